Context: an optimization exercise on an open-source flow, tuned for small area. The choices shown serve that exercise and are no tape-out recipe. Where RTL was checked, it was by simulation tests only, not by an equivalence proof against the original. The runs stand in the order in which they began. Some may have run side by side, so a run need not build on the results above it, and the first need not be the original design. Not every run is shown, and edits may drop behaviour that the tests do not exercise. Function not checked in runs 9, 10 and 15: the RTL went through the layout flow alone. Power and IR drop assume default switching activity.

===== flow/config.mk =====
export PLATFORM = sky130hd
export DESIGN_NAME = gf256_mul_pipe
export DESIGN_NICKNAME = gf256_mul_pipe
export VERILOG_FILES = /design/flow/design.v
export SDC_FILE = /design/flow/constraint.sdc
export NUM_CORES = 4
export LEC_CHECK = 0
export CAP_MARGIN = 20
export CELL_PAD_IN_SITES_DETAIL_PLACEMENT = 1
export CELL_PAD_IN_SITES_GLOBAL_PLACEMENT = 2
export CORE_MARGIN = 2
export CORE_UTILIZATION = 30
export PLACE_DENSITY = 0.4
export SLEW_MARGIN = 20
export SYNTH_HIERARCHICAL = 1
export SYNTH_MINIMUM_KEEP_SIZE = 0

===== flow/constraint.sdc =====
create_clock -name core_clock -period 4.0 [get_ports {clk}]
set_input_delay 0.8000 -clock core_clock [delete_from_list [all_inputs] [get_ports {clk}]]
set_output_delay 0.8000 -clock core_clock [all_outputs]
set_load 0.01 [all_outputs]

===== flow/design.v =====
`default_nettype none
package kuz_gf_pkg;
  localparam logic [8:0] KUZ_POLY = 9'h1C3;
  typedef logic [7:0] gf_byte_t;
  function automatic gf_byte_t gf_xtime(input gf_byte_t x, input logic [8:0] poly);
    logic [8:0] t;
    t = {x, 1'b0};
    if (t[8]) begin
      t = t ^ poly;
    end
    gf_xtime = t[7:0];
  endfunction
  function automatic gf_byte_t gf_mul(input gf_byte_t a, input gf_byte_t b,
                                      input logic [8:0] poly);
    logic [14:0] c;
    logic [7:0]  r;
    logic [7:0]  xk;
    c = 15'd0;
    for (int i = 0; i < 8; i++) begin
      for (int j = 0; j < 8; j++) begin
        c[i+j] = c[i+j] ^ (a[i] & b[j]);
      end
    end
    r  = c[7:0];
    xk = gf_xtime(8'h80, poly);    
    for (int k = 8; k < 15; k++) begin
      if (c[k]) begin
        r = r ^ xk;
      end
      xk = gf_xtime(xk, poly);
    end
    gf_mul = r;
  endfunction
endpackage
`default_nettype wire
`default_nettype none
module gf256_mul_lane
#(
  parameter logic [8:0] POLY = kuz_gf_pkg::KUZ_POLY
) (
  input  logic     clk,
  input  logic     i_en1,
  input  logic     i_en2,
  input  logic     i_en3,
  input  kuz_gf_pkg::gf_byte_t i_a,
  input  kuz_gf_pkg::gf_byte_t i_b,
  output kuz_gf_pkg::gf_byte_t o_p
);
  kuz_gf_pkg::gf_byte_t w_p0;
  kuz_gf_pkg::gf_byte_t r_p1;
  kuz_gf_pkg::gf_byte_t r_p2;
  kuz_gf_pkg::gf_byte_t r_p3;
  gf256_mul_core u_mul (
    .a (i_a),
    .b (i_b),
    .p (w_p0)
  );
  always_ff @(posedge clk) begin
    if (i_en1) begin
      r_p1 <= w_p0;
    end
    if (i_en2) begin
      r_p2 <= r_p1;
    end
    if (i_en3) begin
      r_p3 <= r_p2;
    end
  end
  assign o_p = r_p3;
endmodule
module gf256_mul_core (
  input  logic [7:0] a,
  input  logic [7:0] b,
  output logic [7:0] p
);
  logic ax_0, ax_1, ax_2, ax_3, bx_0, bx_1, bx_2, bx_3, m0, m1, m2, m3, m4, m5, m6, m7, m8, m9, m10, m11, m12, m13, m14, m15, m16, m17, m18, m19, m20, m21, m22, m23, m24, m25, m26, m27, m28, m29, m30, m31, m32, m33, m34, m35, m36, m37, m38, m39, m40, m41, m42, m43, m44, m45, m46, m47, s0, s1, s2, s3, s4, s5, s6, s7, s8, s9, s10, s11, s12, s13, s14, s15, s16, s17, s18, s19, s20, s21, s22, s23, s24, s25, s26, s27, s28, s29, s30, s31, s32, s33, s34, s35, s36, s37, s38, s39, s40, s41, s42, s43, s44, s45, s46, s47, s48, s49, s50, s51, s52, s53, s54, s55, s56, s57, s58, s59;
  gf_xor2 u0 (.a(a[5]), .b(a[1]), .y(ax_0));
  gf_xor2 u1 (.a(a[6]), .b(a[2]), .y(ax_1));
  gf_xor2 u2 (.a(a[7]), .b(a[3]), .y(ax_2));
  gf_xor2 u3 (.a(a[4]), .b(a[0]), .y(ax_3));
  gf_xor2 u4 (.a(b[5]), .b(b[1]), .y(bx_0));
  gf_xor2 u5 (.a(b[6]), .b(b[2]), .y(bx_1));
  gf_xor2 u6 (.a(b[7]), .b(b[3]), .y(bx_2));
  gf_xor2 u7 (.a(b[4]), .b(b[0]), .y(bx_3));
  gf_nand2 u8 (.a(a[0]), .b(b[0]), .y(m0));
  gf_nand2 u9 (.a(a[0]), .b(b[1]), .y(m1));
  gf_nand2 u10 (.a(a[0]), .b(b[2]), .y(m2));
  gf_nand2 u11 (.a(a[0]), .b(b[3]), .y(m3));
  gf_nand2 u12 (.a(a[1]), .b(b[0]), .y(m4));
  gf_nand2 u13 (.a(a[1]), .b(b[1]), .y(m5));
  gf_nand2 u14 (.a(a[1]), .b(b[2]), .y(m6));
  gf_nand2 u15 (.a(a[1]), .b(b[3]), .y(m7));
  gf_nand2 u16 (.a(a[2]), .b(b[0]), .y(m8));
  gf_nand2 u17 (.a(a[2]), .b(b[1]), .y(m9));
  gf_nand2 u18 (.a(a[2]), .b(b[2]), .y(m10));
  gf_nand2 u19 (.a(a[2]), .b(b[3]), .y(m11));
  gf_nand2 u20 (.a(a[3]), .b(b[0]), .y(m12));
  gf_nand2 u21 (.a(a[3]), .b(b[1]), .y(m13));
  gf_nand2 u22 (.a(a[3]), .b(b[2]), .y(m14));
  gf_nand2 u23 (.a(a[3]), .b(b[3]), .y(m15));
  gf_nand2 u24 (.a(a[4]), .b(b[4]), .y(m16));
  gf_nand2 u25 (.a(a[4]), .b(b[5]), .y(m17));
  gf_nand2 u26 (.a(a[4]), .b(b[6]), .y(m18));
  gf_nand2 u27 (.a(a[4]), .b(b[7]), .y(m19));
  gf_nand2 u28 (.a(a[5]), .b(b[4]), .y(m20));
  gf_nand2 u29 (.a(a[5]), .b(b[5]), .y(m21));
  gf_nand2 u30 (.a(a[5]), .b(b[6]), .y(m22));
  gf_nand2 u31 (.a(a[5]), .b(b[7]), .y(m23));
  gf_nand2 u32 (.a(a[6]), .b(b[4]), .y(m24));
  gf_nand2 u33 (.a(a[6]), .b(b[5]), .y(m25));
  gf_nand2 u34 (.a(a[6]), .b(b[6]), .y(m26));
  gf_nand2 u35 (.a(a[6]), .b(b[7]), .y(m27));
  gf_nand2 u36 (.a(a[7]), .b(b[4]), .y(m28));
  gf_nand2 u37 (.a(a[7]), .b(b[5]), .y(m29));
  gf_nand2 u38 (.a(a[7]), .b(b[6]), .y(m30));
  gf_nand2 u39 (.a(a[7]), .b(b[7]), .y(m31));
  gf_nand2 u40 (.a(ax_3), .b(bx_3), .y(m32));
  gf_nand2 u41 (.a(ax_3), .b(bx_0), .y(m33));
  gf_nand2 u42 (.a(ax_3), .b(bx_1), .y(m34));
  gf_nand2 u43 (.a(ax_3), .b(bx_2), .y(m35));
  gf_nand2 u44 (.a(ax_0), .b(bx_3), .y(m36));
  gf_nand2 u45 (.a(ax_0), .b(bx_0), .y(m37));
  gf_nand2 u46 (.a(ax_0), .b(bx_1), .y(m38));
  gf_nand2 u47 (.a(ax_0), .b(bx_2), .y(m39));
  gf_nand2 u48 (.a(ax_1), .b(bx_3), .y(m40));
  gf_nand2 u49 (.a(ax_1), .b(bx_0), .y(m41));
  gf_nand2 u50 (.a(ax_1), .b(bx_1), .y(m42));
  gf_nand2 u51 (.a(ax_1), .b(bx_2), .y(m43));
  gf_nand2 u52 (.a(ax_2), .b(bx_3), .y(m44));
  gf_nand2 u53 (.a(ax_2), .b(bx_0), .y(m45));
  gf_nand2 u54 (.a(ax_2), .b(bx_1), .y(m46));
  gf_nand2 u55 (.a(ax_2), .b(bx_2), .y(m47));
  gf_xor2 u56 (.a(m27), .b(m30), .y(s0));
  gf_xor2 u57 (.a(m10), .b(m7), .y(s1));
  gf_xor2 u58 (.a(m13), .b(s1), .y(s2));
  gf_xor2 u59 (.a(m22), .b(m28), .y(s3));
  gf_xor2 u60 (.a(m19), .b(s3), .y(s4));
  gf_xor2 u61 (.a(m26), .b(m29), .y(s5));
  gf_xor2 u62 (.a(m31), .b(s0), .y(s6));
  gf_xor2 u63 (.a(m25), .b(s4), .y(s7));
  gf_xor2 u64 (.a(m16), .b(s2), .y(s8));
  gf_xor2 u65 (.a(m23), .b(s5), .y(s9));
  gf_xor2 u66 (.a(m21), .b(m24), .y(s10));
  gf_xor2 u67 (.a(m17), .b(m20), .y(s11));
  gf_xor2 u68 (.a(m42), .b(m45), .y(s12));
  gf_xor2 u69 (.a(s7), .b(s8), .y(s13));
  gf_xor2 u70 (.a(m18), .b(s10), .y(s14));
  gf_xor2 u71 (.a(m15), .b(s14), .y(s15));
  gf_xor2 u72 (.a(m14), .b(s11), .y(s16));
  gf_xor2 u73 (.a(m39), .b(s12), .y(s17));
  gf_xor2 u74 (.a(m11), .b(s16), .y(s18));
  gf_xor2 u75 (.a(m43), .b(m46), .y(s19));
  gf_xor2 u76 (.a(s6), .b(s9), .y(s20));
  gf_xor2 u77 (.a(s13), .b(s17), .y(s21));
  gf_xor2 u78 (.a(m47), .b(s15), .y(s22));
  gf_xor2 u79 (.a(s18), .b(s19), .y(s23));
  gf_xor2 u80 (.a(m8), .b(s23), .y(s24));
  gf_xor2 u81 (.a(m3), .b(m6), .y(s25));
  gf_xor2 u82 (.a(m9), .b(s25), .y(s26));
  gf_xor2 u83 (.a(m12), .b(s22), .y(s27));
  gf_xor2 u84 (.a(m1), .b(s9), .y(s28));
  gf_xor2 u85 (.a(m2), .b(m5), .y(s29));
  gf_xor2 u86 (.a(m4), .b(s28), .y(s30));
  gf_xor2 u87 (.a(s24), .b(s29), .y(s31));
  gf_xor2 u88 (.a(m0), .b(s6), .y(s32));
  gf_xor2 u89 (.a(s20), .b(s26), .y(s33));
  gf_xor2 u90 (.a(s27), .b(s33), .y(s34));
  gf_xor2 u91 (.a(s32), .b(s23), .y(s35));
  gf_xnor2 u92 (.a(s35), .b(s21), .y(s36));
  gf_xor2 u93 (.a(s30), .b(s22), .y(s37));
  gf_xor2 u94 (.a(s37), .b(s21), .y(s38));
  gf_xnor2 u95 (.a(s38), .b(s0), .y(s39));
  gf_xor2 u96 (.a(s7), .b(s31), .y(s40));
  gf_xnor2 u97 (.a(s40), .b(s20), .y(s41));
  gf_xor2 u98 (.a(s32), .b(s13), .y(s42));
  gf_xnor2 u99 (.a(s42), .b(m32), .y(s43));
  gf_xor2 u100 (.a(s30), .b(s18), .y(s44));
  gf_xor2 u101 (.a(s44), .b(m36), .y(s45));
  gf_xor2 u102 (.a(s45), .b(m33), .y(s46));
  gf_xor2 u103 (.a(s46), .b(m31), .y(s47));
  gf_xor2 u104 (.a(s31), .b(s21), .y(s48));
  gf_xor2 u105 (.a(s48), .b(s15), .y(s49));
  gf_xor2 u106 (.a(s49), .b(m40), .y(s50));
  gf_xor2 u107 (.a(s50), .b(m37), .y(s51));
  gf_xor2 u108 (.a(s51), .b(m34), .y(s52));
  gf_xor2 u109 (.a(s52), .b(m31), .y(s53));
  gf_xor2 u110 (.a(s8), .b(s34), .y(s54));
  gf_xor2 u111 (.a(s54), .b(s17), .y(s55));
  gf_xor2 u112 (.a(s55), .b(m44), .y(s56));
  gf_xor2 u113 (.a(s56), .b(m41), .y(s57));
  gf_xor2 u114 (.a(s57), .b(m38), .y(s58));
  gf_xor2 u115 (.a(s58), .b(m35), .y(s59));
  assign p[0] = s36;
  assign p[1] = s39;
  assign p[2] = s41;
  gf_inv1 ui3 (.a(s34), .y(p[3]));
  assign p[4] = s43;
  assign p[5] = s47;
  assign p[6] = s53;
  assign p[7] = s59;
endmodule
module gf_xor2 (input logic a, input logic b, output logic y);
  assign y = a ^ b;
endmodule
module gf_xnor2 (input logic a, input logic b, output logic y);
  assign y = ~(a ^ b);
endmodule
module gf_nand2 (input logic a, input logic b, output logic y);
  assign y = ~(a & b);
endmodule
module gf_inv1 (input logic a, output logic y);
  assign y = ~a;
endmodule
`default_nettype wire
`default_nettype none
module gf256_mul_pipe
#(
  parameter int         LANES = 16,
  parameter logic [8:0] POLY  = kuz_gf_pkg::KUZ_POLY
) (
  input  logic               clk,
  input  logic               rst,
  input  logic               in_valid,
  output logic               in_ready,
  input  logic [8*LANES-1:0] in_a,
  input  logic [8*LANES-1:0] in_b,
  output logic               out_valid,
  input  logic               out_ready,
  output logic [8*LANES-1:0] out_p
);
  logic r_v1;
  logic r_v2;
  logic r_v3;
  logic w_ld1;
  logic w_ld2;
  logic w_ld3;
  logic w_en1;
  logic w_en2;
  logic w_en3;
  logic [8*LANES-1:0] w_p3;
  assign w_ld3 = !r_v3 || out_ready;
  assign w_ld2    = !r_v2 || w_ld3;
  assign w_ld1    = !r_v1 || w_ld2;
  assign in_ready = w_ld1;
  assign w_en1 = w_ld1 && in_valid;
  assign w_en2 = w_ld2 && r_v1;
  assign w_en3 = w_ld3 && r_v2;
  always_ff @(posedge clk or posedge rst) begin
    if (rst) begin
      r_v1 <= 1'b0;
      r_v2 <= 1'b0;
      r_v3 <= 1'b0;
    end else begin
      if (w_ld1) begin
        r_v1 <= in_valid;
      end
      if (w_ld2) begin
        r_v2 <= r_v1;
      end
      if (w_ld3) begin
        r_v3 <= r_v2;
      end
    end
  end
  genvar gi;
  generate
    for (gi = 0; gi < LANES; gi++) begin : g_lane
      gf256_mul_lane #(
        .POLY (POLY)
      ) u_lane (
        .clk   (clk),
        .i_en1 (w_en1),
        .i_en2 (w_en2),
        .i_en3 (w_en3),
        .i_a   (in_a[8*gi +: 8]),
        .i_b   (in_b[8*gi +: 8]),
        .o_p   (w_p3[8*gi +: 8])
      );
    end : g_lane
  endgenerate
  assign out_valid = r_v3;
  assign out_p     = w_p3;
endmodule
`default_nettype wire

===== flow/run.sh =====
#!/bin/bash
# synth_recipe.tcl (not shown) runs the flow's synth.tcl, then flattens the netlist and writes it again
# the make line also repeats each setting of config.mk as NAME=value (left out here)
make -C /OpenROAD-flow-scripts/flow DESIGN_CONFIG=/design/flow/config.mk WORK_HOME=/design/flow/orfs CLKGATE_MAP_FILE= SYNTH_SCRIPT=/design/flow/synth_recipe.tcl finish

==> metrics.yaml, run 1 <==
yosys:
  syn_area_um2: 24990
  synth_area_per_cell_um2: 10.50
  synth_top_area_share_pct: 46.14
  async_reset_ff_share_pct: 0.7752
  synth_edf_count: 384
  yosysSeqAreaShare_pct: 46.44
  netlist_instances: 2381
  ys_types: 14
  yosys.area.top_type: "edfxtp_1"
  synth_area_leaders: "edfxtp_1 46%, xor2_1 36%, nand2_1 12%, buf_4 3.4%, xnor2_1 2.2%"
  synthTopCellsByCount: "1024 x xor2_1, 768 x nand2_1, 384 x edfxtp_1"
  synth_ff_type: "edfxtp_1"
  ys_ff_latch: 387
  synth_warnings: 8
  synth_most_common_cell: "xor2_1"
detailed_routing:
  routed_wl_um: 71150
  ant_nets: 0
  wl_per_cell_um: 16.28
  dr.pass1.iters: 4
  drtIter0Drc: 418
  drc: 0
  vias: 18310
  vias_per_cell: 4.188
power:
  leakage_nw: 14.33
  peakVddDrop_v: 0.0002766
  p_per_area_nw_per_um2: 550.8
worst_setup_path:
  critical_path_peak_fanout: 5
  crit_path_end_kind: "flip-flop"
  critical_path.startpoint: "in_a[94]"
  crit_type: "input pin to flip-flop"
  required_ns: 4.32
  r2r-start: "r_v2"
  start_kind: "input pin"
  arrival_ns: 4.05
placed_design:
  gp_congestion: 0.7980
  hpwl_um: 59320
  io_buffers: 389
  dpl_worst_slack_ns: -0.3567
  dp.cells: 4279
status:
  outcome: "no timing/DRC/antenna violations"
sta:
  setup_viol: 0
  period_needed_ns: 3.729
  period_share_pct: 93.21
  finalMaxSlewViolations: 0
  worstMarginPinSlew_ns: 0.5710
  hold_violations: 0
  rsz0062_at_grt: "false"
  layout_setup_ws_ns: 0.2714
  slew_headroom_pct: 61.94
  fin_tns_setup_ns: 0
  holdWs_ns: 0.3933
  fin_skew_ns: 0.02133
  max_freq_ghz: 0.2682
layout:
  nFillCells: 9250
  final_nets: 3517
  multi_input_area_um2: 12500
  fin_cells: 4371
  finalCoreUtilization_pct: 42.58
  regArea_um2: 11610
  area_growth_pct: 40.11
  drive_gt1_share_pct: 18.92
cts:
  cts_tree: "done"
  clk_pin_slew_ns: 0.06
  numCtsBuffers: 45
  clock_latency_ns: 0.58
  clockBufferDepth: 3
  numClockSinks: 387
  htree_levels: 2
  cts_root_buffer: "clkbuf_16"
global_routing:
  grt.total_usage_pct: 16.53
  grt_max_degree: 81
  grt_pass1_wl_um: 111000
  grt_pass1_vias: 19930
  grt_overflow: 0
  grt_antenna_before_repair: 18
floorplan:
  dieArea_um2: 85640
  dieHeight_um: 292.6
  ios: 390
  die_w_um: 292.6
  start_util_pct: 30.39
  core_um2: 82240
  rows: 105
job:
  drv_cap: 0
min_path:
  hold_class: "input pin to asynchronous set/reset pin"
-- flip-flops by register name, summed over array words and instances, names as in the netlist --
register / count
g_lane.u_lane.r_p1: 128
g_lane.u_lane.r_p2: 128
g_lane.u_lane.r_p3: 128
r_v1: 1
r_v2: 1
r_v3: 1
-- layer usage --
layer	wire length (um)	vias up	track usage [%]
met1	28910	8646	19.21
met5	135	-	0
li1	-	9232	-
met3	3492	113	3.642
met2	36900	292	30.32
met4	1713	22	4.715
-- cells in the final DEF (no fill, tap or decap), drive strengths merged --
master,count
nor2b,1
xnor2,64
and2,2
nand2,768
clkinvlp,4
clkbuf,57
a21o,1
nand2b,3
nand4b,1
clkdlybuf4s50,389
a21boi,1
xor2,1024
diode,9
buf,552
clkinv,16
inv,21
bufinv,1
edfxtp,384
dfrtp,3
-- worst paths after layout --
check                                                  to  slack, ns  cells after the start
worst min-delay path                                 r_v1       0.39                      2
worst max register to register   g_lane[0].u_lane.r_p1[5]       2.16                      3
worst min register to register   g_lane[4].u_lane.r_p3[3]       0.41                      0
max in group asynchronous                            r_v3       3.47                      2
min in group core_clock          g_lane[4].u_lane.r_p3[3]       0.41                      0
worst max-delay path            g_lane[11].u_lane.r_p1[7]       0.27                     14
-- worst max-delay path, cell delays in order --
cell	delay, ns
clkdlybuf4s50_1	0.59
nand2_1	0.10
xor2_1	0.19
xor2_1	0.23
xor2_1	0.24
xor2_1	0.27
xor2_1	0.21
xor2_1	0.29
xor2_1	0.21
xor2_1	0.20
xor2_1	0.23
xor2_1	0.21
xor2_1	0.19
xor2_1	0.08
-- per-module statistics from Yosys (local to each module, per instance), a selection --
module	copies in the design	flip-flops and latches	area, um^2	cells
gf256_mul_core	16	0	52.55	7
gf256_mul_pipe	1	3	148.9	13
gf_inv1	16	0	3.754	1
gf_nand2	768	0	3.754	1
gf_xnor2	64	0	8.758	1
gf_xor2	1024	0	8.758	1
-- cell type report --
type	count	area share (%)
multi-input combinational	1865	35.71
clock inverter	25	0.5324
sequential	387	33.15
inverter	17	0.1822
antenna	9	0.06432
tap	1070	3.823
clock buffer	57	3.373
timing repair buffer	941	23.17
-- stage by stage --
step                      total power [W]  instance area (um^2)
final                             0.01929                 35020
after global routing              0.02071                 35010
after CTS                         0.01971                 34980
after detailed placement          0.01574                 33610
after global placement            0.01556                 33610
after floorplan                   0.01403                 25010
-- cells by family after synthesis --
family | synth area share, %
simple gates | 11.75
xor+xnor | 38.13
compound gates | 0.06510
buf+inv | 3.620
flops | 46.44
-- report_power, final --
group	total [W]	switching, W	internal (W)
Combinational	0.00868	0.00434	0.00434
Sequential	0.00680	0.000333	0.00647
Clock	0.00381	0.00164	0.00217
Total	0.0193	0.00631	0.0130
-- timing repair --
| item | 4_1_cts | 5_1_grt |
|---|---|---|
| resized for setup | 0 | 1 |
| setup endpoints to repair | 0 | 2 |
| setup buffers | 0 | 1 |
| hold buffers | 0 | 0 |
==> run 2, diff against run 1 <==
--- a/flow/config.mk
+++ b/flow/config.mk
@@ -7,9 +7,10 @@
 export LEC_CHECK = 0
 export CAP_MARGIN = 20
-export CELL_PAD_IN_SITES_DETAIL_PLACEMENT = 1
-export CELL_PAD_IN_SITES_GLOBAL_PLACEMENT = 2
+export CELL_PAD_IN_SITES_DETAIL_PLACEMENT = 0
+export CELL_PAD_IN_SITES_GLOBAL_PLACEMENT = 0
 export CORE_MARGIN = 2
-export CORE_UTILIZATION = 30
-export PLACE_DENSITY = 0.4
+export CORE_UTILIZATION = 55
+export GPL_TIMING_DRIVEN = 0
+export PLACE_DENSITY = 0.65
 export SLEW_MARGIN = 20
 export SYNTH_HIERARCHICAL = 1
==> run 2 against run 1 <==
- design area shrank 9.6%
- critical path type unchanged
- still clean on timing, DRC and antenna
- synthesized cell count unchanged
- routed wire length shrank 26%
==> metrics.yaml, run 2 <==
sta:
  worstMarginPinSlew_ns: 0.7420
  period_share_pct: 97.17
  slew_headroom_pct: 50.41
  max_freq_ghz: 0.2573
  setup_viol: 0
  hold_violations: 0
  finalMaxSlewViolations: 0
  fin_skew_ns: 0.01779
  period_needed_ns: 3.887
yosys:
  synth_most_common_cell: "xor2_1"
  synthSimpleGateAreaFrac_pct: 11.75
  synthXorXnorAreaFrac_pct: 38.13
  syn_area_um2: 24990
  synth_compound_area_share_pct: 0.06508
  synth_area_per_cell_um2: 10.50
  synth_top_area_share_pct: 46.14
  synth_warnings: 8
  yosysSeqAreaShare_pct: 46.44
  synthTopCellsByCount: "1024 x xor2_1, 768 x nand2_1, 384 x edfxtp_1"
  synth_edf_count: 384
  ys_ff_latch: 387
  synth_ff_type: "edfxtp_1"
  netlist_instances: 2381
  synthAdderAreaFrac_pct: 0
  synth_area_leaders: "edfxtp_1 46%, xor2_1 36%, nand2_1 12%, buf_4 3.4%, xnor2_1 2.2%"
  muxShareOfSynthArea_pct: 0
  yosys.area.top_type: "edfxtp_1"
  ys_types: 14
  synth_comb_area_leader: "XOR/XNOR gates"
  async_reset_ff_share_pct: 0.7752
worst_setup_path:
  crit_path_end_kind: "flip-flop"
  critical_path_peak_fanout: 5
  r2r-start: "r_v3"
  crit_type: "input pin to flip-flop"
  start_kind: "input pin"
  timing.rr.end: "g_lane[7].u_lane.r_p2[6]"
  r2r.worst_path.cells: 5
  rrSetupSlack_ns: 1.85
  required_ns: 4.32
  arrival_ns: 4.20
layout:
  largestRegisters: "g_lane.u_lane.r_p1 (128), g_lane.u_lane.r_p2 (128), g_lane.u_lane.r_p3 (128)"
  drive_gt1_share_pct: 8.296
  fin_cells: 3498
  finalCoreUtilization_pct: 70.17
  layout_commonest_cell: "xor2_1"
  final_nets: 3111
  area_growth_pct: 26.59
  final_cell_mix: "998 x xor2_1, 768 x nand2_1, 384 x edfxtp_1, 368 x clkdlybuf4s50_1, 141 x buf_4"
floorplan:
  ios: 390
  start_util_pct: 55.43
  die_w_um: 217.2
  dieHeight_um: 217.2
  core_um2: 45090
  rows: 78
  dieArea_um2: 47160
placed_design:
  io_buffers: 389
  gp_congestion: 0.9291
  hpwl_um: 41650
  dp.cells: 3380
global_routing:
  grt_overflow: 0
  grt_pass1_wl_um: 82920
  grt_antenna_before_repair: 28
  grt.total_usage_pct: 21.93
  grt_pass1_vias: 16620
  grt_max_degree: 55
power:
  p_per_area_nw_per_um2: 618.4
  peakVddDrop_v: 0.0004104
  leakage_nw: 12.60
job:
  drv_cap: 0
detailed_routing:
  vias_per_cell: 4.812
  drc: 0
  vias: 16830
  drtIter0Drc: 836
  wl_per_cell_um: 15.15
  ant_nets: 0
  routed_wl_um: 52990
  dr.pass1.iters: 5
cts:
  htree_levels: 2
  numCtsBuffers: 40
  numClockSinks: 387
  clock_latency_ns: 0.55
  clk_pin_slew_ns: 0.07
  cts_tree: "done"
  clockBufferDepth: 3
  cts_root_buffer: "clkbuf_16"
  hold_buffers: 0
min_path:
  hp-start: "g_lane[8].u_lane.r_p1[6]"
  hold_end: "g_lane[8].u_lane.r_p2[6]"
  hold_class: "flip-flop to flip-flop"
  hold_depth: 0
status:
  outcome: "no timing/DRC/antenna violations"
[run 2: worst max-delay path, cell delays in order]
cell and delay [ns]:
clkdlybuf4s50_1 0.62, nand2_1 0.11, xor2_1 0.20, xor2_1 0.19, xor2_1 0.36, xor2_1 0.31
xor2_1 0.37, xor2_1 0.22, xor2_1 0.19, xor2_1 0.21, xor2_1 0.21, xor2_1 0.19
xor2_1 0.08, buf_4 0.13
[run 2: repair_timing]
item                       in CTS  in global routing
setup endpoints to repair       0                 26
setup buffers                   0                 29
resized for setup               0                 47
[run 2: report_power, final]
group / internal, W / switching (W)
sequential: 0.00647 / 0.000290
combinational: 0.00500 / 0.00437
clock: 0.00195 / 0.00150
[run 2: routing by layer]
layer	GRT usage (%)	vias to the layer above	share of wire (%)
met4	8.311	24	3.4
met2	37.81	400	50
li1	-	8415	-
met1	25.64	7874	39
met3	6.723	120	7.5
met5	0	-	0.28
[run 2: worst max path at each step]
| stage | startpoint | to | cells past startpoint |
|---|---|---|---|
| final | in_a[127] | g_lane[15].u_lane.r_p1[6] | 14 |
| after global routing | in_b[76] | g_lane[9].u_lane.r_p1[7] | 15 |
| after CTS | in_b[116] | g_lane[14].u_lane.r_p1[7] | 15 |
| after detailed placement | in_b[92] | g_lane[11].u_lane.r_p1[7] | 15 |
| after global placement | out_ready | g_lane[7].u_lane.r_p2[3] | 3 |
| after floorplan | in_a[4] | g_lane[0].u_lane.r_p1[6] | 14 |
[run 2: through the flow]
step | power [W] | hold slack [ns] | setup TNS (ns) | instance area (um^2) | setup WS (ns)
5_1_grt | 0.02086 | 0.4167 | -0.2531 | 31630 | -0.09345
2_1_floorplan | 0.01403 | 0.4003 | 0 | 25010 | 0.5369
3_5_place_dp | 0.01603 | 0.4045 | -12.34 | 29920 | -0.4877
4_1_cts | 0.01956 | 0.4090 | 0 | 31130 | 0.07977
3_3_place_gp | 0.01574 | 0.4002 | -210.13 | 29650 | -1.024
6_report | 0.01957 | 0.4099 | 0 | 31640 | 0.1132
[run 2: cell families (layout without fill, tap and decap cells)]
| logic type | after synthesis | count (layout) |
|---|---|---|
| AO/OA/AOI/OAI | 2 | 2 |
| XOR/XNOR | 1088 | 1088 |
| buffers and inverters | 129 | 629 |
| flip-flops | 387 | 387 |
| other | 0 | 17 |
| AND/OR/NAND/NOR | 775 | 775 |
[run 2: final cells by class]
type,count,area [um^2]
timing repair buffer,428,4432
sequential,387,11610
fill,3509,13450
buffer,112,840.8
antenna,17,42.54
clock inverter,26,166.4
tap,600,750.7
multi-input combinational,1865,12690
inverter,17,63.81
clock buffer,46,1045
[run 2: modules after synthesis, one instance, submodules excluded, excerpt]
| module | flip-flops and latches | cell area [um^2] | cells inside |
|---|---|---|---|
| gf_nand2 | 0 | 3.754 | 1 |
| gf_xor2 | 0 | 8.758 | 1 |
| gf256_mul_core | 0 | 52.55 | 7 |
| gf256_mul_pipe | 3 | 148.9 | 13 |
| gf_inv1 | 0 | 3.754 | 1 |
| gf_xnor2 | 0 | 8.758 | 1 |
==> run 3, diff against run 2 <==
==> flow/flow/run.sh (new file) <==
#!/bin/bash
# Standard ORFS layout, with the port buffers made of the smallest buffer cell
# (sky130_fd_sc_hd__buf_1) instead of the delay buffer buffer_ports picks.
set -euo pipefail
export BUFFER_PORTS_ARGS="-buffer_cell sky130_fd_sc_hd__buf_1"
bash standard.sh "BUFFER_PORTS_ARGS=$BUFFER_PORTS_ARGS" finish > make_finish.log 2>&1
==> flow/standard.sh (new file) <==
#!/bin/bash
# synth_recipe.tcl (not shown) runs the flow's synth.tcl, then flattens the netlist and writes it again
# the make line also repeats each setting of config.mk as NAME=value (left out here)
make -C /OpenROAD-flow-scripts/flow DESIGN_CONFIG=/design/flow/config.mk WORK_HOME=/design/flow/orfs CLKGATE_MAP_FILE= SYNTH_SCRIPT=/design/flow/synth_recipe.tcl "${@:-finish}"
removed: flow/run.sh
==> run 3 against run 2 <==
- still clean on timing, DRC and antenna
- non-clock buffer count decreased by 29
- first-iteration DRC count down 7.2%
- die area did not move
- power decreased by 3.7%
- clock-buffer cell count rose by 10
- worst hold slack lost 0.28 ns
- register-to-register slack got worse by 0.17 ns
- maximum frequency grew 7.1%
- critical path type unchanged
- largest power group unchanged
- highest routed layer unchanged
==> metrics.yaml, run 3 <==
cts:
  numCtsBuffers: 40
  clk_pin_slew_ns: 0.06
  clock_latency_ns: 0.54
  post_cts_buffers: 0
  clockBufferDepth: 3
  cts_root_buffer: "clkbuf_16"
  cts_tree: "done"
  numClockSinks: 387
  cts.repair.resized: 0
  hold_buffers: 0
  htree_levels: 2
floorplan:
  dieArea_um2: 47160
  start_util_pct: 55.43
  core_um2: 45090
  dieHeight_um: 217.2
  die_w_um: 217.2
  rows: 78
  ios: 390
yosys:
  synthAdderAreaFrac_pct: 0
  syn_area_um2: 24990
  synth_warnings: 8
  synth_comb_area_leader: "XOR/XNOR gates"
  synth_edf_count: 384
  async_reset_ff_share_pct: 0.7752
  synth_top_area_share_pct: 46.14
  netlist_instances: 2381
  synthXorXnorAreaFrac_pct: 38.13
  yosys.area.top_type: "edfxtp_1"
  synth_most_common_cell: "xor2_1"
  ys_ff_latch: 387
  synth_ff_type: "edfxtp_1"
  ys_types: 14
  synth_area_leaders: "edfxtp_1 46%, xor2_1 36%, nand2_1 12%, buf_4 3.4%, xnor2_1 2.2%"
  synth_compound_area_share_pct: 0.06508
  yosysSeqAreaShare_pct: 46.44
  muxShareOfSynthArea_pct: 0
  synth_area_per_cell_um2: 10.50
  synthSimpleGateAreaFrac_pct: 11.75
  synthTopCellsByCount: "1024 x xor2_1, 768 x nand2_1, 384 x edfxtp_1"
power:
  p_total_w: 0.01884
  pwr-share-clk_pct: 17.9
  p_comb_share_pct: 46.3
  switching_share_pct: 32.00
  p_sw_w: 0.006028
  p_per_area_nw_per_um2: 656.6
  pwr-share-seq_pct: 35.8
  leakage_nw: 11.16
  p_int_w: 0.01281
  peakVddDrop_v: 0.0004588
worst_setup_path:
  crit_path_end_kind: "flip-flop"
  r2r.worst_path.cells: 6
  rrSetupSlack_ns: 1.68
  crit_type: "input pin to flip-flop"
  r2r-start: "r_v3"
  timing.rr.end: "g_lane[7].u_lane.r_p2[0]"
  start_kind: "input pin"
  critical_path_peak_fanout: 5
  arrival_ns: 3.93
  required_ns: 4.30
detailed_routing:
  dr.pass1.iters: 5
  routed_wl_um: 50760
  vias: 16630
  ant_nets: 0
  vias_per_cell: 4.806
  drc: 0
  wl_per_cell_um: 14.67
  drtIter0Drc: 776
global_routing:
  grt_pass1_vias: 16340
  grt.total_usage_pct: 21.22
  grt_pass1_wl_um: 80430
  grt_overflow: 0
  grt_max_degree: 52
  grt_antenna_before_repair: 16
sta:
  finalMaxSlewViolations: 0
  fin_tns_setup_ns: 0
  fin_skew_ns: 0.01488
  holdWs_ns: 0.1297
  worstMarginPinSlew_ns: 0.7516
  rsz0062_at_grt: "false"
  hold_violations: 0
  period_share_pct: 90.70
  slew_headroom_pct: 49.76
  setup_viol: 0
  max_freq_ghz: 0.2756
  period_needed_ns: 3.628
layout:
  final_nets: 3082
  drive_gt1_share_pct: 6.314
  largestRegisters: "g_lane.u_lane.r_p1 (128), g_lane.u_lane.r_p2 (128), g_lane.u_lane.r_p3 (128)"
  final_cell_mix: "1024 x xor2_1, 768 x nand2_1, 389 x buf_1, 384 x edfxtp_1, 112 x buf_4"
  layout_commonest_cell: "xor2_1"
  fin_cells: 3461
  area_growth_pct: 14.79
placed_design:
  hpwl_um: 40300
  dp.cells: 3380
  io_buffers: 389
  gp_congestion: 0.9080
min_path:
  hold_class: "input pin to asynchronous set/reset pin"
status:
  outcome: "no timing/DRC/antenna violations"
job:
  drv_cap: 0
==> run 3: cell types whose count changed in the layout (fill, tap and decap cells not counted), sizes merged, moves of 4 or more <==
cell / before / now
buf: 151 / 511
clkbuf: 46 / 56
clkdlybuf4s50: 368 / 0
clkinv: 19 / 14
diode: 17 / 10
dlymetal6s2s: 21 / 0
inv: 21 / 17
==> run 3: worst max-delay path, stage by stage <==
cell and delay, ns:
buf_1 0.22, nand2_1 0.11, xor2_1 0.19, xor2_1 0.19, xor2_1 0.33, xor2_1 0.29, xor2_1 0.23, xor2_1 0.30
xor2_1 0.25, xor2_1 0.22, xor2_1 0.19, xor2_1 0.20, xor2_1 0.19, xor2_1 0.09, buf_4 0.13
==> run 3: metal layers <==
layer / GRT usage, % / vias to the layer above / share of wire, %
met4: 10.59 / 18 / 4.5
met5: 0 / - / 0.24
li1: - / 8366 / -
met2: 35.92 / 379 / 48
met1: 24.71 / 7729 / 40
met3: 5.982 / 141 / 7.5
==> run 3: worst max path at each step <==
stage                   start                         to  slack, ns
floorplan             in_a[4]   g_lane[0].u_lane.r_p1[6]       0.54
global placement    out_ready  g_lane[14].u_lane.r_p2[3]      -0.64
detailed placement   in_b[84]  g_lane[10].u_lane.r_p1[7]      -0.10
CTS                 in_a[126]  g_lane[15].u_lane.r_p1[7]       0.46
global route        in_b[124]  g_lane[15].u_lane.r_p1[7]       0.14
finish              in_a[126]  g_lane[15].u_lane.r_p1[7]       0.37
==> run 3: cells by family after synthesis <==
kind of cell,count (synthesis)
flops,387
buf+inv,129
compound gates,2
simple gates,775
xor+xnor,1088
==> run 3: cell type report <==
type	instances	area [um^2]
antenna	10	25.02
buffer	112	840.8
clock buffer	56	1112
clock inverter	15	73.82
fill	3797	16400
inverter	17	63.81
multi-input combinational	1865	12500
sequential	387	11610
tap	600	750.7
timing repair buffer	399	1720
==> run 3: power by group through the flow <==
stage	logic, W	clock network (W)	registers (W)
5_1_grt	0.00964	0.00364	0.00687
6_report	0.00872	0.00336	0.00675
3_5_place_dp	0.00876	0	0.00685
2_1_floorplan	0.00715	0	0.00688
4_1_cts	0.00881	0.00349	0.00677
3_3_place_gp	0.00850	0	0.00682
==> run 3: per-module statistics from Yosys (local to each module, per instance), excerpt <==
module          area (um^2)  cells  flip-flops and latches  times used
gf256_mul_core        52.55      7                       0          16
gf256_mul_pipe        148.9     13                       3           1
gf_inv1               3.754      1                       0          16
gf_nand2              3.754      1                       0         768
gf_xnor2              8.758      1                       0          64
gf_xor2               8.758      1                       0        1024
==> run 3: through the flow <==
stage                     worst slack (ns)  cell area, um^2  utilization (%)
after global placement             -0.6375            27220            60.36
after floorplan                     0.5369            25010                -
after CTS                           0.4610            28670            63.58
after detailed placement           -0.1010            27480            60.94
final                               0.3718            28690            63.63
after global routing                0.1392            28680            63.60
==> run 4, diff against run 3 <==
--- a/flow/design.v
+++ b/flow/design.v
@@ -74,5 +74,5 @@
   output logic [7:0] p
 );
-  logic ax_0, ax_1, ax_2, ax_3, bx_0, bx_1, bx_2, bx_3, m0, m1, m2, m3, m4, m5, m6, m7, m8, m9, m10, m11, m12, m13, m14, m15, m16, m17, m18, m19, m20, m21, m22, m23, m24, m25, m26, m27, m28, m29, m30, m31, m32, m33, m34, m35, m36, m37, m38, m39, m40, m41, m42, m43, m44, m45, m46, m47, s0, s1, s2, s3, s4, s5, s6, s7, s8, s9, s10, s11, s12, s13, s14, s15, s16, s17, s18, s19, s20, s21, s22, s23, s24, s25, s26, s27, s28, s29, s30, s31, s32, s33, s34, s35, s36, s37, s38, s39, s40, s41, s42, s43, s44, s45, s46, s47, s48, s49, s50, s51, s52, s53, s54, s55, s56, s57, s58, s59;
+  logic ax_0, ax_1, ax_2, ax_3, bx_0, bx_1, bx_2, bx_3, m0, m1, m2, m3, m4, m5, m6, m7, m8, m9, m10, m11, m12, m13, m14, m15, m16, m17, m18, m19, m20, m21, m22, m23, m24, m25, m26, m27, m28, m29, m30, m31, m32, m33, m34, m35, m36, m37, m38, m39, m40, m41, m42, m43, m44, m45, m46, m47, s0, s1, s2, s3, s4, s5, s6, s7, s8, s9, s10, s11, s12, s13, s14, s15, s16, s17, s18, s19, s20, s21, s22, s23, s24, s25, s26, s27, s28, s29, s30, s31, s32, s33, s34, s35, s36, s37, s38, s39, s40, s41, s42, s43, s44, s45, s46, s47, s48, s49, s50, s51, s52, s53, s54, s55, s56, s57, s58;
   gf_xor2 u0 (.a(a[5]), .b(a[1]), .y(ax_0));
   gf_xor2 u1 (.a(a[6]), .b(a[2]), .y(ax_1));
@@ -131,72 +131,71 @@
   gf_nand2 u54 (.a(ax_2), .b(bx_1), .y(m46));
   gf_nand2 u55 (.a(ax_2), .b(bx_2), .y(m47));
-  gf_xor2 u56 (.a(m27), .b(m30), .y(s0));
-  gf_xor2 u57 (.a(m10), .b(m7), .y(s1));
-  gf_xor2 u58 (.a(m13), .b(s1), .y(s2));
-  gf_xor2 u59 (.a(m22), .b(m28), .y(s3));
-  gf_xor2 u60 (.a(m19), .b(s3), .y(s4));
-  gf_xor2 u61 (.a(m26), .b(m29), .y(s5));
-  gf_xor2 u62 (.a(m31), .b(s0), .y(s6));
-  gf_xor2 u63 (.a(m25), .b(s4), .y(s7));
-  gf_xor2 u64 (.a(m16), .b(s2), .y(s8));
-  gf_xor2 u65 (.a(m23), .b(s5), .y(s9));
-  gf_xor2 u66 (.a(m21), .b(m24), .y(s10));
-  gf_xor2 u67 (.a(m17), .b(m20), .y(s11));
-  gf_xor2 u68 (.a(m42), .b(m45), .y(s12));
-  gf_xor2 u69 (.a(s7), .b(s8), .y(s13));
-  gf_xor2 u70 (.a(m18), .b(s10), .y(s14));
-  gf_xor2 u71 (.a(m15), .b(s14), .y(s15));
-  gf_xor2 u72 (.a(m14), .b(s11), .y(s16));
-  gf_xor2 u73 (.a(m39), .b(s12), .y(s17));
-  gf_xor2 u74 (.a(m11), .b(s16), .y(s18));
-  gf_xor2 u75 (.a(m43), .b(m46), .y(s19));
-  gf_xor2 u76 (.a(s6), .b(s9), .y(s20));
-  gf_xor2 u77 (.a(s13), .b(s17), .y(s21));
-  gf_xor2 u78 (.a(m47), .b(s15), .y(s22));
-  gf_xor2 u79 (.a(s18), .b(s19), .y(s23));
-  gf_xor2 u80 (.a(m8), .b(s23), .y(s24));
-  gf_xor2 u81 (.a(m3), .b(m6), .y(s25));
-  gf_xor2 u82 (.a(m9), .b(s25), .y(s26));
-  gf_xor2 u83 (.a(m12), .b(s22), .y(s27));
-  gf_xor2 u84 (.a(m1), .b(s9), .y(s28));
-  gf_xor2 u85 (.a(m2), .b(m5), .y(s29));
-  gf_xor2 u86 (.a(m4), .b(s28), .y(s30));
-  gf_xor2 u87 (.a(s24), .b(s29), .y(s31));
-  gf_xor2 u88 (.a(m0), .b(s6), .y(s32));
-  gf_xor2 u89 (.a(s20), .b(s26), .y(s33));
-  gf_xor2 u90 (.a(s27), .b(s33), .y(s34));
-  gf_xor2 u91 (.a(s32), .b(s23), .y(s35));
-  gf_xnor2 u92 (.a(s35), .b(s21), .y(s36));
-  gf_xor2 u93 (.a(s30), .b(s22), .y(s37));
-  gf_xor2 u94 (.a(s37), .b(s21), .y(s38));
-  gf_xnor2 u95 (.a(s38), .b(s0), .y(s39));
-  gf_xor2 u96 (.a(s7), .b(s31), .y(s40));
-  gf_xnor2 u97 (.a(s40), .b(s20), .y(s41));
-  gf_xor2 u98 (.a(s32), .b(s13), .y(s42));
-  gf_xnor2 u99 (.a(s42), .b(m32), .y(s43));
-  gf_xor2 u100 (.a(s30), .b(s18), .y(s44));
-  gf_xor2 u101 (.a(s44), .b(m36), .y(s45));
-  gf_xor2 u102 (.a(s45), .b(m33), .y(s46));
-  gf_xor2 u103 (.a(s46), .b(m31), .y(s47));
-  gf_xor2 u104 (.a(s31), .b(s21), .y(s48));
-  gf_xor2 u105 (.a(s48), .b(s15), .y(s49));
-  gf_xor2 u106 (.a(s49), .b(m40), .y(s50));
-  gf_xor2 u107 (.a(s50), .b(m37), .y(s51));
-  gf_xor2 u108 (.a(s51), .b(m34), .y(s52));
-  gf_xor2 u109 (.a(s52), .b(m31), .y(s53));
-  gf_xor2 u110 (.a(s8), .b(s34), .y(s54));
-  gf_xor2 u111 (.a(s54), .b(s17), .y(s55));
-  gf_xor2 u112 (.a(s55), .b(m44), .y(s56));
-  gf_xor2 u113 (.a(s56), .b(m41), .y(s57));
-  gf_xor2 u114 (.a(s57), .b(m38), .y(s58));
-  gf_xor2 u115 (.a(s58), .b(m35), .y(s59));
+  gf_xnor2 u56 (.a(m27), .b(m30), .y(s0));
+  gf_xor2 u57 (.a(m17), .b(m31), .y(s1));
+  gf_xnor2 u58 (.a(m10), .b(m13), .y(s2));
+  gf_xor2 u59 (.a(m23), .b(m26), .y(s3));
+  gf_xor2 u60 (.a(m19), .b(m28), .y(s4));
+  gf_xor2 u61 (.a(m22), .b(m25), .y(s5));
+  gf_xor2 u62 (.a(m16), .b(m7), .y(s6));
+  gf_xor2 u63 (.a(m29), .b(s3), .y(s7));
+  gf_xor2 u64 (.a(s4), .b(s5), .y(s8));
+  gf_xor2 u65 (.a(s2), .b(s6), .y(s9));
+  gf_xor2 u66 (.a(m15), .b(m24), .y(s10));
+  gf_xor2 u67 (.a(m39), .b(m42), .y(s11));
+  gf_xor2 u68 (.a(m14), .b(m20), .y(s12));
+  gf_xor2 u69 (.a(m18), .b(m21), .y(s13));
+  gf_xor2 u70 (.a(m45), .b(s11), .y(s14));
+  gf_xor2 u71 (.a(m11), .b(s12), .y(s15));
+  gf_xor2 u72 (.a(s10), .b(s13), .y(s16));
+  gf_xor2 u73 (.a(s0), .b(s7), .y(s17));
+  gf_xor2 u74 (.a(s1), .b(s15), .y(s18));
+  gf_xnor2 u75 (.a(s8), .b(s9), .y(s19));
+  gf_xor2 u76 (.a(m43), .b(m46), .y(s20));
+  gf_xor2 u77 (.a(m47), .b(s16), .y(s21));
+  gf_xor2 u78 (.a(m3), .b(m9), .y(s22));
+  gf_xor2 u79 (.a(s14), .b(s19), .y(s23));
+  gf_xor2 u80 (.a(s18), .b(s20), .y(s24));
+  gf_xor2 u81 (.a(s17), .b(s21), .y(s25));
+  gf_xor2 u82 (.a(m12), .b(m31), .y(s26));
+  gf_xor2 u83 (.a(m1), .b(m4), .y(s27));
+  gf_xor2 u84 (.a(m5), .b(m8), .y(s28));
+  gf_xor2 u85 (.a(m6), .b(s26), .y(s29));
+  gf_xor2 u86 (.a(m0), .b(s0), .y(s30));
+  gf_xor2 u87 (.a(m2), .b(s28), .y(s31));
+  gf_xor2 u88 (.a(s22), .b(s29), .y(s32));
+  gf_xor2 u89 (.a(s25), .b(s32), .y(s33));
+  gf_xor2 u90 (.a(s24), .b(s31), .y(s34));
+  gf_xor2 u91 (.a(s30), .b(s24), .y(s35));
+  gf_xor2 u92 (.a(s23), .b(s35), .y(s36));
+  gf_xor2 u93 (.a(s27), .b(s25), .y(s37));
+  gf_xor2 u94 (.a(s23), .b(s37), .y(s38));
+  gf_xor2 u95 (.a(s8), .b(s17), .y(s39));
+  gf_xor2 u96 (.a(s39), .b(s34), .y(s40));
+  gf_xor2 u97 (.a(m32), .b(m31), .y(s41));
+  gf_xor2 u98 (.a(s41), .b(s30), .y(s42));
+  gf_xor2 u99 (.a(s19), .b(s42), .y(s43));
+  gf_xor2 u100 (.a(m33), .b(m36), .y(s44));
+  gf_xor2 u101 (.a(s27), .b(s44), .y(s45));
+  gf_xor2 u102 (.a(s45), .b(s7), .y(s46));
+  gf_xor2 u103 (.a(s46), .b(s18), .y(s47));
+  gf_xor2 u104 (.a(m34), .b(m37), .y(s48));
+  gf_xor2 u105 (.a(m40), .b(s48), .y(s49));
+  gf_xor2 u106 (.a(s49), .b(s16), .y(s50));
+  gf_xor2 u107 (.a(s50), .b(s23), .y(s51));
+  gf_xor2 u108 (.a(s34), .b(s51), .y(s52));
+  gf_xor2 u109 (.a(m38), .b(m41), .y(s53));
+  gf_xor2 u110 (.a(m35), .b(m44), .y(s54));
+  gf_xor2 u111 (.a(s53), .b(s54), .y(s55));
+  gf_xor2 u112 (.a(s55), .b(s9), .y(s56));
+  gf_xor2 u113 (.a(s14), .b(s56), .y(s57));
+  gf_xor2 u114 (.a(s57), .b(s33), .y(s58));
   assign p[0] = s36;
-  assign p[1] = s39;
-  assign p[2] = s41;
-  gf_inv1 ui3 (.a(s34), .y(p[3]));
+  assign p[1] = s38;
+  assign p[2] = s40;
+  assign p[3] = s33;
   assign p[4] = s43;
   assign p[5] = s47;
-  assign p[6] = s53;
-  assign p[7] = s59;
+  assign p[6] = s52;
+  assign p[7] = s58;
 endmodule
 module gf_xor2 (input logic a, input logic b, output logic y);
==> flow/flow/run.sh (replaced) <==
#!/bin/bash
# Standard ORFS layout with three changes to how it is built:
#  - the port buffers use the smallest buffer cell (sky130_fd_sc_hd__buf_1)
#    instead of the delay buffer buffer_ports picks by default;
#  - the buffers ABC adds during synthesis are removed at floorplan;
#  - CTS inserts no dummy loads (clock buffers come from CTS_BUF_LIST).
set -euo pipefail
export BUFFER_PORTS_ARGS="-buffer_cell sky130_fd_sc_hd__buf_1"
export REMOVE_ABC_BUFFERS=1
export CTS_ARGS="-sink_clustering_enable -repair_clock_nets -buf_list sky130_fd_sc_hd__clkbuf_4 -dont_use_dummy_load"
bash standard.sh "BUFFER_PORTS_ARGS=$BUFFER_PORTS_ARGS" "REMOVE_ABC_BUFFERS=$REMOVE_ABC_BUFFERS" "CTS_ARGS=$CTS_ARGS" finish > make_finish.log 2>&1
--- a/flow/config.mk
+++ b/flow/config.mk
@@ -11,4 +11,5 @@
 export CORE_MARGIN = 2
 export CORE_UTILIZATION = 55
+export CTS_BUF_LIST = sky130_fd_sc_hd__clkbuf_4
 export GPL_TIMING_DRIVEN = 0
 export PLACE_DENSITY = 0.65
==> run 4 against run 3 <==
- worst setup slack improved by 1.3 ns
- die area fell by 0.32%
- worst hold slack improved by 0.18 ns
- largest power group is now registers
==> metrics.yaml, run 4 <==
status:
  outcome: "no timing/DRC/antenna violations"
worst_setup_path:
  r2r.worst_path.cells: 4
  required_ns: 3.20
  arrival_ns: 1.53
  crit_path_end_kind: "primary output"
  timing.rr.end: "g_lane[1].u_lane.r_p1[6]"
  critical_path.startpoint: "r_v2"
  start_kind: "flip-flop"
  rrSetupSlack_ns: 1.87
  critical_path_peak_fanout: 5
  endpoint: "in_ready"
  crit_type: "flip-flop to primary output"
  r2r-start: "r_v2"
placed_design:
  gp_congestion: 0.9342
  hpwl_um: 40100
  io_buffers: 389
  placed_area_um2: 26440
  dp.cells: 3228
yosys:
  synth_area_per_cell_um2: 10.53
  synth_edf_count: 384
  yosys.area.top_type: "edfxtp_1"
  synth_area_leaders: "edfxtp_1 46%, xor2_1 36%, nand2_1 12%, buf_4 3.9%, xnor2_1 1.7%"
  async_reset_ff_share_pct: 0.7752
  ys_ff_latch: 387
  synth_top_area_share_pct: 46.29
  syn_area_um2: 24910
  synth_most_common_cell: "xor2_1"
  netlist_instances: 2365
  synthTopCellsByCount: "1024 x xor2_1, 768 x nand2_1, 384 x edfxtp_1"
  synth_ff_type: "edfxtp_1"
  ys_types: 14
  synth_warnings: 8
  yosysSeqAreaShare_pct: 46.59
layout:
  multi_input_area_um2: 12360
  fin_cells: 3337
  drive_gt1_share_pct: 4.061
  final_cell_mix: "1024 x xor2_1, 768 x nand2_1, 389 x buf_1, 384 x edfxtp_1, 96 x clkbuf_4"
  nFillCells: 3839
  largestRegisters: "g_lane.u_lane.r_p1 (128), g_lane.u_lane.r_p2 (128), g_lane.u_lane.r_p3 (128)"
  regArea_um2: 11610
  final_nets: 2995
  design_area_um2: 27200
  area_growth_pct: 9.196
  finalCoreUtilization_pct: 61.12
  layout_commonest_cell: "xor2_1"
floorplan:
  core_um2: 44510
  die_w_um: 216.8
  dieHeight_um: 216.8
  start_util_pct: 55.97
  dieArea_um2: 47010
  rows: 77
  ios: 390
sta:
  finalMaxSlewViolations: 0
  max_freq_ghz: 0.4291
  rsz0062_at_grt: "false"
  fin_skew_ns: 0.04377
  slew_headroom_pct: 59.30
  setup_viol: 0
  worstMarginPinSlew_ns: 0.6089
  period_needed_ns: 2.330
  period_share_pct: 58.26
  hold_violations: 0
  fin_tns_setup_ns: 0
global_routing:
  grt.total_usage_pct: 21.28
  grt_pass1_wl_um: 79980
  grt_max_degree: 50
  grt_pass1_vias: 16210
  grt_overflow: 0
  grt_antenna_before_repair: 16
detailed_routing:
  routedLengthMet1_um: 20040
  routed_wl_um: 50000
  vias: 16360
  ant_nets: 0
  drc: 0
  dr.pass1.iters: 5
  vias_per_cell: 4.903
  dr_wl_met2_um: 24380
  wl_met3_um: 3955
  drtIter0Drc: 826
  top_layer: "met5"
  wl_per_cell_um: 14.98
cts:
  clk_pin_slew_ns: 0.06
  cts_tree: "done"
  clockBufferDepth: 3
  cts_root_buffer: "clkbuf_4"
  numCtsBuffers: 96
  htree_levels: 3
  clock_latency_ns: 0.76
  numClockSinks: 387
  post_cts_buffers: 0
min_path:
  hold_class: "input pin to flip-flop"
power:
  p_per_area_nw_per_um2: 512.1
  peakVddDrop_v: 0.0002209
  leakage_nw: 10.56
job:
  drv_cap: 0
-- run 4: area by class of cell --
type,count,area share [%]
inverters,1,0.01380
clock buffers,96,2.649
diodes,12,0.1104
flip-flops and latches,387,42.66
repair buffers,400,6.416
well taps,592,2.723
multi-input cells,1849,45.42
-- run 4: worst min-delay path by stage --
stage,depth (start not counted),to,startpoint
after floorplan,0,g_lane[0].u_lane.r_p2[0],g_lane[0].u_lane.r_p1[0]
after global placement,0,g_lane[0].u_lane.r_p3[7],g_lane[0].u_lane.r_p2[7]
after detailed placement,0,g_lane[0].u_lane.r_p2[3],g_lane[0].u_lane.r_p1[3]
after CTS,2,r_v1,in_valid
after global routing,2,r_v1,in_valid
final,2,r_v1,in_valid
-- run 4: logic make-up (layout without fill, tap and decap cells) --
kind of cell	Yosys count	after routing	synth area share [%]
xor+xnor	1072	1072	37.69
other cells	0	12	0
compound gates	2	2	0.06531
flops	387	387	46.59
simple gates	775	775	11.79
buf+inv	129	497	3.872
-- run 4: layer usage --
metal,GRT usage (%),vias up
met1,24.71,7626
met5,0,-
met2,35.71,441
met4,10.39,8
li1,-,8185
met3,6.723,102
-- run 4: critical path: stages (launching register included) --
cell and delay (ns):
dfrtp_1 0.46, nand4b_2 0.17, buf_1 0.16
-- run 4: modules after synthesis (local to each module, per instance), excerpt --
module | flops+latches | cell area (um^2) | cells inside
gf256_mul_pipe | 3 | 148.9 | 13
gf_xnor2 | 0 | 8.758 | 1
gf_xor2 | 0 | 8.758 | 1
gf256_mul_core | 0 | 60.06 | 8
gf_nand2 | 0 | 3.754 | 1
-- run 4: power breakdown --
part / internal, W / total (W) / switching, W / leakage (nW)
sequential: 0.00646 / 0.00675 / 0.000288 / 3.74
clock: 0.00108 / 0.00237 / 0.00129 / 0.442
combinational: 0.00188 / 0.00481 / 0.00293 / 6.37
-- run 4: repair_timing --
item / in CTS / in global routing
hold endpoints to repair: 3 / 0
resized for setup: 0 / 0
hold buffers: 1 / 0
-- run 4: per-stage QoR --
stage               hold WS, ns  power, W  setup WS [ns]
floorplan                0.4003   0.01047         -6.904
global placement         0.4004   0.01156         -11.61
detailed placement       0.4045   0.01170          1.042
CTS                      0.2035   0.01417          1.557
global route             0.2539   0.01497          1.549
finish                   0.3129   0.01393          1.670
==> run 5, diff against run 4 <==
--- a/flow/flow/run.sh
+++ b/flow/flow/run.sh
@@ -8,4 +8,4 @@
 export BUFFER_PORTS_ARGS="-buffer_cell sky130_fd_sc_hd__buf_1"
 export REMOVE_ABC_BUFFERS=1
-export CTS_ARGS="-sink_clustering_enable -repair_clock_nets -buf_list sky130_fd_sc_hd__clkbuf_4 -dont_use_dummy_load"
+export CTS_ARGS="-sink_clustering_enable -repair_clock_nets -buf_list sky130_fd_sc_hd__clkbuf_8 -sink_clustering_size 20 -sink_clustering_max_diameter 60 -dont_use_dummy_load"
 bash standard.sh "BUFFER_PORTS_ARGS=$BUFFER_PORTS_ARGS" "REMOVE_ABC_BUFFERS=$REMOVE_ABC_BUFFERS" "CTS_ARGS=$CTS_ARGS" finish > make_finish.log 2>&1
==> run 5 against run 4 <==
- global-route usage fell by 0.74 points
- still clean on timing, DRC and antenna
- routed wire length fell by 1.6%
- worst setup slack got worse by 0.11 ns
- die area did not move
- register-to-register slack barely moved
==> metrics.yaml, run 5 <==
min_path:
  hold_class: "flip-flop to flip-flop"
cts:
  cts_tree: "done"
  cts.repair.resized: 0
  clock_latency_ns: 0.62
  cts_root_buffer: "clkbuf_8"
  post_cts_buffers: 0
  clockBufferDepth: 3
  htree_levels: 1
  numCtsBuffers: 29
  clk_pin_slew_ns: 0.10
  numClockSinks: 387
  hold_buffers: 1
power:
  peakVddDrop_v: 0.0002901
  p_total_w: 0.01329
  leakage_nw: 10.32
  p_per_area_nw_per_um2: 494.5
sta:
  rsz0062_at_grt: "false"
  fin_tns_setup_ns: 0
  holdWs_ns: 0.3384
  hold_violations: 0
  period_needed_ns: 2.440
  worstMarginPinSlew_ns: 0.6064
  max_freq_ghz: 0.4098
  fin_skew_ns: 0.08800
  slew_headroom_pct: 59.47
  setup_viol: 0
  period_share_pct: 61.00
  finalMaxSlewViolations: 0
floorplan:
  ios: 390
  die_w_um: 216.8
  rows: 77
  core_um2: 44510
  start_util_pct: 55.97
  dieArea_um2: 47010
  dieHeight_um: 216.8
layout:
  multi_input_area_um2: 12360
  fin_cells: 3270
  largestRegisters: "g_lane.u_lane.r_p1 (128), g_lane.u_lane.r_p2 (128), g_lane.u_lane.r_p3 (128)"
  layout_commonest_cell: "xor2_1"
  nFillCells: 3828
  drive_gt1_share_pct: 1.650
  area_growth_pct: 7.905
  regArea_um2: 11610
  final_nets: 2928
  final_cell_mix: "1024 x xor2_1, 768 x nand2_1, 389 x buf_1, 384 x edfxtp_1, 48 x xnor2_1"
  design_area_um2: 26880
placed_design:
  placed_area_um2: 26440
  gp_congestion: 0.9342
  dp.cells: 3228
  hpwl_um: 40100
  io_buffers: 389
detailed_routing:
  drtIter0Drc: 836
  dr.pass1.iters: 5
  drc: 0
  wl_per_cell_um: 15.05
  routed_wl_um: 49210
  ant_nets: 0
  vias: 16010
  vias_per_cell: 4.896
yosys:
  synth_compound_area_share_pct: 0.06529
  yosysSeqAreaShare_pct: 46.59
  synth_edf_count: 384
  synth_comb_area_leader: "XOR/XNOR gates"
  muxShareOfSynthArea_pct: 0
  synthAdderAreaFrac_pct: 0
  ys_types: 14
  syn_area_um2: 24910
  synthSimpleGateAreaFrac_pct: 11.79
  synth_area_leaders: "edfxtp_1 46%, xor2_1 36%, nand2_1 12%, buf_4 3.9%, xnor2_1 1.7%"
  synth_ff_type: "edfxtp_1"
  synth_top_area_share_pct: 46.29
  netlist_instances: 2365
  yosys.area.top_type: "edfxtp_1"
  synth_warnings: 8
  synth_most_common_cell: "xor2_1"
  synth_area_per_cell_um2: 10.53
  synthXorXnorAreaFrac_pct: 37.69
  async_reset_ff_share_pct: 0.7752
  synthTopCellsByCount: "1024 x xor2_1, 768 x nand2_1, 384 x edfxtp_1"
  ys_ff_latch: 387
global_routing:
  grt_pass1_wl_um: 78470
  grt.total_usage_pct: 20.54
  grt_overflow: 0
  grt_antenna_before_repair: 15
  grt_max_degree: 50
  grt_pass1_vias: 15640
worst_setup_path:
  crit_type: "input pin to flip-flop"
  cp_cell_sequence: "buf_1, xor2_1, nand2_1, xor2_1, xor2_1, xor2_1, xor2_1, xor2_1"
  critical_path_buf_inv_count: 1
  critical-path-top-delay-family: "XOR/XNOR gates"
  critPathMaxStageDelay_ns: 0.37
  critPathMostFrequentCell: "xor2_1"
  slowest_stage: "xor2_1"
  required_ns: 4.27
  crit_path_end_kind: "flip-flop"
  critical_path_peak_fanout: 5
  start_kind: "input pin"
  arrival_ns: 2.71
job:
  drv_cap: 0
status:
  outcome: "no timing/DRC/antenna violations"
==> run 5: changes by cell type in the layout (fill, tap and decap cells not counted), sizes merged <==
cell	previous run	this run
clkbuf	96	29
==> run 5: layout make-up <==
cell class	count	area share (%)
Sequential cell	387	43.17
Multi-Input combinational cell	1849	45.97
Inverter	1	0.01396
Clock buffer	29	1.485
Timing Repair Buffer	400	6.493
Antenna cell	12	0.1117
Tap cell	592	2.755
==> run 5: kinds of logic (layout without fill, tap and decap cells) <==
group           count (synthesis)  in the layout
buf+inv                       129            430
other cells                     0             12
flops                         387            387
compound gates                  2              2
simple gates                  775            775
xor+xnor                     1072           1072
==> run 5: report_power, final <==
group / switching, W / total (W) / internal (W)
Combinational: 0.00293 / 0.00481 / 0.00188
Sequential: 0.000289 / 0.00673 / 0.00644
Clock: 0.00111 / 0.00175 / 0.000644
Total: 0.00432 / 0.0133 / 0.00897
==> run 5: path summary, 6_finish.rpt <==
check                                          start                        end  slack [ns]  cells past startpoint
min in group asynchronous                        rst                       r_v2        0.55                      3
min reg2reg                g_lane[13].u_lane.r_p1[5]  g_lane[13].u_lane.r_p2[5]        0.34                      0
min                        g_lane[13].u_lane.r_p1[5]  g_lane[13].u_lane.r_p2[5]        0.34                      0
max in group asynchronous                        rst                       r_v1        3.28                      3
max                                        in_b[106]  g_lane[13].u_lane.r_p1[6]        1.56                      8
max reg2reg                                     r_v2  g_lane[14].u_lane.r_p1[2]        1.88                      4
==> run 5: per-layer routing <==
metal  part of all wire, %  vias to the layer above  global-route usage [%]  wire, um
li1                      -                     7996                       -         -
met1                    41                     7532                   24.68     19940
met2                    49                      388                   35.58     24040
met3                   7.6                       87                   5.465      3731
met4                   3.0                        8                   7.306      1457
met5                 0.093                        -                       0        46
==> run 5: worst reg2reg max path: stages (launching register included) <==
cell and delay (ns):
dfrtp_1 0.47, nand4b_2 0.16, and2_4 0.49, buf_16 0.32, buf_16 0.28
==> run 5: metrics by stage <==
stage,util (%),setup WS [ns]
finish,60.40,1.560
global route,60.38,1.439
CTS,60.33,1.624
detailed placement,59.41,1.042
global placement,58.76,-11.61
floorplan,-,-6.904
==> run 5: Yosys stat by module, one instance, submodules excluded, a selection <==
module,cells inside,area (um^2),times used
gf_xor2,1,8.758,1024
gf_nand2,1,3.754,768
gf256_mul_pipe,13,148.9,1
gf_xnor2,1,8.758,48
gf256_mul_core,8,60.06,16
==> run 6, diff against run 5 <==
--- a/flow/flow/run.sh
+++ b/flow/flow/run.sh
@@ -8,4 +8,4 @@
 export BUFFER_PORTS_ARGS="-buffer_cell sky130_fd_sc_hd__buf_1"
 export REMOVE_ABC_BUFFERS=1
-export CTS_ARGS="-sink_clustering_enable -repair_clock_nets -buf_list sky130_fd_sc_hd__clkbuf_8 -sink_clustering_size 20 -sink_clustering_max_diameter 60 -dont_use_dummy_load"
+export CTS_ARGS="-sink_clustering_enable -repair_clock_nets -buf_list {sky130_fd_sc_hd__clkbuf_4 sky130_fd_sc_hd__clkbuf_8} -sink_clustering_size 16 -sink_clustering_max_diameter 50 -dont_use_dummy_load"
 bash standard.sh "BUFFER_PORTS_ARGS=$BUFFER_PORTS_ARGS" "REMOVE_ABC_BUFFERS=$REMOVE_ABC_BUFFERS" "CTS_ARGS=$CTS_ARGS" finish > make_finish.log 2>&1
==> run 6 against run 5 <==
- area after synthesis unchanged
- critical path type unchanged
- largest power group unchanged
- register-to-register slack got worse by 0.03 ns
- sequential cell count unchanged
- clock-buffer cell count grew 8
==> metrics.yaml, run 6 <==
layout:
  area_growth_pct: 8.297
  fin_cells: 3276
  largestRegisters: "g_lane.u_lane.r_p1 (128), g_lane.u_lane.r_p2 (128), g_lane.u_lane.r_p3 (128)"
  layout_commonest_cell: "xor2_1"
  nFillCells: 3823
  design_area_um2: 26980
  drive_gt1_share_pct: 1.945
  final_cell_mix: "1024 x xor2_1, 768 x nand2_1, 389 x buf_1, 384 x edfxtp_1, 48 x xnor2_1"
  final_nets: 2935
sta:
  period_share_pct: 60.82
  slew_headroom_pct: 60.06
  fin_skew_ns: 0.08726
  rsz0062_at_grt: "false"
  max_freq_ghz: 0.4111
  worstMarginPinSlew_ns: 0.5976
  setup_viol: 0
  hold_violations: 0
  layout_setup_ws_ns: 1.567
  period_needed_ns: 2.433
  finalMaxSlewViolations: 0
yosys:
  synth_ff_type: "edfxtp_1"
  syn_area_um2: 24910
  synth_edf_count: 384
  async_reset_ff_share_pct: 0.7752
  yosys.area.top_type: "edfxtp_1"
  ys_types: 14
  synthTopCellsByCount: "1024 x xor2_1, 768 x nand2_1, 384 x edfxtp_1"
  synth_top_area_share_pct: 46.29
  ys_ff_latch: 387
  synth_area_leaders: "edfxtp_1 46%, xor2_1 36%, nand2_1 12%, buf_4 3.9%, xnor2_1 1.7%"
  yosysSeqAreaShare_pct: 46.59
  netlist_instances: 2365
  synth_area_per_cell_um2: 10.53
  synth_most_common_cell: "xor2_1"
  synth_warnings: 8
worst_setup_path:
  critical_path_peak_fanout: 5
  arrival_ns: 2.67
  required_ns: 4.23
  critPathMostFrequentCell: "xor2_1"
  crit_path_end_kind: "flip-flop"
  start_kind: "input pin"
  critical_path.startpoint: "in_b[6]"
  critPathMaxStageDelay_ns: 0.37
  crit_type: "input pin to flip-flop"
  slowest_stage: "xor2_1"
  r2r-start: "r_v2"
  cp_cell_sequence: "buf_1, xor2_1, nand2_1, xor2_1, xor2_1, xor2_1, xor2_1, xor2_1"
detailed_routing:
  vias_per_cell: 4.908
  ant_nets: 0
  dr.pass1.iters: 5
  drc: 0
  wl_per_cell_um: 15.07
  routed_wl_um: 49380
  drtIter0Drc: 964
  vias: 16080
placed_design:
  io_buffers: 389
  dpl_worst_slack_ns: 1.042
  placed_area_um2: 26440
  gp_congestion: 0.9342
  hpwl_um: 40100
  dp.cells: 3228
cts:
  cts_tree: "done"
  cts_root_buffer: "clkbuf_8"
  numCtsBuffers: 37
  post_cts_buffers: 0
  htree_levels: 2
  clock_latency_ns: 0.57
  hold_buffers: 0
  numClockSinks: 387
  clk_pin_slew_ns: 0.09
  cts.repair.resized: 0
  clockBufferDepth: 3
job:
  drv_cap: 0
floorplan:
  die_w_um: 216.8
  dieArea_um2: 47010
  core_um2: 44510
  rows: 77
  dieHeight_um: 216.8
  ios: 390
  start_util_pct: 55.97
min_path:
  hold_class: "input pin to asynchronous set/reset pin"
power:
  leakage_nw: 10.38
  p_per_area_nw_per_um2: 501.0
  peakVddDrop_v: 0.0002609
global_routing:
  grt_antenna_before_repair: 14
  grt_pass1_vias: 15690
  grt_pass1_wl_um: 78720
  grt.total_usage_pct: 20.70
  grt_max_degree: 50
  grt_overflow: 0
status:
  outcome: "no timing/DRC/antenna violations"
-- run 6: cell type report --
type | count | area (um^2) | share of cell area [%]
sequential | 387 | 11610 | 43.02
antenna | 11 | 27.53 | 0.1020
inverter | 1 | 3.754 | 0.01391
clock buffer | 37 | 509.2 | 1.887
multi-input combinational | 1849 | 12360 | 45.80
timing repair buffer | 399 | 1735 | 6.432
tap | 592 | 740.7 | 2.745
-- run 6: worst paths after layout --
check / end / slack, ns / cells past startpoint
setup reg to reg: g_lane[14].u_lane.r_p1[0] / 1.85 / 4
hold / removal: r_v3 / 0.06 / 2
hold reg to reg: g_lane[0].u_lane.r_p3[2] / 0.33 / 0
max in group asynchronous: r_v1 / 3.81 / 2
setup / recovery: g_lane[0].u_lane.r_p1[6] / 1.57 / 8
min in group core_clock: g_lane[0].u_lane.r_p3[2] / 0.33 / 0
-- run 6: critical path, delay by kind of cell --
family                    cells  cell delay, ns
xor gates and xnor gates      6            1.50
buffers and inverters         1            0.25
and+or+nand+nor               1            0.11
-- run 6: where the power goes --
part           total (W)  switching (W)  internal, W
logic            0.00481        0.00292      0.00188
clock network    0.00197        0.00115     0.000824
registers        0.00674       0.000290      0.00645
-- run 6: cell families (layout without fill, tap and decap cells) --
logic type | after synthesis | after routing | synth area share, %
AOI/OAI and AO/OA | 2 | 2 | 0.06531
other | 0 | 11 | 0
DFF | 387 | 387 | 46.59
xor gates and xnor gates | 1072 | 1072 | 37.69
and+or+nand+nor | 775 | 775 | 11.79
buffers and inverters | 129 | 437 | 3.872
-- run 6: through the flow --
| stage | hold WS (ns) | setup TNS (ns) | utilization (%) | total power, W |
|---|---|---|---|---|
| after floorplan | 0.4003 | -940.02 | - | 0.01047 |
| after global routing | 0.03464 | 0 | 60.60 | 0.01448 |
| after CTS | 0.008136 | 0 | 60.55 | 0.01371 |
| after detailed placement | 0.4045 | 0 | 59.41 | 0.01170 |
| after global placement | 0.4004 | -1738.32 | 58.76 | 0.01156 |
| final | 0.05765 | 0 | 60.61 | 0.01352 |
-- run 6: layer usage --
layer / vias up / routed length, um / track usage, %
met1: 7541 / 19830 / 24.70
met3: 100 / 3954 / 6.038
met2: 424 / 23960 / 35.54
met4: 8 / 1591 / 7.603
met5: - / 45 / 0
li1: 8007 / - / -
-- run 6: modules after synthesis, one instance, submodules excluded, a selection --
module	cells inside	flip-flops and latches	area, um^2
gf256_mul_pipe	13	3	148.9
gf_xor2	1	0	8.758
gf_xnor2	1	0	8.758
gf256_mul_core	8	0	60.06
gf_nand2	1	0	3.754
==> run 7, diff against run 6 <==
--- a/flow/flow/run.sh
+++ b/flow/flow/run.sh
@@ -8,4 +8,4 @@
 export BUFFER_PORTS_ARGS="-buffer_cell sky130_fd_sc_hd__buf_1"
 export REMOVE_ABC_BUFFERS=1
-export CTS_ARGS="-sink_clustering_enable -repair_clock_nets -buf_list {sky130_fd_sc_hd__clkbuf_4 sky130_fd_sc_hd__clkbuf_8} -sink_clustering_size 16 -sink_clustering_max_diameter 50 -dont_use_dummy_load"
+export CTS_ARGS="-sink_clustering_enable -repair_clock_nets -buf_list sky130_fd_sc_hd__clkbuf_4 -sink_clustering_size 10 -sink_clustering_max_diameter 40 -dont_use_dummy_load"
 bash standard.sh "BUFFER_PORTS_ARGS=$BUFFER_PORTS_ARGS" "REMOVE_ABC_BUFFERS=$REMOVE_ABC_BUFFERS" "CTS_ARGS=$CTS_ARGS" finish > make_finish.log 2>&1
==> run 7 against run 6 <==
- die area unchanged
- clock-buffer cell count is 18 higher
- worst setup slack improved by 0.062 ns
- largest cell class unchanged
- critical endpoint is now in_ready
==> metrics.yaml, run 7 <==
status:
  outcome: "no timing/DRC/antenna violations"
cts:
  htree_levels: 2
  cts_tree: "done"
  post_cts_buffers: 0
  clock_latency_ns: 0.77
  clockBufferDepth: 3
  cts_root_buffer: "clkbuf_4"
  clk_pin_slew_ns: 0.09
  numCtsBuffers: 55
  numClockSinks: 387
min_path:
  hold_depth: 2
  hold_class: "input pin to flip-flop"
sta:
  fin_tns_setup_ns: 0
  hold_violations: 0
  rsz0062_at_grt: "false"
  layout_setup_ws_ns: 1.629
  max_freq_ghz: 0.4218
  setup_viol: 0
  finalMaxSlewViolations: 0
  holdWs_ns: 0.2853
  slew_headroom_pct: 59.70
  period_share_pct: 59.28
  worstMarginPinSlew_ns: 0.6030
  fin_skew_ns: 0.08521
  period_needed_ns: 2.371
global_routing:
  grt.total_usage_pct: 20.94
  grt_pass1_wl_um: 79210
  grt_antenna_before_repair: 17
  grt_max_degree: 50
  grt_overflow: 0
  grt_pass1_vias: 15860
yosys:
  synth_edf_count: 384
  synth_comb_area_leader: "XOR/XNOR gates"
  netlist_instances: 2365
  synth_ff_type: "edfxtp_1"
  synthXorXnorAreaFrac_pct: 37.69
  synth_compound_area_share_pct: 0.06529
  ys_ff_latch: 387
  synthTopCellsByCount: "1024 x xor2_1, 768 x nand2_1, 384 x edfxtp_1"
  synth_warnings: 8
  muxShareOfSynthArea_pct: 0
  synth_area_per_cell_um2: 10.53
  ys_types: 14
  syn_area_um2: 24910
  yosys.area.top_type: "edfxtp_1"
  synth_top_area_share_pct: 46.29
  synthSimpleGateAreaFrac_pct: 11.79
  async_reset_ff_share_pct: 0.7752
  synthAdderAreaFrac_pct: 0
  synth_most_common_cell: "xor2_1"
  yosysSeqAreaShare_pct: 46.59
  synth_area_leaders: "edfxtp_1 46%, xor2_1 36%, nand2_1 12%, buf_4 3.9%, xnor2_1 1.7%"
placed_design:
  dpl_worst_slack_ns: 1.042
  gp_congestion: 0.9342
  io_buffers: 389
  hpwl_um: 40100
  placed_area_um2: 26440
detailed_routing:
  dr.pass1.iters: 5
  ant_nets: 0
  wl_per_cell_um: 15.07
  drtIter0Drc: 902
  routed_wl_um: 49710
  drc: 0
  vias: 16180
  vias_per_cell: 4.905
floorplan:
  ios: 390
  start_util_pct: 55.97
  core_um2: 44510
  die_w_um: 216.8
  dieHeight_um: 216.8
  rows: 77
  dieArea_um2: 47010
power:
  p_per_area_nw_per_um2: 495.9
  p_int_w: 0.008953
  pwr-share-clk_pct: 13.5
  peakVddDrop_v: 0.0002374
  pwr-share-seq_pct: 50.5
  p_comb_share_pct: 36.1
  leakage_nw: 10.37
  p_sw_w: 0.004389
  switching_share_pct: 32.89
layout:
  final_cell_mix: "1024 x xor2_1, 768 x nand2_1, 389 x buf_1, 384 x edfxtp_1, 55 x clkbuf_4"
  design_area_um2: 26900
  area_growth_pct: 7.991
  layout_commonest_cell: "xor2_1"
  largestRegisters: "g_lane.u_lane.r_p1 (128), g_lane.u_lane.r_p2 (128), g_lane.u_lane.r_p3 (128)"
  finalCoreUtilization_pct: 60.44
  drive_gt1_share_pct: 2.600
  final_nets: 2954
worst_setup_path:
  required_ns: 3.20
  r2r.worst_path.cells: 4
  crit_path_end_kind: "primary output"
  critical_path_peak_fanout: 5
  crit_type: "flip-flop to primary output"
  arrival_ns: 1.57
  start_kind: "flip-flop"
job:
  drv_cap: 0
## run 7: cell counts after synthesis
Identical to the previous run, type by type.
## run 7: power by group through the flow
stage / Sequential [W] / Clock (W) / Combinational (W)
finish: 0.00673 / 0.00180 / 0.00481
global route: 0.00685 / 0.00207 / 0.00539
CTS: 0.00675 / 0.00193 / 0.00487
detailed placement: 0.00685 / 0 / 0.00485
global placement: 0.00688 / 0 / 0.00468
floorplan: 0.00691 / 0 / 0.00356
## run 7: per-stage QoR
| stage | total power (W) | instances |
|---|---|---|
| after CTS | 0.01355 | 3284 |
| after detailed placement | 0.01170 | 3228 |
| after global routing | 0.01431 | 3294 |
| final | 0.01334 | 3299 |
| after global placement | 0.01156 | 3218 |
| after floorplan | 0.01047 | 2237 |
## run 7: cell families after synthesis
kind of cell,count (synthesis)
xor gates and xnor gates,1072
and+or+nand+nor,775
DFF,387
buffers and inverters,129
AOI/OAI and AO/OA,2
## run 7: worst paths after layout
| check | from | slack [ns] | endpoint |
|---|---|---|---|
| min in group asynchronous | rst | 0.41 | r_v2 |
| min reg2reg | g_lane[13].u_lane.r_p1[5] | 0.34 | g_lane[13].u_lane.r_p2[5] |
| max | r_v2 | 1.63 | in_ready |
| min | in_valid | 0.29 | r_v1 |
| max reg2reg | r_v2 | 1.85 | g_lane[14].u_lane.r_p1[5] |
| max in group asynchronous | rst | 3.45 | r_v1 |
## run 7: area by class of cell
class	count	area [um^2]
Fill cell	3835	17610
Multi-Input combinational cell	1849	12360
Sequential cell	387	11610
Timing Repair Buffer	400	1745
Tap cell	592	740.7
Clock buffer	55	412.9
Antenna cell	15	37.54
Inverter	1	3.754
## run 7: layer usage
| layer | GRT usage (%) | wire [um] | up-vias |
|---|---|---|---|
| met5 | 0 | 64 | - |
| met4 | 8.014 | 1634 | 10 |
| met3 | 6.639 | 3848 | 99 |
| met2 | 35.53 | 24090 | 404 |
| met1 | 24.85 | 20070 | 7591 |
| li1 | - | - | 8078 |
## run 7: repair_timing
action	CTS	global route
hold endpoints to repair	3	0
resized for setup	0	0
hold buffers	1	0
setup endpoints to repair	0	0
## run 7: worst max-delay path: stages (launching register included)
cell      delay (ns)
dfrtp_1         0.47
nand4b_2        0.17
buf_1           0.16
## run 7: modules after synthesis (local to each module, per instance), excerpt
module | copies in the design | area, um^2 | flops+latches
gf_xor2 | 1024 | 8.758 | 0
gf_xnor2 | 48 | 8.758 | 0
gf256_mul_pipe | 1 | 148.9 | 3
gf_nand2 | 768 | 3.754 | 0
gf256_mul_core | 16 | 60.06 | 0
==> run 8, diff against run 7 <==
--- a/flow/flow/run.sh
+++ b/flow/flow/run.sh
@@ -8,4 +8,4 @@
 export BUFFER_PORTS_ARGS="-buffer_cell sky130_fd_sc_hd__buf_1"
 export REMOVE_ABC_BUFFERS=1
-export CTS_ARGS="-sink_clustering_enable -repair_clock_nets -buf_list sky130_fd_sc_hd__clkbuf_4 -sink_clustering_size 10 -sink_clustering_max_diameter 40 -dont_use_dummy_load"
+export CTS_ARGS="-sink_clustering_enable -repair_clock_nets -buf_list sky130_fd_sc_hd__clkbuf_8 -sink_clustering_size 20 -sink_clustering_max_diameter 60 -dont_use_dummy_load"
 bash standard.sh "BUFFER_PORTS_ARGS=$BUFFER_PORTS_ARGS" "REMOVE_ABC_BUFFERS=$REMOVE_ABC_BUFFERS" "CTS_ARGS=$CTS_ARGS" finish > make_finish.log 2>&1
--- a/flow/config.mk
+++ b/flow/config.mk
@@ -10,8 +10,8 @@
 export CELL_PAD_IN_SITES_GLOBAL_PLACEMENT = 0
 export CORE_MARGIN = 2
-export CORE_UTILIZATION = 55
+export CORE_UTILIZATION = 70
 export CTS_BUF_LIST = sky130_fd_sc_hd__clkbuf_4
 export GPL_TIMING_DRIVEN = 0
-export PLACE_DENSITY = 0.65
+export PLACE_DENSITY = 0.8
 export SLEW_MARGIN = 20
 export SYNTH_HIERARCHICAL = 1
==> run 8 against run 7 <==
- worst hold slack gained 0.094 ns
- cell count fell by 5.0%
- sequential power hardly changed
- first-iteration DRC count is 9.6% lower
- critical endpoint is now g_lane[12].u_lane.r_p1[6]
- clock skew fell by 0.027 ns
- largest cell class unchanged
- clock-buffer cell count fell by 26
- critical path type is now input pin to flip-flop
==> metrics.yaml, run 8 <==
status:
  outcome: "no timing/DRC/antenna violations"
floorplan:
  dieArea_um2: 37110
  core_um2: 35310
  rows: 69
  start_util_pct: 70.55
  die_w_um: 192.7
  ios: 390
  dieHeight_um: 192.7
worst_setup_path:
  rrSetupSlack_ns: 1.71
  critical_path_peak_fanout: 5
  timing.rr.end: "g_lane[3].u_lane.r_p2[4]"
  crit_path_end_kind: "flip-flop"
  r2r.worst_path.cells: 6
  start_kind: "input pin"
  required_ns: 4.38
  arrival_ns: 2.79
  r2r-start: "r_v3"
  crit_type: "input pin to flip-flop"
  cp_cell_sequence: "buf_1, xor2_1, nand2_1, xor2_1, xor2_1, xor2_1, xor2_1, xor2_1"
  slowest_stage: "xor2_1"
  critPathMaxStageDelay_ns: 0.42
  critPathMostFrequentCell: "xor2_1"
cts:
  hold_buffers: 1
  numCtsBuffers: 29
  cts.repair.resized: 0
  post_cts_buffers: 0
  cts_root_buffer: "clkbuf_8"
  cts_tree: "done"
  clockBufferDepth: 3
  clk_pin_slew_ns: 0.11
  numClockSinks: 387
  clock_latency_ns: 0.65
  htree_levels: 1
layout:
  final_cell_mix: "1024 x xor2_1, 768 x nand2_1, 389 x buf_1, 384 x edfxtp_1, 48 x xnor2_1"
  largestRegisters: "g_lane.u_lane.r_p1 (128), g_lane.u_lane.r_p2 (128), g_lane.u_lane.r_p3 (128)"
  area_growth_pct: 7.147
  drive_gt1_share_pct: 1.650
  final_nets: 2928
  design_area_um2: 26690
  layout_commonest_cell: "xor2_1"
sta:
  fin_skew_ns: 0.05800
  period_share_pct: 60.22
  setup_viol: 0
  rsz0062_at_grt: "false"
  max_freq_ghz: 0.4151
  period_needed_ns: 2.409
  worstMarginPinSlew_ns: 0.7204
  hold_violations: 0
  slew_headroom_pct: 51.85
  finalMaxSlewViolations: 0
  holdWs_ns: 0.3791
yosys:
  synth_area_per_cell_um2: 10.53
  ys_ff_latch: 387
  synth_compound_area_share_pct: 0.06529
  synth_area_leaders: "edfxtp_1 46%, xor2_1 36%, nand2_1 12%, buf_4 3.9%, xnor2_1 1.7%"
  synthTopCellsByCount: "1024 x xor2_1, 768 x nand2_1, 384 x edfxtp_1"
  synth_most_common_cell: "xor2_1"
  ys_types: 14
  synth_warnings: 8
  yosys.area.top_type: "edfxtp_1"
  synth_top_area_share_pct: 46.29
  syn_area_um2: 24910
  synth_ff_type: "edfxtp_1"
  synth_edf_count: 384
  synth_comb_area_leader: "XOR/XNOR gates"
  async_reset_ff_share_pct: 0.7752
  synthAdderAreaFrac_pct: 0
  yosysSeqAreaShare_pct: 46.59
  synthXorXnorAreaFrac_pct: 37.69
  muxShareOfSynthArea_pct: 0
  synthSimpleGateAreaFrac_pct: 11.79
  netlist_instances: 2365
global_routing:
  use_met1_pct: 30.63
  grt_pass1_vias: 15810
  grt_pass1_wl_um: 77260
  grt.total_usage_pct: 26.12
  use_met2_pct: 46.90
  grt_overflow: 0
  grt-busiest-layer: "met2"
  grt_max_degree: 61
  grt_antenna_before_repair: 14
  grtUsageMet3_pct: 6.401
placed_design:
  io_buffers: 389
  placed_area_um2: 26260
  gp_congestion: 0.9390
  hpwl_um: 39670
min_path:
  hold_end: "g_lane[11].u_lane.r_p3[6]"
  hp-start: "g_lane[11].u_lane.r_p2[6]"
  hold_class: "flip-flop to flip-flop"
  hold_depth: 0
detailed_routing:
  drc: 0
  dr.pass1.iters: 5
  routed_wl_um: 49060
  vias_per_cell: 5.151
  vias: 16150
  drtIter0Drc: 815
  ant_nets: 0
  wl_per_cell_um: 15.65
power:
  peakVddDrop_v: 0.0004034
  leakage_nw: 10.32
  p_per_area_nw_per_um2: 500.9
job:
  drv_cap: 0
==> run 8: cell counts after synthesis <==
No cell type changed its count.
==> run 8: kinds of logic after synthesis <==
family,count (synthesis)
buffers and inverters,129
AOI/OAI and AO/OA,2
xor gates and xnor gates,1072
DFF,387
and+or+nand+nor,775
==> run 8: area by class of cell <==
type                       instances  area (um^2)
sequential                       387        11610
tap                              461        576.8
antenna                            8        20.02
multi-input combinational       1849        12360
inverter                           1        3.754
timing repair buffer             400         1730
fill                            2460         8617
clock buffer                      29        399.1
==> run 8: how the worst max path moves through the flow <==
stage / startpoint / to / slack (ns) / cells past startpoint
floorplan: out_ready / g_lane[0].u_lane.r_p2[0] / -6.90 / 2
global placement: out_ready / g_lane[8].u_lane.r_p2[5] / -10.94 / 3
detailed placement: in_b[99] / g_lane[12].u_lane.r_p1[6] / 0.96 / 8
CTS: in_b[18] / g_lane[2].u_lane.r_p1[6] / 1.65 / 8
global route: in_b[18] / g_lane[2].u_lane.r_p1[6] / 1.46 / 8
finish: in_b[99] / g_lane[12].u_lane.r_p1[6] / 1.59 / 8
==> run 8: metal layers <==
layer	vias to the layer above	routed length, um
li1	8001	-
met1	7556	18720
met2	492	24890
met3	90	4075
met4	10	1308
met5	-	73
==> run 8: critical path, delay by kind of cell <==
family | cells | cell delay [ns]
buffers and inverters | 1 | 0.21
and+or+nand+nor | 1 | 0.17
xor gates and xnor gates | 6 | 1.60
==> run 8: where the power goes <==
part | switching [W] | total, W | internal, W
registers | 0.000306 | 0.00675 | 0.00645
clock network | 0.00111 | 0.00175 | 0.000645
logic | 0.00298 | 0.00486 | 0.00188
total | 0.00440 | 0.0134 | 0.00897
==> run 8: per-module statistics from Yosys (local to each module, per instance), a selection <==
module          area, um^2  times used  flops+latches  cells
gf256_mul_pipe       148.9           1              3     13
gf256_mul_core       60.06          16              0      8
gf_xnor2             8.758          48              0      1
gf_xor2              8.758        1024              0      1
gf_nand2             3.754         768              0      1
==> run 8: through the flow <==
step | instances | setup TNS, ns | worst slack, ns | total power [W] | util (%)
2_1_floorplan | 2237 | -940.02 | -6.904 | 0.01047 | -
3_3_place_gp | 3087 | -1622.99 | -10.94 | 0.01146 | 73.60
3_5_place_dp | 3097 | 0 | 0.9551 | 0.01174 | 74.38
4_1_cts | 3127 | 0 | 1.654 | 0.01349 | 75.54
5_1_grt | 3133 | 0 | 1.458 | 0.01421 | 75.58
6_report | 3135 | 0 | 1.591 | 0.01337 | 75.60
==> run 9, diff against run 8 <==
==> flow/design.v (replaced) <==
`default_nettype none
package kuz_gf_pkg;
  localparam logic [8:0] KUZ_POLY = 9'h1C3;
  typedef logic [7:0] gf_byte_t;
  function automatic gf_byte_t gf_xtime(input gf_byte_t x, input logic [8:0] poly);
    logic [8:0] t;
    t = {x, 1'b0};
    if (t[8]) begin
      t = t ^ poly;
    end
    gf_xtime = t[7:0];
  endfunction
  function automatic gf_byte_t gf_mul(input gf_byte_t a, input gf_byte_t b,
                                      input logic [8:0] poly);
    logic [14:0] c;
    logic [7:0]  r;
    logic [7:0]  xk;
    c = 15'd0;
    for (int i = 0; i < 8; i++) begin
      for (int j = 0; j < 8; j++) begin
        c[i+j] = c[i+j] ^ (a[i] & b[j]);
      end
    end
    r  = c[7:0];
    xk = gf_xtime(8'h80, poly);    
    for (int k = 8; k < 15; k++) begin
      if (c[k]) begin
        r = r ^ xk;
      end
      xk = gf_xtime(xk, poly);
    end
    gf_mul = r;
  endfunction
endpackage
`default_nettype wire
`default_nettype none
module gf256_mul_lane
#(
  parameter logic [8:0] POLY = kuz_gf_pkg::KUZ_POLY
) (
  input  logic     clk,
  input  logic     i_en1,
  input  logic     i_en2,
  input  logic     i_en3,
  input  kuz_gf_pkg::gf_byte_t i_a,
  input  kuz_gf_pkg::gf_byte_t i_b,
  output kuz_gf_pkg::gf_byte_t o_p
);
  kuz_gf_pkg::gf_byte_t w_p0;
  kuz_gf_pkg::gf_byte_t r_p1;
  kuz_gf_pkg::gf_byte_t r_p2;
  kuz_gf_pkg::gf_byte_t r_p3;
  gf256_mul_core u_mul (
    .a (i_a),
    .b (i_b),
    .p (w_p0)
  );
  always_ff @(posedge clk) begin
    if (i_en1) begin
      r_p1 <= w_p0;
    end
    if (i_en2) begin
      r_p2 <= r_p1;
    end
    if (i_en3) begin
      r_p3 <= r_p2;
    end
  end
  assign o_p = r_p3;
endmodule
module gf256_mul_core (
  input  logic [7:0] a,
  input  logic [7:0] b,
  output logic [7:0] p
);
  logic am0, bm0, am1, bm1, am2, bm2, am3, bm3, pL00, pL01, pL02, pL03, pL10, pL11, pL12, pL13, pL20, pL21, pL22, pL23, pL30, pL31, pL32, pL33, cL1_0, cL2_0, cL2_1, cL3_0, cL3_1, cL3_2, cL4_0, cL4_1, cL5_0, pH00, pH01, pH02, pH03, pH10, pH11, pH12, pH13, pH20, pH21, pH22, pH23, pH30, pH31, pH32, pH33, cH1_0, cH2_0, cH2_1, cH3_0, cH3_1, cH3_2, cH4_0, cH4_1, cH5_0, pM00, pM01, pM02, pM03, pM10, pM11, pM12, pM13, pM20, pM21, pM22, pM23, pM30, pM31, pM32, pM33, cM1_0, cM2_0, cM2_1, cM3_0, cM3_1, cM3_2, cM4_0, cM4_1, cM5_0, s0, s1, s2, s3, s4, s5, s6, s7, s8, s9, s10, s11, s12, s13, s14, s15, s16, s17, s18, s19, s20, s21, s22, s23, s24, s25, s26, s27, s28, s29, s30;
  gf_xor2 u0 (.a(a[0]), .b(a[4]), .y(am0));
  gf_xor2 u1 (.a(b[0]), .b(b[4]), .y(bm0));
  gf_xor2 u2 (.a(a[1]), .b(a[5]), .y(am1));
  gf_xor2 u3 (.a(b[1]), .b(b[5]), .y(bm1));
  gf_xor2 u4 (.a(a[2]), .b(a[6]), .y(am2));
  gf_xor2 u5 (.a(b[2]), .b(b[6]), .y(bm2));
  gf_xor2 u6 (.a(a[3]), .b(a[7]), .y(am3));
  gf_xor2 u7 (.a(b[3]), .b(b[7]), .y(bm3));
  gf_nand2 u8 (.a(a[0]), .b(b[0]), .y(pL00));
  gf_nand2 u9 (.a(a[0]), .b(b[1]), .y(pL01));
  gf_nand2 u10 (.a(a[0]), .b(b[2]), .y(pL02));
  gf_nand2 u11 (.a(a[0]), .b(b[3]), .y(pL03));
  gf_nand2 u12 (.a(a[1]), .b(b[0]), .y(pL10));
  gf_nand2 u13 (.a(a[1]), .b(b[1]), .y(pL11));
  gf_nand2 u14 (.a(a[1]), .b(b[2]), .y(pL12));
  gf_nand2 u15 (.a(a[1]), .b(b[3]), .y(pL13));
  gf_nand2 u16 (.a(a[2]), .b(b[0]), .y(pL20));
  gf_nand2 u17 (.a(a[2]), .b(b[1]), .y(pL21));
  gf_nand2 u18 (.a(a[2]), .b(b[2]), .y(pL22));
  gf_nand2 u19 (.a(a[2]), .b(b[3]), .y(pL23));
  gf_nand2 u20 (.a(a[3]), .b(b[0]), .y(pL30));
  gf_nand2 u21 (.a(a[3]), .b(b[1]), .y(pL31));
  gf_nand2 u22 (.a(a[3]), .b(b[2]), .y(pL32));
  gf_nand2 u23 (.a(a[3]), .b(b[3]), .y(pL33));
  gf_xor2 u24 (.a(pL01), .b(pL10), .y(cL1_0));
  gf_xnor2 u25 (.a(pL02), .b(pL11), .y(cL2_0));
  gf_xor2 u26 (.a(pL20), .b(cL2_0), .y(cL2_1));
  gf_xnor2 u27 (.a(pL03), .b(pL12), .y(cL3_0));
  gf_xor2 u28 (.a(pL21), .b(pL30), .y(cL3_1));
  gf_xor2 u29 (.a(cL3_0), .b(cL3_1), .y(cL3_2));
  gf_xnor2 u30 (.a(pL13), .b(pL22), .y(cL4_0));
  gf_xor2 u31 (.a(pL31), .b(cL4_0), .y(cL4_1));
  gf_xor2 u32 (.a(pL23), .b(pL32), .y(cL5_0));
  gf_nand2 u33 (.a(a[4]), .b(b[4]), .y(pH00));
  gf_nand2 u34 (.a(a[4]), .b(b[5]), .y(pH01));
  gf_nand2 u35 (.a(a[4]), .b(b[6]), .y(pH02));
  gf_nand2 u36 (.a(a[4]), .b(b[7]), .y(pH03));
  gf_nand2 u37 (.a(a[5]), .b(b[4]), .y(pH10));
  gf_nand2 u38 (.a(a[5]), .b(b[5]), .y(pH11));
  gf_nand2 u39 (.a(a[5]), .b(b[6]), .y(pH12));
  gf_nand2 u40 (.a(a[5]), .b(b[7]), .y(pH13));
  gf_nand2 u41 (.a(a[6]), .b(b[4]), .y(pH20));
  gf_nand2 u42 (.a(a[6]), .b(b[5]), .y(pH21));
  gf_nand2 u43 (.a(a[6]), .b(b[6]), .y(pH22));
  gf_nand2 u44 (.a(a[6]), .b(b[7]), .y(pH23));
  gf_nand2 u45 (.a(a[7]), .b(b[4]), .y(pH30));
  gf_nand2 u46 (.a(a[7]), .b(b[5]), .y(pH31));
  gf_nand2 u47 (.a(a[7]), .b(b[6]), .y(pH32));
  gf_nand2 u48 (.a(a[7]), .b(b[7]), .y(pH33));
  gf_xor2 u49 (.a(pH01), .b(pH10), .y(cH1_0));
  gf_xor2 u50 (.a(pH02), .b(pH11), .y(cH2_0));
  gf_xor2 u51 (.a(pH20), .b(cH2_0), .y(cH2_1));
  gf_xor2 u52 (.a(pH03), .b(pH12), .y(cH3_0));
  gf_xor2 u53 (.a(pH21), .b(pH30), .y(cH3_1));
  gf_xor2 u54 (.a(cH3_0), .b(cH3_1), .y(cH3_2));
  gf_xor2 u55 (.a(pH13), .b(pH22), .y(cH4_0));
  gf_xor2 u56 (.a(pH31), .b(cH4_0), .y(cH4_1));
  gf_xor2 u57 (.a(pH23), .b(pH32), .y(cH5_0));
  gf_nand2 u58 (.a(am0), .b(bm0), .y(pM00));
  gf_nand2 u59 (.a(am0), .b(bm1), .y(pM01));
  gf_nand2 u60 (.a(am0), .b(bm2), .y(pM02));
  gf_nand2 u61 (.a(am0), .b(bm3), .y(pM03));
  gf_nand2 u62 (.a(am1), .b(bm0), .y(pM10));
  gf_nand2 u63 (.a(am1), .b(bm1), .y(pM11));
  gf_nand2 u64 (.a(am1), .b(bm2), .y(pM12));
  gf_nand2 u65 (.a(am1), .b(bm3), .y(pM13));
  gf_nand2 u66 (.a(am2), .b(bm0), .y(pM20));
  gf_nand2 u67 (.a(am2), .b(bm1), .y(pM21));
  gf_nand2 u68 (.a(am2), .b(bm2), .y(pM22));
  gf_nand2 u69 (.a(am2), .b(bm3), .y(pM23));
  gf_nand2 u70 (.a(am3), .b(bm0), .y(pM30));
  gf_nand2 u71 (.a(am3), .b(bm1), .y(pM31));
  gf_nand2 u72 (.a(am3), .b(bm2), .y(pM32));
  gf_nand2 u73 (.a(am3), .b(bm3), .y(pM33));
  gf_xor2 u74 (.a(pM01), .b(pM10), .y(cM1_0));
  gf_xor2 u75 (.a(pM02), .b(pM11), .y(cM2_0));
  gf_xor2 u76 (.a(pM20), .b(cM2_0), .y(cM2_1));
  gf_xor2 u77 (.a(pM03), .b(pM12), .y(cM3_0));
  gf_xor2 u78 (.a(pM21), .b(pM30), .y(cM3_1));
  gf_xor2 u79 (.a(cM3_0), .b(cM3_1), .y(cM3_2));
  gf_xor2 u80 (.a(pM13), .b(pM22), .y(cM4_0));
  gf_xor2 u81 (.a(pM31), .b(cM4_0), .y(cM4_1));
  gf_xor2 u82 (.a(pM23), .b(pM32), .y(cM5_0));
  gf_xor2 u83 (.a(cH5_0), .b(pH33), .y(s0));
  gf_xor2 u84 (.a(cL4_1), .b(pH00), .y(s1));
  gf_xor2 u85 (.a(cL5_0), .b(cH1_0), .y(s2));
  gf_xor2 u86 (.a(cH3_2), .b(s1), .y(s3));
  gf_xor2 u87 (.a(pL33), .b(cH2_1), .y(s4));
  gf_xor2 u88 (.a(cH4_1), .b(s0), .y(s5));
  gf_xor2 u89 (.a(pM33), .b(s4), .y(s6));
  gf_xor2 u90 (.a(s5), .b(s6), .y(s7));
  gf_xor2 u91 (.a(cL3_2), .b(s7), .y(s8));
  gf_xor2 u92 (.a(cM5_0), .b(s2), .y(s9));
  gf_xor2 u93 (.a(cM4_1), .b(s3), .y(s10));
  gf_xor2 u94 (.a(pL00), .b(s0), .y(s11));
  gf_xor2 u95 (.a(cL1_0), .b(pH33), .y(s12));
  gf_xor2 u96 (.a(s9), .b(s10), .y(s13));
  gf_xor2 u97 (.a(s11), .b(s13), .y(s14));
  gf_xor2 u98 (.a(pM00), .b(s3), .y(s15));
  gf_xor2 u99 (.a(s11), .b(s15), .y(s16));
  gf_xor2 u100 (.a(cH3_2), .b(s10), .y(s17));
  gf_xor2 u101 (.a(cL2_1), .b(s13), .y(s18));
  gf_xor2 u102 (.a(s7), .b(s10), .y(s19));
  gf_xor2 u103 (.a(s12), .b(s19), .y(s20));
  gf_xor2 u104 (.a(cM3_2), .b(s17), .y(s21));
  gf_xor2 u105 (.a(s8), .b(s21), .y(s22));
  gf_xor2 u106 (.a(s5), .b(s17), .y(s23));
  gf_xor2 u107 (.a(s18), .b(s23), .y(s24));
  gf_xor2 u108 (.a(cM1_0), .b(s12), .y(s25));
  gf_xor2 u109 (.a(pH33), .b(cM2_1), .y(s26));
  gf_xor2 u110 (.a(s18), .b(s26), .y(s27));
  gf_xor2 u111 (.a(s4), .b(s27), .y(s28));
  gf_xor2 u112 (.a(cH4_1), .b(s2), .y(s29));
  gf_xor2 u113 (.a(s25), .b(s29), .y(s30));
  assign p[0] = s14;
  assign p[1] = s20;
  assign p[2] = s24;
  assign p[3] = s8;
  assign p[4] = s16;
  assign p[5] = s30;
  assign p[6] = s28;
  assign p[7] = s22;
endmodule
module gf_xor2 (input logic a, input logic b, output logic y);
  assign y = a ^ b;
endmodule
module gf_xnor2 (input logic a, input logic b, output logic y);
  assign y = ~(a ^ b);
endmodule
module gf_nand2 (input logic a, input logic b, output logic y);
  assign y = ~(a & b);
endmodule
module gf_inv1 (input logic a, output logic y);
  assign y = ~a;
endmodule
`default_nettype wire
`default_nettype none
module gf256_mul_pipe
#(
  parameter int         LANES = 16,
  parameter logic [8:0] POLY  = kuz_gf_pkg::KUZ_POLY
) (
  input  logic               clk,
  input  logic               rst,
  input  logic               in_valid,
  output logic               in_ready,
  input  logic [8*LANES-1:0] in_a,
  input  logic [8*LANES-1:0] in_b,
  output logic               out_valid,
  input  logic               out_ready,
  output logic [8*LANES-1:0] out_p
);
  logic r_v1;
  logic r_v2;
  logic r_v3;
  logic w_ld1;
  logic w_ld2;
  logic w_ld3;
  logic w_en1;
  logic w_en2;
  logic w_en3;
  logic [8*LANES-1:0] w_p3;
  assign w_ld3 = !r_v3 || out_ready;
  assign w_ld2    = !r_v2 || w_ld3;
  assign w_ld1    = !r_v1 || w_ld2;
  assign in_ready = w_ld1;
  assign w_en1 = w_ld1 && in_valid;
  assign w_en2 = w_ld2 && r_v1;
  assign w_en3 = w_ld3 && r_v2;
  always_ff @(posedge clk or posedge rst) begin
    if (rst) begin
      r_v1 <= 1'b0;
      r_v2 <= 1'b0;
      r_v3 <= 1'b0;
    end else begin
      if (w_ld1) begin
        r_v1 <= in_valid;
      end
      if (w_ld2) begin
        r_v2 <= r_v1;
      end
      if (w_ld3) begin
        r_v3 <= r_v2;
      end
    end
  end
  genvar gi;
  generate
    for (gi = 0; gi < LANES; gi++) begin : g_lane
      gf256_mul_lane #(
        .POLY (POLY)
      ) u_lane (
        .clk   (clk),
        .i_en1 (w_en1),
        .i_en2 (w_en2),
        .i_en3 (w_en3),
        .i_a   (in_a[8*gi +: 8]),
        .i_b   (in_b[8*gi +: 8]),
        .o_p   (w_p3[8*gi +: 8])
      );
    end : g_lane
  endgenerate
  assign out_valid = r_v3;
  assign out_p     = w_p3;
endmodule
`default_nettype wire
--- a/flow/flow/run.sh
+++ b/flow/flow/run.sh
@@ -8,4 +8,4 @@
 export BUFFER_PORTS_ARGS="-buffer_cell sky130_fd_sc_hd__buf_1"
 export REMOVE_ABC_BUFFERS=1
-export CTS_ARGS="-sink_clustering_enable -repair_clock_nets -buf_list sky130_fd_sc_hd__clkbuf_8 -sink_clustering_size 20 -sink_clustering_max_diameter 60 -dont_use_dummy_load"
+export CTS_ARGS="-sink_clustering_enable -repair_clock_nets -buf_list sky130_fd_sc_hd__clkbuf_4 -sink_clustering_size 10 -sink_clustering_max_diameter 40 -dont_use_dummy_load"
 bash standard.sh "BUFFER_PORTS_ARGS=$BUFFER_PORTS_ARGS" "REMOVE_ABC_BUFFERS=$REMOVE_ABC_BUFFERS" "CTS_ARGS=$CTS_ARGS" finish > make_finish.log 2>&1
==> run 9 against run 8 <==
- still clean
- sequential cell count is the same
- clock power decreased by 4%
- sequential power grew 1%
- critical path type unchanged
==> metrics.yaml, run 9 <==
cts:
  cts_root_buffer: "clkbuf_4"
  post_cts_buffers: 0
  numClockSinks: 387
  cts_tree: "done"
  clk_pin_slew_ns: 0.10
  htree_levels: 2
  numCtsBuffers: 48
  clockBufferDepth: 3
  clock_latency_ns: 0.69
placed_design:
  io_buffers: 389
  gp_congestion: 0.9448
  hpwl_um: 39840
  dpl_worst_slack_ns: 0.3226
  dp.cells: 3075
detailed_routing:
  routed_wl_um: 49070
  wl_per_cell_um: 15.66
  drc: 0
  vias: 16300
  vias_per_cell: 5.202
  dr.pass1.iters: 5
  drtIter0Drc: 892
  ant_nets: 0
job:
  drv_cap: 0
worst_setup_path:
  start_kind: "input pin"
  critical-path-top-delay-family: "XOR/XNOR gates"
  critical_path_buf_inv_count: 1
  arrival_ns: 3.48
  rrSetupSlack_ns: 1.82
  crit_path_end_kind: "flip-flop"
  cp_cell_sequence: "buf_1, nand2_1, xnor2_1, xor2_1, xor2_1, xor2_1, xor2_1, xor2_1, xor2_1, xor2_1, xor2_1"
  critPathMaxStageDelay_ns: 0.36
  critical_path_peak_fanout: 5
  r2r.worst_path.cells: 5
  required_ns: 4.45
  critPathMostFrequentCell: "xor2_1"
  crit_type: "input pin to flip-flop"
  slowest_stage: "xor2_1"
  path_depth: 11
yosys:
  synth_area_leaders: "edfxtp_1 47%, xor2_1 36%, nand2_1 12%, buf_4 3.9%, xnor2_1 1.7%"
  synth_most_common_cell: "xor2_1"
  ys_types: 14
  synth_area_per_cell_um2: 10.55
  yosysSeqAreaShare_pct: 46.85
  async_reset_ff_share_pct: 0.7752
  synth_warnings: 8
  netlist_instances: 2349
  ys_ff_latch: 387
  syn_area_um2: 24770
  yosys.area.top_type: "edfxtp_1"
  synth_ff_type: "edfxtp_1"
  synthTopCellsByCount: "1008 x xor2_1, 768 x nand2_1, 384 x edfxtp_1"
  synth_top_area_share_pct: 46.55
  synth_edf_count: 384
layout:
  finalCoreUtilization_pct: 76.33
  final_nets: 2931
  area_growth_pct: 6.960
  layout_commonest_cell: "xor2_1"
  largestRegisters: "g_lane.u_lane.r_p1 (128), g_lane.u_lane.r_p2 (128), g_lane.u_lane.r_p3 (128)"
  fin_cells: 3133
  final_cell_mix: "1008 x xor2_1, 768 x nand2_1, 389 x buf_1, 384 x edfxtp_1"
  drive_gt1_share_pct: 2.360
floorplan:
  ios: 390
  start_util_pct: 71.36
  dieArea_um2: 36910
  core_um2: 34710
  die_w_um: 192.1
  rows: 68
  dieHeight_um: 192.1
power:
  leakage_nw: 10.23
  peakVddDrop_v: 0.0003074
  p_per_area_nw_per_um2: 539.6
  p_total_w: 0.01430
sta:
  period_share_pct: 75.83
  worstMarginPinSlew_ns: 0.6951
  layout_setup_ws_ns: 0.9666
  setup_viol: 0
  finalMaxSlewViolations: 0
  rsz0062_at_grt: "false"
  hold_violations: 0
  max_freq_ghz: 0.3297
  holdWs_ns: 0.3306
  period_needed_ns: 3.033
  fin_skew_ns: 0.08140
  slew_headroom_pct: 53.54
global_routing:
  grtUsageMet3_pct: 6.834
  grt-busiest-layer: "met2"
  grt_antenna_before_repair: 17
  use_met1_pct: 31.59
  grt_pass1_vias: 16070
  use_met2_pct: 46.35
  grt_overflow: 0
  grt.total_usage_pct: 26.58
  grt_max_degree: 56
  grt_pass1_wl_um: 77940
min_path:
  hold_class: "flip-flop to flip-flop"
  hold_depth: 0
status:
  outcome: "no timing/DRC/antenna violations"
[run 9: changes by cell type after synthesis]
cell / before / now
xor2_1: 1024 / 1008
[run 9: path summary, 6_finish.rpt]
path | startpoint | to
worst max register to register | r_v3 | g_lane[0].u_lane.r_p2[3]
worst min-delay path | g_lane[13].u_lane.r_p1[2] | g_lane[13].u_lane.r_p2[2]
max in group asynchronous | rst | r_v1
worst max-delay path | in_a[74] | g_lane[9].u_lane.r_p1[6]
worst min register to register | g_lane[13].u_lane.r_p1[2] | g_lane[13].u_lane.r_p2[2]
min in group asynchronous | rst | r_v3
[run 9: timing repair]
item,CTS,global route
hold buffers,1,0
hold endpoints to repair,3,0
gates resized for setup,0,0
[run 9: per-module statistics from Yosys, one instance, submodules excluded, a selection]
| module | copies in the design | cells inside |
|---|---|---|
| gf256_mul_pipe | 1 | 13 |
| gf256_mul_core | 16 | 8 |
| gf_xnor2 | 48 | 1 |
| gf_xor2 | 1008 | 1 |
| gf_nand2 | 768 | 1 |
[run 9: cells by family (layout without fill, tap and decap cells)]
| logic type | after synthesis | in the layout | synth area share, % |
|---|---|---|---|
| other | 0 | 9 | 0 |
| and+or+nand+nor | 775 | 775 | 11.85 |
| DFF | 387 | 387 | 46.85 |
| xor gates and xnor gates | 1056 | 1056 | 37.34 |
| buffers and inverters | 129 | 449 | 3.894 |
| AOI/OAI and AO/OA | 2 | 2 | 0.06568 |
[run 9: worst register-to-register path, delay by kind of cell (launching register included)]
family / cells / cell delay [ns]
buffers and inverters: 3 / 0.63
AOI/OAI and AO/OA: 1 / 0.58
DFF: 1 / 0.43
and+or+nand+nor: 1 / 0.20
[run 9: routing by layer]
layer / wire length [um] / part of all wire [%]
met1: 18680 / 38
met2: 24250 / 49
met3: 4304 / 8.8
met4: 1723 / 3.5
met5: 106 / 0.22
[run 9: cell type report]
cell class	count	area (um^2)
fill	2363	8217
clock buffer	48	360.3
tap	455	569.3
antenna	9	22.52
inverter	1	3.754
sequential	387	11610
multi-input combinational	1833	12220
timing repair buffer	400	1718
[run 9: metrics by stage]
| stage | cell area [um^2] | TNS [ns] |
|---|---|---|
| after detailed placement | 26100 | 0 |
| after CTS | 26470 | 0 |
| final | 26500 | 0 |
| after floorplan | 23810 | -940.02 |
| after global placement | 25840 | -1562.54 |
| after global routing | 26490 | 0 |
[run 9: power by group]
group          internal [W]  switching (W)
Clock              0.000550        0.00113
Sequential          0.00655       0.000301
Combinational       0.00223        0.00353
Total               0.00934        0.00496
==> run 10, diff against run 9 <==
--- a/flow/config.mk
+++ b/flow/config.mk
@@ -6,5 +6,5 @@
 export NUM_CORES = 4
 export LEC_CHECK = 0
-export CAP_MARGIN = 20
+export CAP_MARGIN = 0
 export CELL_PAD_IN_SITES_DETAIL_PLACEMENT = 0
 export CELL_PAD_IN_SITES_GLOBAL_PLACEMENT = 0
@@ -14,5 +14,5 @@
 export GPL_TIMING_DRIVEN = 0
 export PLACE_DENSITY = 0.8
-export SLEW_MARGIN = 20
+export SLEW_MARGIN = 0
 export SYNTH_HIERARCHICAL = 1
 export SYNTH_MINIMUM_KEEP_SIZE = 0
==> run 10 against run 9 <==
- still clean
- cell count barely moved
- worst hold slack worse by 0.018 ns
- synthesized cell count unchanged
- worst setup slack improved by 0.032 ns
- power about the same
- global-route usage decreased by 0.18 points
- critical path depth is the same
- clock power is essentially flat
- clock skew up 0.049 ns
- routed wire length about the same
- area after synthesis did not move
- largest cell class unchanged
- largest power group unchanged
- highest routed layer unchanged
==> metrics.yaml, run 10 <==
floorplan:
  ios: 390
  start_util_pct: 71.36
  core_um2: 34710
  rows: 68
  dieHeight_um: 192.1
  dieArea_um2: 36910
  die_w_um: 192.1
cts:
  clockBufferDepth: 3
  htree_levels: 2
  cts_root_buffer: "clkbuf_4"
  clk_pin_slew_ns: 0.10
  numCtsBuffers: 49
  clock_latency_ns: 0.74
  cts_tree: "done"
  post_cts_buffers: 0
  numClockSinks: 387
yosys:
  synth_top_area_share_pct: 46.55
  yosysSeqAreaShare_pct: 46.85
  ys_types: 14
  muxShareOfSynthArea_pct: 0
  synth_area_per_cell_um2: 10.55
  synthTopCellsByCount: "1008 x xor2_1, 768 x nand2_1, 384 x edfxtp_1"
  ys_ff_latch: 387
  synth_warnings: 8
  synthXorXnorAreaFrac_pct: 37.34
  synthSimpleGateAreaFrac_pct: 11.85
  synthAdderAreaFrac_pct: 0
  synth_edf_count: 384
  synth_comb_area_leader: "XOR/XNOR gates"
  synth_ff_type: "edfxtp_1"
  yosys.area.top_type: "edfxtp_1"
  synth_most_common_cell: "xor2_1"
  netlist_instances: 2349
  async_reset_ff_share_pct: 0.7752
  syn_area_um2: 24770
  synth_area_leaders: "edfxtp_1 47%, xor2_1 36%, nand2_1 12%, buf_4 3.9%, xnor2_1 1.7%"
  synth_compound_area_share_pct: 0.06566
global_routing:
  grt_pass1_vias: 15920
  grt_pass1_wl_um: 76970
  grt_overflow: 0
  grt-busiest-layer: "met2"
  use_met2_pct: 45.90
  grt_max_degree: 56
  grt_antenna_before_repair: 15
  grtUsageMet3_pct: 7.035
  grt.total_usage_pct: 26.39
  use_met1_pct: 31.07
sta:
  layout_setup_ws_ns: 0.9985
  rsz0062_at_grt: "false"
  period_share_pct: 75.04
  period_needed_ns: 3.002
  worstMarginPinSlew_ns: 0.5654
  finalMaxSlewViolations: 0
  slew_headroom_pct: 62.31
  setup_viol: 0
  hold_violations: 0
  fin_skew_ns: 0.1303
  max_freq_ghz: 0.3332
layout:
  area_growth_pct: 6.687
  regArea_um2: 11610
  largestRegisters: "g_lane.u_lane.r_p1 (128), g_lane.u_lane.r_p2 (128), g_lane.u_lane.r_p3 (128)"
  design_area_um2: 26430
  final_cell_mix: "1008 x xor2_1, 768 x nand2_1, 389 x buf_1, 384 x edfxtp_1, 49 x clkbuf_4"
  multi_input_area_um2: 12220
  finalCoreUtilization_pct: 76.14
  final_nets: 2930
  drive_gt1_share_pct: 2.324
  layout_commonest_cell: "xor2_1"
  nFillCells: 2358
detailed_routing:
  drc: 0
  routed_wl_um: 49020
  wl_per_cell_um: 15.66
  vias_per_cell: 5.164
  dr.pass1.iters: 5
  drtIter0Drc: 808
  vias: 16170
  ant_nets: 0
worst_setup_path:
  crit_path_end_kind: "flip-flop"
  arrival_ns: 3.47
  start_kind: "input pin"
  crit_type: "input pin to flip-flop"
  required_ns: 4.46
  critical_path_peak_fanout: 5
power:
  peakVddDrop_v: 0.0002779
  p_per_area_nw_per_um2: 540.5
  p_total_w: 0.01429
  leakage_nw: 10.20
placed_design:
  hpwl_um: 39840
  gp_congestion: 0.9448
  placed_area_um2: 26030
  io_buffers: 389
  dpl_worst_slack_ns: 0.3396
min_path:
  hold_class: "input pin to flip-flop"
job:
  drv_cap: 0
status:
  outcome: "no timing/DRC/antenna violations"
==> run 10: cell counts after synthesis <==
Identical to the previous run, type by type.
==> run 10: final cells by class <==
class	instances	area share, %
flip-flops and latches	387	43.91
multi-input cells	1833	46.22
clock buffers	49	1.392
inverters	1	0.01420
diodes	8	0.07575
repair buffers	398	6.225
well taps	455	2.154
==> run 10: kinds of logic after synthesis <==
| kind of cell | after synthesis |
|---|---|
| AOI/OAI and AO/OA | 2 |
| xor gates and xnor gates | 1056 |
| buffers and inverters | 129 |
| DFF | 387 |
| and+or+nand+nor | 775 |
==> run 10: power breakdown <==
group / leakage (nW) / total (W) / internal, W / switching (W)
Clock: 0.225 / 0.00169 / 0.000561 / 0.00113
Combinational: 6.23 / 0.00573 / 0.00222 / 0.00352
Sequential: 3.74 / 0.00686 / 0.00656 / 0.000309
Total: 10.2 / 0.0143 / 0.00933 / 0.00495
==> run 10: per-stage QoR <==
step / hold WS, ns / TNS (ns) / cells
global placement: 0.4002 / -1562.54 / 3065
finish: 0.3126 / 0 / 3131
floorplan: 0.4003 / -940.02 / 2221
detailed placement: 0.4045 / 0 / 3073
global route: 0.2589 / 0 / 3130
CTS: 0.2444 / 0 / 3123
==> run 10: worst paths after layout <==
check                                          startpoint                         to  slack [ns]  cells past startpoint
worst max-delay path                             in_b[26]   g_lane[3].u_lane.r_p1[6]         1.0                     11
worst min-delay path                             in_valid                       r_v1        0.31                      2
worst max register to register                       r_v2   g_lane[0].u_lane.r_p1[0]        1.82                      4
worst min register to register  g_lane[13].u_lane.r_p1[2]  g_lane[13].u_lane.r_p2[2]        0.34                      0
max in group asynchronous                             rst                       r_v3        3.41                      3
min in group asynchronous                             rst                       r_v2        0.43                      3
==> run 10: per-module statistics from Yosys (local to each module, per instance), excerpt <==
module	area [um^2]	flops+latches	times used
gf256_mul_core	60.06	0	16
gf256_mul_pipe	148.9	3	1
gf_xor2	8.758	0	1008
gf_xnor2	8.758	0	48
gf_nand2	3.754	0	768
==> run 10: critical path, stage by stage <==
cell and delay (ns):
buf_1 0.26, nand2_1 0.13, xnor2_1 0.24, xor2_1 0.20
xor2_1 0.29, xor2_1 0.29, xor2_1 0.36, xor2_1 0.30
xor2_1 0.28, xor2_1 0.12, xor2_1 0.18
==> run 10: timing repair <==
item | CTS | global route
resized for setup | 0 | 0
setup endpoints to repair | 0 | 0
hold buffers | 1 | 0
endpoints found under the hold margin | 3 | 0
==> run 10: layer usage <==
layer  wire, um  vias to the layer above
met5         88                        -
met4       1850                       14
met3       4158                      120
met2      24120                      533
met1      18800                     7508
li1           -                     7995
==> run 11, diff against run 10 <==
--- a/flow/design.v
+++ b/flow/design.v
@@ -11,24 +11,39 @@
     gf_xtime = t[7:0];
   endfunction
-  function automatic gf_byte_t gf_mul(input gf_byte_t a, input gf_byte_t b,
-                                      input logic [8:0] poly);
-    logic [14:0] c;
-    logic [7:0]  r;
-    logic [7:0]  xk;
-    c = 15'd0;
+  localparam logic [2047:0] KUZ_EXP_TAB =
+    {
+    256'h01e191a9b5bbbc5e2ff67bdc6e37fa7ddf8e47c261d189a5b3b85c2e17ea75db,
+    256'h8c4623f0783c1e0fe673d86c361bec763bfc7e3ffe7fde6fd66bd46a35fb9c4e,
+    256'h27f279dd8fa653c8643219ed97aa55cb844221f199adb7ba5dcf8643c0603018,
+    256'h0c0603e070381c0e07e271d98da7b259cd87a251c985a3b0582c160be47239fd,
+    256'h9fae57ca65d388442211e995abb45a2df79a4dc78241c181a1b1b9bdbfbe5fce,
+    256'h67d269d58ba45229f59bac562bf47a3dff9e4fc663d068341a0de79249c583a0,
+    256'h5028140a05e39048241209e593a8542a15eb944a25f3984c2613e8743a1def96,
+    256'h4bc46231f99dafb65bcc6633f87c3e1fee77da6dd78a45c38040201008040201
+  };
+  localparam logic [2047:0] KUZ_LOG_TAB =
+    {
+    256'h4fcb80cec2f11b136ff657522abeacdc210fb4d12ee2752545d734833a96fe9c,
+    256'hefc9bcf4e00d94d50bc75cc57a5eea4aa6608f16b07c8bb86c4c421e08ec69a3,
+    256'h636264f9faa865e6a918fb72e7916688197eaa5573b2fc3292bae85a898d6740,
+    256'h7f4e1ac1566eab29b320742d3344fd39bbee93df5b0ae9798ea58aaf416b6807,
+    256'hcacdf012f551bddb0ed0e124d682959bc8f30cd4c6c45d495f157bb74b1deba2,
+    256'h61f8a7e5177190877d54b131b9598c3f4dc06d281f2c4338edde0978a4ae6a06,
+    256'hcc1150dacf23819af2d3c34814b61ca1f7e470865330583ebf272b37dd77ad05,
+    256'h10d92299d247b5a0e3852f3d26367604d898469f843c3503979e3b029d010000
+  };
+  function automatic gf_byte_t gf_mul_ref(input gf_byte_t a, input gf_byte_t b,
+                                          input logic [8:0] poly);
+    gf_byte_t acc;
+    gf_byte_t aa;
+    acc = 8'h00;
+    aa  = a;
     for (int i = 0; i < 8; i++) begin
-      for (int j = 0; j < 8; j++) begin
-        c[i+j] = c[i+j] ^ (a[i] & b[j]);
-      end
-    end
-    r  = c[7:0];
-    xk = gf_xtime(8'h80, poly);    
-    for (int k = 8; k < 15; k++) begin
-      if (c[k]) begin
-        r = r ^ xk;
-      end
-      xk = gf_xtime(xk, poly);
-    end
-    gf_mul = r;
+      if (b[i]) begin
+        acc = acc ^ aa;
+      end
+      aa = gf_xtime(aa, poly);
+    end
+    gf_mul_ref = acc;
   endfunction
 endpackage
--- a/flow/config.mk
+++ b/flow/config.mk
@@ -6,5 +6,5 @@
 export NUM_CORES = 4
 export LEC_CHECK = 0
-export CAP_MARGIN = 0
+export CAP_MARGIN = 20
 export CELL_PAD_IN_SITES_DETAIL_PLACEMENT = 0
 export CELL_PAD_IN_SITES_GLOBAL_PLACEMENT = 0
@@ -14,5 +14,5 @@
 export GPL_TIMING_DRIVEN = 0
 export PLACE_DENSITY = 0.8
-export SLEW_MARGIN = 0
+export SLEW_MARGIN = 20
 export SYNTH_HIERARCHICAL = 1
 export SYNTH_MINIMUM_KEEP_SIZE = 0
==> run 11 against run 10 <==
- clock skew decreased by 0.049 ns
- routed wire length about the same
- design area increased by 0.26%
- critical path type unchanged
- register-to-register slack about the same
- non-clock buffer count increased by 2
- highest routed layer unchanged
- via count increased by 0.79%
- cell count about the same
- global-route usage increased by 0.18 points
- synthesized cell count unchanged
==> metrics.yaml, run 11 <==
status:
  outcome: "no timing/DRC/antenna violations"
worst_setup_path:
  critPathMostFrequentCell: "xor2_1"
  critical_path_peak_fanout: 5
  required_ns: 4.45
  critPathMaxStageDelay_ns: 0.36
  start_kind: "input pin"
  slowest_stage: "xor2_1"
  cp_cell_sequence: "buf_1, nand2_1, xnor2_1, xor2_1, xor2_1, xor2_1, xor2_1, xor2_1, xor2_1, xor2_1, xor2_1"
  crit_type: "input pin to flip-flop"
  crit_path_end_kind: "flip-flop"
  arrival_ns: 3.48
detailed_routing:
  ant_nets: 0
  dr.pass1.iters: 5
  routed_wl_um: 49070
  drc: 0
  wl_met3_um: 4304
  dr_wl_met2_um: 24250
  routedLengthMet1_um: 18680
  wl_per_cell_um: 15.66
  drtIter0Drc: 892
  vias: 16300
  vias_per_cell: 5.202
  top_layer: "met5"
floorplan:
  dieArea_um2: 36910
  die_w_um: 192.1
  dieHeight_um: 192.1
  start_util_pct: 71.36
  rows: 68
  core_um2: 34710
  ios: 390
placed_design:
  gp_congestion: 0.9448
  dp.cells: 3075
  io_buffers: 389
  hpwl_um: 39840
yosys:
  synth_edf_count: 384
  syn_area_um2: 24770
  yosys.area.top_type: "edfxtp_1"
  synth_top_area_share_pct: 46.55
  netlist_instances: 2349
  ys_ff_latch: 387
  async_reset_ff_share_pct: 0.7752
  synth_most_common_cell: "xor2_1"
  yosysSeqAreaShare_pct: 46.85
  ys_types: 14
  synth_warnings: 8
  synthTopCellsByCount: "1008 x xor2_1, 768 x nand2_1, 384 x edfxtp_1"
  synth_area_leaders: "edfxtp_1 47%, xor2_1 36%, nand2_1 12%, buf_4 3.9%, xnor2_1 1.7%"
  synth_ff_type: "edfxtp_1"
  synth_area_per_cell_um2: 10.55
cts:
  cts_tree: "done"
  numCtsBuffers: 48
  cts_root_buffer: "clkbuf_4"
  clockBufferDepth: 3
  post_cts_buffers: 0
  clk_pin_slew_ns: 0.10
  numClockSinks: 387
  clock_latency_ns: 0.69
  htree_levels: 2
layout:
  drive_gt1_share_pct: 2.360
  fin_cells: 3133
  final_cell_mix: "1008 x xor2_1, 768 x nand2_1, 389 x buf_1, 384 x edfxtp_1"
  area_growth_pct: 6.960
  nFillCells: 2363
  final_nets: 2931
  finalCoreUtilization_pct: 76.33
  layout_commonest_cell: "xor2_1"
  largestRegisters: "g_lane.u_lane.r_p1 (128), g_lane.u_lane.r_p2 (128), g_lane.u_lane.r_p3 (128)"
power:
  p_per_area_nw_per_um2: 539.6
  p_comb_share_pct: 40.3
  p_int_w: 0.009337
  leakage_nw: 10.23
  p_sw_w: 0.004961
  switching_share_pct: 34.70
  pwr-share-clk_pct: 11.8
  peakVddDrop_v: 0.0003074
  pwr-share-seq_pct: 47.9
sta:
  period_needed_ns: 3.033
  fin_skew_ns: 0.08140
  worstMarginPinSlew_ns: 0.6951
  setup_viol: 0
  fin_tns_setup_ns: 0
  max_freq_ghz: 0.3297
  rsz0062_at_grt: "false"
  slew_headroom_pct: 53.54
  finalMaxSlewViolations: 0
  hold_violations: 0
  period_share_pct: 75.83
global_routing:
  grt_antenna_before_repair: 17
  grt_overflow: 0
  grt_pass1_vias: 16070
  grt.total_usage_pct: 26.58
  grt_pass1_wl_um: 77940
  grt_max_degree: 56
min_path:
  hold_class: "flip-flop to flip-flop"
job:
  drv_cap: 0
run 11: cell types whose count changed in the layout (fill, tap and decap cells not counted), sizes merged:
cell    before  now
clkbuf      49   48
buf        397  399
diode        8    9
run 11: logic make-up (layout without fill, tap and decap cells):
family / Yosys count / count (layout) / synth area share (%)
XOR/XNOR: 1056 / 1056 / 37.34
AND/OR/NAND/NOR: 775 / 775 / 11.85
flip-flops: 387 / 387 / 46.85
buffers and inverters: 129 / 449 / 3.894
AO/OA/AOI/OAI: 2 / 2 / 0.06568
other: 0 / 9 / 0
run 11: power by group through the flow:
| stage | combinational, W | sequential (W) | clock [W] |
|---|---|---|---|
| 2_1_floorplan | 0.00429 | 0.00702 | 0 |
| 4_1_cts | 0.00579 | 0.00687 | 0.00175 |
| 3_5_place_dp | 0.00575 | 0.00697 | 0 |
| 3_3_place_gp | 0.00537 | 0.00697 | 0 |
| 6_report | 0.00576 | 0.00685 | 0.00168 |
| 5_1_grt | 0.00637 | 0.00697 | 0.00191 |
run 11: routing by layer:
metal,vias up,GRT usage [%]
li1,8013,-
met1,7582,31.59
met2,562,46.35
met3,125,6.834
met4,16,10.01
met5,-,0
run 11: layout make-up:
type | count | area (um^2) | share of cell area, %
inverters | 1 | 3.754 | 0.01417
well taps | 455 | 569.3 | 2.149
repair buffers | 400 | 1718 | 6.483
flip-flops and latches | 387 | 11610 | 43.80
multi-input cells | 1833 | 12220 | 46.11
diodes | 9 | 22.52 | 0.08500
clock buffers | 48 | 360.3 | 1.360
run 11: Yosys stat by module (local to each module, per instance), excerpt:
module	flops+latches	area (um^2)	cells
gf256_mul_core	0	60.06	8
gf256_mul_pipe	3	148.9	13
gf_nand2	0	3.754	1
gf_xnor2	0	8.758	1
gf_xor2	0	8.758	1
run 11: repair_timing:
action / 4_1_cts / 5_1_grt
hold buffers: 1 / 0
resized for setup: 0 / 0
endpoints found under the hold margin: 3 / 0
run 11: metrics by stage:
step	hold slack, ns	total power, W	setup slack [ns]	cell area (um^2)
5_1_grt	0.3063	0.01524	0.9044	26490
3_5_place_dp	0.4045	0.01272	0.3226	26100
3_3_place_gp	0.4002	0.01234	-10.56	25840
4_1_cts	0.3095	0.01441	1.101	26470
6_report	0.3306	0.01430	0.9666	26500
2_1_floorplan	0.4003	0.01131	-6.904	23810
run 11: final timing paths:
check / start / to / slack (ns) / cells after the start
min reg2reg: g_lane[13].u_lane.r_p1[2] / g_lane[13].u_lane.r_p2[2] / 0.33 / 0
min: g_lane[13].u_lane.r_p1[2] / g_lane[13].u_lane.r_p2[2] / 0.33 / 0
min in group asynchronous: rst / r_v3 / 0.50 / 3
max: in_a[74] / g_lane[9].u_lane.r_p1[6] / 0.97 / 11
max in group asynchronous: rst / r_v1 / 3.34 / 3
max reg2reg: r_v3 / g_lane[0].u_lane.r_p2[3] / 1.82 / 5
run 11: critical path, delay by kind of cell:
kind	cells	cell delay, ns
buffers and inverters	1	0.23
AND/OR/NAND/NOR	1	0.12
XOR/XNOR	9	2.32
==> run 12, diff against run 11 <==
--- a/flow/config.mk
+++ b/flow/config.mk
@@ -6,5 +6,5 @@
 export NUM_CORES = 4
 export LEC_CHECK = 0
-export CAP_MARGIN = 20
+export CAP_MARGIN = 0
 export CELL_PAD_IN_SITES_DETAIL_PLACEMENT = 0
 export CELL_PAD_IN_SITES_GLOBAL_PLACEMENT = 0
==> run 12 against run 11 <==
- design area unchanged
- sequential power about the same
- synthesized cell count unchanged
- critical path depth unchanged
- critical endpoint unchanged
- combinational power about the same
- non-clock buffer count unchanged
- worst setup slack unchanged
==> metrics.yaml, run 12 <==
sta:
  layout_setup_ws_ns: 0.9666
  max_freq_ghz: 0.3297
  worstMarginPinSlew_ns: 0.6951
  fin_tns_setup_ns: 0
  setup_viol: 0
  rsz0062_at_grt: "false"
  hold_violations: 0
  fin_skew_ns: 0.08140
  finalMaxSlewViolations: 0
  period_share_pct: 75.83
  slew_headroom_pct: 53.54
  period_needed_ns: 3.033
global_routing:
  grt_antenna_before_repair: 17
  grt_pass1_vias: 16070
  grt_overflow: 0
  grt.total_usage_pct: 26.58
  grt_pass1_wl_um: 77940
  grt_max_degree: 56
yosys:
  ys_types: 14
  synth_area_leaders: "edfxtp_1 47%, xor2_1 36%, nand2_1 12%, buf_4 3.9%, xnor2_1 1.7%"
  synthTopCellsByCount: "1008 x xor2_1, 768 x nand2_1, 384 x edfxtp_1"
  yosysSeqAreaShare_pct: 46.85
  ys_ff_latch: 387
  async_reset_ff_share_pct: 0.7752
  synth_ff_type: "edfxtp_1"
  synth_compound_area_share_pct: 0.06566
  muxShareOfSynthArea_pct: 0
  synth_comb_area_leader: "XOR/XNOR gates"
  synth_area_per_cell_um2: 10.55
  synth_top_area_share_pct: 46.55
  synthSimpleGateAreaFrac_pct: 11.85
  synthXorXnorAreaFrac_pct: 37.34
  synth_edf_count: 384
  netlist_instances: 2349
  synth_warnings: 8
  syn_area_um2: 24770
  synthAdderAreaFrac_pct: 0
  yosys.area.top_type: "edfxtp_1"
  synth_most_common_cell: "xor2_1"
layout:
  fin_cells: 3133
  final_nets: 2931
  regArea_um2: 11610
  area_growth_pct: 6.960
  layout_commonest_cell: "xor2_1"
  nFillCells: 2363
  drive_gt1_share_pct: 2.360
  finalCoreUtilization_pct: 76.33
  final_cell_mix: "1008 x xor2_1, 768 x nand2_1, 389 x buf_1, 384 x edfxtp_1"
  largestRegisters: "g_lane.u_lane.r_p1 (128), g_lane.u_lane.r_p2 (128), g_lane.u_lane.r_p3 (128)"
  multi_input_area_um2: 12220
floorplan:
  ios: 390
  start_util_pct: 71.36
  dieArea_um2: 36910
  core_um2: 34710
  dieHeight_um: 192.1
  rows: 68
  die_w_um: 192.1
worst_setup_path:
  crit_type: "input pin to flip-flop"
  required_ns: 4.45
  rrSetupSlack_ns: 1.82
  critical_path_peak_fanout: 5
  crit_path_end_kind: "flip-flop"
  arrival_ns: 3.48
  start_kind: "input pin"
placed_design:
  io_buffers: 389
  hpwl_um: 39840
  gp_congestion: 0.9448
  dp.cells: 3075
  dpl_worst_slack_ns: 0.3226
job:
  drv_cap: 0
detailed_routing:
  wl_per_cell_um: 15.66
  drtIter0Drc: 892
  routed_wl_um: 49070
  vias: 16300
  dr.pass1.iters: 5
  ant_nets: 0
  vias_per_cell: 5.202
  drc: 0
cts:
  clock_latency_ns: 0.69
  clk_pin_slew_ns: 0.10
  cts_root_buffer: "clkbuf_4"
  cts_tree: "done"
  numCtsBuffers: 48
  htree_levels: 2
  numClockSinks: 387
  clockBufferDepth: 3
  post_cts_buffers: 0
power:
  peakVddDrop_v: 0.0003074
  leakage_nw: 10.23
  p_per_area_nw_per_um2: 539.6
status:
  outcome: "no timing/DRC/antenna violations"
min_path:
  hold_class: "flip-flop to flip-flop"
[run 12: layout make-up]
| cell class | count | area share [%] |
|---|---|---|
| Antenna cell | 9 | 0.08500 |
| Clock buffer | 48 | 1.360 |
| Inverter | 1 | 0.01417 |
| Multi-Input combinational cell | 1833 | 46.11 |
| Sequential cell | 387 | 43.80 |
| Tap cell | 455 | 2.149 |
| Timing Repair Buffer | 400 | 6.483 |
[run 12: timing repair]
action | in CTS | in global routing
hold buffers | 1 | 0
hold endpoints to repair | 3 | 0
gates resized for setup | 0 | 0
[run 12: cells by family after synthesis]
logic type / Yosys count
xor gates and xnor gates: 1056
and+or+nand+nor: 775
DFF: 387
buffers and inverters: 129
AOI/OAI and AO/OA: 2
[run 12: metrics by stage]
stage,area [um^2],total power (W),hold WS (ns)
3_3_place_gp,25840,0.01234,0.4002
5_1_grt,26490,0.01524,0.3063
3_5_place_dp,26100,0.01272,0.4045
4_1_cts,26470,0.01441,0.3095
6_report,26500,0.01430,0.3306
2_1_floorplan,23810,0.01131,0.4003
[run 12: report_power, final]
| group | internal (W) | switching [W] |
|---|---|---|
| clock | 0.000550 | 0.00113 |
| combinational | 0.00223 | 0.00353 |
| sequential | 0.00655 | 0.000301 |
[run 12: worst max-delay path, stage by stage]
cell,delay [ns]
buf_1,0.23
nand2_1,0.12
xnor2_1,0.21
xor2_1,0.23
xor2_1,0.31
xor2_1,0.31
xor2_1,0.36
xor2_1,0.29
xor2_1,0.29
xor2_1,0.23
xor2_1,0.09
[run 12: per-module statistics from Yosys (local to each module, per instance), a selection]
module,cells inside,cell area (um^2),flip-flops and latches
gf256_mul_pipe,13,148.9,3
gf256_mul_core,8,60.06,0
gf_nand2,1,3.754,0
gf_xor2,1,8.758,0
gf_xnor2,1,8.758,0
[run 12: worst paths after layout]
path	cells past startpoint	to	startpoint
worst min register to register	0	g_lane[13].u_lane.r_p2[2]	g_lane[13].u_lane.r_p1[2]
worst min-delay path	0	g_lane[13].u_lane.r_p2[2]	g_lane[13].u_lane.r_p1[2]
min in group asynchronous	3	r_v3	rst
worst max register to register	5	g_lane[0].u_lane.r_p2[3]	r_v3
worst max-delay path	11	g_lane[9].u_lane.r_p1[6]	in_a[74]
max in group asynchronous	3	r_v1	rst
[run 12: layer usage]
layer / up-vias / share of wire, % / GRT usage (%)
li1: 8013 / - / -
met1: 7582 / 38 / 31.59
met2: 562 / 49 / 46.35
met3: 125 / 8.8 / 6.834
met4: 16 / 3.5 / 10.01
met5: - / 0.22 / 0
==> run 13, diff against run 12 <==
--- a/flow/design.v
+++ b/flow/design.v
@@ -55,11 +55,17 @@
 ) (
   input  logic     clk,
-  input  logic     i_en1,
-  input  logic     i_en2,
-  input  logic     i_en3,
+  input  logic     i_ld1_n,
+  input  logic     i_val0_n,
+  input  logic     i_ld2_n,
+  input  logic     i_val1_n,
+  input  logic     i_ld3_n,
+  input  logic     i_val2_n,
   input  kuz_gf_pkg::gf_byte_t i_a,
   input  kuz_gf_pkg::gf_byte_t i_b,
   output kuz_gf_pkg::gf_byte_t o_p
 );
+  logic       w_en1;
+  logic       w_en2;
+  logic       w_en3;
   kuz_gf_pkg::gf_byte_t w_p0;
   kuz_gf_pkg::gf_byte_t r_p1;
@@ -71,12 +77,15 @@
     .p (w_p0)
   );
+  assign w_en1 = !(i_ld1_n || i_val0_n);
+  assign w_en2 = !(i_ld2_n || i_val1_n);
+  assign w_en3 = !(i_ld3_n || i_val2_n);
   always_ff @(posedge clk) begin
-    if (i_en1) begin
+    if (w_en1) begin
       r_p1 <= w_p0;
     end
-    if (i_en2) begin
+    if (w_en2) begin
       r_p2 <= r_p1;
     end
-    if (i_en3) begin
+    if (w_en3) begin
       r_p3 <= r_p2;
     end
@@ -248,7 +257,4 @@
   logic w_ld2;
   logic w_ld3;
-  logic w_en1;
-  logic w_en2;
-  logic w_en3;
   logic [8*LANES-1:0] w_p3;
   assign w_ld3 = !r_v3 || out_ready;
@@ -256,7 +262,4 @@
   assign w_ld1    = !r_v1 || w_ld2;
   assign in_ready = w_ld1;
-  assign w_en1 = w_ld1 && in_valid;
-  assign w_en2 = w_ld2 && r_v1;
-  assign w_en3 = w_ld3 && r_v2;
   always_ff @(posedge clk or posedge rst) begin
     if (rst) begin
@@ -283,7 +286,10 @@
       ) u_lane (
         .clk   (clk),
-        .i_en1 (w_en1),
-        .i_en2 (w_en2),
-        .i_en3 (w_en3),
+        .i_ld1_n  (!w_ld1),
+        .i_val0_n (!in_valid),
+        .i_ld2_n  (!w_ld2),
+        .i_val1_n (!r_v1),
+        .i_ld3_n  (!w_ld3),
+        .i_val2_n (!r_v2),
         .i_a   (in_a[8*gi +: 8]),
         .i_b   (in_b[8*gi +: 8]),
--- a/flow/config.mk
+++ b/flow/config.mk
@@ -6,5 +6,5 @@
 export NUM_CORES = 4
 export LEC_CHECK = 0
-export CAP_MARGIN = 0
+export CAP_MARGIN = 20
 export CELL_PAD_IN_SITES_DETAIL_PLACEMENT = 0
 export CELL_PAD_IN_SITES_GLOBAL_PLACEMENT = 0
==> run 13 against run 12 <==
- power is 0.43% lower
- largest power group unchanged
- sequential share of layout area rose by 0.10 points
- synthesized cell count rose by 2.1%
- worst hold slack improved by 0.0084 ns
- register-to-register slack got worse by 0.47 ns
- design area decreased by 0.23%
- sequential power hardly changed
==> metrics.yaml, run 13 <==
status:
  outcome: "no timing/DRC/antenna violations"
detailed_routing:
  drc: 0
  dr.pass1.iters: 5
  drtIter0Drc: 852
  vias_per_cell: 5.198
  wl_per_cell_um: 15.87
  ant_nets: 0
  vias: 16520
  routed_wl_um: 50450
cts:
  clk_pin_slew_ns: 0.09
  cts_root_buffer: "clkbuf_4"
  numClockSinks: 387
  clockBufferDepth: 3
  hold_buffers: 1
  clock_latency_ns: 0.71
  post_cts_buffers: 0
  numCtsBuffers: 51
  cts_tree: "done"
  cts.repair.resized: 0
  htree_levels: 2
power:
  switching_share_pct: 34.45
  p_sw_w: 0.004904
  pwr-share-clk_pct: 12.0
  peakVddDrop_v: 0.0002871
  p_per_area_nw_per_um2: 538.5
  p_int_w: 0.009333
  p_comb_share_pct: 39.7
  leakage_nw: 10.23
  pwr-share-seq_pct: 48.3
worst_setup_path:
  critical_path_peak_fanout: 5
  rrSetupSlack_ns: 1.35
  crit_path_end_kind: "flip-flop"
  timing.rr.end: "g_lane[10].u_lane.r_p2[4]"
  arrival_ns: 3.40
  r2r-start: "r_v3"
  required_ns: 4.43
  cp_cell_sequence: "buf_1, nand2_1, xnor2_1, xor2_1, xor2_1, xor2_1, xor2_1, xor2_1, xor2_1, xor2_1, xor2_1"
  r2r.worst_path.cells: 3
  start_kind: "input pin"
  critPathMostFrequentCell: "xor2_1"
  critPathMaxStageDelay_ns: 0.34
  critical_path.startpoint: "in_b[90]"
  endpoint: "g_lane[11].u_lane.r_p1[6]"
  slowest_stage: "xor2_1"
  crit_type: "input pin to flip-flop"
job:
  drv_cap: 0
layout:
  final_cell_mix: "1008 x xor2_1, 768 x nand2_1, 389 x buf_1, 384 x edfxtp_1, 51 x clkbuf_4"
  fin_cells: 3179
  drive_gt1_share_pct: 1.992
  area_growth_pct: 5.931
  final_nets: 2973
  layout_commonest_cell: "xor2_1"
  largestRegisters: "g_lane.u_lane.r_p1 (128), g_lane.u_lane.r_p2 (128), g_lane.u_lane.r_p3 (128)"
  nFillCells: 2514
floorplan:
  dieHeight_um: 192.8
  start_util_pct: 70.68
  ios: 390
  core_um2: 35310
  dieArea_um2: 37180
  die_w_um: 192.8
  rows: 69
global_routing:
  grt_overflow: 0
  grt_pass1_wl_um: 77620
  grtUsageMet3_pct: 8.783
  grt-busiest-layer: "met2"
  grt_antenna_before_repair: 17
  grt.total_usage_pct: 26.76
  grt_pass1_vias: 16060
  grt_max_degree: 23
  use_met2_pct: 45.62
  use_met1_pct: 31.49
sta:
  fin_tns_setup_ns: 0
  setup_viol: 0
  finalMaxSlewViolations: 0
  max_freq_ghz: 0.3368
  fin_skew_ns: 0.1027
  slew_headroom_pct: 25.94
  period_needed_ns: 2.969
  period_share_pct: 74.22
  hold_violations: 0
  worstMarginPinSlew_ns: 1.110
  rsz0062_at_grt: "false"
  layout_setup_ws_ns: 1.031
yosys:
  synth_edf_count: 384
  synth_area_per_cell_um2: 10.40
  synth_most_common_cell: "xor2_1"
  yosysSeqAreaShare_pct: 46.51
  synth_area_leaders: "edfxtp_1 46%, xor2_1 35%, nand2_1 12%, buf_4 3.9%, xnor2_1 1.7%"
  synth_top_area_share_pct: 46.20
  synthTopCellsByCount: "1008 x xor2_1, 768 x nand2_1, 384 x edfxtp_1"
  ys_types: 15
  syn_area_um2: 24960
  synth_warnings: 8
  yosys.area.top_type: "edfxtp_1"
  ys_ff_latch: 387
  async_reset_ff_share_pct: 0.7752
  synth_ff_type: "edfxtp_1"
  netlist_instances: 2399
placed_design:
  dp.cells: 3120
  io_buffers: 389
  dpl_worst_slack_ns: 0.3929
  gp_congestion: 0.9548
  hpwl_um: 39950
min_path:
  hold_class: "flip-flop to flip-flop"
## run 13: critical path, delay by kind of cell
kind	cells	cell delay, ns
buffers and inverters	1	0.23
XOR/XNOR	9	2.23
AND/OR/NAND/NOR	1	0.13
## run 13: cell families (layout without fill, tap and decap cells)
kind of cell    Yosys count  after routing  synth area share, %
xor+xnor               1056           1056                37.06
buf+inv                 133            445                3.941
simple gates            821            821                12.43
other cells               0              7                    0
flops                   387            387                46.51
compound gates            2              2              0.06519
## run 13: per-layer routing
layer	part of all wire, %	wire length [um]
met1	38	19000
met5	0.28	141
met2	48	24370
met4	3.6	1823
met3	10	5116
## run 13: power by group through the flow
stage / clock (W) / combinational [W] / sequential (W)
3_3_place_gp: 0 / 0.00544 / 0.00689
5_1_grt: 0.00193 / 0.00630 / 0.00699
4_1_cts: 0.00179 / 0.00567 / 0.00689
6_report: 0.00171 / 0.00565 / 0.00688
2_1_floorplan: 0 / 0.00432 / 0.00695
3_5_place_dp: 0 / 0.00565 / 0.00698
## run 13: metrics by stage
step                      util (%)  hold slack, ns  power, W  instance area, um^2
after floorplan                  -          0.4003   0.01127                23990
after global placement       73.70          0.4005   0.01233                26030
after detailed placement     73.71          0.4045   0.01263                26030
after CTS                    74.82          0.3047   0.01434                26420
after global routing         74.84          0.3313   0.01521                26430
final                        74.87          0.3390   0.01424                26440
## run 13: Yosys stat by module, one instance, submodules excluded, a selection
module          copies in the design  cells inside  area, um^2
gf256_mul_core                    16             8       60.06
gf256_mul_pipe                     1            15       152.6
gf_xnor2                          48             1       8.758
gf_nand2                         768             1       3.754
gf_xor2                         1008             1       8.758
## run 13: worst min path at each step
stage / startpoint / endpoint / slack, ns / depth (start not counted)
global route: in_valid / r_v1 / 0.33 / 2
CTS: in_valid / r_v1 / 0.30 / 2
detailed placement: g_lane[0].u_lane.r_p2[5] / g_lane[0].u_lane.r_p3[5] / 0.40 / 0
global placement: g_lane[4].u_lane.r_p1[6] / g_lane[4].u_lane.r_p2[6] / 0.40 / 0
finish: g_lane[10].u_lane.r_p2[4] / g_lane[10].u_lane.r_p3[4] / 0.34 / 0
floorplan: g_lane[0].u_lane.r_p1[0] / g_lane[0].u_lane.r_p2[0] / 0.40 / 0
## run 13: final cells by class
cell class                 instances  area, um^2  area share [%]
antenna                            7       17.52         0.06626
multi-input combinational       1879       12370           46.78
sequential                       387       11610           43.90
timing repair buffer             390        1470           5.561
inverter                           4       15.01         0.05679
tap                              461       576.8           2.182
clock buffer                      51       382.9           1.448
==> run 14, diff against run 13 <==
--- a/flow/design.v
+++ b/flow/design.v
@@ -98,5 +98,5 @@
   output logic [7:0] p
 );
-  logic am0, bm0, am1, bm1, am2, bm2, am3, bm3, pL00, pL01, pL02, pL03, pL10, pL11, pL12, pL13, pL20, pL21, pL22, pL23, pL30, pL31, pL32, pL33, cL1_0, cL2_0, cL2_1, cL3_0, cL3_1, cL3_2, cL4_0, cL4_1, cL5_0, pH00, pH01, pH02, pH03, pH10, pH11, pH12, pH13, pH20, pH21, pH22, pH23, pH30, pH31, pH32, pH33, cH1_0, cH2_0, cH2_1, cH3_0, cH3_1, cH3_2, cH4_0, cH4_1, cH5_0, pM00, pM01, pM02, pM03, pM10, pM11, pM12, pM13, pM20, pM21, pM22, pM23, pM30, pM31, pM32, pM33, cM1_0, cM2_0, cM2_1, cM3_0, cM3_1, cM3_2, cM4_0, cM4_1, cM5_0, s0, s1, s2, s3, s4, s5, s6, s7, s8, s9, s10, s11, s12, s13, s14, s15, s16, s17, s18, s19, s20, s21, s22, s23, s24, s25, s26, s27, s28, s29, s30;
+  logic am0, bm0, am1, bm1, am2, bm2, am3, bm3, pL00, pL01, pL02, pL03, pL10, pL11, pL12, pL13, pL20, pL21, pL22, pL23, pL30, pL31, pL32, pL33, cL1_0, cL2_0, cL2_1, cL3_0, cL3_1, cL3_2, cL4_0, cL4_1, cL5_0, pH00, pH01, pH02, pH03, pH10, pH11, pH12, pH13, pH20, pH21, pH22, pH23, pH30, pH31, pH32, pH33, cH1_0, cH2_0, cH2_1, cH3_0, cH3_1, cH3_2, cH4_0, cH4_1, cH5_0, pM00, pM01, pM02, pM03, pM10, pM11, pM12, pM13, pM20, pM21, pM22, pM23, pM30, pM31, pM32, pM33, cM1_0, cM2_0, cM2_1, cM3_0, cM3_1, cM3_2, cM4_0, cM4_1, cM5_0, s0, s1, s2, s3, s4, s5, s6, s7, s8, s9, s10, s11, s12, s13, s14, s15, s16, s17, s18, s19, s20, s21, s22, s23, s24, s25, s26, s27, s28, s29;
   gf_xor2 u0 (.a(a[0]), .b(a[4]), .y(am0));
   gf_xor2 u1 (.a(b[0]), .b(b[4]), .y(bm0));
@@ -185,40 +185,39 @@
   gf_xor2 u84 (.a(cL4_1), .b(pH00), .y(s1));
   gf_xor2 u85 (.a(cL5_0), .b(cH1_0), .y(s2));
-  gf_xor2 u86 (.a(cH3_2), .b(s1), .y(s3));
+  gf_xor2 u86 (.a(cM4_1), .b(s1), .y(s3));
   gf_xor2 u87 (.a(pL33), .b(cH2_1), .y(s4));
-  gf_xor2 u88 (.a(cH4_1), .b(s0), .y(s5));
-  gf_xor2 u89 (.a(pM33), .b(s4), .y(s6));
-  gf_xor2 u90 (.a(s5), .b(s6), .y(s7));
-  gf_xor2 u91 (.a(cL3_2), .b(s7), .y(s8));
+  gf_xor2 u88 (.a(cH3_2), .b(s0), .y(s5));
+  gf_xor2 u89 (.a(s3), .b(s5), .y(s6));
+  gf_xor2 u90 (.a(cH4_1), .b(pM33), .y(s7));
+  gf_xor2 u91 (.a(s4), .b(s6), .y(s8));
   gf_xor2 u92 (.a(cM5_0), .b(s2), .y(s9));
-  gf_xor2 u93 (.a(cM4_1), .b(s3), .y(s10));
-  gf_xor2 u94 (.a(pL00), .b(s0), .y(s11));
+  gf_xor2 u93 (.a(pL00), .b(s6), .y(s10));
+  gf_xor2 u94 (.a(s9), .b(s10), .y(s11));
   gf_xor2 u95 (.a(cL1_0), .b(pH33), .y(s12));
-  gf_xor2 u96 (.a(s9), .b(s10), .y(s13));
-  gf_xor2 u97 (.a(s11), .b(s13), .y(s14));
-  gf_xor2 u98 (.a(pM00), .b(s3), .y(s15));
-  gf_xor2 u99 (.a(s11), .b(s15), .y(s16));
-  gf_xor2 u100 (.a(cH3_2), .b(s10), .y(s17));
-  gf_xor2 u101 (.a(cL2_1), .b(s13), .y(s18));
-  gf_xor2 u102 (.a(s7), .b(s10), .y(s19));
-  gf_xor2 u103 (.a(s12), .b(s19), .y(s20));
-  gf_xor2 u104 (.a(cM3_2), .b(s17), .y(s21));
-  gf_xor2 u105 (.a(s8), .b(s21), .y(s22));
-  gf_xor2 u106 (.a(s5), .b(s17), .y(s23));
-  gf_xor2 u107 (.a(s18), .b(s23), .y(s24));
-  gf_xor2 u108 (.a(cM1_0), .b(s12), .y(s25));
-  gf_xor2 u109 (.a(pH33), .b(cM2_1), .y(s26));
-  gf_xor2 u110 (.a(s18), .b(s26), .y(s27));
-  gf_xor2 u111 (.a(s4), .b(s27), .y(s28));
-  gf_xor2 u112 (.a(cH4_1), .b(s2), .y(s29));
-  gf_xor2 u113 (.a(s25), .b(s29), .y(s30));
-  assign p[0] = s14;
-  assign p[1] = s20;
-  assign p[2] = s24;
-  assign p[3] = s8;
-  assign p[4] = s16;
-  assign p[5] = s30;
-  assign p[6] = s28;
-  assign p[7] = s22;
+  gf_xor2 u96 (.a(cL2_1), .b(s9), .y(s13));
+  gf_xor2 u97 (.a(s7), .b(s8), .y(s14));
+  gf_xor2 u98 (.a(s12), .b(s14), .y(s15));
+  gf_xor2 u99 (.a(cL3_2), .b(cH3_2), .y(s16));
+  gf_xor2 u100 (.a(s14), .b(s16), .y(s17));
+  gf_xor2 u101 (.a(s3), .b(s17), .y(s18));
+  gf_xor2 u102 (.a(cM3_2), .b(s17), .y(s19));
+  gf_xor2 u103 (.a(cM4_1), .b(s10), .y(s20));
+  gf_xor2 u104 (.a(pM00), .b(s20), .y(s21));
+  gf_xor2 u105 (.a(s2), .b(s12), .y(s22));
+  gf_xor2 u106 (.a(cH4_1), .b(cM1_0), .y(s23));
+  gf_xor2 u107 (.a(s22), .b(s23), .y(s24));
+  gf_xor2 u108 (.a(cM2_1), .b(s8), .y(s25));
+  gf_xor2 u109 (.a(cH5_0), .b(s13), .y(s26));
+  gf_xor2 u110 (.a(s25), .b(s26), .y(s27));
+  gf_xor2 u111 (.a(cH4_1), .b(s13), .y(s28));
+  gf_xor2 u112 (.a(s5), .b(s28), .y(s29));
+  assign p[0] = s11;
+  assign p[1] = s15;
+  assign p[2] = s29;
+  assign p[3] = s18;
+  assign p[4] = s21;
+  assign p[5] = s24;
+  assign p[6] = s27;
+  assign p[7] = s19;
 endmodule
 module gf_xor2 (input logic a, input logic b, output logic y);
==> run 14 against run 13 <==
- sequential cell count did not move
- via count barely moved
- sequential power rose by 2%
- register-to-register slack improved by 0.18 ns
- worst hold slack improved by 0.049 ns
- critical path depth did not move
- worst setup slack got worse by 0.43 ns
- area after synthesis fell by 0.56%
- sequential share of layout area rose by 0.32 points
- cell count fell by 0.98%
- still clean on timing, DRC and antenna
- highest routed layer is now met4
==> metrics.yaml, run 14 <==
power:
  pwr-share-seq_pct: 48.3
  p_per_area_nw_per_um2: 554.7
  p_comb_share_pct: 40.5
  p_sw_w: 0.005091
  leakage_nw: 10.15
  p_int_w: 0.009467
  peakVddDrop_v: 0.0003034
  pwr-share-clk_pct: 11.1
  switching_share_pct: 34.97
yosys:
  netlist_instances: 2383
  synthAdderAreaFrac_pct: 0
  synth_comb_area_leader: "XOR/XNOR gates"
  synth_compound_area_share_pct: 0.06554
  synth_ff_type: "edfxtp_1"
  async_reset_ff_share_pct: 0.7752
  synthSimpleGateAreaFrac_pct: 12.50
  muxShareOfSynthArea_pct: 0
  synth_most_common_cell: "xor2_1"
  synth_area_per_cell_um2: 10.41
  yosysSeqAreaShare_pct: 46.77
  ys_types: 15
  synth_area_leaders: "edfxtp_1 46%, xor2_1 35%, nand2_1 12%, buf_4 3.9%, xnor2_1 1.7%"
  synth_edf_count: 384
  ys_ff_latch: 387
  yosys.area.top_type: "edfxtp_1"
  synthTopCellsByCount: "992 x xor2_1, 768 x nand2_1, 384 x edfxtp_1"
  synthXorXnorAreaFrac_pct: 36.70
  synth_warnings: 8
  synth_top_area_share_pct: 46.47
  syn_area_um2: 24820
status:
  outcome: "no timing/DRC/antenna violations"
cts:
  clk_pin_slew_ns: 0.10
  cts_tree: "done"
  clock_latency_ns: 0.63
  cts.repair.resized: 0
  numClockSinks: 387
  numCtsBuffers: 47
  post_cts_buffers: 0
  cts_root_buffer: "clkbuf_4"
  htree_levels: 2
  clockBufferDepth: 3
  hold_buffers: 1
detailed_routing:
  drtIter0Drc: 940
  wl_met3_um: 4302
  wl_per_cell_um: 16.16
  ant_nets: 0
  routed_wl_um: 50880
  vias: 16520
  drc: 0
  routedLengthMet1_um: 19850
  dr.pass1.iters: 5
  vias_per_cell: 5.247
  dr_wl_met2_um: 25230
  top_layer: "met4"
layout:
  finalCoreUtilization_pct: 75.61
  final_nets: 2953
  nFillCells: 2447
  multi_input_area_um2: 12230
  drive_gt1_share_pct: 1.858
  regArea_um2: 11610
  area_growth_pct: 5.763
  final_cell_mix: "992 x xor2_1, 768 x nand2_1, 389 x buf_1, 384 x edfxtp_1"
  largestRegisters: "g_lane.u_lane.r_p1 (128), g_lane.u_lane.r_p2 (128), g_lane.u_lane.r_p3 (128)"
  layout_commonest_cell: "xor2_1"
job:
  drv_cap: 0
sta:
  worstMarginPinSlew_ns: 1.105
  fin_skew_ns: 0.03630
  setup_viol: 0
  hold_violations: 0
  max_freq_ghz: 0.2945
  period_share_pct: 84.90
  slew_headroom_pct: 26.24
  finalMaxSlewViolations: 0
  layout_setup_ws_ns: 0.6042
  period_needed_ns: 3.396
  rsz0062_at_grt: "false"
placed_design:
  gp_congestion: 0.9654
  dpl_worst_slack_ns: -0.01142
  hpwl_um: 40860
  io_buffers: 389
floorplan:
  dieArea_um2: 36970
  core_um2: 34710
  dieHeight_um: 192.3
  ios: 390
  die_w_um: 192.3
  start_util_pct: 71.49
  rows: 68
worst_setup_path:
  critical_path_peak_fanout: 5
  arrival_ns: 3.78
  crit_type: "input pin to flip-flop"
  start_kind: "input pin"
  required_ns: 4.39
  r2r.worst_path.cells: 3
  timing.rr.end: "g_lane[9].u_lane.r_p1[4]"
  rrSetupSlack_ns: 1.53
  r2r-start: "r_v3"
  crit_path_end_kind: "flip-flop"
global_routing:
  grt_pass1_vias: 16200
  grt_max_degree: 23
  grt_overflow: 0
  grt.total_usage_pct: 27.31
  grt_antenna_before_repair: 1
  grt_pass1_wl_um: 79290
min_path:
  hp-start: "g_lane[9].u_lane.r_p1[4]"
  hold_class: "flip-flop to flip-flop"
  hold_end: "g_lane[9].u_lane.r_p2[4]"
  hold_depth: 0
-- run 14: modules after synthesis, one instance, submodules excluded, excerpt --
module / cell area (um^2) / cells inside / flops+latches / copies in the design
gf_xor2: 8.758 / 1 / 0 / 992
gf256_mul_core: 60.06 / 8 / 0 / 16
gf_xnor2: 8.758 / 1 / 0 / 48
gf256_mul_pipe: 152.6 / 15 / 3 / 1
gf_nand2: 3.754 / 1 / 0 / 768
-- run 14: worst max-delay path by stage --
stage / startpoint / endpoint / slack (ns)
after floorplan: in_a[6] / g_lane[0].u_lane.r_p1[3] / 0.86
after global placement: in_a[78] / g_lane[9].u_lane.r_p1[3] / 0.28
after detailed placement: in_b[74] / g_lane[9].u_lane.r_p1[3] / -0.01
after CTS: in_b[74] / g_lane[9].u_lane.r_p1[3] / 0.72
after global routing: in_b[78] / g_lane[9].u_lane.r_p1[3] / 0.44
final: in_b[74] / g_lane[9].u_lane.r_p1[3] / 0.60
-- run 14: layout make-up --
class                      instances  share of cell area, %
multi-input combinational       1863                  46.59
sequential                       387                  44.22
timing repair buffer             390                  5.601
tap                              455                  2.169
clock buffer                      47                  1.344
inverter                           4                0.05721
antenna                            2                0.01907
-- run 14: stage by stage --
step,total power [W],hold WS (ns),instances,area [um^2],TNS [ns]
after global routing,0.01551,0.3593,3148,26250,0
after detailed placement,0.01304,0.4045,3098,25880,-0.01142
after floorplan,0.01151,0.4003,2254,23850,0
final,0.01456,0.3878,3148,26250,0
after global placement,0.01264,0.4003,3098,25880,0
after CTS,0.01466,0.3427,3146,26240,0
-- run 14: kinds of logic (layout without fill, tap and decap cells) --
group / count (synthesis) / in the layout
DFF: 387 / 387
buffers and inverters: 133 / 441
other: 0 / 2
xor gates and xnor gates: 1040 / 1040
and+or+nand+nor: 821 / 821
AOI/OAI and AO/OA: 2 / 2
-- run 14: routing by layer --
metal / vias to the layer above / track usage, %
li1: 8077 / -
met1: 7725 / 33.49
met2: 621 / 47.99
met3: 94 / 6.292
met4: 0 / 8.397
met5: - / 0
-- run 14: critical path, cell delays in order --
cell and delay, ns:
buf_1 0.26, xor2_1 0.44, nand2_1 0.12, xor2_1 0.20
xor2_1 0.28, xor2_1 0.34, xor2_1 0.28, xor2_1 0.34
xor2_1 0.29, xor2_1 0.30, xor2_1 0.13
-- run 14: power by group through the flow --
stage                     logic [W]  clock network [W]  registers [W]
after CTS                   0.00592            0.00169        0.00705
after detailed placement    0.00589                  0        0.00714
final                       0.00590            0.00162        0.00704
after global placement      0.00561                  0        0.00703
after floorplan             0.00440                  0        0.00710
after global routing        0.00653            0.00183        0.00715
==> run 15, diff against run 14 <==
--- a/flow/design.v
+++ b/flow/design.v
@@ -52,29 +52,35 @@
 module gf256_mul_lane
 #(
-  parameter logic [8:0] POLY = kuz_gf_pkg::KUZ_POLY
+  parameter logic [8:0] POLY = kuz_gf_pkg::KUZ_POLY,
+  parameter int         NB   = 2
 ) (
-  input  logic     clk,
-  input  logic     i_ld1_n,
-  input  logic     i_val0_n,
-  input  logic     i_ld2_n,
-  input  logic     i_val1_n,
-  input  logic     i_ld3_n,
-  input  logic     i_val2_n,
-  input  kuz_gf_pkg::gf_byte_t i_a,
-  input  kuz_gf_pkg::gf_byte_t i_b,
-  output kuz_gf_pkg::gf_byte_t o_p
+  input  logic            clk,
+  input  logic            i_ld1_n,
+  input  logic            i_val0_n,
+  input  logic            i_ld2_n,
+  input  logic            i_val1_n,
+  input  logic            i_ld3_n,
+  input  logic            i_val2_n,
+  input  logic [8*NB-1:0] i_a,
+  input  logic [8*NB-1:0] i_b,
+  output logic [8*NB-1:0] o_p
 );
-  logic       w_en1;
-  logic       w_en2;
-  logic       w_en3;
-  kuz_gf_pkg::gf_byte_t w_p0;
-  kuz_gf_pkg::gf_byte_t r_p1;
-  kuz_gf_pkg::gf_byte_t r_p2;
-  kuz_gf_pkg::gf_byte_t r_p3;
-  gf256_mul_core u_mul (
-    .a (i_a),
-    .b (i_b),
-    .p (w_p0)
-  );
+  logic            w_en1;
+  logic            w_en2;
+  logic            w_en3;
+  logic [8*NB-1:0] w_p0;
+  logic [8*NB-1:0] r_p1;
+  logic [8*NB-1:0] r_p2;
+  logic [8*NB-1:0] r_p3;
+  genvar gb;
+  generate
+    for (gb = 0; gb < NB; gb++) begin : g_byte
+      gf256_mul_core u_mul (
+        .a (i_a[8*gb +: 8]),
+        .b (i_b[8*gb +: 8]),
+        .p (w_p0[8*gb +: 8])
+      );
+    end : g_byte
+  endgenerate
   assign w_en1 = !(i_ld1_n || i_val0_n);
   assign w_en2 = !(i_ld2_n || i_val1_n);
@@ -278,9 +284,11 @@
     end
   end
+  localparam int LANE_GRP = 2;
   genvar gi;
   generate
-    for (gi = 0; gi < LANES; gi++) begin : g_lane
+    for (gi = 0; gi < LANES / LANE_GRP; gi++) begin : g_lane
       gf256_mul_lane #(
-        .POLY (POLY)
+        .POLY (POLY),
+        .NB   (LANE_GRP)
       ) u_lane (
         .clk   (clk),
@@ -291,7 +299,7 @@
         .i_ld3_n  (!w_ld3),
         .i_val2_n (!r_v2),
-        .i_a   (in_a[8*gi +: 8]),
-        .i_b   (in_b[8*gi +: 8]),
-        .o_p   (w_p3[8*gi +: 8])
+        .i_a   (in_a[8*LANE_GRP*gi +: 8*LANE_GRP]),
+        .i_b   (in_b[8*LANE_GRP*gi +: 8*LANE_GRP]),
+        .o_p   (w_p3[8*LANE_GRP*gi +: 8*LANE_GRP])
       );
     end : g_lane
==> run 15 against run 14 <==
- design area grew 0.16%
- clock-buffer cell count up 1
- sequential power hardly changed
- critical endpoint is now g_lane[1].u_lane.r_p1[3]
==> metrics.yaml, run 15 <==
placed_design:
  dpl_worst_slack_ns: 0.1076
  io_buffers: 389
  hpwl_um: 39450
  placed_area_um2: 25870
  gp_congestion: 0.9242
power:
  p_per_area_nw_per_um2: 552.8
  pwr-share-seq_pct: 48.3
  p_comb_share_pct: 40.1
  peakVddDrop_v: 0.0003101
  leakage_nw: 10.15
  p_sw_w: 0.005053
  p_int_w: 0.009480
  switching_share_pct: 34.77
  pwr-share-clk_pct: 11.5
worst_setup_path:
  crit_path_end_kind: "flip-flop"
  critPathMaxStageDelay_ns: 0.39
  start_kind: "input pin"
  slowest_stage: "xor2_1"
  critical_path_peak_fanout: 5
  critical-path-top-delay-family: "XOR/XNOR gates"
  cp_cell_sequence: "buf_1, xor2_1, nand2_1, xor2_1, xor2_1, xor2_1, xor2_1, xor2_1, xor2_1, xor2_1, xor2_1"
  crit_type: "input pin to flip-flop"
  arrival_ns: 3.71
  required_ns: 4.40
  critical_path_buf_inv_count: 1
  critPathMostFrequentCell: "xor2_1"
cts:
  cts.repair.resized: 0
  post_cts_buffers: 0
  numClockSinks: 387
  cts_root_buffer: "clkbuf_4"
  clk_pin_slew_ns: 0.09
  numCtsBuffers: 48
  hold_buffers: 1
  htree_levels: 2
  clock_latency_ns: 0.72
  cts_tree: "done"
  clockBufferDepth: 3
floorplan:
  die_w_um: 191.9
  ios: 390
  start_util_pct: 71.40
  core_um2: 34630
  rows: 68
  dieHeight_um: 191.9
  dieArea_um2: 36840
layout:
  final_cell_mix: "992 x xor2_1, 768 x nand2_1, 389 x buf_1, 384 x edfxtp_1"
  area_growth_pct: 6.315
  final_nets: 2938
  largestRegisters: "g_lane.u_lane.r_p1 (128), g_lane.u_lane.r_p2 (128), g_lane.u_lane.r_p3 (128)"
  drive_gt1_share_pct: 2.765
  layout_commonest_cell: "xor2_1"
  design_area_um2: 26290
  finalCoreUtilization_pct: 75.91
yosys:
  synth_area_per_cell_um2: 10.48
  synth_area_leaders: "edfxtp_1 47%, xor2_1 35%, nand2_1 12%, buf_4 3.9%, xnor2_1 1.7%"
  synth_warnings: 8
  yosysSeqAreaShare_pct: 46.94
  yosys.area.top_type: "edfxtp_1"
  netlist_instances: 2359
  syn_area_um2: 24730
  ys_types: 15
  ys_ff_latch: 387
  synth_top_area_share_pct: 46.63
  synth_ff_type: "edfxtp_1"
  synthTopCellsByCount: "992 x xor2_1, 768 x nand2_1, 384 x edfxtp_1"
  synth_most_common_cell: "xor2_1"
  synth_edf_count: 384
  async_reset_ff_share_pct: 0.7752
sta:
  hold_violations: 0
  slew_headroom_pct: 43.13
  setup_viol: 0
  finalMaxSlewViolations: 0
  rsz0062_at_grt: "false"
  max_freq_ghz: 0.3018
  period_needed_ns: 3.313
  period_share_pct: 82.83
  fin_tns_setup_ns: 0
  worstMarginPinSlew_ns: 0.8521
  layout_setup_ws_ns: 0.6870
  fin_skew_ns: 0.09839
min_path:
  hold_class: "flip-flop to flip-flop"
detailed_routing:
  ant_nets: 0
  dr.pass1.iters: 7
  drc: 0
  vias: 16200
  routed_wl_um: 48870
  drtIter0Drc: 743
  vias_per_cell: 5.153
  wl_per_cell_um: 15.55
global_routing:
  grt_max_degree: 17
  grt_antenna_before_repair: 19
  grt_pass1_wl_um: 76430
  grt.total_usage_pct: 26.24
  grt_overflow: 0
  grt_pass1_vias: 15870
status:
  outcome: "no timing/DRC/antenna violations"
job:
  drv_cap: 0
run 15: metal layers:
metal	vias up	GRT usage, %	part of all wire, %
met5	-	0	0.24
met4	16	9.852	2.9
met3	115	7.601	9.3
met2	516	44.65	49
met1	7521	31.65	38
li1	8028	-	-
run 15: power by group through the flow:
stage	clock network, W	logic, W	registers [W]
final	0.00168	0.00583	0.00702
after global routing	0.00188	0.00645	0.00714
after CTS	0.00174	0.00585	0.00704
after detailed placement	0	0.00583	0.00713
after global placement	0	0.00555	0.00703
after floorplan	0	0.00439	0.00711
run 15: worst paths after layout:
kind / depth (start not counted) / from / to / slack [ns]
worst max-delay path: 11 / in_a[17] / g_lane[1].u_lane.r_p1[3] / 0.69
worst min-delay path: 0 / g_lane[3].u_lane.r_p1[4] / g_lane[3].u_lane.r_p2[4] / 0.32
worst max register to register: 4 / r_v3 / g_lane[5].u_lane.r_p1[4] / 1.51
worst min register to register: 0 / g_lane[3].u_lane.r_p1[4] / g_lane[3].u_lane.r_p2[4] / 0.32
max in group asynchronous: 3 / rst / r_v1 / 3.33
min in group asynchronous: 3 / rst / r_v2 / 0.48
run 15: area by class of cell:
type                            instances  area, um^2
Inverter                                4       15.01
Sequential cell                       387       11610
Tap cell                              455       569.3
Antenna cell                           12       30.03
Multi-Input combinational cell       1839       12180
Fill cell                            2410        8341
Clock buffer                           48       360.3
Timing Repair Buffer                  398        1530
run 15: metrics by stage:
step,power [W],hold WS (ns),instances
after floorplan,0.01150,0.4003,2230
after global placement,0.01258,0.4001,3074
after detailed placement,0.01296,0.4045,3082
after CTS,0.01463,0.2987,3131
after global routing,0.01547,0.3048,3139
final,0.01453,0.3189,3143
run 15: worst reg2reg max path: stages (launching register included):
cell and delay [ns]:
dfrtp_1 0.37, nor2b_4 0.47, and3_1 0.78, nor2_1 0.31, buf_4 0.28
run 15: cell families after synthesis:
kind of cell	share of synthesized area, %
AND/OR/NAND/NOR	12.18
AO/OA/AOI/OAI	0.06580
XOR/XNOR	36.84
flip-flops	46.94
buffers and inverters	3.977
run 15: Yosys stat by module, one instance, submodules excluded, a selection:
module          cells inside  cell area [um^2]
gf256_mul_core             8             60.06
gf256_mul_pipe            15             152.6
gf_nand2                   1             3.754
gf_xor2                    1             8.758
gf_xnor2                   1             8.758

## what the ideal ports hide
In the flow no input, the clock included, has a driving cell. The finished layouts below were timed again as built, in two steps.
Step 1, drivers: a clkbuf_16 drives clk and a buf_2 each remaining input, both assumed.
Step 2 times the ports against the registers' clock, not the clock port: input delays grow and output delays shrink by t, the midpoint of the rising clock arrivals with the driver on.
Three values: ideal ports, drivers, drivers and shift; two values: the first two.
| run | t, ns | setup WS [ns] | worst hold slack (ns) | worst data-port slew with drivers (ns) | pins driven straight from the clock port |
|---|---|---|---|---|---|
| run 1 | 0.627 | 0.271 / 0.292 / -0.336 | 0.393 / 0.360 / 0.413 | 0.11 | 1 |
| run 2 | 0.597 | 0.113 / 0.118 / -0.478 | 0.410 / 0.410 / 0.410 | 0.09 | 1 |
| run 3 | 0.587 | 0.372 / 0.399 / -0.187 | 0.130 / 0.101 / 0.409 | 0.09 | 1 |
| run 4 | 0.787 | 1.670 / 1.620 / 1.008 | 0.313 / 0.290 / 0.372 | 0.09 | 1 |
| run 5 | 0.628 | 1.560 / 1.589 / 0.961 | 0.338 / 0.338 / 0.338 | 0.09 | 1 |
| run 6 | 0.584 | 1.567 / 1.586 / 1.002 | 0.058 / 0.027 / 0.328 | 0.09 | 1 |
| run 7 | 0.794 | 1.629 / 1.578 / 0.948 | 0.285 / 0.262 / 0.337 | 0.09 | 1 |
| run 8 | 0.644 | 1.591 / 1.614 / 0.970 | 0.379 / 0.379 / 0.379 | 0.09 | 1 |
| run 9 | 0.705 | 0.967 / 0.985 / 0.280 | 0.331 / 0.331 / 0.331 | 0.09 | 1 |
| run 10 | 0.718 | 0.998 / 1.022 / 0.304 | 0.313 / 0.290 / 0.341 | 0.09 | 1 |
| run 11 | 0.705 | 0.967 / 0.985 / 0.280 | 0.331 / 0.331 / 0.331 | 0.09 | 1 |
| run 12 | 0.705 | 0.967 / 0.985 / 0.280 | 0.331 / 0.331 / 0.331 | 0.09 | 1 |
| run 13 | 0.713 | 1.031 / 1.000 / 0.345 | 0.339 / 0.339 / 0.339 | 0.09 | 1 |
| run 14 | 0.666 | 0.604 / 0.624 / -0.043 | 0.388 / 0.388 / 0.388 | 0.06 | 1 |
| run 15 | 0.715 | 0.687 / 0.699 / -0.015 | 0.319 / 0.319 / 0.319 | 0.09 | 1 |
With both steps, setup timing fails in 5 of these runs, where it was met with ideal ports. For run 15, which loses most, drivers alone change the setup slack by +0.012 ns; drivers and shift together by -0.702 ns.
